Source: an optimization exercise on an open RTL-to-GDS flow (aim: small area). Production flows keep margins and buffers that such runs may drop. The RTL was checked by simulation tests, not by an equivalence proof against the original design. Runs are listed by start time; runs that overlapped did not see each other's results, and the first one shown may already differ from the original design. Some runs may be left out. An edit can pass the tests and still lose a function that they never use. The clock cells of runs 9 to 12 come from the design's own scripts or RTL, not from TritonCTS. The clock port is modelled as an ideal driver, which makes a skipped or thinned clock tree look cheaper than it is; a real chip needs a root buffer or a tree. No activity file was given, so power comes from the tool's default toggle rates.

<file path="design/flow/design.v">
typedef logic [7:0]  char_t;        
typedef logic [9:0]  cell_addr_t;   
typedef logic [4:0]  row_t;
typedef logic [4:0]  col_t;
typedef logic [6:0]  str_addr_t;    
typedef logic [56:0] chip_id_t;
typedef struct packed {
   logic progress;
   logic result;
} test_status_t;
typedef struct packed {
   logic         vga;
   logic         mode;      
   chip_id_t     chip_id;
   test_status_t memtest;
   test_status_t sdtest;
   logic [2:0]   mouse;     
} status_t;
`timescale 1ns/1ns
module status_console (
   input  logic         clk,
   input  logic         arst_n,
   input  logic [65:0]  status,        
   input  logic [9:0]   fetch_addr,    
   output logic [7:0]   fetch_char     
);
typedef logic [7:0]  char_t;        
typedef logic [9:0]  cell_addr_t;   
typedef logic [4:0]  row_t;
typedef logic [4:0]  col_t;
typedef logic [6:0]  str_addr_t;    
typedef logic [56:0] chip_id_t;
typedef struct packed {
   logic progress;
   logic result;
} test_status_t;
typedef struct packed {
   logic         vga;
   logic         mode;      
   chip_id_t     chip_id;
   test_status_t memtest;
   test_status_t sdtest;
   logic [2:0]   mouse;     
} status_t;
   status_t st;
   assign st = status;
   logic [4:0]  row, col;
   logic [59:0] id_full;
   logic [3:0]  nib;
   logic [7:0]  hex_char, res_char, ch;
   test_status_t t;
   assign row     = fetch_addr[9:5];
   assign col     = fetch_addr[4:0];
   assign id_full = {3'b000, st.chip_id};
   always_comb begin
      nib = id_full[4*(24 - int'(col)) +: 4];
   end
   assign hex_char = (nib < 4'd10) ? (8'h30 + {4'h0, nib}) : (8'h37 + {4'h0, nib});
   assign t = (row == 5'd6) ? st.memtest : st.sdtest;
   always_comb begin
      res_char = " ";
      if (t.progress) begin
         case (col)
            5'd21: res_char = "w";
            5'd22: res_char = "a";
            5'd23: res_char = "i";
            5'd24: res_char = "t";
            default: ;
         endcase
      end else if (t.result) begin
         case (col)
            5'd21: res_char = "O";
            5'd22: res_char = "K";
            default: ;
         endcase
      end else begin
         case (col)
            5'd21: res_char = "E";
            5'd22: res_char = "R";
            5'd23: res_char = "R";
            5'd24: res_char = "O";
            5'd25: res_char = "R";
            default: ;
         endcase
      end
   end
   always_comb begin
      ch = " ";
      case (row)
         5'd3: begin
            if (col >= 5'd10 && col <= 5'd13) begin
               if (st.vga)
                  case (col[1:0])
                     2'd2: ch = "V";
                     2'd3: ch = "G";
                     2'd0: ch = "A";
                     default: ;
                  endcase
               else if (st.mode)
                  case (col[1:0])
                     2'd2: ch = "N";
                     2'd3: ch = "T";
                     2'd0: ch = "S";
                     default: ch = "C";
                  endcase
               else
                  case (col[1:0])
                     2'd2: ch = "P";
                     2'd3: ch = "A";
                     2'd0: ch = "L";
                     default: ;
                  endcase
            end
         end
         5'd4: if (col >= 5'd10 && col <= 5'd24) ch = hex_char;
         5'd6, 5'd12: ch = res_char;
         5'd14: begin
            if (col == 5'd21 && st.mouse[0]) ch = "L";
            if (col == 5'd22 && st.mouse[2]) ch = "M";
            if (col == 5'd23 && st.mouse[1]) ch = "R";
         end
         default: ;
      endcase
   end
   always_ff @(posedge clk) begin
      fetch_char <= ch;
   end
endmodule
</file>
<file path="design/flow/run.sh">
#!/bin/bash
# synth_recipe.tcl (not shown) runs the flow's synth.tcl, then flattens the netlist and writes it again
# the make line also repeats each setting of config.mk as NAME=value (left out here)
make -C /OpenROAD-flow-scripts/flow DESIGN_CONFIG=/design/flow/config.mk WORK_HOME=/design/flow/orfs CLKGATE_MAP_FILE= SYNTH_SCRIPT=/design/flow/synth_recipe.tcl finish
</file>
<file path="design/flow/config.mk">
export PLATFORM = sky130hd
export DESIGN_NAME = status_console
export DESIGN_NICKNAME = status_console
export VERILOG_FILES = /design/flow/design.v
export SDC_FILE = /design/flow/constraint.sdc
export NUM_CORES = 4
export LEC_CHECK = 0
export ABC_AREA = 1
export CAP_MARGIN = 20
export CORE_MARGIN = 2
export CORE_UTILIZATION = 35
export PLACE_DENSITY = 0.55
export SLEW_MARGIN = 20
export SYNTH_MEMORY_MAX_BITS = 8192
</file>
<file path="design/flow/constraint.sdc">
create_clock -name core_clock -period 6.0 [get_ports {clk}]
set_input_delay 1.2000 -clock core_clock [delete_from_list [all_inputs] [get_ports {clk}]]
set_output_delay 1.2000 -clock core_clock [all_outputs]
set_load 0.01 [all_outputs]
</file>
==> results of run 1 <==
## worst paths after layout
kind / from / endpoint / slack (ns) / depth (start not counted)
max: fetch_addr[0] / fetch_char[2]$_DFF_P_ / 1.72 / 18
min: fetch_addr[7] / fetch_char[5]$_DFF_P_ / 1.78 / 5
## area by class of cell
type,instances,share of cell area [%]
Clock buffer,4,1.752
Inverter,47,6.959
Multi-Input combinational cell,264,50.61
Sequential cell,7,5.450
Tap cell,54,2.628
Timing Repair Buffer,84,32.60
## synth_stat cells, types with 2 or more instances
cell	n
nand2_2	5
nor2_1	30
buf_4	4
nand4_1	5
nand3_1	46
nand2_4	3
o21ai_0	23
a211oi_1	2
buf_2	3
o21ai_1	3
inv_1	44
nor3_1	3
nand2_1	108
inv_2	2
ha_1	7
o211ai_1	4
a21oi_1	9
o21ai_2	2
dfxtp_1	7
nand3b_1	3
## power by group
| part | leakage, uW | total [uW] | switching (uW) | internal, uW |
|---|---|---|---|---|
| Sequential | 0.0000568 | 48.6 | 0.314 | 48.3 |
| Combinational | 0.00122 | 170 | 86.3 | 84.0 |
| Clock | 0.0000228 | 64.3 | 18.5 | 45.8 |
## worst max-delay path: stages
cell and delay [ns]:
clkdlybuf4s50_1 0.45, buf_4 0.30, inv_4 0.20, ha_1 0.70, inv_1 0.39, nand3_1 0.18, nand3_1 0.08, nand3_1 0.11
nand2_1 0.05, inv_1 0.06, nand2_2 0.08, ha_1 0.22, inv_1 0.06, nand2_1 0.05, nand2_1 0.05, nand3_1 0.06
nand3_1 0.08, nand2_1 0.05
## cells by family after synthesis
group                    Yosys count
XOR/XNOR                           1
AND/OR/NAND/NOR                  208
adder cells (fa/ha/maj)            7
AO/OA/AOI/OAI                     47
other                              1
flip-flops                         7
buffers and inverters             56
## per-stage QoR
stage	std cells	instance area [sq um]
6_report	460	2571
5_1_grt	460	2571
4_1_cts	460	2571
3_5_place_dp	456	2526
3_3_place_gp	456	2526
2_1_floorplan	327	1680
## metal layers
layer  routed length (um)  share of wire (%)  track usage (%)  vias to the layer above
li1                     -                  -                -                     1205
met5                    0                  0                0                        -
met1                 2558                 48            26.49                      918
met2                 2480                 46            34.83                       64
met3                  275                5.1            2.606                        4
met4                   29               0.54            4.444                        0
==> flow_metrics.env, run 1 <==
export IMPL_cp_end_kind="register"
export IMPL_synthMuxAreaShare_pct=0
export IMPL_worst_setup_path_start_kind="input port"
export IMPL_grt_max_degree=32
export IMPL_worstHoldPathType="in2reg"
export IMPL_timing_setup_tns_ns=0
export IMPL_seq_area_sq_um=140.1
export IMPL_whs_ns=1.779
export IMPL_synth_xor_area_share_pct=0.9680
export IMPL_io_buffers=83
export IMPL_pwr_density_cell_nw_per_um2=110.2
export IMPL_grt_pass1_vias=2032
export IMPL_num_rows=25
export IMPL_route_detailed_drc=0
export IMPL_finalPower_uw=283.3
export IMPL_synth_area_leaders="nand2_1 24%, nand3_1 14%, inv_1 9.8%"
export IMPL_grt_pass1_wl_um=8707
export IMPL_antenna_cells=0
export IMPL_die_y_um=73.29
export IMPL_start_util_pct=36.05
export IMPL_cts_max_path_buffers=2
export IMPL_final_common_cell="nand2_1"
export IMPL_setup_viol_count_final=0
export IMPL_max_vdd_ir_drop_v=0.00006380
export IMPL_vias=2191
export IMPL_area_delta_synth_final_pct=53.02
export IMPL_postCtsHoldBufs=0
export IMPL_num_fill_cells=506
export IMPL_top_register="fetch_char"
export IMPL_ys_types=34
export IMPL_slew_headroom_pct=62.29
export IMPL_ys_ff_latch=7
export IMPL_yosys_area_share_simple_pct=54.65
export IMPL_tightest_slew_ns=0.5656
export IMPL_design_core_area_sq_um=4661
export IMPL_synth_compound_gate_area_share_pct=16.38
export IMPL_gp_congestion=0.8998
export IMPL_post_cts_resized=0
export IMPL_synthCells=327
export IMPL_wl_per_cell_um=11.62
export IMPL_io_pins=86
export IMPL_h_tree_depth=1
export IMPL_synth_main_ff_cell="dfxtp_1"
export IMPL_fin_crit_sh_pct=71.30
export IMPL_synth_top_area_share_pct=24.13
export IMPL_largestRegisters="fetch_char x7"
export IMPL_finalHoldViolCount=0
export IMPL_synth_edff_count=0
export IMPL_clock_root_buffer="clkbuf_8"
export IMPL_syn_area_per_cell_sq_um=5.139
export IMPL_min_period_ns=4.278
export IMPL_grt_overflow=0
export IMPL_syn_nets=412
export IMPL_crit_required_ns=6.11
export IMPL_p_leak_uw=0.001296
export IMPL_dp_hpwl_um=4413
export IMPL_yosysSeqAreaShare_pct=8.340
export IMPL_drt_total_wl_um=5344
export IMPL_antenna_found_initial=0
export IMPL_crit_arrival_ns=4.38
export IMPL_final_util_pct=55.17
export IMPL_grt_usage_pct=20.08
export IMPL_cts_setup_buffers=0
export IMPL_crit_type="in2reg"
export IMPL_synth_warning_count=1
export IMPL_async_flop_share_pct=0
export IMPL_layout_nets=492
export IMPL_rsz0062_at_grt="no"
export IMPL_drive_above_1_share_pct=5.172
export IMPL_maxSlewViolCount=0
export IMPL_clk_pin_slew_ns=0.04
export IMPL_die_w_um=73.29
export IMPL_dp_worst_setup_slack_ns=1.479
export IMPL_cts_tree="done"
export IMPL_fin_ws_ns=1.722
export IMPL_via_per_inst=4.763
export IMPL_drv_cap=0
export IMPL_synthAdderAreaFrac_pct=5.212
export IMPL_cts_buffers=3
export IMPL_synth_top_area_cell="nand2_1"
export IMPL_cts_num_sinks=7
export IMPL_synth_comb_area_leader="simple AND/OR/NAND/NOR gates"
export IMPL_drtAntennaViolNets=0
export IMPL_drt_initial_drc_count=80
export IMPL_critPathMaxFanout=31
export IMPL_netlist_area_sq_um=1680
export IMPL_first_pass_iters=4
export IMPL_fmax_mhz=233.8
export IMPL_outcome="no timing/DRC/antenna violations"
export IMPL_die_area_sq_um=5371
export IMPL_largest_reg_flops=7
export IMPL_final_cell_mix="108 x nand2_1, 83 x clkdlybuf4s50_1, 46 x nand3_1"
export IMPL_multi_input_area_sq_um=1301
==> run 2: changes to the inputs <==
--- a/design/flow/config.mk
+++ b/design/flow/config.mk
@@ -7,3 +7,2 @@
 export LEC_CHECK = 0
-export ABC_AREA = 1
 export CAP_MARGIN = 20
==> flow_metrics.env, run 2 <==
export IMPL_outcome="no timing/DRC/antenna violations"
export IMPL_multi_input_area_sq_um=1333
export IMPL_post_cts_resized=0
export IMPL_crit_chain="clkdlybuf4s50_1, buf_4, inv_1, ha_1, xnor2_2, mux4_1, o32ai_1, nor3_2, inv_1, ha_1, inv_1, a21oi_1, nor3_1, o21ai_0"
export IMPL_antenna_cells=0
export IMPL_drt_total_wl_um=4755
export IMPL_antenna_found_initial=0
export IMPL_cts_tree="done"
export IMPL_netlist_area_sq_um=1551
export IMPL_die_area_sq_um=4982
export IMPL_finalPower_uw=270.0
export IMPL_synth_warning_count=1
export IMPL_min_period_ns=4.467
export IMPL_cts_num_sinks=7
export IMPL_grt_overflow=0
export IMPL_route_detailed_drc=0
export IMPL_slowest_stage="xnor2_2"
export IMPL_fin_crit_sh_pct=74.45
export IMPL_ys_ff_latch=7
export IMPL_largestRegisters="fetch_char x7"
export IMPL_layout_nets=360
export IMPL_yosysSeqAreaShare_pct=9.032
export IMPL_finalHoldViolCount=0
export IMPL_crit_required_ns=6.15
export IMPL_grt_busiest_layer="met2"
export IMPL_gp_congestion=0.9188
export IMPL_drtAntennaViolNets=0
export IMPL_met2_usage_pct=32.60
export IMPL_syn_nets=280
export IMPL_grt_max_degree=22
export IMPL_grt_use_met1_pct=25.73
export IMPL_num_fill_cells=436
export IMPL_synthCells=195
export IMPL_drive_above_1_share_pct=8.394
export IMPL_ys_types=54
export IMPL_synth_top_area_cell="mux4_2"
export IMPL_use_met3_pct=2.137
export IMPL_seq_area_sq_um=140.1
export IMPL_postCtsHoldBufs=0
export IMPL_tightest_slew_ns=0.8522
export IMPL_max_stage_delay_ns=0.68
export IMPL_path_common_cell="inv_1"
export IMPL_maxSlewViolCount=0
export IMPL_largest_reg_flops=7
export IMPL_synth_main_ff_cell="dfxtp_1"
export IMPL_first_pass_iters=5
export IMPL_clk_pin_slew_ns=0.04
export IMPL_design_core_area_sq_um=4324
export IMPL_pwr_density_cell_nw_per_um2=110.3
export IMPL_cts_buffers=3
export IMPL_h_tree_depth=1
export IMPL_wl_per_cell_um=14.59
export IMPL_grt_usage_pct=18.87
export IMPL_worst_setup_path_start_kind="input port"
export IMPL_setup_viol_count_final=0
export IMPL_syn_area_per_cell_sq_um=7.956
export IMPL_synth_top_area_share_pct=10.16
export IMPL_finalInstanceArea_sq_um=2447
export IMPL_die_y_um=70.58
export IMPL_io_pins=86
export IMPL_final_cell_mix="83 x clkdlybuf4s50_1, 22 x a21oi_1, 22 x nand2_1"
export IMPL_vias=1772
export IMPL_async_flop_share_pct=0
export IMPL_synth_area_leaders="mux4_2 10%, dfxtp_1 9.0%, mux4_1 8.5%"
export IMPL_worstHoldPathType="in2reg"
export IMPL_critPathMaxFanout=21
export IMPL_timing_setup_tns_ns=0
export IMPL_area_delta_synth_final_pct=57.74
export IMPL_start_util_pct=35.88
export IMPL_io_buffers=83
export IMPL_min_delay_path_depth=3
export IMPL_grt_pass1_wl_um=7714
export IMPL_cts_setup_buffers=0
export IMPL_ys_top_cells_by_count="22 x a21oi_1, 22 x nand2_1, 13 x nor2_1"
export IMPL_final_common_cell="clkdlybuf4s50_1"
export IMPL_grt_pass1_vias=1677
export IMPL_drt_initial_drc_count=81
export IMPL_top_register="fetch_char"
export IMPL_fmax_mhz=223.9
export IMPL_crit_type="in2reg"
export IMPL_max_vdd_ir_drop_v=0.00004394
export IMPL_clock_root_buffer="clkbuf_8"
export IMPL_dp_hpwl_um=4056
export IMPL_crit_arrival_ns=4.61
export IMPL_synth_edff_count=0
export IMPL_via_per_inst=5.436
export IMPL_rsz0062_at_grt="no"
export IMPL_p_leak_uw=0.0009166
export IMPL_post_dp_cell_area_sq_um=2402
export IMPL_slew_headroom_pct=42.91
export IMPL_num_rows=24
export IMPL_drv_cap=0
export IMPL_die_w_um=70.58
export IMPL_cp_end_kind="register"
export IMPL_cts_max_path_buffers=2
run 2: cell families after synthesis:
logic type	Yosys count	share of synthesized area, %
AO/OA/AOI/OAI	59	24.76
XOR/XNOR	5	3.307
adder cells (fa/ha/maj)	7	5.645
buffers and inverters	16	5.080
flip-flops	7	9.032
multiplexers	22	25.16
other	1	0.2417
AND/OR/NAND/NOR	78	26.78
run 2: worst max-delay path: cells and delay by family:
family / cells / cell delay, ns
buf+inv: 5 / 1.00
xor+xnor: 1 / 0.68
compound gates: 3 / 0.65
fa+ha+maj: 2 / 0.47
mux: 1 / 0.40
simple gates: 2 / 0.20
run 2: layout make-up:
class	count	area share, %
Inverter	7	1.074
Tap cell	52	2.658
Multi-Input combinational cell	172	54.45
Clock buffer	4	1.840
Timing Repair Buffer	84	34.25
Sequential cell	7	5.726
run 2: through the flow:
step | setup slack, ns | cells | utilization (%) | hold WS (ns)
after floorplan | 2.182 | 195 | - | 1.305
after global placement | 1.231 | 322 | 55.56 | 1.924
after detailed placement | 1.253 | 322 | 55.56 | 1.906
after CTS | 1.474 | 326 | 56.60 | 1.676
after global routing | 1.163 | 326 | 56.60 | 1.738
final | 1.533 | 326 | 56.60 | 1.686
run 2: worst paths after layout:
kind / startpoint / endpoint / slack, ns
setup / recovery: fetch_addr[0] / fetch_char[4]$_DFF_P_ / 1.53
hold / removal: fetch_addr[9] / fetch_char[5]$_DFF_P_ / 1.69
run 2: layer usage:
layer / share of wire, % / vias to the layer above
met4: 0.34 / 0
met5: 0 / -
li1: - / 904
met3: 6.1 / 4
met1: 45 / 789
met2: 48 / 75
run 2: report_power, final:
group / total (uW) / leakage [uW] / internal [uW] / switching [uW]
clock: 64.9 / 0.0000228 / 45.8 / 19.1
combinational: 157 / 0.000837 / 90.5 / 66.8
sequential: 47.8 / 0.0000566 / 47.6 / 0.174
total: 270 / 0.000917 / 184 / 86.0
==> run 3: changes to the inputs <==
==> design/flow/design.v (replaced) <==
typedef logic [7:0]  char_t;        
typedef logic [9:0]  cell_addr_t;   
typedef logic [4:0]  row_t;
typedef logic [4:0]  col_t;
typedef logic [6:0]  str_addr_t;    
typedef logic [56:0] chip_id_t;
typedef struct packed {
   logic progress;
   logic result;
} test_status_t;
typedef struct packed {
   logic         vga;
   logic         mode;      
   chip_id_t     chip_id;
   test_status_t memtest;
   test_status_t sdtest;
   logic [2:0]   mouse;     
} status_t;
`timescale 1ns/1ns
module status_console (
   input  logic         clk,
   input  logic         arst_n,
   input  logic [65:0]  status,        
   input  logic [9:0]   fetch_addr,    
   output logic [7:0]   fetch_char     
);
typedef logic [7:0]  char_t;        
typedef logic [9:0]  cell_addr_t;   
typedef logic [4:0]  row_t;
typedef logic [4:0]  col_t;
typedef logic [6:0]  str_addr_t;    
typedef logic [56:0] chip_id_t;
typedef struct packed {
   logic progress;
   logic result;
} test_status_t;
typedef struct packed {
   logic         vga;
   logic         mode;      
   chip_id_t     chip_id;
   test_status_t memtest;
   test_status_t sdtest;
   logic [2:0]   mouse;     
} status_t;
   status_t st;
   assign st = status;
   logic [4:0]  r, c;
   logic [59:0] id_full;
   assign r       = fetch_addr[9:5];
   assign c       = fetch_addr[4:0];
   assign id_full = {3'b000, st.chip_id};
   logic row3, row4, row_res, row14;
   assign row3    = ~r[3] & ~r[2] &  r[1] &  r[0];
   assign row4    = ~r[3] &  r[2] & ~r[1] & ~r[0];
   assign row_res =  (r[3] ^ r[1]) & r[2] & ~r[0];    
   assign row14   =  r[3] &  r[2] &  r[1] & ~r[0];
   logic in_video, in_id, in_res, in_mouse;
   assign in_video = row3 & ~c[4] & c[3] & (c[2] ^ c[1]);                     
   assign in_id    = row4 & (c[4] ? (~c[3] | ~(c[2] | c[1] | c[0]))
                                  : (c[3] & (c[2] | c[1])));                    
   assign in_res   = row_res & c[4] & ((~c[3] & c[2] & (c[1] | c[0]))
                                     | (c[3] & ~c[2] & ~c[1]));                
   assign in_mouse = row14 & c[4] & ~c[3] & c[2] & (c[1] | c[0]);              
   logic [15:0] sel;
   logic [3:0]  nib_of [16];
   logic [3:0]  nib;
   for (genvar i = 0; i < 16; i++) begin : g_nib
      assign sel[i]    = (c[3:0] == 4'(i));
      assign nib_of[i] = (i >= 10) ? id_full[4*(24 - i) +: 4]
                       : (i <= 8)  ? id_full[4*(8 - i) +: 4] : 4'h0;
   end
   always_comb begin
      nib = 4'h0;
      for (int i = 0; i < 16; i++)
         nib = nib | ({4{sel[i]}} & nib_of[i]);
   end
   logic       ge10;
   logic [6:0] hex_char;
   assign ge10     = nib[3] & (nib[2] | nib[1]);
   assign hex_char = ge10 ? {4'b1000, nib[2] & (nib[1] | nib[0]), ~(nib[1] ^ nib[0]), ~nib[0]}
                          : {3'b011, nib};
   logic [6:0] vga_char, ntsc_char, pal_char, video_char;
   assign vga_char   = (c[1:0] == 2'd2) ? 7'h56 :      
                       (c[1:0] == 2'd3) ? 7'h47 :      
                       (c[1:0] == 2'd0) ? 7'h41 :      
                                          7'h20;
   assign ntsc_char  = (c[1:0] == 2'd2) ? 7'h4E :      
                       (c[1:0] == 2'd3) ? 7'h54 :      
                       (c[1:0] == 2'd0) ? 7'h53 :      
                                          7'h43;       
   assign pal_char   = (c[1:0] == 2'd2) ? 7'h50 :      
                       (c[1:0] == 2'd3) ? 7'h41 :      
                       (c[1:0] == 2'd0) ? 7'h4C :      
                                          7'h20;
   assign video_char = st.vga ? vga_char : st.mode ? ntsc_char : pal_char;
   test_status_t t;
   logic [6:0]   wait_char, ok_char, error_char, res_char;
   assign t          = r[3] ? st.sdtest : st.memtest;
   assign wait_char  = (c[3:0] == 4'd5) ? 7'h77 :      
                       (c[3:0] == 4'd6) ? 7'h61 :      
                       (c[3:0] == 4'd7) ? 7'h69 :      
                       (c[3:0] == 4'd8) ? 7'h74 :      
                                          7'h20;
   assign ok_char    = (c[3:0] == 4'd5) ? 7'h4F :      
                       (c[3:0] == 4'd6) ? 7'h4B :      
                                          7'h20;
   assign error_char = (c[3:0] == 4'd5) ? 7'h45 :      
                       (c[3:0] == 4'd8) ? 7'h4F :      
                                          7'h52;       
   assign res_char   = t.progress ? wait_char : t.result ? ok_char : error_char;
   logic [6:0] mouse_char;
   assign mouse_char = (c[1:0] == 2'd1) ? (st.mouse[0] ? 7'h4C : 7'h20) :    
                       (c[1:0] == 2'd2) ? (st.mouse[2] ? 7'h4D : 7'h20) :    
                                          (st.mouse[1] ? 7'h52 : 7'h20);     
   logic [6:0] ch;
   assign ch = in_mouse ? mouse_char :
               in_res   ? res_char   :
               in_id    ? hex_char   :
               in_video ? video_char : 7'h20;
   always_ff @(posedge clk) begin
      fetch_char <= {1'b0, ch};
   end
endmodule
==> design/flow/flow/run.sh (new file) <==
#!/bin/bash
# The standard layout, except that the port buffers are the smallest
# buffer (buf_1) instead of the delay buffer the resizer picks by default.
set -euo pipefail
export BUFFER_PORTS_ARGS="-buffer_cell sky130_fd_sc_hd__buf_1"
bash standard.sh finish > flow_standard.log 2>&1
==> design/flow/standard.sh (new file) <==
#!/bin/bash
# synth_recipe.tcl (not shown) runs the flow's synth.tcl, then flattens the netlist and writes it again
# the make line also repeats each setting of config.mk as NAME=value (left out here)
make -C /OpenROAD-flow-scripts/flow DESIGN_CONFIG=/design/flow/config.mk WORK_HOME=/design/flow/orfs CLKGATE_MAP_FILE= SYNTH_SCRIPT=/design/flow/synth_recipe.tcl "${@:-finish}"
--- a/design/flow/config.mk
+++ b/design/flow/config.mk
@@ -8,5 +8,6 @@
 export CAP_MARGIN = 20
-export CORE_MARGIN = 2
-export CORE_UTILIZATION = 35
-export PLACE_DENSITY = 0.55
+export CORE_AREA = 2.3 2.72 58.7 60.0
+export CTS_BUF_LIST = sky130_fd_sc_hd__clkbuf_2
+export DIE_AREA = 0 0 61 62.2
+export PLACE_DENSITY = 0.7
 export SLEW_MARGIN = 20
removed: design/flow/run.sh
==> flow_metrics.env, run 3 <==
export IMPL_cts_max_path_buffers=2
export IMPL_crit_chain="buf_1, inv_1, ha_1, a221oi_1, o32ai_1, nor4_4, ha_1, a211oi_1, or4_1"
export IMPL_drt_initial_drc_count=103
export IMPL_cts_tree="done"
export IMPL_path_common_cell="ha_1"
export IMPL_tightest_slew_ns=0.8691
export IMPL_cp_endpoint="fetch_char[2]$_DFF_P_"
export IMPL_pwr_density_cell_nw_per_um2=104.6
export IMPL_outcome="no timing/DRC/antenna violations"
export IMPL_design_core_area_sq_um=3206
export IMPL_p_sw_share_pct=39.34
export IMPL_worstHoldPathType="in2reg"
export IMPL_ys_ff_latch=7
export IMPL_critPathMaxFanout=19
export IMPL_rsz0062_at_grt="no"
export IMPL_start_util_pct=43.64
export IMPL_drtAntennaViolNets=0
export IMPL_ys_top_cells_by_count="17 x nand2_1, 12 x a21oi_1, 10 x a22oi_1, 10 x nor2_1"
export IMPL_yosysMostFrequentCell="nand2_1"
export IMPL_worst_setup_path_start_kind="input port"
export IMPL_max_stage_delay_ns=0.53
export IMPL_crit_path_start="fetch_addr[1]"
export IMPL_drive_above_1_share_pct=7.143
export IMPL_max_vdd_ir_drop_v=0.00003532
export IMPL_antenna_found_initial=0
export IMPL_cp_top_family="simple AND/OR/NAND/NOR gates"
export IMPL_dp_hpwl_um=3098
export IMPL_area_delta_synth_final_pct=21.56
export IMPL_syn_area_per_cell_sq_um=7.815
export IMPL_synth_top_area_cell="dfxtp_1"
export IMPL_p_leak_uw=0.0006004
export IMPL_grt_usage_pct=21.65
export IMPL_grt_pass1_vias=1481
export IMPL_largestRegisters="fetch_char x7"
export IMPL_num_rows=21
export IMPL_min_period_ns=3.623
export IMPL_io_pins=86
export IMPL_clk_pin_slew_ns=0.06
export IMPL_seqPwrFrac_pct=26.8
export IMPL_top_register="fetch_char"
export IMPL_ys_types=59
export IMPL_finalInstanceArea_sq_um=1700
export IMPL_num_fill_cells=356
export IMPL_crit_arrival_ns=3.71
export IMPL_grt_max_degree=28
export IMPL_p_clk_share_pct=18.9
export IMPL_async_flop_share_pct=0
export IMPL_h_tree_depth=1
export IMPL_crit_required_ns=6.09
export IMPL_drv_cap=0
export IMPL_vias=1674
export IMPL_yosysSeqAreaShare_pct=10.02
export IMPL_final_cell_mix="82 x buf_1, 17 x nand2_1, 12 x a21oi_1"
export IMPL_grt_overflow=0
export IMPL_wl_per_cell_um=13.12
export IMPL_layout_nets=339
export IMPL_p_sw_uw=69.96
export IMPL_slew_headroom_pct=42.06
export IMPL_finalHoldViolCount=0
export IMPL_first_pass_iters=5
export IMPL_die_w_um=61
export IMPL_drt_total_wl_um=3910
export IMPL_post_cts_resized=0
export IMPL_slowest_stage="or4_1"
export IMPL_fin_crit_sh_pct=60.38
export IMPL_post_dp_cell_area_sq_um=1680
export IMPL_setup_viol_count_final=0
export IMPL_die_y_um=62.20
export IMPL_fmax_mhz=276.0
export IMPL_final_common_cell="buf_1"
export IMPL_io_buffers=82
export IMPL_synth_warning_count=2
export IMPL_cts_num_sinks=7
export IMPL_share_comb_of_total_power_pct=54.3
export IMPL_timing_setup_tns_ns=0
export IMPL_p_int_uw=107.9
export IMPL_synth_area_leaders="dfxtp_1 10%, ha_1 7.2%, a22oi_1 5.4%"
export IMPL_cp_end_kind="register"
export IMPL_die_area_sq_um=3794
export IMPL_cts_buffers=3
export IMPL_antenna_cells=0
export IMPL_clock_root_buffer="clkbuf_2"
export IMPL_grt_pass1_wl_um=6499
export IMPL_synthCells=179
export IMPL_crit_cells=9
export IMPL_postCtsHoldBufs=0
export IMPL_syn_nets=265
export IMPL_route_detailed_drc=0
export IMPL_netlist_area_sq_um=1399
export IMPL_synth_top_area_share_pct=10.02
export IMPL_crit_buf_inv=2
export IMPL_maxSlewViolCount=0
export IMPL_gp_congestion=0.8578
export IMPL_synth_edff_count=0
export IMPL_crit_type="in2reg"
export IMPL_largest_reg_flops=7
export IMPL_via_per_inst=5.617
export IMPL_synth_main_ff_cell="dfxtp_1"
export IMPL_cts_setup_buffers=0
## run 3: changes by cell type in the layout (fill, tap and decap cells not counted), sizes merged, moves of 6 or more
| cell | previous run | this run |
|---|---|---|
| a21oi | 22 | 13 |
| a221oi | 0 | 6 |
| a22oi | 1 | 10 |
| buf | 1 | 83 |
| clkdlybuf4s50 | 83 | 0 |
| mux4 | 12 | 1 |
| nor3 | 16 | 3 |
## run 3: worst min-delay path: cells and delay by family
family,cells,cell delay (ns)
AND/OR/NAND/NOR,2,0.21
AO/OA/AOI/OAI,1,0.16
buffers and inverters,1,0.07
## run 3: how the worst min path moves through the flow
| stage | startpoint | end | cells past startpoint | slack (ns) |
|---|---|---|---|---|
| 3_5_place_dp | fetch_char[5]$_DFF_P_ | fetch_char[5] | 1 | 1.59 |
| 4_1_cts | status[0] | fetch_char[2]$_DFF_P_ | 4 | 1.43 |
| 5_1_grt | status[2] | fetch_char[0]$_DFF_P_ | 4 | 1.47 |
| 2_1_floorplan | status[65] | fetch_char[2]$_DFF_P_ | 2 | 1.44 |
| 6_report | status[0] | fetch_char[2]$_DFF_P_ | 4 | 1.45 |
| 3_3_place_gp | fetch_char[6]$_DFF_P_ | fetch_char[6] | 1 | 1.59 |
## run 3: routing by layer
| metal | wire length, um | vias up | track usage (%) |
|---|---|---|---|
| met2 | 1858 | 58 | 33.47 |
| met3 | 173 | 10 | 1.875 |
| met5 | 0 | - | 0 |
| li1 | - | 844 | - |
| met1 | 1791 | 762 | 29.89 |
| met4 | 86 | 0 | 9.511 |
## run 3: cell type report
type	instances	area, sq um	area share, %
multi-input cells	152	1145	67.33
repair buffers	83	315.3	18.54
flip-flops and latches	7	140.1	8.241
well taps	46	57.56	3.385
inverters	6	22.52	1.325
clock buffers	4	20.02	1.177
## run 3: metrics by stage
step                power, uW  hold WS, ns  util, %  instances  setup slack, ns
global placement        143.5        1.586    52.42        294            2.168
detailed placement      144.4        1.586    52.42        294            2.155
finish                  177.8        1.446    53.04        298            2.377
floorplan               115.3        1.440        -        179            2.776
CTS                     178.8        1.426    53.04        298            2.398
global route            196.3        1.472    53.04        298            2.190
## run 3: cells by family (layout without fill, tap and decap cells)
kind of cell / Yosys count / after routing / share of synthesized area, %
buf+inv: 20 / 93 / 8.139
xor+xnor: 2 / 2 / 1.252
mux: 11 / 11 / 9.302
compound gates: 69 / 69 / 35.96
flops: 7 / 7 / 10.02
simple gates: 61 / 61 / 27.91
other cells: 1 / 1 / 0.2681
fa+ha+maj: 8 / 8 / 7.156
## run 3: power groups by stage
stage               Clock [uW]  Combinational [uW]  Sequential [uW]
finish                    33.6                96.5             47.7
global route              39.8                 109             47.8
detailed placement           0                95.6             48.8
global placement             0                94.7             48.8
floorplan                    0                65.9             49.4
CTS                       35.0                96.1             47.7
==> run 4: changes to the inputs <==
==> design/flow/flow/run.sh (replaced) <==
#!/bin/bash
# The standard layout with two changes:
#  - synthesis maps the logic with an area-only ABC script (flow/abc_min_area.script)
#    instead of ORFS's delay-driven one; everything else in synthesis is the standard flow's own
#    script, so the registers keep their names and cells;
#  - the port buffers are the smallest buffer (buf_1) instead of the delay buffer the
#    resizer picks by default.
set -euo pipefail
here=$(pwd)
export FLOW_ABC_SCRIPT=$here/flow/abc_min_area.script
export BUFFER_PORTS_ARGS="-buffer_cell sky130_fd_sc_hd__buf_1"
cat flow/abc_override.tcl synth_recipe.tcl > my_synth.tcl
sed "s#SYNTH_SCRIPT=[^ ]*#SYNTH_SCRIPT=$here/my_synth.tcl#" standard.sh > my_standard.sh
grep -q "SYNTH_SCRIPT=$here/my_synth.tcl" my_standard.sh
bash my_standard.sh finish > flow_standard.log 2>&1
==> design/flow/flow/abc_min_area.script (new file) <==
strash
dch -f
map -a
strash
dch -f
map -a
topo
==> design/flow/flow/abc_override.tcl (new file) <==
# Map with an area-only ABC script: the flow's abc call keeps its liberty and
# dont_use arguments, only its -script is replaced.
proc abc {args} {
  set i [lsearch -exact $args -script]
  if { $i >= 0 } { set args [lreplace $args $i [expr {$i + 1}]] }
  set i [lsearch -exact $args -D]
  if { $i >= 0 } { set args [lreplace $args $i [expr {$i + 1}]] }
  yosys abc -script $::env(FLOW_ABC_SCRIPT) {*}$args
}
==> flow_metrics.env, run 4 <==
export IMPL_outcome="no timing/DRC/antenna violations"
export IMPL_grt_pass1_vias=1414
export IMPL_cts_num_sinks=7
export IMPL_async_flop_share_pct=0
export IMPL_largestRegisters="fetch_char x7"
export IMPL_ys_types=23
export IMPL_finalInstanceArea_sq_um=1499
export IMPL_start_util_pct=34.97
export IMPL_synth_edff_count=0
export IMPL_area_delta_synth_final_pct=33.71
export IMPL_synth_main_ff_cell="dfxtp_1"
export IMPL_ys_ff_latch=7
export IMPL_gp_congestion=0.9244
export IMPL_final_cell_mix="82 x buf_1, 32 x nand2_1, 31 x clkinv_1"
export IMPL_via_per_inst=5.135
export IMPL_die_w_um=61
export IMPL_worst_setup_path_start_kind="input port"
export IMPL_fin_crit_sh_pct=64.26
export IMPL_largest_reg_flops=7
export IMPL_slew_headroom_pct=29.36
export IMPL_antenna_cells=0
export IMPL_final_common_cell="buf_1"
export IMPL_io_pins=86
export IMPL_worstHoldPathType="in2reg"
export IMPL_synth_top_area_share_pct=12.50
export IMPL_clk_pin_slew_ns=0.06
export IMPL_finalHoldViolCount=0
export IMPL_clock_root_buffer="clkbuf_2"
export IMPL_antenna_found_initial=0
export IMPL_post_cts_resized=0
export IMPL_finalPower_uw=153.0
export IMPL_num_rows=21
export IMPL_postCtsHoldBufs=0
export IMPL_crit_arrival_ns=3.95
export IMPL_drt_total_wl_um=3887
export IMPL_hold_path_end="fetch_char[2]$_DFF_P_"
export IMPL_rsz0062_at_grt="no"
export IMPL_multi_input_area_sq_um=857.1
export IMPL_netlist_area_sq_um=1121
export IMPL_setup_viol_count_final=0
export IMPL_critPathMaxFanout=7
export IMPL_cts_setup_buffers=0
export IMPL_route_detailed_drc=0
export IMPL_drtAntennaViolNets=0
export IMPL_synth_warning_count=2
export IMPL_min_delay_path_depth=3
export IMPL_cp_end_kind="register"
export IMPL_fmax_mhz=259.4
export IMPL_maxSlewViolCount=0
export IMPL_die_area_sq_um=3794
export IMPL_syn_nets=273
export IMPL_cts_buffers=3
export IMPL_die_y_um=62.20
export IMPL_synth_area_leaders="dfxtp_1 13%, a22oi_1 11%, nand2_1 11%"
export IMPL_post_dp_cell_area_sq_um=1479
export IMPL_worstHoldStart="status[0]"
export IMPL_max_vdd_ir_drop_v=0.00002891
export IMPL_crit_type="in2reg"
export IMPL_min_period_ns=3.856
export IMPL_top_register="fetch_char"
export IMPL_yosysSeqAreaShare_pct=12.50
export IMPL_h_tree_depth=1
export IMPL_cts_max_path_buffers=2
export IMPL_drt_initial_drc_count=132
export IMPL_timing_setup_tns_ns=0
export IMPL_dp_hpwl_um=3324
export IMPL_p_leak_uw=0.0005477
export IMPL_grt_max_degree=10
export IMPL_seq_area_sq_um=140.1
export IMPL_crit_path_start="fetch_addr[0]"
export IMPL_syn_area_per_cell_sq_um=5.995
export IMPL_grt_usage_pct=20.74
export IMPL_drive_above_1_share_pct=1.838
export IMPL_wl_per_cell_um=12.22
export IMPL_first_pass_iters=4
export IMPL_cts_tree="done"
export IMPL_yosysMostFrequentCell="nand2_1"
export IMPL_vias=1633
export IMPL_pwr_density_cell_nw_per_um2=102.1
export IMPL_crit_required_ns=6.09
export IMPL_layout_nets=359
export IMPL_grt_pass1_wl_um=6223
export IMPL_design_core_area_sq_um=3206
export IMPL_grt_overflow=0
export IMPL_io_buffers=82
export IMPL_drv_cap=0
export IMPL_num_fill_cells=364
export IMPL_synth_top_area_cell="dfxtp_1"
export IMPL_tightest_slew_ns=1.033
export IMPL_synthCells=187
export IMPL_ys_top_cells_by_count="32 x nand2_1, 31 x clkinv_1, 25 x nor2_1"
-- run 4: stage by stage --
step                      hold slack [ns]  worst slack, ns  instances  utilization [%]
after floorplan                     1.383            2.861        187                -
after global routing                1.288            1.890        318            46.76
after detailed placement            1.525            2.017        314            46.14
after CTS                           1.289            2.234        318            46.76
after global placement              1.535            2.059        314            46.14
final                               1.296            2.144        318            46.76
-- run 4: worst max-delay path by stage --
stage | endpoint | slack [ns] | cells past startpoint
final | fetch_char[2]$_DFF_P_ | 2.14 | 12
after floorplan | fetch_char[2]$_DFF_P_ | 2.86 | 11
after global placement | fetch_char[2]$_DFF_P_ | 2.06 | 12
after CTS | fetch_char[2]$_DFF_P_ | 2.23 | 12
after detailed placement | fetch_char[2]$_DFF_P_ | 2.02 | 12
after global routing | fetch_char[2]$_DFF_P_ | 1.89 | 12
-- run 4: worst max-delay path, stage by stage --
cell and delay, ns:
buf_1 0.21, clkinv_1 0.17, ha_1 0.33, clkinv_1 0.16
nor2_1 0.11, a22oi_1 0.20, nand4_1 0.10, a2111oi_0 0.82
ha_1 0.29, a22oi_1 0.08, a22oi_1 0.19, nand3_1 0.09
-- run 4: cells by family after synthesis --
group                    after synthesis  synth area share (%)
AND/OR/NAND/NOR                       85                 32.81
AO/OA/AOI/OAI                         53                 33.59
flip-flops                             7                 12.50
buffers and inverters                 32                 11.05
adder cells (fa/ha/maj)                8                 8.929
other                                  1                0.3345
XOR/XNOR                               1                0.7814
-- run 4: where the power goes --
| part | switching, uW | total (uW) | internal, uW |
|---|---|---|---|
| Combinational | 44.3 | 73.1 | 28.8 |
| Sequential | 0.220 | 47.9 | 47.7 |
| Clock | 14.3 | 32.0 | 17.7 |
| Total | 58.9 | 153 | 94.1 |
-- run 4: area by class of cell --
class	count	share of cell area, %
clock buffers	4	1.336
inverters	31	7.763
well taps	46	3.840
flip-flops and latches	7	9.349
repair buffers	82	20.53
multi-input cells	148	57.18
-- run 4: layer usage --
layer  GRT usage [%]  up-vias  part of all wire, %
met4           4.891        0                 0.26
met1           30.23      737                   44
met3          0.8333        2                  5.0
met2           33.06       44                   51
met5               0        -                    0
li1                -      850                    -
==> run 5: changes to the inputs <==
==> design/flow/design.v (replaced) <==
typedef logic [7:0]  char_t;        
typedef logic [9:0]  cell_addr_t;   
typedef logic [4:0]  row_t;
typedef logic [4:0]  col_t;
typedef logic [6:0]  str_addr_t;    
typedef logic [56:0] chip_id_t;
typedef struct packed {
   logic progress;
   logic result;
} test_status_t;
typedef struct packed {
   logic         vga;
   logic         mode;      
   chip_id_t     chip_id;
   test_status_t memtest;
   test_status_t sdtest;
   logic [2:0]   mouse;     
} status_t;
`timescale 1ns/1ns
module video_text (
   input  logic [1:0] pos,
   input  logic       vga,
   input  logic       mode,
   output logic [6:0] ch
);
   always_comb
      case ({vga, mode, pos})
         4'b1010, 4'b1110: ch = 7'h56;    
         4'b1011, 4'b1111: ch = 7'h47;    
         4'b1000, 4'b1100: ch = 7'h41;    
         4'b1001, 4'b1101: ch = 7'h20;
         4'b0110:          ch = 7'h4E;    
         4'b0111:          ch = 7'h54;    
         4'b0100:          ch = 7'h53;    
         4'b0101:          ch = 7'h43;    
         4'b0010:          ch = 7'h50;    
         4'b0011:          ch = 7'h41;    
         4'b0000:          ch = 7'h4C;    
         default:          ch = 7'h20;
      endcase
endmodule
module result_text (
   input  logic [3:0] pos,
   input  logic       progress,
   input  logic       result,
   output logic [6:0] ch
);
   always_comb begin
      ch = 7'h20;
      if (progress)
         case (pos)
            4'd5: ch = 7'h77;    
            4'd6: ch = 7'h61;    
            4'd7: ch = 7'h69;    
            4'd8: ch = 7'h74;    
            default: ;
         endcase
      else if (result)
         case (pos)
            4'd5: ch = 7'h4F;    
            4'd6: ch = 7'h4B;    
            default: ;
         endcase
      else
         case (pos)
            4'd5: ch = 7'h45;    
            4'd8: ch = 7'h4F;    
            default: ch = 7'h52;  
         endcase
   end
endmodule
module mouse_text (
   input  logic [1:0] pos,
   input  logic [2:0] mouse,       
   output logic [6:0] ch
);
   always_comb
      case (pos)
         2'd1:    ch = mouse[0] ? 7'h4C : 7'h20;    
         2'd2:    ch = mouse[2] ? 7'h4D : 7'h20;    
         default: ch = mouse[1] ? 7'h52 : 7'h20;    
      endcase
endmodule
`timescale 1ns/1ns
module id_nibble_mux (
   input  logic [24:10] col_sel,
   input  logic [56:0]  chip_id,
   output logic [3:0]   nib
);
   logic [59:0] id_full;
   assign id_full = {3'b000, chip_id};
   always_comb begin
      nib = 4'h0;
      for (int col = 10; col <= 24; col++)
         nib = nib | ({4{col_sel[col]}} & id_full[4*(24 - col) +: 4]);
   end
endmodule
module hex_digit (
   input  logic [3:0] nib,
   output logic [6:0] ch
);
   always_comb
      case (nib)
         4'h0: ch = 7'h30;  4'h1: ch = 7'h31;  4'h2: ch = 7'h32;  4'h3: ch = 7'h33;
         4'h4: ch = 7'h34;  4'h5: ch = 7'h35;  4'h6: ch = 7'h36;  4'h7: ch = 7'h37;
         4'h8: ch = 7'h38;  4'h9: ch = 7'h39;  4'hA: ch = 7'h41;  4'hB: ch = 7'h42;
         4'hC: ch = 7'h43;  4'hD: ch = 7'h44;  4'hE: ch = 7'h45;  default: ch = 7'h46;
      endcase
endmodule
`timescale 1ns/1ns
module cell_decode (
   input  logic [9:0]  addr,
   output logic [25:10] col_sel,    
   output logic        row3,        
   output logic        row4,        
   output logic        row_res,     
   output logic        row14        
);
   logic [4:0] r, c;
   assign r = addr[9:5];
   assign c = addr[4:0];
   always_comb
      for (int i = 10; i <= 25; i++)
         col_sel[i] = (c == 5'(i));
   assign row3    = ~r[3] & ~r[2] &  r[1] &  r[0];
   assign row4    = ~r[3] &  r[2] & ~r[1] & ~r[0];
   assign row_res =  (r[3] ^ r[1]) & r[2] & ~r[0];
   assign row14   =  r[3] &  r[2] &  r[1] & ~r[0];
endmodule
`timescale 1ns/1ns
module status_console (
   input  logic         clk,
   input  logic         arst_n,
   input  logic [65:0]  status,        
   input  logic [9:0]   fetch_addr,    
   output logic [7:0]   fetch_char     
);
typedef logic [7:0]  char_t;        
typedef logic [9:0]  cell_addr_t;   
typedef logic [4:0]  row_t;
typedef logic [4:0]  col_t;
typedef logic [6:0]  str_addr_t;    
typedef logic [56:0] chip_id_t;
typedef struct packed {
   logic progress;
   logic result;
} test_status_t;
typedef struct packed {
   logic         vga;
   logic         mode;      
   chip_id_t     chip_id;
   test_status_t memtest;
   test_status_t sdtest;
   logic [2:0]   mouse;     
} status_t;
   status_t st;
   assign st = status;
   logic [25:10] col_sel;
   logic         row3, row4, row_res, row14;
   cell_decode u_dec (.addr(fetch_addr), .col_sel, .row3, .row4, .row_res, .row14);
   logic [3:0] nib;
   logic [6:0] hex_ch, video_ch, res_ch, mouse_ch;
   test_status_t t;
   id_nibble_mux u_nib (.col_sel(col_sel[24:10]), .chip_id(st.chip_id), .nib);
   hex_digit     u_hex (.nib, .ch(hex_ch));
   video_text u_video (.pos(fetch_addr[1:0]), .vga(st.vga), .mode(st.mode), .ch(video_ch));
   assign t = fetch_addr[8] ? st.sdtest : st.memtest;     
   result_text u_res (.pos(fetch_addr[3:0]), .progress(t.progress), .result(t.result),
                      .ch(res_ch));
   mouse_text u_mouse (.pos(fetch_addr[1:0]), .mouse(st.mouse), .ch(mouse_ch));
   logic in_id, in_video, in_res, in_mouse;
   assign in_id    = row4    & (|col_sel[24:10]);
   assign in_video = row3    & (|col_sel[13:10]);
   assign in_res   = row_res & (|col_sel[25:21]);
   assign in_mouse = row14   & (|col_sel[23:21]);
   logic [6:0] ch;
   always_comb
      for (int b = 0; b < 7; b++)
         if (b == 5)    
            ch[b] = ~((in_id    & ~hex_ch[b])   | (in_video & ~video_ch[b]) |
                      (in_res   & ~res_ch[b])   | (in_mouse & ~mouse_ch[b]));
         else
            ch[b] =   (in_id    &  hex_ch[b])   | (in_video &  video_ch[b]) |
                      (in_res   &  res_ch[b])   | (in_mouse &  mouse_ch[b]);
   always_ff @(posedge clk) begin
      fetch_char <= {1'b0, ch};
   end
endmodule
==> design/flow/flow/run.sh (replaced) <==
#!/bin/bash
# The standard layout, with two changes:
#  - the synthesized netlist is flow/netlist.v, built gate by gate from the same
#    function as the RTL (see gen/ in the version); this script first proves with
#    yosys that it does exactly what design.v does, and stops if it does not.
#    Its registers are the standard synthesis's: same names, same dfxtp cells;
#  - the port buffers are the smallest buffer (buf_1) instead of the delay buffer
#    the resizer picks by default.
set -euo pipefail
here=$(pwd)
res=$here/orfs/results/$FLOW_PLATFORM/status_console/base
lib=$FLOW_HOME/platforms/$FLOW_PLATFORM/lib/sky130_fd_sc_hd__tt_025C_1v80.lib
export BUFFER_PORTS_ARGS="-buffer_cell sky130_fd_sc_hd__buf_1"

# The standard synthesis, for everything the later steps read besides the netlist
bash standard.sh synth > flow_synth.log 2>&1

bash flow/equiv.sh "$FLOW_DESIGN" flow/netlist.v "$lib" > flow_equiv.log 2>&1
grep -q "Equivalence successfully proven" flow_equiv.log

cp "$res/1_2_yosys.v" standard_1_2_yosys.v
cp flow/netlist.v "$res/1_2_yosys.v"
rm -f "$res/1_synth.odb" "$res/1_synth.sdc"
bash standard.sh finish > flow_layout.log 2>&1
==> design/flow/flow/equiv.sh (new file) <==
#!/bin/bash
# equiv.sh DESIGN NETLIST LIB: proves that NETLIST does what DESIGN (the RTL) does,
# register for register (the registers are paired by name).
set -euo pipefail
D=$1; N=$2; LIB=$3; T=$(mktemp -d equiv.XXXXXX)
yosys -p "read_verilog -sv $D; hierarchy -top status_console; proc; flatten; memory; memory_map; opt; rename status_console gold; write_rtlil $T/gold.il"
yosys -p "read_liberty -ignore_miss_func $LIB; read_verilog $N; hierarchy -top status_console; proc; flatten; opt_clean; rename status_console gate; write_rtlil $T/gate.il"
yosys -p "read_rtlil $T/gold.il; read_rtlil $T/gate.il; equiv_make gold gate equiv; hierarchy -top equiv; equiv_simple -seq 2; equiv_induct -seq 2; equiv_status -assert"
rm -rf "$T"
==> design/flow/flow/netlist.v (new file) <==
/* Generated by Yosys 0.63+post (git sha1 UNKNOWN-dirty, g++ 11.4.0-1ubuntu1~22.04.3 -fPIC -O3) */

module status_console(clk, arst_n, status, fetch_addr, fetch_char);
  input clk;
  wire clk;
  input arst_n;
  wire arst_n;
  input [65:0] status;
  wire [65:0] status;
  input [9:0] fetch_addr;
  wire [9:0] fetch_addr;
  output [7:0] fetch_char;
  wire [7:0] fetch_char;
  wire hex_g_g0;
  wire hex_g_g1;
  wire hex_g_g2;
  wire hex_g_g3;
  wire hex_g_g4;
  wire hex_g_g5;
  wire hex_g_g6;
  wire n1;
  wire n10;
  wire n11;
  wire n12;
  wire n13;
  wire n14;
  wire n15;
  wire n16;
  wire n17;
  wire n18;
  wire n19;
  wire n2;
  wire n20;
  wire n21;
  wire n22;
  wire n23;
  wire n24;
  wire n25;
  wire n26;
  wire n27;
  wire n28;
  wire n29;
  wire n3;
  wire n31;
  wire n32;
  wire n33;
  wire n34;
  wire n35;
  wire n36;
  wire n37;
  wire n38;
  wire n39;
  wire n4;
  wire n40;
  wire n41;
  wire n42;
  wire n43;
  wire n44;
  wire n45;
  wire n46;
  wire n47;
  wire n48;
  wire n49;
  wire n5;
  wire n50;
  wire n51;
  wire n52;
  wire n53;
  wire n54;
  wire n55;
  wire n56;
  wire n57;
  wire n58;
  wire n59;
  wire n6;
  wire n60;
  wire n61;
  wire n62;
  wire n63;
  wire n64;
  wire n65;
  wire n66;
  wire n67;
  wire n68;
  wire n69;
  wire n7;
  wire n70;
  wire n71;
  wire n72;
  wire n73;
  wire n74;
  wire n75;
  wire n76;
  wire n77;
  wire n78;
  wire n79;
  wire n8;
  wire n80;
  wire n81;
  wire n82;
  wire n83;
  wire n84;
  wire n85;
  wire n86;
  wire n87;
  wire n88;
  wire n89;
  wire n9;
  wire n90;
  wire n91;
  wire n92;
  wire n93;
  wire res_g_g0;
  wire res_g_g1;
  wire res_g_g2;
  wire res_g_g3;
  wire res_g_g4;
  wire res_g_g5;
  wire res_g_g6;
  wire \u_hex_g._00_ ;
  wire \u_hex_g._01_ ;
  wire \u_hex_g._02_ ;
  wire \u_hex_g._03_ ;
  wire \u_hex_g._04_ ;
  wire \u_hex_g._05_ ;
  wire \u_hex_g._06_ ;
  wire \u_hex_g._07_ ;
  wire \u_res_g._00_ ;
  wire \u_res_g._01_ ;
  wire \u_res_g._02_ ;
  wire \u_res_g._03_ ;
  wire \u_res_g._04_ ;
  wire \u_res_g._05_ ;
  wire \u_res_g._06_ ;
  wire \u_res_g._07_ ;
  wire \u_res_g._08_ ;
  wire \u_res_g._09_ ;
  wire \u_res_g._10_ ;
  wire \u_res_g._11_ ;
  wire \u_res_g._12_ ;
  wire \u_res_g._13_ ;
  wire \u_res_g._14_ ;
  wire \u_res_g._15_ ;
  wire \u_res_g._16_ ;
  wire \u_res_g._17_ ;
  wire \u_res_g._18_ ;
  wire \u_res_g._19_ ;
  wire \u_res_g._20_ ;
  wire \u_res_g._21_ ;
  wire \u_res_g._22_ ;
  wire \u_res_g._23_ ;
  wire \u_res_g._24_ ;
  wire \u_res_g._25_ ;
  wire \u_res_g._26_ ;
  wire \u_res_g._27_ ;
  wire \u_video_g._00_ ;
  wire \u_video_g._01_ ;
  wire \u_video_g._02_ ;
  wire \u_video_g._03_ ;
  wire \u_video_g._04_ ;
  wire \u_video_g._05_ ;
  wire \u_video_g._06_ ;
  wire \u_video_g._07_ ;
  wire \u_video_g._08_ ;
  wire \u_video_g._09_ ;
  wire \u_video_g._10_ ;
  wire \u_video_g._11_ ;
  wire \u_video_g._12_ ;
  wire video_g_g0;
  wire video_g_g1;
  wire video_g_g2;
  wire video_g_g3;
  wire video_g_g4;
  wire video_g_g5;
  wire video_g_g6;
  sky130_fd_sc_hd__dfxtp_1 \fetch_char[0]$_DFF_P_  (
    .CLK(clk),
    .D(n87),
    .Q(fetch_char[0])
  );
  sky130_fd_sc_hd__dfxtp_1 \fetch_char[1]$_DFF_P_  (
    .CLK(clk),
    .D(n88),
    .Q(fetch_char[1])
  );
  sky130_fd_sc_hd__dfxtp_1 \fetch_char[2]$_DFF_P_  (
    .CLK(clk),
    .D(n89),
    .Q(fetch_char[2])
  );
  sky130_fd_sc_hd__dfxtp_1 \fetch_char[3]$_DFF_P_  (
    .CLK(clk),
    .D(n90),
    .Q(fetch_char[3])
  );
  sky130_fd_sc_hd__dfxtp_1 \fetch_char[4]$_DFF_P_  (
    .CLK(clk),
    .D(n91),
    .Q(fetch_char[4])
  );
  sky130_fd_sc_hd__dfxtp_1 \fetch_char[5]$_DFF_P_  (
    .CLK(clk),
    .D(n92),
    .Q(fetch_char[5])
  );
  sky130_fd_sc_hd__dfxtp_1 \fetch_char[6]$_DFF_P_  (
    .CLK(clk),
    .D(n93),
    .Q(fetch_char[6])
  );
  sky130_fd_sc_hd__inv_1 g1 (
    .A(fetch_addr[0]),
    .Y(n1)
  );
  sky130_fd_sc_hd__nand3_1 g10 (
    .A(fetch_addr[4]),
    .B(n4),
    .C(n3),
    .Y(n10)
  );
  sky130_fd_sc_hd__nand3_1 g11 (
    .A(fetch_addr[4]),
    .B(n4),
    .C(fetch_addr[2]),
    .Y(n11)
  );
  sky130_fd_sc_hd__nand3_1 g12 (
    .A(fetch_addr[4]),
    .B(fetch_addr[3]),
    .C(n3),
    .Y(n12)
  );
  sky130_fd_sc_hd__nand3_1 g13 (
    .A(n5),
    .B(fetch_addr[3]),
    .C(n3),
    .Y(n13)
  );
  sky130_fd_sc_hd__nand3_1 g14 (
    .A(n5),
    .B(fetch_addr[3]),
    .C(fetch_addr[2]),
    .Y(n14)
  );
  sky130_fd_sc_hd__nor2_1 g15 (
    .A(n8),
    .B(n13),
    .Y(n15)
  );
  sky130_fd_sc_hd__nor2_1 g16 (
    .A(n9),
    .B(n13),
    .Y(n16)
  );
  sky130_fd_sc_hd__nor2_1 g17 (
    .A(n6),
    .B(n14),
    .Y(n17)
  );
  sky130_fd_sc_hd__nor2_1 g18 (
    .A(n7),
    .B(n14),
    .Y(n18)
  );
  sky130_fd_sc_hd__nor2_1 g19 (
    .A(n8),
    .B(n14),
    .Y(n19)
  );
  sky130_fd_sc_hd__inv_1 g2 (
    .A(fetch_addr[1]),
    .Y(n2)
  );
  sky130_fd_sc_hd__nor2_1 g20 (
    .A(n9),
    .B(n14),
    .Y(n20)
  );
  sky130_fd_sc_hd__nor2_1 g21 (
    .A(n6),
    .B(n10),
    .Y(n21)
  );
  sky130_fd_sc_hd__nor2_1 g22 (
    .A(n7),
    .B(n10),
    .Y(n22)
  );
  sky130_fd_sc_hd__nor2_1 g23 (
    .A(n8),
    .B(n10),
    .Y(n23)
  );
  sky130_fd_sc_hd__nor2_1 g24 (
    .A(n9),
    .B(n10),
    .Y(n24)
  );
  sky130_fd_sc_hd__nor2_1 g25 (
    .A(n6),
    .B(n11),
    .Y(n25)
  );
  sky130_fd_sc_hd__nor2_1 g26 (
    .A(n7),
    .B(n11),
    .Y(n26)
  );
  sky130_fd_sc_hd__nor2_1 g27 (
    .A(n8),
    .B(n11),
    .Y(n27)
  );
  sky130_fd_sc_hd__nor2_1 g28 (
    .A(n9),
    .B(n11),
    .Y(n28)
  );
  sky130_fd_sc_hd__nor2_1 g29 (
    .A(n6),
    .B(n12),
    .Y(n29)
  );
  sky130_fd_sc_hd__inv_1 g3 (
    .A(fetch_addr[2]),
    .Y(n3)
  );
  sky130_fd_sc_hd__inv_1 g31 (
    .A(fetch_addr[5]),
    .Y(n31)
  );
  sky130_fd_sc_hd__inv_1 g32 (
    .A(fetch_addr[6]),
    .Y(n32)
  );
  sky130_fd_sc_hd__inv_1 g33 (
    .A(fetch_addr[7]),
    .Y(n33)
  );
  sky130_fd_sc_hd__inv_1 g34 (
    .A(fetch_addr[8]),
    .Y(n34)
  );
  sky130_fd_sc_hd__nor4_1 g35 (
    .A(fetch_addr[8]),
    .B(fetch_addr[7]),
    .C(n32),
    .D(n31),
    .Y(n35)
  );
  sky130_fd_sc_hd__nor4_1 g36 (
    .A(fetch_addr[8]),
    .B(n33),
    .C(fetch_addr[6]),
    .D(fetch_addr[5]),
    .Y(n36)
  );
  sky130_fd_sc_hd__nor4_1 g37 (
    .A(n34),
    .B(n33),
    .C(n32),
    .D(fetch_addr[5]),
    .Y(n37)
  );
  sky130_fd_sc_hd__xnor2_1 g38 (
    .A(fetch_addr[8]),
    .B(fetch_addr[6]),
    .Y(n38)
  );
  sky130_fd_sc_hd__nor3_1 g39 (
    .A(n38),
    .B(n33),
    .C(fetch_addr[5]),
    .Y(n39)
  );
  sky130_fd_sc_hd__inv_1 g4 (
    .A(fetch_addr[3]),
    .Y(n4)
  );
  sky130_fd_sc_hd__mux2i_1 g40 (
    .A0(n14),
    .A1(n13),
    .S(fetch_addr[1]),
    .Y(n40)
  );
  sky130_fd_sc_hd__nor2_1 g41 (
    .A(n13),
    .B(n2),
    .Y(n41)
  );
  sky130_fd_sc_hd__nor2_1 g42 (
    .A(n41),
    .B(n29),
    .Y(n42)
  );
  sky130_fd_sc_hd__nand4_1 g43 (
    .A(n14),
    .B(n10),
    .C(n11),
    .D(n42),
    .Y(n43)
  );
  sky130_fd_sc_hd__nor2_1 g44 (
    .A(fetch_addr[1]),
    .B(fetch_addr[0]),
    .Y(n44)
  );
  sky130_fd_sc_hd__o22ai_1 g45 (
    .A1(n11),
    .A2(n44),
    .B1(n12),
    .B2(fetch_addr[1]),
    .Y(n45)
  );
  sky130_fd_sc_hd__and2_0 g46 (
    .A(n36),
    .B(n43),
    .X(n46)
  );
  sky130_fd_sc_hd__and2_0 g47 (
    .A(n35),
    .B(n40),
    .X(n47)
  );
  sky130_fd_sc_hd__and2_0 g48 (
    .A(n39),
    .B(n45),
    .X(n48)
  );
  sky130_fd_sc_hd__a222oi_1 g49 (
    .A1(n15),
    .A2(status[63]),
    .B1(n16),
    .B2(status[59]),
    .C1(n17),
    .C2(status[55]),
    .Y(n49)
  );
  sky130_fd_sc_hd__inv_1 g5 (
    .A(fetch_addr[4]),
    .Y(n5)
  );
  sky130_fd_sc_hd__a222oi_1 g50 (
    .A1(n18),
    .A2(status[51]),
    .B1(n19),
    .B2(status[47]),
    .C1(n20),
    .C2(status[43]),
    .Y(n50)
  );
  sky130_fd_sc_hd__a222oi_1 g51 (
    .A1(n21),
    .A2(status[39]),
    .B1(n22),
    .B2(status[35]),
    .C1(n23),
    .C2(status[31]),
    .Y(n51)
  );
  sky130_fd_sc_hd__a222oi_1 g52 (
    .A1(n24),
    .A2(status[27]),
    .B1(n25),
    .B2(status[23]),
    .C1(n26),
    .C2(status[19]),
    .Y(n52)
  );
  sky130_fd_sc_hd__a222oi_1 g53 (
    .A1(n27),
    .A2(status[15]),
    .B1(n28),
    .B2(status[11]),
    .C1(n29),
    .C2(status[7]),
    .Y(n53)
  );
  sky130_fd_sc_hd__nand3_1 g54 (
    .A(n49),
    .B(n50),
    .C(n51),
    .Y(n54)
  );
  sky130_fd_sc_hd__nand2_1 g55 (
    .A(n52),
    .B(n53),
    .Y(n55)
  );
  sky130_fd_sc_hd__nor2_1 g56 (
    .A(n54),
    .B(n55),
    .Y(n56)
  );
  sky130_fd_sc_hd__a222oi_1 g57 (
    .A1(n16),
    .A2(status[60]),
    .B1(n17),
    .B2(status[56]),
    .C1(n18),
    .C2(status[52]),
    .Y(n57)
  );
  sky130_fd_sc_hd__a222oi_1 g58 (
    .A1(n19),
    .A2(status[48]),
    .B1(n20),
    .B2(status[44]),
    .C1(n21),
    .C2(status[40]),
    .Y(n58)
  );
  sky130_fd_sc_hd__a222oi_1 g59 (
    .A1(n22),
    .A2(status[36]),
    .B1(n23),
    .B2(status[32]),
    .C1(n24),
    .C2(status[28]),
    .Y(n59)
  );
  sky130_fd_sc_hd__nand2_1 g6 (
    .A(n2),
    .B(n1),
    .Y(n6)
  );
  sky130_fd_sc_hd__a222oi_1 g60 (
    .A1(n25),
    .A2(status[24]),
    .B1(n26),
    .B2(status[20]),
    .C1(n27),
    .C2(status[16]),
    .Y(n60)
  );
  sky130_fd_sc_hd__a22oi_1 g61 (
    .A1(n28),
    .A2(status[12]),
    .B1(n29),
    .B2(status[8]),
    .Y(n61)
  );
  sky130_fd_sc_hd__nand3_1 g62 (
    .A(n57),
    .B(n58),
    .C(n59),
    .Y(n62)
  );
  sky130_fd_sc_hd__nand2_1 g63 (
    .A(n60),
    .B(n61),
    .Y(n63)
  );
  sky130_fd_sc_hd__nor2_1 g64 (
    .A(n62),
    .B(n63),
    .Y(n64)
  );
  sky130_fd_sc_hd__a222oi_1 g65 (
    .A1(n16),
    .A2(status[61]),
    .B1(n17),
    .B2(status[57]),
    .C1(n18),
    .C2(status[53]),
    .Y(n65)
  );
  sky130_fd_sc_hd__a222oi_1 g66 (
    .A1(n19),
    .A2(status[49]),
    .B1(n20),
    .B2(status[45]),
    .C1(n21),
    .C2(status[41]),
    .Y(n66)
  );
  sky130_fd_sc_hd__a222oi_1 g67 (
    .A1(n22),
    .A2(status[37]),
    .B1(n23),
    .B2(status[33]),
    .C1(n24),
    .C2(status[29]),
    .Y(n67)
  );
  sky130_fd_sc_hd__a222oi_1 g68 (
    .A1(n25),
    .A2(status[25]),
    .B1(n26),
    .B2(status[21]),
    .C1(n27),
    .C2(status[17]),
    .Y(n68)
  );
  sky130_fd_sc_hd__a22oi_1 g69 (
    .A1(n28),
    .A2(status[13]),
    .B1(n29),
    .B2(status[9]),
    .Y(n69)
  );
  sky130_fd_sc_hd__nand2_1 g7 (
    .A(n2),
    .B(fetch_addr[0]),
    .Y(n7)
  );
  sky130_fd_sc_hd__nand3_1 g70 (
    .A(n65),
    .B(n66),
    .C(n67),
    .Y(n70)
  );
  sky130_fd_sc_hd__nand2_1 g71 (
    .A(n68),
    .B(n69),
    .Y(n71)
  );
  sky130_fd_sc_hd__nor2_1 g72 (
    .A(n70),
    .B(n71),
    .Y(n72)
  );
  sky130_fd_sc_hd__a222oi_1 g73 (
    .A1(n16),
    .A2(status[62]),
    .B1(n17),
    .B2(status[58]),
    .C1(n18),
    .C2(status[54]),
    .Y(n73)
  );
  sky130_fd_sc_hd__a222oi_1 g74 (
    .A1(n19),
    .A2(status[50]),
    .B1(n20),
    .B2(status[46]),
    .C1(n21),
    .C2(status[42]),
    .Y(n74)
  );
  sky130_fd_sc_hd__a222oi_1 g75 (
    .A1(n22),
    .A2(status[38]),
    .B1(n23),
    .B2(status[34]),
    .C1(n24),
    .C2(status[30]),
    .Y(n75)
  );
  sky130_fd_sc_hd__a222oi_1 g76 (
    .A1(n25),
    .A2(status[26]),
    .B1(n26),
    .B2(status[22]),
    .C1(n27),
    .C2(status[18]),
    .Y(n76)
  );
  sky130_fd_sc_hd__a22oi_1 g77 (
    .A1(n28),
    .A2(status[14]),
    .B1(n29),
    .B2(status[10]),
    .Y(n77)
  );
  sky130_fd_sc_hd__nand3_1 g78 (
    .A(n73),
    .B(n74),
    .C(n75),
    .Y(n78)
  );
  sky130_fd_sc_hd__nand2_1 g79 (
    .A(n76),
    .B(n77),
    .Y(n79)
  );
  sky130_fd_sc_hd__nand2_1 g8 (
    .A(fetch_addr[1]),
    .B(n1),
    .Y(n8)
  );
  sky130_fd_sc_hd__nor2_1 g80 (
    .A(n78),
    .B(n79),
    .Y(n80)
  );
  sky130_fd_sc_hd__nand3_1 g81 (
    .A(n37),
    .B(n26),
    .C(status[0]),
    .Y(n81)
  );
  sky130_fd_sc_hd__nand3_1 g82 (
    .A(n37),
    .B(n27),
    .C(status[2]),
    .Y(n82)
  );
  sky130_fd_sc_hd__nand3_1 g83 (
    .A(n37),
    .B(n28),
    .C(status[1]),
    .Y(n83)
  );
  sky130_fd_sc_hd__and3_1 g84 (
    .A(n81),
    .B(n82),
    .C(n83),
    .X(n84)
  );
  sky130_fd_sc_hd__nand3_1 g85 (
    .A(n81),
    .B(n82),
    .C(n83),
    .Y(n85)
  );
  sky130_fd_sc_hd__and2_0 g86 (
    .A(n81),
    .B(n82),
    .X(n86)
  );
  sky130_fd_sc_hd__nand4_1 g87 (
    .A(hex_g_g0),
    .B(video_g_g0),
    .C(res_g_g0),
    .D(n82),
    .Y(n87)
  );
  sky130_fd_sc_hd__nand4_1 g88 (
    .A(hex_g_g1),
    .B(video_g_g1),
    .C(res_g_g1),
    .D(n83),
    .Y(n88)
  );
  sky130_fd_sc_hd__nand4_1 g89 (
    .A(hex_g_g2),
    .B(video_g_g2),
    .C(res_g_g2),
    .D(n86),
    .Y(n89)
  );
  sky130_fd_sc_hd__nand2_1 g9 (
    .A(fetch_addr[1]),
    .B(fetch_addr[0]),
    .Y(n9)
  );
  sky130_fd_sc_hd__nand4_1 g90 (
    .A(hex_g_g3),
    .B(video_g_g3),
    .C(res_g_g3),
    .D(n86),
    .Y(n90)
  );
  sky130_fd_sc_hd__nand4_1 g91 (
    .A(hex_g_g4),
    .B(video_g_g4),
    .C(res_g_g4),
    .D(n83),
    .Y(n91)
  );
  sky130_fd_sc_hd__nor4_1 g92 (
    .A(hex_g_g5),
    .B(video_g_g5),
    .C(res_g_g5),
    .D(n85),
    .Y(n92)
  );
  sky130_fd_sc_hd__nand4_1 g93 (
    .A(hex_g_g6),
    .B(video_g_g6),
    .C(res_g_g6),
    .D(n84),
    .Y(n93)
  );
  sky130_fd_sc_hd__conb_1 tie_lo (
    .LO(fetch_char[7])
  );
  sky130_fd_sc_hd__nand2_1 \u_hex_g._08_  (
    .A(n72),
    .B(n64),
    .Y(\u_hex_g._00_ )
  );
  sky130_fd_sc_hd__clkinv_1 \u_hex_g._09_  (
    .A(\u_hex_g._00_ ),
    .Y(\u_hex_g._01_ )
  );
  sky130_fd_sc_hd__clkinv_1 \u_hex_g._10_  (
    .A(n80),
    .Y(\u_hex_g._02_ )
  );
  sky130_fd_sc_hd__nand3_1 \u_hex_g._11_  (
    .A(\u_hex_g._01_ ),
    .B(\u_hex_g._02_ ),
    .C(n46),
    .Y(hex_g_g3)
  );
  sky130_fd_sc_hd__clkinv_1 \u_hex_g._12_  (
    .A(n46),
    .Y(\u_hex_g._03_ )
  );
  sky130_fd_sc_hd__a311o_2 \u_hex_g._13_  (
    .A1(\u_hex_g._02_ ),
    .A2(n64),
    .A3(n56),
    .B1(n72),
    .C1(\u_hex_g._03_ ),
    .X(hex_g_g2)
  );
  sky130_fd_sc_hd__nand2_1 \u_hex_g._14_  (
    .A(\u_hex_g._02_ ),
    .B(n56),
    .Y(\u_hex_g._04_ )
  );
  sky130_fd_sc_hd__xor2_1 \u_hex_g._15_  (
    .A(n64),
    .B(\u_hex_g._04_ ),
    .X(\u_hex_g._05_ )
  );
  sky130_fd_sc_hd__nand3_1 \u_hex_g._16_  (
    .A(\u_hex_g._05_ ),
    .B(n46),
    .C(\u_hex_g._00_ ),
    .Y(hex_g_g1)
  );
  sky130_fd_sc_hd__nor3_1 \u_hex_g._17_  (
    .A(n80),
    .B(\u_hex_g._03_ ),
    .C(\u_hex_g._01_ ),
    .Y(hex_g_g5)
  );
  sky130_fd_sc_hd__nor2_1 \u_hex_g._18_  (
    .A(\u_hex_g._03_ ),
    .B(hex_g_g5),
    .Y(\u_hex_g._06_ )
  );
  sky130_fd_sc_hd__clkinv_1 \u_hex_g._19_  (
    .A(hex_g_g5),
    .Y(hex_g_g6)
  );
  sky130_fd_sc_hd__nand2_1 \u_hex_g._20_  (
    .A(hex_g_g6),
    .B(n56),
    .Y(\u_hex_g._07_ )
  );
  sky130_fd_sc_hd__o21ai_0 \u_hex_g._21_  (
    .A1(n56),
    .A2(\u_hex_g._06_ ),
    .B1(\u_hex_g._07_ ),
    .Y(hex_g_g0)
  );
  sky130_fd_sc_hd__clkinv_1 \u_hex_g._22_  (
    .A(\u_hex_g._06_ ),
    .Y(hex_g_g4)
  );
  sky130_fd_sc_hd__clkinv_1 \u_res_g._28_  (
    .A(n48),
    .Y(\u_res_g._00_ )
  );
  sky130_fd_sc_hd__clkinv_1 \u_res_g._29_  (
    .A(status[4]),
    .Y(\u_res_g._01_ )
  );
  sky130_fd_sc_hd__nand2_1 \u_res_g._30_  (
    .A(\u_res_g._01_ ),
    .B(fetch_addr[8]),
    .Y(\u_res_g._02_ )
  );
  sky130_fd_sc_hd__o21ai_0 \u_res_g._31_  (
    .A1(fetch_addr[8]),
    .A2(status[6]),
    .B1(\u_res_g._02_ ),
    .Y(\u_res_g._03_ )
  );
  sky130_fd_sc_hd__nor2_1 \u_res_g._32_  (
    .A(\u_res_g._00_ ),
    .B(\u_res_g._03_ ),
    .Y(\u_res_g._04_ )
  );
  sky130_fd_sc_hd__clkinv_1 \u_res_g._33_  (
    .A(fetch_addr[3]),
    .Y(\u_res_g._05_ )
  );
  sky130_fd_sc_hd__nand3_1 \u_res_g._34_  (
    .A(\u_res_g._04_ ),
    .B(\u_res_g._05_ ),
    .C(fetch_addr[2]),
    .Y(\u_res_g._06_ )
  );
  sky130_fd_sc_hd__clkinv_1 \u_res_g._35_  (
    .A(\u_res_g._06_ ),
    .Y(\u_res_g._07_ )
  );
  sky130_fd_sc_hd__clkinv_1 \u_res_g._36_  (
    .A(status[3]),
    .Y(\u_res_g._08_ )
  );
  sky130_fd_sc_hd__nand2_1 \u_res_g._37_  (
    .A(\u_res_g._08_ ),
    .B(fetch_addr[8]),
    .Y(\u_res_g._09_ )
  );
  sky130_fd_sc_hd__o21ai_0 \u_res_g._38_  (
    .A1(status[5]),
    .A2(fetch_addr[8]),
    .B1(\u_res_g._09_ ),
    .Y(\u_res_g._10_ )
  );
  sky130_fd_sc_hd__nor2_1 \u_res_g._39_  (
    .A(fetch_addr[1]),
    .B(fetch_addr[0]),
    .Y(\u_res_g._11_ )
  );
  sky130_fd_sc_hd__nand2_1 \u_res_g._40_  (
    .A(fetch_addr[1]),
    .B(fetch_addr[0]),
    .Y(\u_res_g._12_ )
  );
  sky130_fd_sc_hd__nand3_1 \u_res_g._41_  (
    .A(\u_res_g._05_ ),
    .B(\u_res_g._12_ ),
    .C(fetch_addr[2]),
    .Y(\u_res_g._13_ )
  );
  sky130_fd_sc_hd__nor2_1 \u_res_g._42_  (
    .A(\u_res_g._11_ ),
    .B(\u_res_g._13_ ),
    .Y(\u_res_g._14_ )
  );
  sky130_fd_sc_hd__clkinv_1 \u_res_g._43_  (
    .A(\u_res_g._03_ ),
    .Y(\u_res_g._15_ )
  );
  sky130_fd_sc_hd__nor2_1 \u_res_g._44_  (
    .A(\u_res_g._00_ ),
    .B(\u_res_g._15_ ),
    .Y(\u_res_g._16_ )
  );
  sky130_fd_sc_hd__o21a_1 \u_res_g._45_  (
    .A1(\u_res_g._14_ ),
    .A2(\u_res_g._10_ ),
    .B1(\u_res_g._16_ ),
    .X(res_g_g5)
  );
  sky130_fd_sc_hd__clkinv_1 \u_res_g._46_  (
    .A(\u_res_g._10_ ),
    .Y(\u_res_g._17_ )
  );
  sky130_fd_sc_hd__clkinv_1 \u_res_g._47_  (
    .A(fetch_addr[0]),
    .Y(\u_res_g._18_ )
  );
  sky130_fd_sc_hd__nor2_1 \u_res_g._48_  (
    .A(fetch_addr[2]),
    .B(\u_res_g._05_ ),
    .Y(\u_res_g._19_ )
  );
  sky130_fd_sc_hd__nand2_1 \u_res_g._49_  (
    .A(\u_res_g._19_ ),
    .B(\u_res_g._11_ ),
    .Y(\u_res_g._20_ )
  );
  sky130_fd_sc_hd__o21ai_0 \u_res_g._50_  (
    .A1(\u_res_g._18_ ),
    .A2(\u_res_g._13_ ),
    .B1(\u_res_g._20_ ),
    .Y(\u_res_g._21_ )
  );
  sky130_fd_sc_hd__nor2_1 \u_res_g._51_  (
    .A(\u_res_g._17_ ),
    .B(\u_res_g._21_ ),
    .Y(\u_res_g._22_ )
  );
  sky130_fd_sc_hd__clkinv_1 \u_res_g._52_  (
    .A(\u_res_g._22_ ),
    .Y(\u_res_g._23_ )
  );
  sky130_fd_sc_hd__nand2_1 \u_res_g._53_  (
    .A(res_g_g5),
    .B(\u_res_g._23_ ),
    .Y(\u_res_g._24_ )
  );
  sky130_fd_sc_hd__a21oi_1 \u_res_g._54_  (
    .A1(fetch_addr[2]),
    .A2(\u_res_g._10_ ),
    .B1(\u_res_g._24_ ),
    .Y(\u_res_g._25_ )
  );
  sky130_fd_sc_hd__a31oi_1 \u_res_g._55_  (
    .A1(fetch_addr[1]),
    .A2(fetch_addr[0]),
    .A3(\u_res_g._07_ ),
    .B1(\u_res_g._25_ ),
    .Y(res_g_g3)
  );
  sky130_fd_sc_hd__o21a_1 \u_res_g._56_  (
    .A1(\u_res_g._11_ ),
    .A2(\u_res_g._06_ ),
    .B1(\u_res_g._24_ ),
    .X(res_g_g0)
  );
  sky130_fd_sc_hd__a22oi_1 \u_res_g._57_  (
    .A1(\u_res_g._04_ ),
    .A2(\u_res_g._21_ ),
    .B1(\u_res_g._22_ ),
    .B2(\u_res_g._16_ ),
    .Y(res_g_g4)
  );
  sky130_fd_sc_hd__nand2_1 \u_res_g._58_  (
    .A(res_g_g0),
    .B(res_g_g4),
    .Y(\u_res_g._26_ )
  );
  sky130_fd_sc_hd__nand2_1 \u_res_g._59_  (
    .A(\u_res_g._26_ ),
    .B(\u_res_g._21_ ),
    .Y(res_g_g2)
  );
  sky130_fd_sc_hd__a21oi_1 \u_res_g._60_  (
    .A1(\u_res_g._11_ ),
    .A2(\u_res_g._19_ ),
    .B1(res_g_g4),
    .Y(\u_res_g._27_ )
  );
  sky130_fd_sc_hd__nor2_1 \u_res_g._61_  (
    .A(\u_res_g._27_ ),
    .B(\u_res_g._25_ ),
    .Y(res_g_g1)
  );
  sky130_fd_sc_hd__clkinv_1 \u_res_g._62_  (
    .A(\u_res_g._26_ ),
    .Y(res_g_g6)
  );
  sky130_fd_sc_hd__clkinv_1 \u_video_g._13_  (
    .A(fetch_addr[0]),
    .Y(\u_video_g._00_ )
  );
  sky130_fd_sc_hd__o21ai_0 \u_video_g._14_  (
    .A1(fetch_addr[1]),
    .A2(\u_video_g._00_ ),
    .B1(n47),
    .Y(\u_video_g._01_ )
  );
  sky130_fd_sc_hd__nand2_1 \u_video_g._15_  (
    .A(fetch_addr[1]),
    .B(n47),
    .Y(\u_video_g._02_ )
  );
  sky130_fd_sc_hd__clkinv_1 \u_video_g._16_  (
    .A(status[65]),
    .Y(\u_video_g._03_ )
  );
  sky130_fd_sc_hd__nand2_1 \u_video_g._17_  (
    .A(\u_video_g._03_ ),
    .B(status[64]),
    .Y(\u_video_g._04_ )
  );
  sky130_fd_sc_hd__clkinv_1 \u_video_g._18_  (
    .A(\u_video_g._04_ ),
    .Y(\u_video_g._05_ )
  );
  sky130_fd_sc_hd__o21ai_0 \u_video_g._19_  (
    .A1(fetch_addr[0]),
    .A2(\u_video_g._02_ ),
    .B1(\u_video_g._05_ ),
    .Y(\u_video_g._06_ )
  );
  sky130_fd_sc_hd__nand4_1 \u_video_g._20_  (
    .A(\u_video_g._04_ ),
    .B(\u_video_g._00_ ),
    .C(fetch_addr[1]),
    .D(n47),
    .Y(\u_video_g._07_ )
  );
  sky130_fd_sc_hd__o21ai_0 \u_video_g._21_  (
    .A1(\u_video_g._01_ ),
    .A2(\u_video_g._06_ ),
    .B1(\u_video_g._07_ ),
    .Y(\u_video_g._08_ )
  );
  sky130_fd_sc_hd__clkinv_1 \u_video_g._22_  (
    .A(\u_video_g._08_ ),
    .Y(video_g_g4)
  );
  sky130_fd_sc_hd__nand4_1 \u_video_g._23_  (
    .A(video_g_g4),
    .B(\u_video_g._00_ ),
    .C(\u_video_g._03_ ),
    .D(n47),
    .Y(video_g_g3)
  );
  sky130_fd_sc_hd__nand2_1 \u_video_g._24_  (
    .A(\u_video_g._08_ ),
    .B(fetch_addr[1]),
    .Y(\u_video_g._09_ )
  );
  sky130_fd_sc_hd__nand2_1 \u_video_g._25_  (
    .A(video_g_g3),
    .B(\u_video_g._09_ ),
    .Y(\u_video_g._10_ )
  );
  sky130_fd_sc_hd__nor2_1 \u_video_g._26_  (
    .A(\u_video_g._02_ ),
    .B(\u_video_g._03_ ),
    .Y(\u_video_g._11_ )
  );
  sky130_fd_sc_hd__a21oi_1 \u_video_g._27_  (
    .A1(\u_video_g._10_ ),
    .A2(\u_video_g._07_ ),
    .B1(\u_video_g._11_ ),
    .Y(video_g_g2)
  );
  sky130_fd_sc_hd__a31oi_1 \u_video_g._28_  (
    .A1(\u_video_g._09_ ),
    .A2(n47),
    .A3(\u_video_g._05_ ),
    .B1(\u_video_g._11_ ),
    .Y(video_g_g1)
  );
  sky130_fd_sc_hd__clkinv_1 \u_video_g._29_  (
    .A(n47),
    .Y(\u_video_g._12_ )
  );
  sky130_fd_sc_hd__o21ai_0 \u_video_g._30_  (
    .A1(\u_video_g._12_ ),
    .A2(\u_video_g._04_ ),
    .B1(\u_video_g._01_ ),
    .Y(video_g_g5)
  );
  sky130_fd_sc_hd__nand3_1 \u_video_g._31_  (
    .A(video_g_g3),
    .B(\u_video_g._09_ ),
    .C(video_g_g5),
    .Y(video_g_g0)
  );
  sky130_fd_sc_hd__clkinv_1 \u_video_g._32_  (
    .A(video_g_g5),
    .Y(video_g_g6)
  );
endmodule
removed: design/flow/flow/abc_min_area.script
removed: design/flow/flow/abc_override.tcl
==> flow_metrics.env, run 5 <==
export IMPL_synth_warning_count=7
export IMPL_timing_setup_tns_ns=0
export IMPL_slew_headroom_pct=63.76
export IMPL_finalPower_uw=138.6
export IMPL_crit_chain="buf_1, inv_1, nand2_1, nor2_1, a222oi_1, nand3_1, nor2_1, nand2_1, clkinv_1, nor3_1, clkinv_1, nand2_1, o21ai_0, nand4_1"
export IMPL_design_core_area_sq_um=3206
export IMPL_min_delay_path_depth=4
export IMPL_max_vdd_ir_drop_v=0.00002700
export IMPL_via_per_inst=5.275
export IMPL_max_stage_delay_ns=0.42
export IMPL_top_register="fetch_char"
export IMPL_route_detailed_drc=0
export IMPL_die_w_um=61
export IMPL_grt_usage_pct=18.50
export IMPL_area_delta_synth_final_pct=38.69
export IMPL_path_common_cell="nand2_1"
export IMPL_pwr_density_cell_nw_per_um2=100.3
export IMPL_setup_viol_count_final=0
export IMPL_clock_root_buffer="clkbuf_2"
export IMPL_worstHoldPathType="in2reg"
export IMPL_drive_above_1_share_pct=1.953
export IMPL_grt_pass1_vias=1350
export IMPL_num_rows=21
export IMPL_cts_tree="done"
export IMPL_drt_total_wl_um=3642
export IMPL_io_pins=86
export IMPL_min_period_ns=3.209
export IMPL_syn_nets=248
export IMPL_drtAntennaViolNets=0
export IMPL_io_buffers=82
export IMPL_p_leak_uw=0.0005254
export IMPL_vias=1593
export IMPL_seq_area_sq_um=140.1
export IMPL_postCtsHoldBufs=0
export IMPL_wl_per_cell_um=12.06
export IMPL_finalHoldViolCount=0
export IMPL_layout_nets=335
export IMPL_die_y_um=62.20
export IMPL_crit_arrival_ns=3.30
export IMPL_syn_area_per_cell_sq_um=5.859
export IMPL_first_pass_iters=10
export IMPL_num_fill_cells=363
export IMPL_cts_max_path_buffers=2
export IMPL_multi_input_area_sq_um=743.2
export IMPL_tightest_slew_ns=0.5435
export IMPL_antenna_cells=0
export IMPL_cts_num_sinks=7
export IMPL_cp_end_kind="register"
export IMPL_antenna_found_initial=0
export IMPL_critPathMaxFanout=13
export IMPL_largestRegisters="fetch_char x7"
export IMPL_h_tree_depth=1
export IMPL_largest_reg_flops=7
export IMPL_post_cts_resized=0
export IMPL_cts_setup_buffers=0
export IMPL_final_common_cell="buf_1"
export IMPL_grt_pass1_wl_um=5526
export IMPL_gp_congestion=0.9254
export IMPL_rsz0062_at_grt="no"
export IMPL_clk_pin_slew_ns=0.06
export IMPL_worst_setup_path_start_kind="input port"
export IMPL_grt_overflow=0
export IMPL_fmax_mhz=311.6
export IMPL_final_cell_mix="82 x buf_1, 31 x nor2_1, 22 x nand2_1"
export IMPL_die_area_sq_um=3794
export IMPL_fin_crit_sh_pct=53.49
export IMPL_crit_required_ns=6.09
export IMPL_drv_cap=0
export IMPL_drt_initial_drc_count=186
export IMPL_grt_max_degree=14
export IMPL_synthCells=170
export IMPL_outcome="no timing/DRC/antenna violations"
export IMPL_slowest_stage="a222oi_1"
export IMPL_crit_type="in2reg"
export IMPL_maxSlewViolCount=0
export IMPL_dp_hpwl_um=3127
export IMPL_netlist_area_sq_um=996.0
export IMPL_cts_buffers=3
export IMPL_start_util_pct=31.07
[run 5: area by class of cell]
type / count / share of cell area, %
clock buffers: 4 / 1.449
inverters: 30 / 8.152
multi-input cells: 133 / 53.80
flip-flops and latches: 7 / 10.14
well taps: 46 / 4.167
repair buffers: 82 / 22.28
[run 5: final timing paths]
check | startpoint | endpoint | slack, ns
setup / recovery | fetch_addr[1] | fetch_char[0]$_DFF_P_ | 2.79
hold / removal | status[0] | fetch_char[5]$_DFF_P_ | 1.36
[run 5: power breakdown]
group	internal [uW]	total [uW]	switching (uW)
Combinational	22.6	57.1	34.5
Clock	17.7	32.8	15.2
Sequential	48.2	48.6	0.440
[run 5: routing by layer]
metal  GRT usage, %  wire length, um
met5              0                0
met2          27.02             1654
met1          26.48             1580
met3          2.917              382
met4          7.609               25
[run 5: worst max-delay path, delay by kind of cell]
family,cells,cell delay [ns]
AND/OR/NAND/NOR,8,0.92
buffers and inverters,4,0.68
AO/OA/AOI/OAI,2,0.49
[run 5: metrics by stage]
stage	std cells	hold WS, ns	util, %	setup WS (ns)	cell area (sq um)
2_1_floorplan	170	1.360	-	3.288	996.0
3_3_place_gp	298	1.588	42.47	2.619	1361
3_5_place_dp	298	1.589	42.47	2.616	1361
4_1_cts	302	1.330	43.09	2.872	1381
5_1_grt	302	1.346	43.09	2.549	1381
6_report	302	1.358	43.09	2.791	1381
==> run 6: changes to the inputs <==
--- a/design/flow/flow/run.sh
+++ b/design/flow/flow/run.sh
@@ -13,2 +13,3 @@
 export BUFFER_PORTS_ARGS="-buffer_cell sky130_fd_sc_hd__buf_1"
+export CTS_ARGS="-buf_list sky130_fd_sc_hd__clkbuf_2 -root_buf sky130_fd_sc_hd__clkbuf_2 -dont_use_dummy_load -repair_clock_nets -sink_clustering_enable -sink_clustering_size 10 -sink_clustering_max_diameter 200"
 
==> design/flow/flow/netlist.v (replaced) <==
/* Generated by Yosys 0.63+post (git sha1 UNKNOWN-dirty, g++ 11.4.0-1ubuntu1~22.04.3 -fPIC -O3) */

module status_console(clk, arst_n, status, fetch_addr, fetch_char);
  input clk;
  wire clk;
  input arst_n;
  wire arst_n;
  input [65:0] status;
  wire [65:0] status;
  input [9:0] fetch_addr;
  wire [9:0] fetch_addr;
  output [7:0] fetch_char;
  wire [7:0] fetch_char;
  wire hex_g_g0;
  wire hex_g_g1;
  wire hex_g_g2;
  wire hex_g_g3;
  wire hex_g_g4;
  wire hex_g_g5;
  wire hex_g_g6;
  wire n1;
  wire n10;
  wire n11;
  wire n12;
  wire n13;
  wire n14;
  wire n15;
  wire n16;
  wire n17;
  wire n18;
  wire n19;
  wire n2;
  wire n20;
  wire n21;
  wire n22;
  wire n23;
  wire n24;
  wire n25;
  wire n26;
  wire n27;
  wire n28;
  wire n29;
  wire n3;
  wire n31;
  wire n32;
  wire n33;
  wire n34;
  wire n35;
  wire n36;
  wire n37;
  wire n38;
  wire n39;
  wire n4;
  wire n40;
  wire n41;
  wire n42;
  wire n43;
  wire n44;
  wire n45;
  wire n46;
  wire n47;
  wire n48;
  wire n49;
  wire n5;
  wire n50;
  wire n51;
  wire n52;
  wire n53;
  wire n54;
  wire n55;
  wire n56;
  wire n57;
  wire n58;
  wire n59;
  wire n6;
  wire n60;
  wire n61;
  wire n62;
  wire n63;
  wire n64;
  wire n65;
  wire n66;
  wire n67;
  wire n68;
  wire n69;
  wire n7;
  wire n70;
  wire n71;
  wire n72;
  wire n73;
  wire n74;
  wire n75;
  wire n76;
  wire n77;
  wire n78;
  wire n79;
  wire n8;
  wire n80;
  wire n81;
  wire n82;
  wire n83;
  wire n84;
  wire n85;
  wire n86;
  wire n87;
  wire n88;
  wire n9;
  wire res_g_g0;
  wire res_g_g1;
  wire res_g_g2;
  wire res_g_g3;
  wire res_g_g4;
  wire res_g_g5;
  wire res_g_g6;
  wire \u_hex_g._00_ ;
  wire \u_hex_g._01_ ;
  wire \u_hex_g._02_ ;
  wire \u_hex_g._03_ ;
  wire \u_hex_g._04_ ;
  wire \u_hex_g._05_ ;
  wire \u_hex_g._06_ ;
  wire \u_res_g._00_ ;
  wire \u_res_g._01_ ;
  wire \u_res_g._02_ ;
  wire \u_res_g._03_ ;
  wire \u_res_g._04_ ;
  wire \u_res_g._05_ ;
  wire \u_res_g._06_ ;
  wire \u_res_g._07_ ;
  wire \u_res_g._08_ ;
  wire \u_res_g._09_ ;
  wire \u_res_g._10_ ;
  wire \u_res_g._11_ ;
  wire \u_res_g._12_ ;
  wire \u_res_g._13_ ;
  wire \u_res_g._14_ ;
  wire \u_res_g._15_ ;
  wire \u_video_g._00_ ;
  wire \u_video_g._01_ ;
  wire \u_video_g._02_ ;
  wire \u_video_g._03_ ;
  wire \u_video_g._04_ ;
  wire \u_video_g._05_ ;
  wire \u_video_g._06_ ;
  wire \u_video_g._07_ ;
  wire \u_video_g._08_ ;
  wire \u_video_g._09_ ;
  wire \u_video_g._10_ ;
  wire video_g_g0;
  wire video_g_g1;
  wire video_g_g2;
  wire video_g_g3;
  wire video_g_g4;
  wire video_g_g5;
  wire video_g_g6;
  sky130_fd_sc_hd__dfxtp_1 \fetch_char[0]$_DFF_P_  (
    .CLK(clk),
    .D(n82),
    .Q(fetch_char[0])
  );
  sky130_fd_sc_hd__dfxtp_1 \fetch_char[1]$_DFF_P_  (
    .CLK(clk),
    .D(n83),
    .Q(fetch_char[1])
  );
  sky130_fd_sc_hd__dfxtp_1 \fetch_char[2]$_DFF_P_  (
    .CLK(clk),
    .D(n84),
    .Q(fetch_char[2])
  );
  sky130_fd_sc_hd__dfxtp_1 \fetch_char[3]$_DFF_P_  (
    .CLK(clk),
    .D(n85),
    .Q(fetch_char[3])
  );
  sky130_fd_sc_hd__dfxtp_1 \fetch_char[4]$_DFF_P_  (
    .CLK(clk),
    .D(n86),
    .Q(fetch_char[4])
  );
  sky130_fd_sc_hd__dfxtp_1 \fetch_char[5]$_DFF_P_  (
    .CLK(clk),
    .D(n87),
    .Q(fetch_char[5])
  );
  sky130_fd_sc_hd__dfxtp_1 \fetch_char[6]$_DFF_P_  (
    .CLK(clk),
    .D(n88),
    .Q(fetch_char[6])
  );
  sky130_fd_sc_hd__inv_1 g1 (
    .A(fetch_addr[0]),
    .Y(n1)
  );
  sky130_fd_sc_hd__nand3_1 g10 (
    .A(fetch_addr[4]),
    .B(n4),
    .C(n3),
    .Y(n10)
  );
  sky130_fd_sc_hd__nand3_1 g11 (
    .A(fetch_addr[4]),
    .B(n4),
    .C(fetch_addr[2]),
    .Y(n11)
  );
  sky130_fd_sc_hd__nand3_1 g12 (
    .A(fetch_addr[4]),
    .B(fetch_addr[3]),
    .C(n3),
    .Y(n12)
  );
  sky130_fd_sc_hd__nand3_1 g13 (
    .A(n5),
    .B(fetch_addr[3]),
    .C(n3),
    .Y(n13)
  );
  sky130_fd_sc_hd__nand3_1 g14 (
    .A(n5),
    .B(fetch_addr[3]),
    .C(fetch_addr[2]),
    .Y(n14)
  );
  sky130_fd_sc_hd__nor2_1 g15 (
    .A(n8),
    .B(n13),
    .Y(n15)
  );
  sky130_fd_sc_hd__nor2_1 g16 (
    .A(n9),
    .B(n13),
    .Y(n16)
  );
  sky130_fd_sc_hd__nor2_1 g17 (
    .A(n6),
    .B(n14),
    .Y(n17)
  );
  sky130_fd_sc_hd__nor2_1 g18 (
    .A(n7),
    .B(n14),
    .Y(n18)
  );
  sky130_fd_sc_hd__nor2_1 g19 (
    .A(n8),
    .B(n14),
    .Y(n19)
  );
  sky130_fd_sc_hd__inv_1 g2 (
    .A(fetch_addr[1]),
    .Y(n2)
  );
  sky130_fd_sc_hd__nor2_1 g20 (
    .A(n9),
    .B(n14),
    .Y(n20)
  );
  sky130_fd_sc_hd__nor2_1 g21 (
    .A(n6),
    .B(n10),
    .Y(n21)
  );
  sky130_fd_sc_hd__nor2_1 g22 (
    .A(n7),
    .B(n10),
    .Y(n22)
  );
  sky130_fd_sc_hd__nor2_1 g23 (
    .A(n8),
    .B(n10),
    .Y(n23)
  );
  sky130_fd_sc_hd__nor2_1 g24 (
    .A(n9),
    .B(n10),
    .Y(n24)
  );
  sky130_fd_sc_hd__nor2_1 g25 (
    .A(n6),
    .B(n11),
    .Y(n25)
  );
  sky130_fd_sc_hd__nor2_1 g26 (
    .A(n7),
    .B(n11),
    .Y(n26)
  );
  sky130_fd_sc_hd__nor2_1 g27 (
    .A(n8),
    .B(n11),
    .Y(n27)
  );
  sky130_fd_sc_hd__nor2_1 g28 (
    .A(n9),
    .B(n11),
    .Y(n28)
  );
  sky130_fd_sc_hd__nor2_1 g29 (
    .A(n6),
    .B(n12),
    .Y(n29)
  );
  sky130_fd_sc_hd__inv_1 g3 (
    .A(fetch_addr[2]),
    .Y(n3)
  );
  sky130_fd_sc_hd__inv_1 g31 (
    .A(fetch_addr[5]),
    .Y(n31)
  );
  sky130_fd_sc_hd__inv_1 g32 (
    .A(fetch_addr[6]),
    .Y(n32)
  );
  sky130_fd_sc_hd__inv_1 g33 (
    .A(fetch_addr[7]),
    .Y(n33)
  );
  sky130_fd_sc_hd__inv_1 g34 (
    .A(fetch_addr[8]),
    .Y(n34)
  );
  sky130_fd_sc_hd__nor4_1 g35 (
    .A(fetch_addr[8]),
    .B(fetch_addr[7]),
    .C(n32),
    .D(n31),
    .Y(n35)
  );
  sky130_fd_sc_hd__nor4_1 g36 (
    .A(fetch_addr[8]),
    .B(n33),
    .C(fetch_addr[6]),
    .D(fetch_addr[5]),
    .Y(n36)
  );
  sky130_fd_sc_hd__nor4_1 g37 (
    .A(n34),
    .B(n33),
    .C(n32),
    .D(fetch_addr[5]),
    .Y(n37)
  );
  sky130_fd_sc_hd__xnor2_1 g38 (
    .A(fetch_addr[8]),
    .B(fetch_addr[6]),
    .Y(n38)
  );
  sky130_fd_sc_hd__nor3_1 g39 (
    .A(n38),
    .B(n33),
    .C(fetch_addr[5]),
    .Y(n39)
  );
  sky130_fd_sc_hd__inv_1 g4 (
    .A(fetch_addr[3]),
    .Y(n4)
  );
  sky130_fd_sc_hd__mux2i_1 g40 (
    .A0(n14),
    .A1(n13),
    .S(fetch_addr[1]),
    .Y(n40)
  );
  sky130_fd_sc_hd__nor2_1 g41 (
    .A(n13),
    .B(n2),
    .Y(n41)
  );
  sky130_fd_sc_hd__nor2_1 g42 (
    .A(n41),
    .B(n29),
    .Y(n42)
  );
  sky130_fd_sc_hd__nand4_1 g43 (
    .A(n14),
    .B(n10),
    .C(n11),
    .D(n42),
    .Y(n43)
  );
  sky130_fd_sc_hd__nor2_1 g44 (
    .A(fetch_addr[1]),
    .B(fetch_addr[0]),
    .Y(n44)
  );
  sky130_fd_sc_hd__o22ai_1 g45 (
    .A1(n11),
    .A2(n44),
    .B1(n12),
    .B2(fetch_addr[1]),
    .Y(n45)
  );
  sky130_fd_sc_hd__and2_0 g46 (
    .A(n36),
    .B(n43),
    .X(n46)
  );
  sky130_fd_sc_hd__and2_0 g47 (
    .A(n39),
    .B(n45),
    .X(n47)
  );
  sky130_fd_sc_hd__a222oi_1 g48 (
    .A1(n15),
    .A2(status[63]),
    .B1(n16),
    .B2(status[59]),
    .C1(n17),
    .C2(status[55]),
    .Y(n48)
  );
  sky130_fd_sc_hd__a222oi_1 g49 (
    .A1(n18),
    .A2(status[51]),
    .B1(n19),
    .B2(status[47]),
    .C1(n20),
    .C2(status[43]),
    .Y(n49)
  );
  sky130_fd_sc_hd__inv_1 g5 (
    .A(fetch_addr[4]),
    .Y(n5)
  );
  sky130_fd_sc_hd__a222oi_1 g50 (
    .A1(n21),
    .A2(status[39]),
    .B1(n22),
    .B2(status[35]),
    .C1(n23),
    .C2(status[31]),
    .Y(n50)
  );
  sky130_fd_sc_hd__a222oi_1 g51 (
    .A1(n24),
    .A2(status[27]),
    .B1(n25),
    .B2(status[23]),
    .C1(n26),
    .C2(status[19]),
    .Y(n51)
  );
  sky130_fd_sc_hd__a222oi_1 g52 (
    .A1(n27),
    .A2(status[15]),
    .B1(n28),
    .B2(status[11]),
    .C1(n29),
    .C2(status[7]),
    .Y(n52)
  );
  sky130_fd_sc_hd__nand3_1 g53 (
    .A(n48),
    .B(n49),
    .C(n50),
    .Y(n53)
  );
  sky130_fd_sc_hd__nand2_1 g54 (
    .A(n51),
    .B(n52),
    .Y(n54)
  );
  sky130_fd_sc_hd__a222oi_1 g55 (
    .A1(n16),
    .A2(status[60]),
    .B1(n17),
    .B2(status[56]),
    .C1(n18),
    .C2(status[52]),
    .Y(n55)
  );
  sky130_fd_sc_hd__a222oi_1 g56 (
    .A1(n19),
    .A2(status[48]),
    .B1(n20),
    .B2(status[44]),
    .C1(n21),
    .C2(status[40]),
    .Y(n56)
  );
  sky130_fd_sc_hd__a222oi_1 g57 (
    .A1(n22),
    .A2(status[36]),
    .B1(n23),
    .B2(status[32]),
    .C1(n24),
    .C2(status[28]),
    .Y(n57)
  );
  sky130_fd_sc_hd__a222oi_1 g58 (
    .A1(n25),
    .A2(status[24]),
    .B1(n26),
    .B2(status[20]),
    .C1(n27),
    .C2(status[16]),
    .Y(n58)
  );
  sky130_fd_sc_hd__a22oi_1 g59 (
    .A1(n28),
    .A2(status[12]),
    .B1(n29),
    .B2(status[8]),
    .Y(n59)
  );
  sky130_fd_sc_hd__nand2_1 g6 (
    .A(n2),
    .B(n1),
    .Y(n6)
  );
  sky130_fd_sc_hd__nand3_1 g60 (
    .A(n55),
    .B(n56),
    .C(n57),
    .Y(n60)
  );
  sky130_fd_sc_hd__nand2_1 g61 (
    .A(n58),
    .B(n59),
    .Y(n61)
  );
  sky130_fd_sc_hd__a222oi_1 g62 (
    .A1(n16),
    .A2(status[61]),
    .B1(n17),
    .B2(status[57]),
    .C1(n18),
    .C2(status[53]),
    .Y(n62)
  );
  sky130_fd_sc_hd__a222oi_1 g63 (
    .A1(n19),
    .A2(status[49]),
    .B1(n20),
    .B2(status[45]),
    .C1(n21),
    .C2(status[41]),
    .Y(n63)
  );
  sky130_fd_sc_hd__a222oi_1 g64 (
    .A1(n22),
    .A2(status[37]),
    .B1(n23),
    .B2(status[33]),
    .C1(n24),
    .C2(status[29]),
    .Y(n64)
  );
  sky130_fd_sc_hd__a222oi_1 g65 (
    .A1(n25),
    .A2(status[25]),
    .B1(n26),
    .B2(status[21]),
    .C1(n27),
    .C2(status[17]),
    .Y(n65)
  );
  sky130_fd_sc_hd__a22oi_1 g66 (
    .A1(n28),
    .A2(status[13]),
    .B1(n29),
    .B2(status[9]),
    .Y(n66)
  );
  sky130_fd_sc_hd__nand3_1 g67 (
    .A(n62),
    .B(n63),
    .C(n64),
    .Y(n67)
  );
  sky130_fd_sc_hd__nand2_1 g68 (
    .A(n65),
    .B(n66),
    .Y(n68)
  );
  sky130_fd_sc_hd__a222oi_1 g69 (
    .A1(n16),
    .A2(status[62]),
    .B1(n17),
    .B2(status[58]),
    .C1(n18),
    .C2(status[54]),
    .Y(n69)
  );
  sky130_fd_sc_hd__nand2_1 g7 (
    .A(n2),
    .B(fetch_addr[0]),
    .Y(n7)
  );
  sky130_fd_sc_hd__a222oi_1 g70 (
    .A1(n19),
    .A2(status[50]),
    .B1(n20),
    .B2(status[46]),
    .C1(n21),
    .C2(status[42]),
    .Y(n70)
  );
  sky130_fd_sc_hd__a222oi_1 g71 (
    .A1(n22),
    .A2(status[38]),
    .B1(n23),
    .B2(status[34]),
    .C1(n24),
    .C2(status[30]),
    .Y(n71)
  );
  sky130_fd_sc_hd__a222oi_1 g72 (
    .A1(n25),
    .A2(status[26]),
    .B1(n26),
    .B2(status[22]),
    .C1(n27),
    .C2(status[18]),
    .Y(n72)
  );
  sky130_fd_sc_hd__a22oi_1 g73 (
    .A1(n28),
    .A2(status[14]),
    .B1(n29),
    .B2(status[10]),
    .Y(n73)
  );
  sky130_fd_sc_hd__nand3_1 g74 (
    .A(n69),
    .B(n70),
    .C(n71),
    .Y(n74)
  );
  sky130_fd_sc_hd__nand2_1 g75 (
    .A(n72),
    .B(n73),
    .Y(n75)
  );
  sky130_fd_sc_hd__nand3_1 g76 (
    .A(n37),
    .B(n26),
    .C(status[0]),
    .Y(n76)
  );
  sky130_fd_sc_hd__nand3_1 g77 (
    .A(n37),
    .B(n27),
    .C(status[2]),
    .Y(n77)
  );
  sky130_fd_sc_hd__nand3_1 g78 (
    .A(n37),
    .B(n28),
    .C(status[1]),
    .Y(n78)
  );
  sky130_fd_sc_hd__and3_1 g79 (
    .A(n76),
    .B(n77),
    .C(n78),
    .X(n79)
  );
  sky130_fd_sc_hd__nand2_1 g8 (
    .A(fetch_addr[1]),
    .B(n1),
    .Y(n8)
  );
  sky130_fd_sc_hd__nand3_1 g80 (
    .A(n76),
    .B(n77),
    .C(n78),
    .Y(n80)
  );
  sky130_fd_sc_hd__and2_0 g81 (
    .A(n76),
    .B(n77),
    .X(n81)
  );
  sky130_fd_sc_hd__nand4_1 g82 (
    .A(hex_g_g0),
    .B(video_g_g0),
    .C(res_g_g0),
    .D(n77),
    .Y(n82)
  );
  sky130_fd_sc_hd__nand4_1 g83 (
    .A(hex_g_g1),
    .B(video_g_g1),
    .C(res_g_g1),
    .D(n78),
    .Y(n83)
  );
  sky130_fd_sc_hd__nand4_1 g84 (
    .A(hex_g_g2),
    .B(video_g_g2),
    .C(res_g_g2),
    .D(n81),
    .Y(n84)
  );
  sky130_fd_sc_hd__nand4_1 g85 (
    .A(hex_g_g3),
    .B(video_g_g3),
    .C(res_g_g3),
    .D(n81),
    .Y(n85)
  );
  sky130_fd_sc_hd__nand4_1 g86 (
    .A(hex_g_g4),
    .B(video_g_g4),
    .C(res_g_g4),
    .D(n78),
    .Y(n86)
  );
  sky130_fd_sc_hd__nor4_1 g87 (
    .A(hex_g_g5),
    .B(video_g_g5),
    .C(res_g_g5),
    .D(n80),
    .Y(n87)
  );
  sky130_fd_sc_hd__nand4_1 g88 (
    .A(hex_g_g6),
    .B(video_g_g6),
    .C(res_g_g6),
    .D(n79),
    .Y(n88)
  );
  sky130_fd_sc_hd__nand2_1 g9 (
    .A(fetch_addr[1]),
    .B(fetch_addr[0]),
    .Y(n9)
  );
  sky130_fd_sc_hd__conb_1 tie_lo (
    .LO(fetch_char[7])
  );
  sky130_fd_sc_hd__nor2_1 \u_hex_g._07_  (
    .A(n75),
    .B(n74),
    .Y(\u_hex_g._00_ )
  );
  sky130_fd_sc_hd__o21ai_0 \u_hex_g._08_  (
    .A1(n68),
    .A2(n67),
    .B1(n46),
    .Y(\u_hex_g._01_ )
  );
  sky130_fd_sc_hd__o21ai_0 \u_hex_g._09_  (
    .A1(n61),
    .A2(n60),
    .B1(n46),
    .Y(\u_hex_g._02_ )
  );
  sky130_fd_sc_hd__a21oi_1 \u_hex_g._10_  (
    .A1(\u_hex_g._01_ ),
    .A2(\u_hex_g._02_ ),
    .B1(\u_hex_g._00_ ),
    .Y(hex_g_g5)
  );
  sky130_fd_sc_hd__clkinv_1 \u_hex_g._11_  (
    .A(hex_g_g5),
    .Y(hex_g_g6)
  );
  sky130_fd_sc_hd__nand2_1 \u_hex_g._12_  (
    .A(n46),
    .B(hex_g_g6),
    .Y(hex_g_g4)
  );
  sky130_fd_sc_hd__or2_0 \u_hex_g._13_  (
    .A(\u_hex_g._00_ ),
    .B(hex_g_g4),
    .X(hex_g_g3)
  );
  sky130_fd_sc_hd__nor2_1 \u_hex_g._14_  (
    .A(n54),
    .B(n53),
    .Y(\u_hex_g._03_ )
  );
  sky130_fd_sc_hd__nand2_1 \u_hex_g._15_  (
    .A(hex_g_g5),
    .B(\u_hex_g._03_ ),
    .Y(\u_hex_g._04_ )
  );
  sky130_fd_sc_hd__nor3_1 \u_hex_g._16_  (
    .A(n61),
    .B(n60),
    .C(\u_hex_g._04_ ),
    .Y(\u_hex_g._05_ )
  );
  sky130_fd_sc_hd__or2_0 \u_hex_g._17_  (
    .A(\u_hex_g._01_ ),
    .B(\u_hex_g._05_ ),
    .X(hex_g_g2)
  );
  sky130_fd_sc_hd__clkinv_1 \u_hex_g._18_  (
    .A(\u_hex_g._02_ ),
    .Y(\u_hex_g._06_ )
  );
  sky130_fd_sc_hd__a21oi_1 \u_hex_g._19_  (
    .A1(\u_hex_g._06_ ),
    .A2(\u_hex_g._04_ ),
    .B1(\u_hex_g._05_ ),
    .Y(hex_g_g1)
  );
  sky130_fd_sc_hd__o21a_1 \u_hex_g._20_  (
    .A1(hex_g_g4),
    .A2(\u_hex_g._03_ ),
    .B1(\u_hex_g._04_ ),
    .X(hex_g_g0)
  );
  sky130_fd_sc_hd__o21a_1 \u_res_g._16_  (
    .A1(fetch_addr[1]),
    .A2(fetch_addr[3]),
    .B1(fetch_addr[0]),
    .X(\u_res_g._00_ )
  );
  sky130_fd_sc_hd__clkinv_1 \u_res_g._17_  (
    .A(n47),
    .Y(\u_res_g._01_ )
  );
  sky130_fd_sc_hd__nor3_1 \u_res_g._18_  (
    .A(fetch_addr[1]),
    .B(fetch_addr[3]),
    .C(\u_res_g._01_ ),
    .Y(\u_res_g._02_ )
  );
  sky130_fd_sc_hd__or2_0 \u_res_g._19_  (
    .A(fetch_addr[8]),
    .B(status[6]),
    .X(\u_res_g._03_ )
  );
  sky130_fd_sc_hd__nand2b_1 \u_res_g._20_  (
    .A_N(status[4]),
    .B(fetch_addr[8]),
    .Y(\u_res_g._04_ )
  );
  sky130_fd_sc_hd__o22ai_1 \u_res_g._21_  (
    .A1(status[5]),
    .A2(\u_res_g._03_ ),
    .B1(status[3]),
    .B2(\u_res_g._04_ ),
    .Y(\u_res_g._05_ )
  );
  sky130_fd_sc_hd__and2_0 \u_res_g._22_  (
    .A(\u_res_g._03_ ),
    .B(\u_res_g._04_ ),
    .X(\u_res_g._06_ )
  );
  sky130_fd_sc_hd__nor2_1 \u_res_g._23_  (
    .A(fetch_addr[1]),
    .B(\u_res_g._00_ ),
    .Y(\u_res_g._07_ )
  );
  sky130_fd_sc_hd__nor2b_1 \u_res_g._24_  (
    .A(\u_res_g._07_ ),
    .B_N(\u_res_g._05_ ),
    .Y(\u_res_g._08_ )
  );
  sky130_fd_sc_hd__a21oi_1 \u_res_g._25_  (
    .A1(\u_res_g._06_ ),
    .A2(\u_res_g._07_ ),
    .B1(\u_res_g._08_ ),
    .Y(\u_res_g._09_ )
  );
  sky130_fd_sc_hd__a211oi_1 \u_res_g._26_  (
    .A1(fetch_addr[1]),
    .A2(fetch_addr[3]),
    .B1(\u_res_g._01_ ),
    .C1(\u_res_g._09_ ),
    .Y(\u_res_g._10_ )
  );
  sky130_fd_sc_hd__clkinv_1 \u_res_g._27_  (
    .A(fetch_addr[3]),
    .Y(\u_res_g._11_ )
  );
  sky130_fd_sc_hd__nor2_1 \u_res_g._28_  (
    .A(\u_res_g._00_ ),
    .B(\u_res_g._08_ ),
    .Y(\u_res_g._12_ )
  );
  sky130_fd_sc_hd__o221ai_1 \u_res_g._29_  (
    .A1(\u_res_g._11_ ),
    .A2(\u_res_g._05_ ),
    .B1(\u_res_g._06_ ),
    .B2(\u_res_g._12_ ),
    .C1(n47),
    .Y(res_g_g0)
  );
  sky130_fd_sc_hd__clkinv_1 \u_res_g._30_  (
    .A(res_g_g0),
    .Y(\u_res_g._13_ )
  );
  sky130_fd_sc_hd__nor2_1 \u_res_g._31_  (
    .A(\u_res_g._10_ ),
    .B(\u_res_g._13_ ),
    .Y(res_g_g6)
  );
  sky130_fd_sc_hd__nor2_1 \u_res_g._32_  (
    .A(\u_res_g._06_ ),
    .B(res_g_g6),
    .Y(res_g_g5)
  );
  sky130_fd_sc_hd__nor2_1 \u_res_g._33_  (
    .A(\u_res_g._02_ ),
    .B(res_g_g5),
    .Y(\u_res_g._14_ )
  );
  sky130_fd_sc_hd__a21oi_1 \u_res_g._34_  (
    .A1(\u_res_g._02_ ),
    .A2(\u_res_g._05_ ),
    .B1(\u_res_g._14_ ),
    .Y(\u_res_g._15_ )
  );
  sky130_fd_sc_hd__clkinv_1 \u_res_g._35_  (
    .A(\u_res_g._10_ ),
    .Y(res_g_g4)
  );
  sky130_fd_sc_hd__o211ai_1 \u_res_g._36_  (
    .A1(\u_res_g._00_ ),
    .A2(\u_res_g._15_ ),
    .B1(res_g_g4),
    .C1(\u_res_g._13_ ),
    .Y(res_g_g3)
  );
  sky130_fd_sc_hd__o21ai_0 \u_res_g._37_  (
    .A1(\u_res_g._10_ ),
    .A2(\u_res_g._13_ ),
    .B1(\u_res_g._07_ ),
    .Y(res_g_g2)
  );
  sky130_fd_sc_hd__clkinv_1 \u_res_g._38_  (
    .A(\u_res_g._15_ ),
    .Y(res_g_g1)
  );
  sky130_fd_sc_hd__and2_0 \u_video_g._11_  (
    .A(n40),
    .B(n35),
    .X(\u_video_g._00_ )
  );
  sky130_fd_sc_hd__nand2_1 \u_video_g._12_  (
    .A(fetch_addr[1]),
    .B(\u_video_g._00_ ),
    .Y(\u_video_g._01_ )
  );
  sky130_fd_sc_hd__clkinv_1 \u_video_g._13_  (
    .A(status[65]),
    .Y(\u_video_g._02_ )
  );
  sky130_fd_sc_hd__nand2_1 \u_video_g._14_  (
    .A(status[64]),
    .B(\u_video_g._02_ ),
    .Y(\u_video_g._03_ )
  );
  sky130_fd_sc_hd__nor2_1 \u_video_g._15_  (
    .A(fetch_addr[0]),
    .B(\u_video_g._03_ ),
    .Y(\u_video_g._04_ )
  );
  sky130_fd_sc_hd__nor2_1 \u_video_g._16_  (
    .A(\u_video_g._01_ ),
    .B(\u_video_g._04_ ),
    .Y(\u_video_g._05_ )
  );
  sky130_fd_sc_hd__nor2_1 \u_video_g._17_  (
    .A(status[64]),
    .B(status[65]),
    .Y(\u_video_g._06_ )
  );
  sky130_fd_sc_hd__nand2_1 \u_video_g._18_  (
    .A(fetch_addr[1]),
    .B(\u_video_g._06_ ),
    .Y(\u_video_g._07_ )
  );
  sky130_fd_sc_hd__nand2_1 \u_video_g._19_  (
    .A(fetch_addr[0]),
    .B(\u_video_g._03_ ),
    .Y(\u_video_g._08_ )
  );
  sky130_fd_sc_hd__o21ai_0 \u_video_g._20_  (
    .A1(fetch_addr[1]),
    .A2(\u_video_g._08_ ),
    .B1(\u_video_g._00_ ),
    .Y(video_g_g6)
  );
  sky130_fd_sc_hd__clkinv_1 \u_video_g._21_  (
    .A(video_g_g6),
    .Y(video_g_g5)
  );
  sky130_fd_sc_hd__o211ai_1 \u_video_g._22_  (
    .A1(fetch_addr[1]),
    .A2(\u_video_g._06_ ),
    .B1(\u_video_g._07_ ),
    .C1(video_g_g5),
    .Y(video_g_g2)
  );
  sky130_fd_sc_hd__or2_0 \u_video_g._23_  (
    .A(\u_video_g._05_ ),
    .B(video_g_g2),
    .X(video_g_g3)
  );
  sky130_fd_sc_hd__nand2_1 \u_video_g._24_  (
    .A(\u_video_g._05_ ),
    .B(\u_video_g._08_ ),
    .Y(\u_video_g._09_ )
  );
  sky130_fd_sc_hd__nor2_1 \u_video_g._25_  (
    .A(\u_video_g._02_ ),
    .B(\u_video_g._01_ ),
    .Y(\u_video_g._10_ )
  );
  sky130_fd_sc_hd__a41oi_1 \u_video_g._26_  (
    .A1(status[64]),
    .A2(\u_video_g._02_ ),
    .A3(video_g_g5),
    .A4(\u_video_g._09_ ),
    .B1(\u_video_g._10_ ),
    .Y(video_g_g1)
  );
  sky130_fd_sc_hd__nand3_1 \u_video_g._27_  (
    .A(video_g_g5),
    .B(\u_video_g._09_ ),
    .C(video_g_g3),
    .Y(video_g_g0)
  );
  sky130_fd_sc_hd__o31a_1 \u_video_g._28_  (
    .A1(fetch_addr[0]),
    .A2(\u_video_g._03_ ),
    .A3(video_g_g0),
    .B1(\u_video_g._09_ ),
    .X(video_g_g4)
  );
endmodule
==> flow_metrics.env, run 6 <==
export IMPL_synthCells=150
export IMPL_worst_setup_path_start_kind="input port"
export IMPL_via_per_inst=5.203
export IMPL_grt_usage_pct=17.23
export IMPL_critPathMaxFanout=14
export IMPL_p_sw_uw=41.26
export IMPL_min_period_ns=3.372
export IMPL_tightest_slew_ns=0.5843
export IMPL_grt_max_degree=15
export IMPL_num_rows=21
export IMPL_maxSlewViolCount=0
export IMPL_syn_nets=228
export IMPL_synth_warning_count=7
export IMPL_path_common_cell="nand2_1"
export IMPL_gp_congestion=0.8630
export IMPL_finalPower_uw=122.9
export IMPL_drive_above_1_share_pct=1.277
export IMPL_p_clk_share_pct=21.9
export IMPL_crit_type="in2reg"
export IMPL_vias=1462
export IMPL_outcome="no timing/DRC/antenna violations"
export IMPL_postCtsHoldBufs=0
export IMPL_p_int_uw=81.64
export IMPL_wl_per_cell_um=11.70
export IMPL_pwr_density_cell_nw_per_um2=93.55
export IMPL_post_cts_resized=0
export IMPL_dp_hpwl_um=2785
export IMPL_max_stage_delay_ns=0.42
export IMPL_final_cell_mix="82 x buf_1, 29 x nor2_1, 17 x a222oi_1"
export IMPL_clock_root_buffer="clkbuf_2"
export IMPL_area_delta_synth_final_pct=40.75
export IMPL_p_leak_uw=0.0004781
export IMPL_start_util_pct=29.12
export IMPL_largest_reg_flops=7
export IMPL_die_y_um=62.20
export IMPL_cts_setup_buffers=0
export IMPL_fin_crit_sh_pct=56.19
export IMPL_drt_total_wl_um=3287
export IMPL_antenna_found_initial=0
export IMPL_grt_pass1_vias=1306
export IMPL_drtAntennaViolNets=0
export IMPL_share_comb_of_total_power_pct=39.2
export IMPL_slew_headroom_pct=60.69
export IMPL_io_pins=86
export IMPL_drt_initial_drc_count=109
export IMPL_clk_pin_slew_ns=0.06
export IMPL_fmax_mhz=296.6
export IMPL_drv_cap=0
export IMPL_p_sw_share_pct=33.57
export IMPL_crit_arrival_ns=3.46
export IMPL_final_common_cell="buf_1"
export IMPL_setup_viol_count_final=0
export IMPL_layout_nets=315
export IMPL_first_pass_iters=5
export IMPL_crit_chain="buf_1, nand2_1, nor2_1, a22oi_1, nand2_1, o21ai_0, a21oi_1, nand2_1, nor3_1, or2_0, nand4_1"
export IMPL_netlist_area_sq_um=933.4
export IMPL_finalHoldViolCount=0
export IMPL_die_w_um=61
export IMPL_crit_required_ns=6.09
export IMPL_grt_overflow=0
export IMPL_worstHoldPathType="in2reg"
export IMPL_io_buffers=82
export IMPL_timing_setup_tns_ns=0
export IMPL_cts_tree="done"
export IMPL_route_detailed_drc=0
export IMPL_top_register="fetch_char"
export IMPL_die_area_sq_um=3794
export IMPL_seqPwrFrac_pct=38.9
export IMPL_cts_num_sinks=7
export IMPL_h_tree_depth=1
export IMPL_cts_buffers=3
export IMPL_largestRegisters="fetch_char x7"
export IMPL_syn_area_per_cell_sq_um=6.223
export IMPL_rsz0062_at_grt="no"
export IMPL_slowest_stage="buf_1"
export IMPL_antenna_cells=0
export IMPL_grt_pass1_wl_um=5306
export IMPL_cts_max_path_buffers=2
export IMPL_cp_end_kind="register"
export IMPL_design_core_area_sq_um=3206
export IMPL_max_vdd_ir_drop_v=0.00002574
export IMPL_num_fill_cells=386
-- run 6: path summary, 6_finish.rpt --
path	from	to	slack [ns]	cells after the start
worst max-delay path	fetch_addr[1]	fetch_char[2]$_DFF_P_	2.63	11
worst min-delay path	status[64]	fetch_char[1]$_DFF_P_	1.34	3
-- run 6: layout make-up --
class	instances	area [sq um]	share of cell area, %
Sequential cell	7	140.1	10.67
Clock buffer	3	15.01	1.143
Tap cell	46	57.56	4.381
Timing Repair Buffer	82	307.8	23.43
Multi-Input combinational cell	125	725.7	55.24
Inverter	18	67.56	5.143
-- run 6: routing by layer --
layer / global-route usage (%) / routed length, um
met2: 29.84 / 1708
met5: 0 / 0
met3: 1.042 / 221
met4: 3.261 / 0
met1: 23.05 / 1357
-- run 6: stage by stage --
stage	instances	setup WS, ns	util [%]	cell area [sq um]	hold slack [ns]
2_1_floorplan	150	3.163	-	933.4	1.371
3_3_place_gp	278	2.516	40.52	1299	1.553
3_5_place_dp	278	2.428	40.52	1299	1.557
4_1_cts	281	2.654	40.98	1314	1.322
5_1_grt	281	2.318	40.98	1314	1.344
6_report	281	2.628	40.98	1314	1.337
-- run 6: worst max-delay path, delay by kind of cell --
kind / cells / cell delay [ns]
AO/OA/AOI/OAI: 3 / 0.56
AND/OR/NAND/NOR: 7 / 1.28
buffers and inverters: 1 / 0.42
-- run 6: power by group through the flow --
stage                     Sequential [uW]  Clock, uW  Combinational, uW
after detailed placement             48.8          0               48.0
after global placement               48.8          0               47.2
after global routing                 47.8       31.3               55.2
final                                47.8       27.0               48.2
after floorplan                      49.4          0               20.5
after CTS                            47.8       28.3               48.3
==> run 7: changes to the inputs <==
--- a/design/flow/flow/run.sh
+++ b/design/flow/flow/run.sh
@@ -13,3 +13,3 @@
 export BUFFER_PORTS_ARGS="-buffer_cell sky130_fd_sc_hd__buf_1"
-export CTS_ARGS="-buf_list sky130_fd_sc_hd__clkbuf_2 -root_buf sky130_fd_sc_hd__clkbuf_2 -dont_use_dummy_load -repair_clock_nets -sink_clustering_enable -sink_clustering_size 10 -sink_clustering_max_diameter 200"
+export CTS_ARGS="-buf_list sky130_fd_sc_hd__clkbuf_2 -root_buf sky130_fd_sc_hd__clkbuf_2 -dont_use_dummy_load -repair_clock_nets"
 
==> flow_metrics.env, run 7 <==
export IMPL_timing_setup_tns_ns=0
export IMPL_post_dp_cell_area_sq_um=1299
export IMPL_drt_total_wl_um=3287
export IMPL_postCtsHoldBufs=0
export IMPL_num_rows=21
export IMPL_path_common_cell="nand2_1"
export IMPL_h_tree_depth=1
export IMPL_cts_tree="done"
export IMPL_finalInstanceArea_sq_um=1314
export IMPL_drtAntennaViolNets=0
export IMPL_crit_type="in2reg"
export IMPL_layout_nets=315
export IMPL_min_period_ns=3.372
export IMPL_crit_arrival_ns=3.46
export IMPL_clk_pin_slew_ns=0.06
export IMPL_seqPwrFrac_pct=38.9
export IMPL_cts_setup_buffers=0
export IMPL_drv_cap=0
export IMPL_grt_pass1_wl_um=5306
export IMPL_rsz0062_at_grt="no"
export IMPL_p_int_uw=81.64
export IMPL_die_area_sq_um=3794
export IMPL_p_leak_uw=0.0004781
export IMPL_area_delta_synth_final_pct=40.75
export IMPL_largestRegisters="fetch_char x7"
export IMPL_finalHoldViolCount=0
export IMPL_syn_nets=228
export IMPL_antenna_cells=0
export IMPL_syn_area_per_cell_sq_um=6.223
export IMPL_first_pass_iters=5
export IMPL_dp_hpwl_um=2785
export IMPL_maxSlewViolCount=0
export IMPL_netlist_area_sq_um=933.4
export IMPL_top_register="fetch_char"
export IMPL_p_sw_uw=41.26
export IMPL_start_util_pct=29.12
export IMPL_largest_reg_flops=7
export IMPL_max_stage_delay_ns=0.42
export IMPL_vias=1462
export IMPL_worst_setup_path_start_kind="input port"
export IMPL_wl_per_cell_um=11.70
export IMPL_cts_buffers=3
export IMPL_cp_end_kind="register"
export IMPL_synth_warning_count=7
export IMPL_antenna_found_initial=0
export IMPL_max_vdd_ir_drop_v=0.00002574
export IMPL_crit_chain="buf_1, nand2_1, nor2_1, a22oi_1, nand2_1, o21ai_0, a21oi_1, nand2_1, nor3_1, or2_0, nand4_1"
export IMPL_io_pins=86
export IMPL_crit_required_ns=6.09
export IMPL_cts_max_path_buffers=2
export IMPL_final_common_cell="buf_1"
export IMPL_drt_initial_drc_count=109
export IMPL_grt_overflow=0
export IMPL_fin_crit_sh_pct=56.19
export IMPL_grt_max_degree=15
export IMPL_gp_congestion=0.8630
export IMPL_critPathMaxFanout=14
export IMPL_grt_usage_pct=17.23
export IMPL_p_sw_share_pct=33.57
export IMPL_post_cts_resized=0
export IMPL_grt_pass1_vias=1306
export IMPL_worstHoldPathType="in2reg"
export IMPL_die_w_um=61
export IMPL_slowest_stage="buf_1"
export IMPL_route_detailed_drc=0
export IMPL_outcome="no timing/DRC/antenna violations"
export IMPL_slew_headroom_pct=60.69
export IMPL_io_buffers=82
export IMPL_tightest_slew_ns=0.5843
export IMPL_clock_root_buffer="clkbuf_2"
export IMPL_pwr_density_cell_nw_per_um2=93.55
export IMPL_design_core_area_sq_um=3206
export IMPL_setup_viol_count_final=0
export IMPL_share_comb_of_total_power_pct=39.2
export IMPL_via_per_inst=5.203
export IMPL_die_y_um=62.20
export IMPL_final_cell_mix="82 x buf_1, 29 x nor2_1, 17 x a222oi_1"
export IMPL_cts_num_sinks=7
export IMPL_drive_above_1_share_pct=1.277
export IMPL_fmax_mhz=296.6
export IMPL_synthCells=150
export IMPL_p_clk_share_pct=21.9
## run 7: path summary, 6_finish.rpt
kind | cells after the start | to | slack [ns] | from
max | 11 | fetch_char[2]$_DFF_P_ | 2.63 | fetch_addr[1]
min | 3 | fetch_char[1]$_DFF_P_ | 1.34 | status[64]
## run 7: area by class of cell
| cell class | count | area [sq um] |
|---|---|---|
| timing repair buffer | 82 | 307.8 |
| inverter | 18 | 67.56 |
| sequential | 7 | 140.1 |
| tap | 46 | 57.56 |
| fill | 386 | 1892 |
| multi-input combinational | 125 | 725.7 |
| clock buffer | 3 | 15.01 |
## run 7: through the flow
| stage | instances | setup WS (ns) | hold WS [ns] | power, uW | util [%] |
|---|---|---|---|---|---|
| finish | 281 | 2.628 | 1.337 | 122.9 | 40.98 |
| global route | 281 | 2.318 | 1.344 | 134.3 | 40.98 |
| CTS | 281 | 2.654 | 1.322 | 124.4 | 40.98 |
| detailed placement | 278 | 2.428 | 1.557 | 96.76 | 40.52 |
| global placement | 278 | 2.516 | 1.553 | 95.99 | 40.52 |
| floorplan | 150 | 3.163 | 1.371 | 69.85 | - |
## run 7: power by group through the flow
stage	clock [uW]	sequential, uW	combinational, uW
after global routing	31.3	47.8	55.2
after floorplan	0	49.4	20.5
after CTS	28.3	47.8	48.3
after global placement	0	48.8	47.2
after detailed placement	0	48.8	48.0
final	27.0	47.8	48.2
## run 7: critical path: cells and delay by family
family,cells,cell delay [ns]
AOI/OAI and AO/OA,3,0.56
buffers and inverters,1,0.42
and+or+nand+nor,7,1.28
## run 7: layer usage
layer  up-vias  routed length [um]  global-route usage, %
met5         -                   0                      0
met4         0                   0                  3.261
met3         0                 221                  1.042
met2        59                1708                  29.84
met1       652                1357                  23.05
li1        751                   -                      -
==> run 8: changes to the inputs <==
--- a/design/flow/flow/netlist.v
+++ b/design/flow/flow/netlist.v
@@ -147,3 +147,2 @@
   wire \u_video_g._09_ ;
-  wire \u_video_g._10_ ;
   wire video_g_g0;
@@ -931,18 +930,19 @@
   );
-  sky130_fd_sc_hd__and2_0 \u_video_g._11_  (
+  sky130_fd_sc_hd__nand3_1 \u_video_g._10_  (
     .A(n40),
     .B(n35),
-    .X(\u_video_g._00_ )
+    .C(fetch_addr[1]),
+    .Y(\u_video_g._00_ )
   );
-  sky130_fd_sc_hd__nand2_1 \u_video_g._12_  (
-    .A(fetch_addr[1]),
-    .B(\u_video_g._00_ ),
+  sky130_fd_sc_hd__clkinv_1 \u_video_g._11_  (
+    .A(status[65]),
     .Y(\u_video_g._01_ )
   );
-  sky130_fd_sc_hd__clkinv_1 \u_video_g._13_  (
-    .A(status[65]),
+  sky130_fd_sc_hd__nand2_1 \u_video_g._12_  (
+    .A(status[64]),
+    .B(\u_video_g._01_ ),
     .Y(\u_video_g._02_ )
   );
-  sky130_fd_sc_hd__nand2_1 \u_video_g._14_  (
-    .A(status[64]),
+  sky130_fd_sc_hd__nor2_1 \u_video_g._13_  (
+    .A(fetch_addr[0]),
     .B(\u_video_g._02_ ),
@@ -950,11 +950,17 @@
   );
-  sky130_fd_sc_hd__nor2_1 \u_video_g._15_  (
-    .A(fetch_addr[0]),
-    .B(\u_video_g._03_ ),
+  sky130_fd_sc_hd__nand2_1 \u_video_g._14_  (
+    .A(n40),
+    .B(n35),
     .Y(\u_video_g._04_ )
   );
-  sky130_fd_sc_hd__nor2_1 \u_video_g._16_  (
-    .A(\u_video_g._01_ ),
-    .B(\u_video_g._04_ ),
-    .Y(\u_video_g._05_ )
+  sky130_fd_sc_hd__and2_0 \u_video_g._15_  (
+    .A(fetch_addr[0]),
+    .B(\u_video_g._02_ ),
+    .X(\u_video_g._05_ )
+  );
+  sky130_fd_sc_hd__o21ai_0 \u_video_g._16_  (
+    .A1(\u_video_g._04_ ),
+    .A2(\u_video_g._05_ ),
+    .B1(\u_video_g._00_ ),
+    .Y(video_g_g5)
   );
@@ -965,4 +971,4 @@
   );
-  sky130_fd_sc_hd__nand2_1 \u_video_g._18_  (
-    .A(fetch_addr[1]),
+  sky130_fd_sc_hd__nor2_1 \u_video_g._18_  (
+    .A(\u_video_g._00_ ),
     .B(\u_video_g._06_ ),
@@ -970,31 +976,35 @@
   );
-  sky130_fd_sc_hd__nand2_1 \u_video_g._19_  (
-    .A(fetch_addr[0]),
-    .B(\u_video_g._03_ ),
-    .Y(\u_video_g._08_ )
+  sky130_fd_sc_hd__a31oi_1 \u_video_g._19_  (
+    .A1(\u_video_g._00_ ),
+    .A2(video_g_g5),
+    .A3(\u_video_g._06_ ),
+    .B1(\u_video_g._07_ ),
+    .Y(video_g_g2)
   );
-  sky130_fd_sc_hd__o21ai_0 \u_video_g._20_  (
-    .A1(fetch_addr[1]),
-    .A2(\u_video_g._08_ ),
-    .B1(\u_video_g._00_ ),
-    .Y(video_g_g6)
+  sky130_fd_sc_hd__o21bai_1 \u_video_g._20_  (
+    .A1(\u_video_g._00_ ),
+    .A2(\u_video_g._03_ ),
+    .B1_N(video_g_g2),
+    .Y(video_g_g3)
   );
   sky130_fd_sc_hd__clkinv_1 \u_video_g._21_  (
-    .A(video_g_g6),
-    .Y(video_g_g5)
+    .A(video_g_g5),
+    .Y(video_g_g6)
   );
-  sky130_fd_sc_hd__o211ai_1 \u_video_g._22_  (
-    .A1(fetch_addr[1]),
-    .A2(\u_video_g._06_ ),
-    .B1(\u_video_g._07_ ),
-    .C1(video_g_g5),
-    .Y(video_g_g2)
+  sky130_fd_sc_hd__nor3_1 \u_video_g._22_  (
+    .A(\u_video_g._00_ ),
+    .B(\u_video_g._03_ ),
+    .C(\u_video_g._05_ ),
+    .Y(\u_video_g._08_ )
   );
-  sky130_fd_sc_hd__or2_0 \u_video_g._23_  (
-    .A(\u_video_g._05_ ),
-    .B(video_g_g2),
-    .X(video_g_g3)
+  sky130_fd_sc_hd__o32a_1 \u_video_g._23_  (
+    .A1(video_g_g6),
+    .A2(\u_video_g._08_ ),
+    .A3(\u_video_g._02_ ),
+    .B1(\u_video_g._01_ ),
+    .B2(\u_video_g._00_ ),
+    .X(video_g_g1)
   );
-  sky130_fd_sc_hd__nand2_1 \u_video_g._24_  (
-    .A(\u_video_g._05_ ),
+  sky130_fd_sc_hd__nor2_1 \u_video_g._24_  (
+    .A(video_g_g6),
     .B(\u_video_g._08_ ),
@@ -1002,27 +1012,13 @@
   );
-  sky130_fd_sc_hd__nor2_1 \u_video_g._25_  (
-    .A(\u_video_g._02_ ),
-    .B(\u_video_g._01_ ),
-    .Y(\u_video_g._10_ )
-  );
-  sky130_fd_sc_hd__a41oi_1 \u_video_g._26_  (
-    .A1(status[64]),
-    .A2(\u_video_g._02_ ),
-    .A3(video_g_g5),
-    .A4(\u_video_g._09_ ),
-    .B1(\u_video_g._10_ ),
-    .Y(video_g_g1)
-  );
-  sky130_fd_sc_hd__nand3_1 \u_video_g._27_  (
-    .A(video_g_g5),
+  sky130_fd_sc_hd__nand2_1 \u_video_g._25_  (
+    .A(video_g_g3),
     .B(\u_video_g._09_ ),
-    .C(video_g_g3),
     .Y(video_g_g0)
   );
-  sky130_fd_sc_hd__o31a_1 \u_video_g._28_  (
-    .A1(fetch_addr[0]),
-    .A2(\u_video_g._03_ ),
-    .A3(video_g_g0),
-    .B1(\u_video_g._09_ ),
-    .X(video_g_g4)
+  sky130_fd_sc_hd__a31oi_1 \u_video_g._26_  (
+    .A1(\u_video_g._00_ ),
+    .A2(video_g_g5),
+    .A3(\u_video_g._03_ ),
+    .B1(\u_video_g._08_ ),
+    .Y(video_g_g4)
   );
==> flow_metrics.env, run 8 <==
export IMPL_hold_path_end="fetch_char[0]$_DFF_P_"
export IMPL_die_y_um=62.20
export IMPL_whs_ns=1.317
export IMPL_drv_cap=0
export IMPL_antenna_cells=0
export IMPL_min_delay_path_depth=3
export IMPL_post_cts_resized=0
export IMPL_antenna_found_initial=0
export IMPL_slew_headroom_pct=61.08
export IMPL_share_comb_of_total_power_pct=39.1
export IMPL_area_delta_synth_final_pct=40.92
export IMPL_p_int_uw=81.89
export IMPL_drive_above_1_share_pct=1.282
export IMPL_synthCells=149
export IMPL_pwr_density_cell_nw_per_um2=94.45
export IMPL_dp_hpwl_um=2929
export IMPL_p_leak_uw=0.0004729
export IMPL_top_register="fetch_char"
export IMPL_num_rows=21
export IMPL_cts_setup_buffers=0
export IMPL_crit_chain="buf_1, inv_1, nand2_1, nor2_1, nor2_1, nand4_1, and2_0, o21ai_0, a21oi_1, nand2_1, nor3_1, or2_0, nand4_1"
export IMPL_cts_num_sinks=7
export IMPL_rsz0062_at_grt="no"
export IMPL_fmax_mhz=306.9
export IMPL_dp_worst_setup_slack_ns=2.534
export IMPL_p_clk_share_pct=22.2
export IMPL_via_per_inst=5.250
export IMPL_setup_viol_count_final=0
export IMPL_final_common_cell="buf_1"
export IMPL_crit_buf_inv=2
export IMPL_drt_total_wl_um=3403
export IMPL_max_vdd_ir_drop_v=0.00003043
export IMPL_fin_crit_sh_pct=54.31
export IMPL_grt_overflow=0
export IMPL_p_sw_uw=41.85
export IMPL_tightest_slew_ns=0.5784
export IMPL_gp_congestion=0.9257
export IMPL_seqPwrFrac_pct=38.7
export IMPL_grt_pass1_vias=1298
export IMPL_drt_initial_drc_count=190
export IMPL_syn_area_per_cell_sq_um=6.239
export IMPL_fin_ws_ns=2.741
export IMPL_worstHoldPathType="in2reg"
export IMPL_layout_nets=314
export IMPL_drtAntennaViolNets=0
export IMPL_cp_top_family="simple AND/OR/NAND/NOR gates"
export IMPL_clock_root_buffer="clkbuf_2"
export IMPL_synth_warning_count=7
export IMPL_cts_tree="done"
export IMPL_start_util_pct=29.00
export IMPL_grt_usage_pct=17.42
export IMPL_vias=1470
export IMPL_crit_required_ns=6.09
export IMPL_worst_setup_path_start_kind="input port"
export IMPL_timing_setup_tns_ns=0
export IMPL_final_cell_mix="82 x buf_1, 29 x nor2_1, 17 x a222oi_1"
export IMPL_min_period_ns=3.259
export IMPL_clk_pin_slew_ns=0.06
export IMPL_cp_end_kind="register"
export IMPL_design_core_area_sq_um=3206
export IMPL_crit_type="in2reg"
export IMPL_cts_max_path_buffers=2
export IMPL_max_stage_delay_ns=0.36
export IMPL_maxSlewViolCount=0
export IMPL_syn_nets=227
export IMPL_postCtsHoldBufs=0
export IMPL_critPathMaxFanout=11
export IMPL_grt_max_degree=12
export IMPL_die_w_um=61
export IMPL_io_pins=86
export IMPL_crit_cells=13
export IMPL_route_detailed_drc=0
export IMPL_largestRegisters="fetch_char x7"
export IMPL_die_area_sq_um=3794
export IMPL_finalPower_uw=123.7
export IMPL_cts_buffers=3
export IMPL_slowest_stage="nor2_1"
export IMPL_crit_arrival_ns=3.35
export IMPL_grt_pass1_wl_um=5250
export IMPL_largest_reg_flops=7
export IMPL_worstHoldStart="status[2]"
export IMPL_h_tree_depth=1
export IMPL_p_sw_share_pct=33.82
export IMPL_netlist_area_sq_um=929.6
export IMPL_outcome="no timing/DRC/antenna violations"
export IMPL_io_buffers=82
export IMPL_wl_per_cell_um=12.15
export IMPL_finalHoldViolCount=0
export IMPL_first_pass_iters=8
run 8: cell types whose count changed in the layout (fill, tap and decap cells not counted), sizes merged:
cell | previous run | this run
o31a | 1 | 0
nand2 | 15 | 13
nor3 | 3 | 4
o211ai | 2 | 1
o21bai | 0 | 1
o32a | 0 | 1
a41oi | 1 | 0
or2 | 4 | 3
a31oi | 0 | 2
run 8: worst max path at each step:
stage                        startpoint               endpoint
after floorplan           fetch_addr[8]  fetch_char[3]$_DFF_P_
after global placement    fetch_addr[1]  fetch_char[2]$_DFF_P_
after detailed placement  fetch_addr[1]  fetch_char[2]$_DFF_P_
after CTS                 fetch_addr[1]  fetch_char[2]$_DFF_P_
after global routing      fetch_addr[1]  fetch_char[2]$_DFF_P_
final                     fetch_addr[1]  fetch_char[2]$_DFF_P_
run 8: cell type report:
type | instances | area, sq um
repair buffers | 82 | 307.8
flip-flops and latches | 7 | 140.1
clock buffers | 3 | 15.01
fillers | 380 | 1896
well taps | 46 | 57.56
inverters | 18 | 67.56
multi-input cells | 124 | 721.9
run 8: metrics by stage:
step / util (%) / cells / area [sq um]
after CTS: 40.87 / 280 / 1310
after global routing: 40.87 / 280 / 1310
after detailed placement: 40.40 / 277 / 1295
after floorplan: - / 149 / 929.6
after global placement: 40.40 / 277 / 1295
final: 40.87 / 280 / 1310
run 8: power groups by stage:
stage                     registers (uW)  logic (uW)  clock network (uW)
after global placement              48.9        47.1                   0
after CTS                           47.9        48.1                29.6
after detailed placement            48.9        47.8                   0
after global routing                47.9        54.5                33.2
after floorplan                     49.5        20.7                   0
final                               47.9        48.4                27.5
run 8: routing by layer:
metal | track usage, % | up-vias | part of all wire [%]
met3 | 2.083 | 6 | 6.8
met4 | 4.620 | 0 | 1.4
met1 | 23.89 | 644 | 45
li1 | - | 752 | -
met2 | 28.23 | 68 | 47
met5 | 0 | - | 0
==> run 9: changes to the inputs <==
--- a/design/flow/flow/run.sh
+++ b/design/flow/flow/run.sh
@@ -1,3 +1,3 @@
 #!/bin/bash
-# The standard layout, with two changes:
+# The standard layout, with three changes:
 #  - the synthesized netlist is flow/netlist.v, built gate by gate from the same
@@ -7,3 +7,6 @@
 #  - the port buffers are the smallest buffer (buf_1) instead of the delay buffer
-#    the resizer picks by default.
+#    the resizer picks by default;
+#  - the clock of the seven registers comes through one clkbuf_2 placed among them
+#    (flow/cts_one_buffer.tcl) instead of TritonCTS's root buffer, two leaf
+#    buffers and a dummy load.
 set -euo pipefail
@@ -13,3 +16,2 @@
 export BUFFER_PORTS_ARGS="-buffer_cell sky130_fd_sc_hd__buf_1"
-export CTS_ARGS="-buf_list sky130_fd_sc_hd__clkbuf_2 -root_buf sky130_fd_sc_hd__clkbuf_2 -dont_use_dummy_load -repair_clock_nets"
 
@@ -24,2 +26,4 @@
 rm -f "$res/1_synth.odb" "$res/1_synth.sdc"
+bash standard.sh place > flow_place.log 2>&1
+RESULTS=$res LIB=$lib openroad -no_init -exit flow/cts_one_buffer.tcl > flow_cts.log 2>&1
 bash standard.sh finish > flow_layout.log 2>&1
==> design/flow/flow/cts_one_buffer.tcl (new file) <==
# Clock "tree" for the seven fetch_char registers: one clkbuf_2 between the clk
# port and every register clock pin, placed at the registers' centroid. All
# registers get the same clock arrival; no other change to the placement.
set res $::env(RESULTS)
read_liberty $::env(LIB)
read_db $res/3_place.odb
read_sdc $res/3_place.sdc

set block [ord::get_db_block]
set clk [$block findNet clk]
set master [[ord::get_db] findMaster sky130_fd_sc_hd__clkbuf_2]
set buf [odb::dbInst_create $block $master clkbuf_regs]
set leaf [odb::dbNet_create $block clknet_regs]
$leaf setSigType CLOCK
$clk setSigType CLOCK

set n 0; set sx 0; set sy 0
foreach it [$clk getITerms] {
  set inst [$it getInst]
  if {[[$it getMTerm] getName] ne "CLK"} { error "unexpected load on clk: [$inst getName]" }
  $it disconnect
  $it connect $leaf
  lassign [$inst getLocation] x y
  incr sx $x; incr sy $y; incr n
}
puts "moved $n register clock pins to clknet_regs"
[$buf findITerm A] connect $clk
[$buf findITerm X] connect $leaf
$buf setLocation [expr {$sx / $n}] [expr {$sy / $n}]
$buf setPlacementStatus PLACED
global_connect

detailed_placement
check_placement -verbose

set_propagated_clock [all_clocks]
estimate_parasitics -placement
report_clock_skew
report_checks -path_delay min_max
report_check_types -max_slew -max_capacitance -violators

write_db $res/4_1_cts.odb
write_sdc $res/4_cts.sdc
file copy -force $res/4_1_cts.odb $res/4_cts.odb
==> flow_metrics.env, run 9 <==
export IMPL_slew_headroom_pct=61.43
export IMPL_cp_end_kind="register"
export IMPL_rsz0062_at_grt="no"
export IMPL_wl_met1_um=1526
export IMPL_io_buffers=82
export IMPL_first_pass_iters=7
export IMPL_fin_crit_sh_pct=55.51
export IMPL_cp_top_family="simple AND/OR/NAND/NOR gates"
export IMPL_largest_reg_flops=7
export IMPL_num_rows=21
export IMPL_grt_overflow=0
export IMPL_crit_required_ns=6.03
export IMPL_clk_pin_slew_ns=0.11
export IMPL_layout_nets=312
export IMPL_outcome="no timing/DRC/antenna violations"
export IMPL_p_leak_uw=0.0004646
export IMPL_final_common_cell="buf_1"
export IMPL_syn_nets=227
export IMPL_finalPower_uw=111.7
export IMPL_slowest_stage="nor2_1"
export IMPL_largestRegisters="fetch_char x7"
export IMPL_whs_ns=1.386
export IMPL_tightest_slew_ns=0.5732
export IMPL_die_area_sq_um=3794
export IMPL_vias=1459
export IMPL_netlist_area_sq_um=929.6
export IMPL_finalInstanceArea_sq_um=1300
export IMPL_grt_pass1_vias=1279
export IMPL_crit_buf_inv=2
export IMPL_final_cell_mix="82 x buf_1, 29 x nor2_1, 17 x a222oi_1"
export IMPL_finalHoldViolCount=0
export IMPL_crit_type="in2reg"
export IMPL_grt_usage_pct=16.76
export IMPL_area_delta_synth_final_pct=39.84
export IMPL_num_fill_cells=382
export IMPL_worstHoldPathType="in2reg"
export IMPL_drt_initial_drc_count=196
export IMPL_top_register="fetch_char"
export IMPL_crit_arrival_ns=3.36
export IMPL_route_detailed_drc=0
export IMPL_via_per_inst=5.248
export IMPL_start_util_pct=29.00
export IMPL_gp_congestion=0.9257
export IMPL_min_period_ns=3.330
export IMPL_syn_area_per_cell_sq_um=6.239
export IMPL_wl_per_cell_um=12.18
export IMPL_fmax_mhz=300.3
export IMPL_setup_viol_count_final=0
export IMPL_die_w_um=61
export IMPL_grt_max_degree=12
export IMPL_post_dp_cell_area_sq_um=1295
export IMPL_drive_above_1_share_pct=0.4310
export IMPL_die_y_um=62.20
export IMPL_max_stage_delay_ns=0.37
export IMPL_maxSlewViolCount=0
export IMPL_grt_pass1_wl_um=5195
export IMPL_max_vdd_ir_drop_v=0.00003905
export IMPL_drtAntennaViolNets=0
export IMPL_worst_setup_path_start_kind="input port"
export IMPL_final_util_pct=40.55
export IMPL_synth_warning_count=7
export IMPL_timing_setup_tns_ns=0
export IMPL_antenna_cells=0
export IMPL_synthCells=149
export IMPL_dp_hpwl_um=2929
export IMPL_crit_chain="buf_1, inv_1, nand2_1, nor2_1, nor2_1, nand4_1, and2_0, o21ai_0, a21oi_1, nand2_1, nor3_1, or2_0, nand4_1"
export IMPL_pwr_density_cell_nw_per_um2=85.90
export IMPL_wl_met2_um=1554
export IMPL_routed_wl_met3_um=249
export IMPL_design_core_area_sq_um=3206
export IMPL_antenna_found_initial=0
export IMPL_highest_layer="met4"
export IMPL_critPathMaxFanout=11
export IMPL_drv_cap=0
export IMPL_drt_total_wl_um=3387
export IMPL_io_pins=86
[run 9: path summary, 6_finish.rpt]
kind,from,end,slack [ns],cells after the start
setup / recovery,fetch_addr[1],fetch_char[2]$_DFF_P_,2.67,13
hold / removal,status[2],fetch_char[0]$_DFF_P_,1.39,3
[run 9: layout make-up]
cell class	count	area [sq um]	share of cell area, %
multi-input combinational	124	721.9	55.53
timing repair buffer	82	307.8	23.68
sequential	7	140.1	10.78
inverter	18	67.56	5.197
tap	46	57.56	4.427
buffer	1	5.005	0.3850
[run 9: per-layer routing]
layer | track usage, % | vias to the layer above
li1 | - | 751
met1 | 23.89 | 630
met2 | 28.23 | 72
met3 | 0.4167 | 6
met4 | 2.446 | 0
met5 | 0 | -
[run 9: stage by stage]
step	cells	setup WS, ns
global placement	277	2.600
detailed placement	277	2.534
finish	278	2.670
floorplan	149	3.161
global route	278	2.350
[run 9: power by group]
| part | switching, uW | total [uW] | leakage [uW] | internal, uW |
|---|---|---|---|---|
| registers | 0.239 | 47.8 | 0.0000566 | 47.6 |
| logic | 27.8 | 48.5 | 0.000404 | 20.7 |
| clock network | 10.7 | 15.4 | 0.00000415 | 4.67 |
==> run 10: changes to the inputs <==
--- a/design/flow/flow/run.sh
+++ b/design/flow/flow/run.sh
@@ -8,3 +8,3 @@
 #    the resizer picks by default;
-#  - the clock of the seven registers comes through one clkbuf_2 placed among them
+#  - the clock of the seven registers comes through one clkbuf_4 placed among them
 #    (flow/cts_one_buffer.tcl) instead of TritonCTS's root buffer, two leaf
--- a/design/flow/flow/cts_one_buffer.tcl
+++ b/design/flow/flow/cts_one_buffer.tcl
@@ -1,2 +1,2 @@
-# Clock "tree" for the seven fetch_char registers: one clkbuf_2 between the clk
+# Clock "tree" for the seven fetch_char registers: one clkbuf_4 between the clk
 # port and every register clock pin, placed at the registers' centroid. All
@@ -10,3 +10,3 @@
 set clk [$block findNet clk]
-set master [[ord::get_db] findMaster sky130_fd_sc_hd__clkbuf_2]
+set master [[ord::get_db] findMaster sky130_fd_sc_hd__clkbuf_4]
 set buf [odb::dbInst_create $block $master clkbuf_regs]
==> flow_metrics.env, run 10 <==
export IMPL_drt_total_wl_um=3386
export IMPL_io_pins=86
export IMPL_route_detailed_drc=0
export IMPL_fin_crit_sh_pct=55.67
export IMPL_timing_setup_tns_ns=0
export IMPL_worstHoldStart="status[2]"
export IMPL_fmax_mhz=299.4
export IMPL_antenna_cells=0
export IMPL_cp_end_kind="register"
export IMPL_die_y_um=62.20
export IMPL_synthCells=149
export IMPL_slowest_stage="nor2_1"
export IMPL_die_area_sq_um=3794
export IMPL_first_pass_iters=7
export IMPL_wl_per_cell_um=12.18
export IMPL_outcome="no timing/DRC/antenna violations"
export IMPL_grt_busiest_layer="met2"
export IMPL_synth_warning_count=7
export IMPL_num_fill_cells=381
export IMPL_design_core_area_sq_um=3206
export IMPL_fin_cells=278
export IMPL_netlist_area_sq_um=929.6
export IMPL_start_util_pct=29.00
export IMPL_pwr_density_cell_nw_per_um2=88.27
export IMPL_layout_nets=312
export IMPL_tightest_slew_ns=0.5732
export IMPL_syn_area_per_cell_sq_um=6.239
export IMPL_io_buffers=82
export IMPL_place_inst=277
export IMPL_grt_pass1_vias=1279
export IMPL_met2_usage_pct=28.23
export IMPL_worst_setup_path_start_kind="input port"
export IMPL_use_met3_pct=0.4167
export IMPL_rsz0062_at_grt="no"
export IMPL_crit_required_ns=6.02
export IMPL_grt_pass1_wl_um=5195
export IMPL_vias=1459
export IMPL_via_per_inst=5.248
export IMPL_area_delta_synth_final_pct=40.11
export IMPL_crit_chain="buf_1, inv_1, nand2_1, nor2_1, nor2_1, nand4_1, and2_0, o21ai_0, a21oi_1, nand2_1, nor3_1, or2_0, nand4_1"
export IMPL_grt_usage_pct=16.76
export IMPL_drv_cap=0
export IMPL_grt_overflow=0
export IMPL_p_leak_uw=0.0004651
export IMPL_finalHoldViolCount=0
export IMPL_slew_headroom_pct=61.43
export IMPL_grt_use_met1_pct=23.89
export IMPL_critPathMaxFanout=11
export IMPL_max_vdd_ir_drop_v=0.00004469
export IMPL_drt_initial_drc_count=196
export IMPL_final_cell_mix="82 x buf_1, 29 x nor2_1, 17 x a222oi_1"
export IMPL_crit_path_start="fetch_addr[1]"
export IMPL_syn_nets=227
export IMPL_grt_max_degree=12
export IMPL_clk_pin_slew_ns=0.07
export IMPL_crit_arrival_ns=3.36
export IMPL_gp_congestion=0.9257
export IMPL_top_register="fetch_char"
export IMPL_largestRegisters="fetch_char x7"
export IMPL_drtAntennaViolNets=0
export IMPL_finalInstanceArea_sq_um=1303
export IMPL_drive_above_1_share_pct=0.4310
export IMPL_num_rows=21
export IMPL_maxSlewViolCount=0
export IMPL_die_w_um=61
export IMPL_post_dp_cell_area_sq_um=1295
export IMPL_worstHoldPathType="in2reg"
export IMPL_dp_hpwl_um=2929
export IMPL_max_stage_delay_ns=0.37
export IMPL_setup_viol_count_final=0
export IMPL_antenna_found_initial=0
export IMPL_crit_type="in2reg"
export IMPL_min_period_ns=3.340
export IMPL_largest_reg_flops=7
export IMPL_final_common_cell="buf_1"
-- run 10: cell count changes in the layout (fill, tap and decap cells not counted) --
cell,change
clkbuf_2,-1
clkbuf_4,+1
-- run 10: per-stage QoR --
stage	power [uW]	util, %	worst slack [ns]	hold WS, ns
2_1_floorplan	70.28	-	3.161	1.424
3_3_place_gp	96.01	40.40	2.600	1.543
3_5_place_dp	96.73	40.40	2.534	1.546
5_1_grt	123.3	40.63	2.332	1.432
6_report	115.0	40.63	2.660	1.391
-- run 10: final timing paths --
path	cells past startpoint	slack, ns	end
worst max-delay path	13	2.66	fetch_char[2]$_DFF_P_
worst min-delay path	3	1.39	fetch_char[0]$_DFF_P_
-- run 10: cell type report --
| type | instances | area, sq um | area share [%] |
|---|---|---|---|
| repair buffers | 82 | 307.8 | 23.63 |
| multi-input cells | 124 | 721.9 | 55.43 |
| inverters | 18 | 67.56 | 5.187 |
| plain buffers | 1 | 7.507 | 0.5764 |
| well taps | 46 | 57.56 | 4.419 |
| flip-flops and latches | 7 | 140.1 | 10.76 |
-- run 10: per-layer routing --
metal / up-vias / routed length (um)
li1: 751 / -
met1: 630 / 1525
met2: 72 / 1553
met3: 6 / 249
met4: 0 / 57
met5: - / 0
-- run 10: power by group --
part / leakage (uW) / switching (uW) / internal (uW)
registers: 0.0000566 / 0.239 / 47.5
logic: 0.000404 / 27.8 / 20.7
clock network: 0.00000460 / 10.8 / 7.95
-- run 10: critical path: cells and delay by family --
kind	cells	cell delay [ns]
AND/OR/NAND/NOR	9	1.40
AO/OA/AOI/OAI	2	0.40
buffers and inverters	2	0.36
==> run 11: changes to the inputs <==
==> design/flow/flow/netlist.v (replaced) <==
/* Generated by Yosys 0.63+post (git sha1 UNKNOWN-dirty, g++ 11.4.0-1ubuntu1~22.04.3 -fPIC -O3) */

module status_console(clk, arst_n, status, fetch_addr, fetch_char);
  input clk;
  wire clk;
  input arst_n;
  wire arst_n;
  input [65:0] status;
  wire [65:0] status;
  input [9:0] fetch_addr;
  wire [9:0] fetch_addr;
  output [7:0] fetch_char;
  wire [7:0] fetch_char;
  wire cell_dec_en_h;
  wire cell_dec_en_s;
  wire cell_dec_in10_13;
  wire cell_dec_row14;
  wire cell_dec_row3;
  wire cell_dec_s0;
  wire cell_dec_s1;
  wire cell_dec_s10;
  wire cell_dec_s11;
  wire cell_dec_s12;
  wire cell_dec_s13;
  wire cell_dec_s14;
  wire cell_dec_s2;
  wire cell_dec_s3;
  wire cell_dec_s4;
  wire cell_dec_s5;
  wire cell_dec_s6;
  wire cell_dec_s7;
  wire cell_dec_s8;
  wire cell_dec_s9;
  wire hex_g_g0;
  wire hex_g_g1;
  wire hex_g_g2;
  wire hex_g_g3;
  wire hex_g_g4;
  wire hex_g_g5;
  wire hex_g_g6;
  wire mouse_g_g0;
  wire mouse_g_g1;
  wire mouse_g_g2;
  wire mouse_g_g5;
  wire mouse_g_g6;
  wire n1;
  wire n10;
  wire n11;
  wire n12;
  wire n13;
  wire n14;
  wire n15;
  wire n16;
  wire n17;
  wire n18;
  wire n19;
  wire n2;
  wire n20;
  wire n21;
  wire n22;
  wire n23;
  wire n24;
  wire n25;
  wire n26;
  wire n27;
  wire n28;
  wire n29;
  wire n3;
  wire n30;
  wire n31;
  wire n32;
  wire n33;
  wire n34;
  wire n35;
  wire n4;
  wire n5;
  wire n6;
  wire n7;
  wire n8;
  wire n9;
  wire res_g_g0;
  wire res_g_g1;
  wire res_g_g2;
  wire res_g_g3;
  wire res_g_g4;
  wire res_g_g5;
  wire res_g_g6;
  wire \u_cell_dec._00_ ;
  wire \u_cell_dec._01_ ;
  wire \u_cell_dec._02_ ;
  wire \u_cell_dec._03_ ;
  wire \u_cell_dec._04_ ;
  wire \u_cell_dec._05_ ;
  wire \u_cell_dec._06_ ;
  wire \u_cell_dec._07_ ;
  wire \u_cell_dec._08_ ;
  wire \u_cell_dec._09_ ;
  wire \u_cell_dec._10_ ;
  wire \u_cell_dec._11_ ;
  wire \u_cell_dec._12_ ;
  wire \u_cell_dec._13_ ;
  wire \u_cell_dec._14_ ;
  wire \u_cell_dec._15_ ;
  wire \u_cell_dec._16_ ;
  wire \u_cell_dec._17_ ;
  wire \u_cell_dec._18_ ;
  wire \u_cell_dec._19_ ;
  wire \u_cell_dec._20_ ;
  wire \u_hex_g._00_ ;
  wire \u_hex_g._01_ ;
  wire \u_hex_g._02_ ;
  wire \u_hex_g._03_ ;
  wire \u_hex_g._04_ ;
  wire \u_hex_g._05_ ;
  wire \u_hex_g._06_ ;
  wire \u_mouse_g._0_ ;
  wire \u_res_g._00_ ;
  wire \u_res_g._01_ ;
  wire \u_res_g._02_ ;
  wire \u_res_g._03_ ;
  wire \u_res_g._04_ ;
  wire \u_res_g._05_ ;
  wire \u_res_g._06_ ;
  wire \u_res_g._07_ ;
  wire \u_res_g._08_ ;
  wire \u_res_g._09_ ;
  wire \u_res_g._10_ ;
  wire \u_res_g._11_ ;
  wire \u_res_g._12_ ;
  wire \u_res_g._13_ ;
  wire \u_res_g._14_ ;
  wire \u_res_g._15_ ;
  wire \u_video_g._00_ ;
  wire \u_video_g._01_ ;
  wire \u_video_g._02_ ;
  wire \u_video_g._03_ ;
  wire \u_video_g._04_ ;
  wire \u_video_g._05_ ;
  wire \u_video_g._06_ ;
  wire \u_video_g._07_ ;
  wire \u_video_g._08_ ;
  wire \u_video_g._09_ ;
  wire video_g_g0;
  wire video_g_g1;
  wire video_g_g2;
  wire video_g_g3;
  wire video_g_g4;
  wire video_g_g5;
  wire video_g_g6;
  sky130_fd_sc_hd__dfxtp_1 \fetch_char[0]$_DFF_P_  (
    .CLK(clk),
    .D(n29),
    .Q(fetch_char[0])
  );
  sky130_fd_sc_hd__dfxtp_1 \fetch_char[1]$_DFF_P_  (
    .CLK(clk),
    .D(n30),
    .Q(fetch_char[1])
  );
  sky130_fd_sc_hd__dfxtp_1 \fetch_char[2]$_DFF_P_  (
    .CLK(clk),
    .D(n31),
    .Q(fetch_char[2])
  );
  sky130_fd_sc_hd__dfxtp_1 \fetch_char[3]$_DFF_P_  (
    .CLK(clk),
    .D(n32),
    .Q(fetch_char[3])
  );
  sky130_fd_sc_hd__dfxtp_1 \fetch_char[4]$_DFF_P_  (
    .CLK(clk),
    .D(n33),
    .Q(fetch_char[4])
  );
  sky130_fd_sc_hd__dfxtp_1 \fetch_char[5]$_DFF_P_  (
    .CLK(clk),
    .D(n34),
    .Q(fetch_char[5])
  );
  sky130_fd_sc_hd__dfxtp_1 \fetch_char[6]$_DFF_P_  (
    .CLK(clk),
    .D(n35),
    .Q(fetch_char[6])
  );
  sky130_fd_sc_hd__a222oi_1 g1 (
    .A1(cell_dec_s0),
    .A2(status[63]),
    .B1(cell_dec_s1),
    .B2(status[59]),
    .C1(cell_dec_s2),
    .C2(status[55]),
    .Y(n1)
  );
  sky130_fd_sc_hd__a222oi_1 g10 (
    .A1(cell_dec_s7),
    .A2(status[36]),
    .B1(cell_dec_s8),
    .B2(status[32]),
    .C1(cell_dec_s9),
    .C2(status[28]),
    .Y(n10)
  );
  sky130_fd_sc_hd__a222oi_1 g11 (
    .A1(cell_dec_s10),
    .A2(status[24]),
    .B1(cell_dec_s11),
    .B2(status[20]),
    .C1(cell_dec_s12),
    .C2(status[16]),
    .Y(n11)
  );
  sky130_fd_sc_hd__a22oi_1 g12 (
    .A1(cell_dec_s13),
    .A2(status[12]),
    .B1(cell_dec_s14),
    .B2(status[8]),
    .Y(n12)
  );
  sky130_fd_sc_hd__nand3_1 g13 (
    .A(n8),
    .B(n9),
    .C(n10),
    .Y(n13)
  );
  sky130_fd_sc_hd__nand2_1 g14 (
    .A(n11),
    .B(n12),
    .Y(n14)
  );
  sky130_fd_sc_hd__a222oi_1 g15 (
    .A1(cell_dec_s1),
    .A2(status[61]),
    .B1(cell_dec_s2),
    .B2(status[57]),
    .C1(cell_dec_s3),
    .C2(status[53]),
    .Y(n15)
  );
  sky130_fd_sc_hd__a222oi_1 g16 (
    .A1(cell_dec_s4),
    .A2(status[49]),
    .B1(cell_dec_s5),
    .B2(status[45]),
    .C1(cell_dec_s6),
    .C2(status[41]),
    .Y(n16)
  );
  sky130_fd_sc_hd__a222oi_1 g17 (
    .A1(cell_dec_s7),
    .A2(status[37]),
    .B1(cell_dec_s8),
    .B2(status[33]),
    .C1(cell_dec_s9),
    .C2(status[29]),
    .Y(n17)
  );
  sky130_fd_sc_hd__a222oi_1 g18 (
    .A1(cell_dec_s10),
    .A2(status[25]),
    .B1(cell_dec_s11),
    .B2(status[21]),
    .C1(cell_dec_s12),
    .C2(status[17]),
    .Y(n18)
  );
  sky130_fd_sc_hd__a22oi_1 g19 (
    .A1(cell_dec_s13),
    .A2(status[13]),
    .B1(cell_dec_s14),
    .B2(status[9]),
    .Y(n19)
  );
  sky130_fd_sc_hd__a222oi_1 g2 (
    .A1(cell_dec_s3),
    .A2(status[51]),
    .B1(cell_dec_s4),
    .B2(status[47]),
    .C1(cell_dec_s5),
    .C2(status[43]),
    .Y(n2)
  );
  sky130_fd_sc_hd__nand3_1 g20 (
    .A(n15),
    .B(n16),
    .C(n17),
    .Y(n20)
  );
  sky130_fd_sc_hd__nand2_1 g21 (
    .A(n18),
    .B(n19),
    .Y(n21)
  );
  sky130_fd_sc_hd__a222oi_1 g22 (
    .A1(cell_dec_s1),
    .A2(status[62]),
    .B1(cell_dec_s2),
    .B2(status[58]),
    .C1(cell_dec_s3),
    .C2(status[54]),
    .Y(n22)
  );
  sky130_fd_sc_hd__a222oi_1 g23 (
    .A1(cell_dec_s4),
    .A2(status[50]),
    .B1(cell_dec_s5),
    .B2(status[46]),
    .C1(cell_dec_s6),
    .C2(status[42]),
    .Y(n23)
  );
  sky130_fd_sc_hd__a222oi_1 g24 (
    .A1(cell_dec_s7),
    .A2(status[38]),
    .B1(cell_dec_s8),
    .B2(status[34]),
    .C1(cell_dec_s9),
    .C2(status[30]),
    .Y(n24)
  );
  sky130_fd_sc_hd__a222oi_1 g25 (
    .A1(cell_dec_s10),
    .A2(status[26]),
    .B1(cell_dec_s11),
    .B2(status[22]),
    .C1(cell_dec_s12),
    .C2(status[18]),
    .Y(n25)
  );
  sky130_fd_sc_hd__a22oi_1 g26 (
    .A1(cell_dec_s13),
    .A2(status[14]),
    .B1(cell_dec_s14),
    .B2(status[10]),
    .Y(n26)
  );
  sky130_fd_sc_hd__nand3_1 g27 (
    .A(n22),
    .B(n23),
    .C(n24),
    .Y(n27)
  );
  sky130_fd_sc_hd__nand2_1 g28 (
    .A(n25),
    .B(n26),
    .Y(n28)
  );
  sky130_fd_sc_hd__nand4_1 g29 (
    .A(hex_g_g0),
    .B(video_g_g0),
    .C(res_g_g0),
    .D(mouse_g_g0),
    .Y(n29)
  );
  sky130_fd_sc_hd__a222oi_1 g3 (
    .A1(cell_dec_s6),
    .A2(status[39]),
    .B1(cell_dec_s7),
    .B2(status[35]),
    .C1(cell_dec_s8),
    .C2(status[31]),
    .Y(n3)
  );
  sky130_fd_sc_hd__nand4_1 g30 (
    .A(hex_g_g1),
    .B(video_g_g1),
    .C(res_g_g1),
    .D(mouse_g_g1),
    .Y(n30)
  );
  sky130_fd_sc_hd__nand4_1 g31 (
    .A(hex_g_g2),
    .B(video_g_g2),
    .C(res_g_g2),
    .D(mouse_g_g2),
    .Y(n31)
  );
  sky130_fd_sc_hd__nand4_1 g32 (
    .A(hex_g_g3),
    .B(video_g_g3),
    .C(res_g_g3),
    .D(mouse_g_g2),
    .Y(n32)
  );
  sky130_fd_sc_hd__nand4_1 g33 (
    .A(hex_g_g4),
    .B(video_g_g4),
    .C(res_g_g4),
    .D(mouse_g_g1),
    .Y(n33)
  );
  sky130_fd_sc_hd__nor4_1 g34 (
    .A(hex_g_g5),
    .B(video_g_g5),
    .C(res_g_g5),
    .D(mouse_g_g5),
    .Y(n34)
  );
  sky130_fd_sc_hd__nand4_1 g35 (
    .A(hex_g_g6),
    .B(video_g_g6),
    .C(res_g_g6),
    .D(mouse_g_g6),
    .Y(n35)
  );
  sky130_fd_sc_hd__a222oi_1 g4 (
    .A1(cell_dec_s9),
    .A2(status[27]),
    .B1(cell_dec_s10),
    .B2(status[23]),
    .C1(cell_dec_s11),
    .C2(status[19]),
    .Y(n4)
  );
  sky130_fd_sc_hd__a222oi_1 g5 (
    .A1(cell_dec_s12),
    .A2(status[15]),
    .B1(cell_dec_s13),
    .B2(status[11]),
    .C1(cell_dec_s14),
    .C2(status[7]),
    .Y(n5)
  );
  sky130_fd_sc_hd__nand3_1 g6 (
    .A(n1),
    .B(n2),
    .C(n3),
    .Y(n6)
  );
  sky130_fd_sc_hd__nand2_1 g7 (
    .A(n4),
    .B(n5),
    .Y(n7)
  );
  sky130_fd_sc_hd__a222oi_1 g8 (
    .A1(cell_dec_s1),
    .A2(status[60]),
    .B1(cell_dec_s2),
    .B2(status[56]),
    .C1(cell_dec_s3),
    .C2(status[52]),
    .Y(n8)
  );
  sky130_fd_sc_hd__a222oi_1 g9 (
    .A1(cell_dec_s4),
    .A2(status[48]),
    .B1(cell_dec_s5),
    .B2(status[44]),
    .C1(cell_dec_s6),
    .C2(status[40]),
    .Y(n9)
  );
  sky130_fd_sc_hd__conb_1 tie_lo (
    .LO(fetch_char[7])
  );
  sky130_fd_sc_hd__nor2_1 \u_cell_dec._21_  (
    .A(\u_cell_dec._02_ ),
    .B(\u_cell_dec._19_ ),
    .Y(cell_dec_s10)
  );
  sky130_fd_sc_hd__nand2_1 \u_cell_dec._22_  (
    .A(\u_cell_dec._05_ ),
    .B(\u_cell_dec._01_ ),
    .Y(\u_cell_dec._20_ )
  );
  sky130_fd_sc_hd__nor2_1 \u_cell_dec._23_  (
    .A(\u_cell_dec._18_ ),
    .B(\u_cell_dec._20_ ),
    .Y(cell_dec_s9)
  );
  sky130_fd_sc_hd__nor2_1 \u_cell_dec._24_  (
    .A(\u_cell_dec._09_ ),
    .B(\u_cell_dec._20_ ),
    .Y(cell_dec_s8)
  );
  sky130_fd_sc_hd__nor2_1 \u_cell_dec._25_  (
    .A(\u_cell_dec._04_ ),
    .B(\u_cell_dec._20_ ),
    .Y(cell_dec_s7)
  );
  sky130_fd_sc_hd__nor2_1 \u_cell_dec._26_  (
    .A(\u_cell_dec._19_ ),
    .B(\u_cell_dec._20_ ),
    .Y(cell_dec_s6)
  );
  sky130_fd_sc_hd__nor2_1 \u_cell_dec._27_  (
    .A(\u_cell_dec._11_ ),
    .B(\u_cell_dec._18_ ),
    .Y(cell_dec_s5)
  );
  sky130_fd_sc_hd__nor2_1 \u_cell_dec._28_  (
    .A(\u_cell_dec._09_ ),
    .B(\u_cell_dec._11_ ),
    .Y(cell_dec_s4)
  );
  sky130_fd_sc_hd__nor2_1 \u_cell_dec._29_  (
    .A(\u_cell_dec._11_ ),
    .B(\u_cell_dec._19_ ),
    .Y(cell_dec_s2)
  );
  sky130_fd_sc_hd__nor2_1 \u_cell_dec._30_  (
    .A(\u_cell_dec._08_ ),
    .B(\u_cell_dec._18_ ),
    .Y(cell_dec_s1)
  );
  sky130_fd_sc_hd__clkinv_1 \u_cell_dec._31_  (
    .A(fetch_addr[4]),
    .Y(\u_cell_dec._00_ )
  );
  sky130_fd_sc_hd__nor2_1 \u_cell_dec._32_  (
    .A(fetch_addr[3]),
    .B(\u_cell_dec._00_ ),
    .Y(\u_cell_dec._01_ )
  );
  sky130_fd_sc_hd__nand2_1 \u_cell_dec._33_  (
    .A(fetch_addr[2]),
    .B(\u_cell_dec._01_ ),
    .Y(\u_cell_dec._02_ )
  );
  sky130_fd_sc_hd__clkinv_1 \u_cell_dec._34_  (
    .A(fetch_addr[1]),
    .Y(\u_cell_dec._03_ )
  );
  sky130_fd_sc_hd__nand2_1 \u_cell_dec._35_  (
    .A(fetch_addr[0]),
    .B(\u_cell_dec._03_ ),
    .Y(\u_cell_dec._04_ )
  );
  sky130_fd_sc_hd__nor2_1 \u_cell_dec._36_  (
    .A(\u_cell_dec._02_ ),
    .B(\u_cell_dec._04_ ),
    .Y(cell_dec_s11)
  );
  sky130_fd_sc_hd__clkinv_1 \u_cell_dec._37_  (
    .A(fetch_addr[2]),
    .Y(\u_cell_dec._05_ )
  );
  sky130_fd_sc_hd__nand2_1 \u_cell_dec._38_  (
    .A(fetch_addr[3]),
    .B(\u_cell_dec._00_ ),
    .Y(\u_cell_dec._06_ )
  );
  sky130_fd_sc_hd__a21oi_1 \u_cell_dec._39_  (
    .A1(\u_cell_dec._05_ ),
    .A2(\u_cell_dec._03_ ),
    .B1(\u_cell_dec._06_ ),
    .Y(\u_cell_dec._07_ )
  );
  sky130_fd_sc_hd__o21ai_0 \u_cell_dec._40_  (
    .A1(\u_cell_dec._05_ ),
    .A2(\u_cell_dec._03_ ),
    .B1(\u_cell_dec._07_ ),
    .Y(\u_cell_dec._08_ )
  );
  sky130_fd_sc_hd__or2_0 \u_cell_dec._41_  (
    .A(fetch_addr[0]),
    .B(\u_cell_dec._03_ ),
    .X(\u_cell_dec._09_ )
  );
  sky130_fd_sc_hd__nor2_1 \u_cell_dec._42_  (
    .A(\u_cell_dec._08_ ),
    .B(\u_cell_dec._09_ ),
    .Y(cell_dec_s0)
  );
  sky130_fd_sc_hd__nand4_1 \u_cell_dec._43_  (
    .A(\u_cell_dec._05_ ),
    .B(\u_cell_dec._03_ ),
    .C(fetch_addr[3]),
    .D(fetch_addr[4]),
    .Y(\u_cell_dec._10_ )
  );
  sky130_fd_sc_hd__nor2_1 \u_cell_dec._44_  (
    .A(fetch_addr[0]),
    .B(\u_cell_dec._10_ ),
    .Y(cell_dec_s14)
  );
  sky130_fd_sc_hd__nand3_1 \u_cell_dec._45_  (
    .A(fetch_addr[3]),
    .B(\u_cell_dec._00_ ),
    .C(fetch_addr[2]),
    .Y(\u_cell_dec._11_ )
  );
  sky130_fd_sc_hd__nor2_1 \u_cell_dec._46_  (
    .A(\u_cell_dec._04_ ),
    .B(\u_cell_dec._11_ ),
    .Y(cell_dec_s3)
  );
  sky130_fd_sc_hd__clkinv_1 \u_cell_dec._47_  (
    .A(\u_cell_dec._08_ ),
    .Y(cell_dec_in10_13)
  );
  sky130_fd_sc_hd__nor2_1 \u_cell_dec._48_  (
    .A(fetch_addr[6]),
    .B(fetch_addr[8]),
    .Y(\u_cell_dec._12_ )
  );
  sky130_fd_sc_hd__nor2b_1 \u_cell_dec._49_  (
    .A(fetch_addr[5]),
    .B_N(fetch_addr[7]),
    .Y(\u_cell_dec._13_ )
  );
  sky130_fd_sc_hd__clkinv_1 \u_cell_dec._50_  (
    .A(\u_cell_dec._13_ ),
    .Y(\u_cell_dec._14_ )
  );
  sky130_fd_sc_hd__nor2_1 \u_cell_dec._51_  (
    .A(fetch_addr[0]),
    .B(fetch_addr[1]),
    .Y(\u_cell_dec._15_ )
  );
  sky130_fd_sc_hd__o21a_1 \u_cell_dec._52_  (
    .A1(\u_cell_dec._02_ ),
    .A2(\u_cell_dec._15_ ),
    .B1(\u_cell_dec._10_ ),
    .X(\u_cell_dec._16_ )
  );
  sky130_fd_sc_hd__a2111oi_0 \u_cell_dec._53_  (
    .A1(fetch_addr[6]),
    .A2(fetch_addr[8]),
    .B1(\u_cell_dec._12_ ),
    .C1(\u_cell_dec._14_ ),
    .D1(\u_cell_dec._16_ ),
    .Y(cell_dec_en_s)
  );
  sky130_fd_sc_hd__and3_1 \u_cell_dec._54_  (
    .A(fetch_addr[6]),
    .B(fetch_addr[8]),
    .C(\u_cell_dec._13_ ),
    .X(cell_dec_row14)
  );
  sky130_fd_sc_hd__o311a_1 \u_cell_dec._55_  (
    .A1(\u_cell_dec._01_ ),
    .A2(\u_cell_dec._07_ ),
    .A3(cell_dec_s14),
    .B1(\u_cell_dec._12_ ),
    .C1(\u_cell_dec._13_ ),
    .X(cell_dec_en_h)
  );
  sky130_fd_sc_hd__nand2_1 \u_cell_dec._56_  (
    .A(fetch_addr[5]),
    .B(fetch_addr[6]),
    .Y(\u_cell_dec._17_ )
  );
  sky130_fd_sc_hd__nor3_1 \u_cell_dec._57_  (
    .A(fetch_addr[8]),
    .B(fetch_addr[7]),
    .C(\u_cell_dec._17_ ),
    .Y(cell_dec_row3)
  );
  sky130_fd_sc_hd__nand2_1 \u_cell_dec._58_  (
    .A(fetch_addr[0]),
    .B(fetch_addr[1]),
    .Y(\u_cell_dec._18_ )
  );
  sky130_fd_sc_hd__nor2_1 \u_cell_dec._59_  (
    .A(\u_cell_dec._02_ ),
    .B(\u_cell_dec._18_ ),
    .Y(cell_dec_s13)
  );
  sky130_fd_sc_hd__nor2_1 \u_cell_dec._60_  (
    .A(\u_cell_dec._02_ ),
    .B(\u_cell_dec._09_ ),
    .Y(cell_dec_s12)
  );
  sky130_fd_sc_hd__clkinv_1 \u_cell_dec._61_  (
    .A(\u_cell_dec._15_ ),
    .Y(\u_cell_dec._19_ )
  );
  sky130_fd_sc_hd__nor2_1 \u_hex_g._07_  (
    .A(n28),
    .B(n27),
    .Y(\u_hex_g._00_ )
  );
  sky130_fd_sc_hd__o21ai_0 \u_hex_g._08_  (
    .A1(n21),
    .A2(n20),
    .B1(cell_dec_en_h),
    .Y(\u_hex_g._01_ )
  );
  sky130_fd_sc_hd__o21ai_0 \u_hex_g._09_  (
    .A1(n14),
    .A2(n13),
    .B1(cell_dec_en_h),
    .Y(\u_hex_g._02_ )
  );
  sky130_fd_sc_hd__a21oi_1 \u_hex_g._10_  (
    .A1(\u_hex_g._01_ ),
    .A2(\u_hex_g._02_ ),
    .B1(\u_hex_g._00_ ),
    .Y(hex_g_g5)
  );
  sky130_fd_sc_hd__clkinv_1 \u_hex_g._11_  (
    .A(hex_g_g5),
    .Y(hex_g_g6)
  );
  sky130_fd_sc_hd__nand2_1 \u_hex_g._12_  (
    .A(cell_dec_en_h),
    .B(hex_g_g6),
    .Y(hex_g_g4)
  );
  sky130_fd_sc_hd__or2_0 \u_hex_g._13_  (
    .A(\u_hex_g._00_ ),
    .B(hex_g_g4),
    .X(hex_g_g3)
  );
  sky130_fd_sc_hd__nor2_1 \u_hex_g._14_  (
    .A(n7),
    .B(n6),
    .Y(\u_hex_g._03_ )
  );
  sky130_fd_sc_hd__nand2_1 \u_hex_g._15_  (
    .A(hex_g_g5),
    .B(\u_hex_g._03_ ),
    .Y(\u_hex_g._04_ )
  );
  sky130_fd_sc_hd__nor3_1 \u_hex_g._16_  (
    .A(n14),
    .B(n13),
    .C(\u_hex_g._04_ ),
    .Y(\u_hex_g._05_ )
  );
  sky130_fd_sc_hd__or2_0 \u_hex_g._17_  (
    .A(\u_hex_g._01_ ),
    .B(\u_hex_g._05_ ),
    .X(hex_g_g2)
  );
  sky130_fd_sc_hd__clkinv_1 \u_hex_g._18_  (
    .A(\u_hex_g._02_ ),
    .Y(\u_hex_g._06_ )
  );
  sky130_fd_sc_hd__a21oi_1 \u_hex_g._19_  (
    .A1(\u_hex_g._06_ ),
    .A2(\u_hex_g._04_ ),
    .B1(\u_hex_g._05_ ),
    .Y(hex_g_g1)
  );
  sky130_fd_sc_hd__o21a_1 \u_hex_g._20_  (
    .A1(hex_g_g4),
    .A2(\u_hex_g._03_ ),
    .B1(\u_hex_g._04_ ),
    .X(hex_g_g0)
  );
  sky130_fd_sc_hd__nand3_1 \u_mouse_g._1_  (
    .A(cell_dec_row14),
    .B(status[2]),
    .C(cell_dec_s12),
    .Y(mouse_g_g0)
  );
  sky130_fd_sc_hd__clkinv_1 \u_mouse_g._2_  (
    .A(mouse_g_g0),
    .Y(\u_mouse_g._0_ )
  );
  sky130_fd_sc_hd__a31oi_1 \u_mouse_g._3_  (
    .A1(cell_dec_s11),
    .A2(cell_dec_row14),
    .A3(status[0]),
    .B1(\u_mouse_g._0_ ),
    .Y(mouse_g_g2)
  );
  sky130_fd_sc_hd__nand3_1 \u_mouse_g._4_  (
    .A(cell_dec_row14),
    .B(status[1]),
    .C(cell_dec_s13),
    .Y(mouse_g_g1)
  );
  sky130_fd_sc_hd__nand2_1 \u_mouse_g._5_  (
    .A(mouse_g_g2),
    .B(mouse_g_g1),
    .Y(mouse_g_g5)
  );
  sky130_fd_sc_hd__clkinv_1 \u_mouse_g._6_  (
    .A(mouse_g_g5),
    .Y(mouse_g_g6)
  );
  sky130_fd_sc_hd__o21a_1 \u_res_g._16_  (
    .A1(fetch_addr[1]),
    .A2(fetch_addr[3]),
    .B1(fetch_addr[0]),
    .X(\u_res_g._00_ )
  );
  sky130_fd_sc_hd__clkinv_1 \u_res_g._17_  (
    .A(cell_dec_en_s),
    .Y(\u_res_g._01_ )
  );
  sky130_fd_sc_hd__nor3_1 \u_res_g._18_  (
    .A(fetch_addr[1]),
    .B(fetch_addr[3]),
    .C(\u_res_g._01_ ),
    .Y(\u_res_g._02_ )
  );
  sky130_fd_sc_hd__or2_0 \u_res_g._19_  (
    .A(fetch_addr[8]),
    .B(status[6]),
    .X(\u_res_g._03_ )
  );
  sky130_fd_sc_hd__nand2b_1 \u_res_g._20_  (
    .A_N(status[4]),
    .B(fetch_addr[8]),
    .Y(\u_res_g._04_ )
  );
  sky130_fd_sc_hd__o22ai_1 \u_res_g._21_  (
    .A1(status[5]),
    .A2(\u_res_g._03_ ),
    .B1(status[3]),
    .B2(\u_res_g._04_ ),
    .Y(\u_res_g._05_ )
  );
  sky130_fd_sc_hd__and2_0 \u_res_g._22_  (
    .A(\u_res_g._03_ ),
    .B(\u_res_g._04_ ),
    .X(\u_res_g._06_ )
  );
  sky130_fd_sc_hd__nor2_1 \u_res_g._23_  (
    .A(fetch_addr[1]),
    .B(\u_res_g._00_ ),
    .Y(\u_res_g._07_ )
  );
  sky130_fd_sc_hd__nor2b_1 \u_res_g._24_  (
    .A(\u_res_g._07_ ),
    .B_N(\u_res_g._05_ ),
    .Y(\u_res_g._08_ )
  );
  sky130_fd_sc_hd__a21oi_1 \u_res_g._25_  (
    .A1(\u_res_g._06_ ),
    .A2(\u_res_g._07_ ),
    .B1(\u_res_g._08_ ),
    .Y(\u_res_g._09_ )
  );
  sky130_fd_sc_hd__a211oi_1 \u_res_g._26_  (
    .A1(fetch_addr[1]),
    .A2(fetch_addr[3]),
    .B1(\u_res_g._01_ ),
    .C1(\u_res_g._09_ ),
    .Y(\u_res_g._10_ )
  );
  sky130_fd_sc_hd__clkinv_1 \u_res_g._27_  (
    .A(fetch_addr[3]),
    .Y(\u_res_g._11_ )
  );
  sky130_fd_sc_hd__nor2_1 \u_res_g._28_  (
    .A(\u_res_g._00_ ),
    .B(\u_res_g._08_ ),
    .Y(\u_res_g._12_ )
  );
  sky130_fd_sc_hd__o221ai_1 \u_res_g._29_  (
    .A1(\u_res_g._11_ ),
    .A2(\u_res_g._05_ ),
    .B1(\u_res_g._06_ ),
    .B2(\u_res_g._12_ ),
    .C1(cell_dec_en_s),
    .Y(res_g_g0)
  );
  sky130_fd_sc_hd__clkinv_1 \u_res_g._30_  (
    .A(res_g_g0),
    .Y(\u_res_g._13_ )
  );
  sky130_fd_sc_hd__nor2_1 \u_res_g._31_  (
    .A(\u_res_g._10_ ),
    .B(\u_res_g._13_ ),
    .Y(res_g_g6)
  );
  sky130_fd_sc_hd__nor2_1 \u_res_g._32_  (
    .A(\u_res_g._06_ ),
    .B(res_g_g6),
    .Y(res_g_g5)
  );
  sky130_fd_sc_hd__nor2_1 \u_res_g._33_  (
    .A(\u_res_g._02_ ),
    .B(res_g_g5),
    .Y(\u_res_g._14_ )
  );
  sky130_fd_sc_hd__a21oi_1 \u_res_g._34_  (
    .A1(\u_res_g._02_ ),
    .A2(\u_res_g._05_ ),
    .B1(\u_res_g._14_ ),
    .Y(\u_res_g._15_ )
  );
  sky130_fd_sc_hd__clkinv_1 \u_res_g._35_  (
    .A(\u_res_g._10_ ),
    .Y(res_g_g4)
  );
  sky130_fd_sc_hd__o211ai_1 \u_res_g._36_  (
    .A1(\u_res_g._00_ ),
    .A2(\u_res_g._15_ ),
    .B1(res_g_g4),
    .C1(\u_res_g._13_ ),
    .Y(res_g_g3)
  );
  sky130_fd_sc_hd__o21ai_0 \u_res_g._37_  (
    .A1(\u_res_g._10_ ),
    .A2(\u_res_g._13_ ),
    .B1(\u_res_g._07_ ),
    .Y(res_g_g2)
  );
  sky130_fd_sc_hd__clkinv_1 \u_res_g._38_  (
    .A(\u_res_g._15_ ),
    .Y(res_g_g1)
  );
  sky130_fd_sc_hd__nand3_1 \u_video_g._10_  (
    .A(cell_dec_in10_13),
    .B(cell_dec_row3),
    .C(fetch_addr[1]),
    .Y(\u_video_g._00_ )
  );
  sky130_fd_sc_hd__clkinv_1 \u_video_g._11_  (
    .A(status[65]),
    .Y(\u_video_g._01_ )
  );
  sky130_fd_sc_hd__nand2_1 \u_video_g._12_  (
    .A(status[64]),
    .B(\u_video_g._01_ ),
    .Y(\u_video_g._02_ )
  );
  sky130_fd_sc_hd__nor2_1 \u_video_g._13_  (
    .A(fetch_addr[0]),
    .B(\u_video_g._02_ ),
    .Y(\u_video_g._03_ )
  );
  sky130_fd_sc_hd__nand2_1 \u_video_g._14_  (
    .A(cell_dec_in10_13),
    .B(cell_dec_row3),
    .Y(\u_video_g._04_ )
  );
  sky130_fd_sc_hd__and2_0 \u_video_g._15_  (
    .A(fetch_addr[0]),
    .B(\u_video_g._02_ ),
    .X(\u_video_g._05_ )
  );
  sky130_fd_sc_hd__o21ai_0 \u_video_g._16_  (
    .A1(\u_video_g._04_ ),
    .A2(\u_video_g._05_ ),
    .B1(\u_video_g._00_ ),
    .Y(video_g_g5)
  );
  sky130_fd_sc_hd__nor2_1 \u_video_g._17_  (
    .A(status[64]),
    .B(status[65]),
    .Y(\u_video_g._06_ )
  );
  sky130_fd_sc_hd__nor2_1 \u_video_g._18_  (
    .A(\u_video_g._00_ ),
    .B(\u_video_g._06_ ),
    .Y(\u_video_g._07_ )
  );
  sky130_fd_sc_hd__a31oi_1 \u_video_g._19_  (
    .A1(\u_video_g._00_ ),
    .A2(video_g_g5),
    .A3(\u_video_g._06_ ),
    .B1(\u_video_g._07_ ),
    .Y(video_g_g2)
  );
  sky130_fd_sc_hd__o21bai_1 \u_video_g._20_  (
    .A1(\u_video_g._00_ ),
    .A2(\u_video_g._03_ ),
    .B1_N(video_g_g2),
    .Y(video_g_g3)
  );
  sky130_fd_sc_hd__clkinv_1 \u_video_g._21_  (
    .A(video_g_g5),
    .Y(video_g_g6)
  );
  sky130_fd_sc_hd__nor3_1 \u_video_g._22_  (
    .A(\u_video_g._00_ ),
    .B(\u_video_g._03_ ),
    .C(\u_video_g._05_ ),
    .Y(\u_video_g._08_ )
  );
  sky130_fd_sc_hd__o32a_1 \u_video_g._23_  (
    .A1(video_g_g6),
    .A2(\u_video_g._08_ ),
    .A3(\u_video_g._02_ ),
    .B1(\u_video_g._01_ ),
    .B2(\u_video_g._00_ ),
    .X(video_g_g1)
  );
  sky130_fd_sc_hd__nor2_1 \u_video_g._24_  (
    .A(video_g_g6),
    .B(\u_video_g._08_ ),
    .Y(\u_video_g._09_ )
  );
  sky130_fd_sc_hd__nand2_1 \u_video_g._25_  (
    .A(video_g_g3),
    .B(\u_video_g._09_ ),
    .Y(video_g_g0)
  );
  sky130_fd_sc_hd__a31oi_1 \u_video_g._26_  (
    .A1(\u_video_g._00_ ),
    .A2(video_g_g5),
    .A3(\u_video_g._03_ ),
    .B1(\u_video_g._08_ ),
    .Y(video_g_g4)
  );
endmodule
==> flow_metrics.env, run 11 <==
export IMPL_netlist_area_sq_um=899.6
export IMPL_finalHoldViolCount=0
export IMPL_antenna_cells=0
export IMPL_largestRegisters="fetch_char x7"
export IMPL_layout_nets=307
export IMPL_max_vdd_ir_drop_v=0.00003799
export IMPL_grt_max_degree=9
export IMPL_grt_overflow=0
export IMPL_synthCells=144
export IMPL_p_clk_share_pct=15.3
export IMPL_critPathMaxFanout=8
export IMPL_num_fill_cells=362
export IMPL_num_rows=21
export IMPL_p_leak_uw=0.0004293
export IMPL_vias=1436
export IMPL_syn_nets=222
export IMPL_wl_per_cell_um=11.90
export IMPL_slew_headroom_pct=59.67
export IMPL_fin_crit_sh_pct=61.19
export IMPL_cp_end_kind="register"
export IMPL_seqPwrFrac_pct=42.7
export IMPL_worstHoldStart="status[2]"
export IMPL_share_comb_of_total_power_pct=42.0
export IMPL_outcome="no timing/DRC/antenna violations"
export IMPL_drv_cap=0
export IMPL_drtAntennaViolNets=0
export IMPL_drt_initial_drc_count=90
export IMPL_first_pass_iters=7
export IMPL_io_pins=86
export IMPL_clk_pin_slew_ns=0.06
export IMPL_tightest_slew_ns=0.5897
export IMPL_place_inst=272
export IMPL_p_sw_uw=36.35
export IMPL_die_y_um=62.20
export IMPL_dp_worst_setup_slack_ns=2.192
export IMPL_final_cell_mix="82 x buf_1, 29 x nor2_1, 17 x a222oi_1, 17 x clkinv_1, 16 x nand2_1"
export IMPL_die_w_um=61
export IMPL_grt_pass1_wl_um=5195
export IMPL_antenna_found_initial=0
export IMPL_largest_reg_flops=7
export IMPL_final_common_cell="buf_1"
export IMPL_gp_congestion=0.9230
export IMPL_cp_top_family="compound AO/OA/AOI/OAI gates"
export IMPL_syn_area_per_cell_sq_um=6.247
export IMPL_fmax_mhz=272.4
export IMPL_drive_above_1_share_pct=0.4405
export IMPL_start_util_pct=28.06
export IMPL_area_delta_synth_final_pct=41.45
export IMPL_crit_type="in2reg"
export IMPL_maxSlewViolCount=0
export IMPL_crit_arrival_ns=3.75
export IMPL_worst_setup_path_start_kind="input port"
export IMPL_final_util_pct=39.70
export IMPL_top_register="fetch_char"
export IMPL_path_common_cell="nor2_1"
export IMPL_dp_hpwl_um=2827
export IMPL_rsz0062_at_grt="no"
export IMPL_max_stage_delay_ns=0.48
export IMPL_p_sw_share_pct=32.47
export IMPL_min_period_ns=3.672
export IMPL_worstHoldPathType="in2reg"
export IMPL_crit_buf_inv=2
export IMPL_setup_viol_count_final=0
export IMPL_die_area_sq_um=3794
export IMPL_fin_cells=273
export IMPL_pwr_density_cell_nw_per_um2=87.97
export IMPL_grt_pass1_vias=1210
export IMPL_timing_setup_tns_ns=0
export IMPL_p_int_uw=75.59
export IMPL_drt_total_wl_um=3248
export IMPL_crit_required_ns=6.07
export IMPL_crit_chain="buf_1, nor2_1, nand2_1, o21a_1, a2111oi_0, clkinv_1, a211oi_1, nor2_1, nor2_1, nor2_1, a21oi_1, o211ai_1, nand4_1"
export IMPL_crit_path_start="fetch_addr[3]"
export IMPL_fin_ws_ns=2.328
export IMPL_design_core_area_sq_um=3206
export IMPL_io_buffers=82
export IMPL_via_per_inst=5.260
export IMPL_route_detailed_drc=0
export IMPL_slowest_stage="a2111oi_0"
export IMPL_grt_usage_pct=16.66
export IMPL_synth_warning_count=7
[run 11: cell types whose count changed in the layout (fill, tap and decap cells not counted), sizes merged, moves of 3 or more]
cell	before	now
and2	5	2
clkinv	9	17
inv	9	0
nand2	13	16
nand3	14	8
nor4	4	1
[run 11: layout make-up]
| type | count | area [sq um] | area share (%) |
|---|---|---|---|
| Multi-Input combinational cell | 120 | 695.7 | 54.67 |
| Timing Repair Buffer | 82 | 307.8 | 24.19 |
| Sequential cell | 7 | 140.1 | 11.01 |
| Inverter | 17 | 63.81 | 5.015 |
| Tap cell | 46 | 57.56 | 4.523 |
| Buffer | 1 | 7.507 | 0.5900 |
[run 11: final timing paths]
check | slack, ns | cells after the start | endpoint
max | 2.33 | 13 | fetch_char[3]$_DFF_P_
min | 1.39 | 3 | fetch_char[0]$_DFF_P_
[run 11: through the flow]
| step | power (uW) | instance area, sq um | hold WS (ns) |
|---|---|---|---|
| floorplan | 69.39 | 899.6 | 1.393 |
| finish | 111.9 | 1272 | 1.391 |
| global placement | 94.78 | 1265 | 1.532 |
| detailed placement | 95.22 | 1265 | 1.530 |
| global route | 120.8 | 1272 | 1.407 |
[run 11: power by group through the flow]
stage	clock, uW	sequential (uW)	combinational, uW
after floorplan	0	49.6	19.8
after global placement	0	48.9	45.9
after global routing	19.8	48.0	53.1
after detailed placement	0	48.9	46.3
final	17.1	47.8	47.0
[run 11: worst min-delay path: stages]
cell and delay (ns):
buf_1 0.09, nand3_1 0.10, nand4_1 0.10
[run 11: per-layer routing]
layer | global-route usage, % | part of all wire (%) | up-vias
met4 | 0.5435 | 0 | 0
met1 | 23.05 | 42 | 638
met5 | 0 | 0 | -
met3 | 1.458 | 7.2 | 0
li1 | - | - | 732
met2 | 29.03 | 50 | 66
==> run 12: changes to the inputs <==
--- a/design/flow/flow/netlist.v
+++ b/design/flow/flow/netlist.v
@@ -126,8 +126,2 @@
   wire \u_res_g._09_ ;
-  wire \u_res_g._10_ ;
-  wire \u_res_g._11_ ;
-  wire \u_res_g._12_ ;
-  wire \u_res_g._13_ ;
-  wire \u_res_g._14_ ;
-  wire \u_res_g._15_ ;
   wire \u_video_g._00_ ;
@@ -773,90 +767,73 @@
   );
-  sky130_fd_sc_hd__o21a_1 \u_res_g._16_  (
-    .A1(fetch_addr[1]),
-    .A2(fetch_addr[3]),
-    .B1(fetch_addr[0]),
-    .X(\u_res_g._00_ )
+  sky130_fd_sc_hd__nand2b_1 \u_res_g._10_  (
+    .A_N(status[4]),
+    .B(fetch_addr[8]),
+    .Y(\u_res_g._00_ )
   );
-  sky130_fd_sc_hd__clkinv_1 \u_res_g._17_  (
-    .A(cell_dec_en_s),
+  sky130_fd_sc_hd__o32ai_1 \u_res_g._11_  (
+    .A1(fetch_addr[8]),
+    .A2(status[6]),
+    .A3(status[5]),
+    .B1(status[3]),
+    .B2(\u_res_g._00_ ),
     .Y(\u_res_g._01_ )
   );
-  sky130_fd_sc_hd__nor3_1 \u_res_g._18_  (
-    .A(fetch_addr[1]),
-    .B(fetch_addr[3]),
-    .C(\u_res_g._01_ ),
+  sky130_fd_sc_hd__a21oi_1 \u_res_g._12_  (
+    .A1(fetch_addr[0]),
+    .A2(fetch_addr[3]),
+    .B1(fetch_addr[1]),
     .Y(\u_res_g._02_ )
   );
-  sky130_fd_sc_hd__or2_0 \u_res_g._19_  (
-    .A(fetch_addr[8]),
-    .B(status[6]),
-    .X(\u_res_g._03_ )
+  sky130_fd_sc_hd__clkinv_1 \u_res_g._13_  (
+    .A(\u_res_g._02_ ),
+    .Y(\u_res_g._03_ )
   );
-  sky130_fd_sc_hd__nand2b_1 \u_res_g._20_  (
-    .A_N(status[4]),
-    .B(fetch_addr[8]),
+  sky130_fd_sc_hd__o21ai_0 \u_res_g._14_  (
+    .A1(fetch_addr[0]),
+    .A2(\u_res_g._01_ ),
+    .B1(\u_res_g._03_ ),
     .Y(\u_res_g._04_ )
   );
-  sky130_fd_sc_hd__o22ai_1 \u_res_g._21_  (
-    .A1(status[5]),
-    .A2(\u_res_g._03_ ),
-    .B1(status[3]),
-    .B2(\u_res_g._04_ ),
+  sky130_fd_sc_hd__clkinv_1 \u_res_g._15_  (
+    .A(\u_res_g._01_ ),
     .Y(\u_res_g._05_ )
   );
-  sky130_fd_sc_hd__and2_0 \u_res_g._22_  (
-    .A(\u_res_g._03_ ),
-    .B(\u_res_g._04_ ),
+  sky130_fd_sc_hd__o21a_1 \u_res_g._16_  (
+    .A1(fetch_addr[8]),
+    .A2(status[6]),
+    .B1(\u_res_g._00_ ),
     .X(\u_res_g._06_ )
   );
-  sky130_fd_sc_hd__nor2_1 \u_res_g._23_  (
-    .A(fetch_addr[1]),
-    .B(\u_res_g._00_ ),
+  sky130_fd_sc_hd__clkinv_1 \u_res_g._17_  (
+    .A(fetch_addr[3]),
     .Y(\u_res_g._07_ )
   );
-  sky130_fd_sc_hd__nor2b_1 \u_res_g._24_  (
-    .A(\u_res_g._07_ ),
-    .B_N(\u_res_g._05_ ),
-    .Y(\u_res_g._08_ )
-  );
-  sky130_fd_sc_hd__a21oi_1 \u_res_g._25_  (
-    .A1(\u_res_g._06_ ),
-    .A2(\u_res_g._07_ ),
-    .B1(\u_res_g._08_ ),
-    .Y(\u_res_g._09_ )
+  sky130_fd_sc_hd__o221ai_1 \u_res_g._18_  (
+    .A1(\u_res_g._07_ ),
+    .A2(\u_res_g._01_ ),
+    .B1(\u_res_g._04_ ),
+    .B2(\u_res_g._06_ ),
+    .C1(cell_dec_en_s),
+    .Y(res_g_g0)
   );
-  sky130_fd_sc_hd__a211oi_1 \u_res_g._26_  (
+  sky130_fd_sc_hd__a21oi_1 \u_res_g._19_  (
     .A1(fetch_addr[1]),
     .A2(fetch_addr[3]),
-    .B1(\u_res_g._01_ ),
-    .C1(\u_res_g._09_ ),
-    .Y(\u_res_g._10_ )
-  );
-  sky130_fd_sc_hd__clkinv_1 \u_res_g._27_  (
-    .A(fetch_addr[3]),
-    .Y(\u_res_g._11_ )
-  );
-  sky130_fd_sc_hd__nor2_1 \u_res_g._28_  (
-    .A(\u_res_g._00_ ),
-    .B(\u_res_g._08_ ),
-    .Y(\u_res_g._12_ )
+    .B1(\u_res_g._05_ ),
+    .Y(\u_res_g._08_ )
   );
-  sky130_fd_sc_hd__o221ai_1 \u_res_g._29_  (
-    .A1(\u_res_g._11_ ),
-    .A2(\u_res_g._05_ ),
-    .B1(\u_res_g._06_ ),
-    .B2(\u_res_g._12_ ),
+  sky130_fd_sc_hd__o221ai_1 \u_res_g._20_  (
+    .A1(\u_res_g._03_ ),
+    .A2(\u_res_g._06_ ),
+    .B1(\u_res_g._02_ ),
+    .B2(\u_res_g._08_ ),
     .C1(cell_dec_en_s),
-    .Y(res_g_g0)
+    .Y(res_g_g4)
   );
-  sky130_fd_sc_hd__clkinv_1 \u_res_g._30_  (
+  sky130_fd_sc_hd__and2_0 \u_res_g._21_  (
     .A(res_g_g0),
-    .Y(\u_res_g._13_ )
-  );
-  sky130_fd_sc_hd__nor2_1 \u_res_g._31_  (
-    .A(\u_res_g._10_ ),
-    .B(\u_res_g._13_ ),
-    .Y(res_g_g6)
+    .B(res_g_g4),
+    .X(res_g_g6)
   );
-  sky130_fd_sc_hd__nor2_1 \u_res_g._32_  (
+  sky130_fd_sc_hd__nor2_1 \u_res_g._22_  (
     .A(\u_res_g._06_ ),
@@ -865,33 +842,24 @@
   );
-  sky130_fd_sc_hd__nor2_1 \u_res_g._33_  (
-    .A(\u_res_g._02_ ),
-    .B(res_g_g5),
-    .Y(\u_res_g._14_ )
-  );
-  sky130_fd_sc_hd__a21oi_1 \u_res_g._34_  (
-    .A1(\u_res_g._02_ ),
+  sky130_fd_sc_hd__o21ai_0 \u_res_g._23_  (
+    .A1(fetch_addr[3]),
     .A2(\u_res_g._05_ ),
-    .B1(\u_res_g._14_ ),
-    .Y(\u_res_g._15_ )
+    .B1(res_g_g5),
+    .Y(\u_res_g._09_ )
   );
-  sky130_fd_sc_hd__clkinv_1 \u_res_g._35_  (
-    .A(\u_res_g._10_ ),
-    .Y(res_g_g4)
+  sky130_fd_sc_hd__a21o_1 \u_res_g._24_  (
+    .A1(\u_res_g._04_ ),
+    .A2(\u_res_g._09_ ),
+    .B1(res_g_g0),
+    .X(res_g_g3)
+  );
+  sky130_fd_sc_hd__or2_0 \u_res_g._25_  (
+    .A(\u_res_g._03_ ),
+    .B(res_g_g6),
+    .X(res_g_g2)
   );
-  sky130_fd_sc_hd__o211ai_1 \u_res_g._36_  (
-    .A1(\u_res_g._00_ ),
-    .A2(\u_res_g._15_ ),
-    .B1(res_g_g4),
-    .C1(\u_res_g._13_ ),
-    .Y(res_g_g3)
-  );
-  sky130_fd_sc_hd__o21ai_0 \u_res_g._37_  (
-    .A1(\u_res_g._10_ ),
-    .A2(\u_res_g._13_ ),
-    .B1(\u_res_g._07_ ),
-    .Y(res_g_g2)
-  );
-  sky130_fd_sc_hd__clkinv_1 \u_res_g._38_  (
-    .A(\u_res_g._15_ ),
-    .Y(res_g_g1)
+  sky130_fd_sc_hd__o21a_1 \u_res_g._26_  (
+    .A1(fetch_addr[3]),
+    .A2(res_g_g4),
+    .B1(\u_res_g._09_ ),
+    .X(res_g_g1)
   );
==> flow_metrics.env, run 12 <==
export IMPL_outcome="no timing/DRC/antenna violations"
export IMPL_antenna_found_initial=0
export IMPL_worstHoldStart="status[2]"
export IMPL_wl_met2_um=1514
export IMPL_drive_above_1_share_pct=0.4525
export IMPL_first_pass_iters=5
export IMPL_route_detailed_drc=0
export IMPL_crit_type="in2reg"
export IMPL_via_per_inst=5.056
export IMPL_synth_warning_count=7
export IMPL_syn_area_per_cell_sq_um=6.392
export IMPL_rsz0062_at_grt="no"
export IMPL_grt_pass1_vias=1147
export IMPL_final_common_cell="buf_1"
export IMPL_finalHoldViolCount=0
export IMPL_io_buffers=82
export IMPL_dp_hpwl_um=2712
export IMPL_synthCells=138
export IMPL_fin_cells=267
export IMPL_io_pins=86
export IMPL_area_delta_synth_final_pct=42.27
export IMPL_critPathMaxFanout=9
export IMPL_routed_wl_met3_um=214
export IMPL_die_w_um=61
export IMPL_pwr_density_cell_nw_per_um2=88.49
export IMPL_p_leak_uw=0.0004221
export IMPL_finalInstanceArea_sq_um=1255
export IMPL_crit_required_ns=6.07
export IMPL_drtAntennaViolNets=0
export IMPL_setup_viol_count_final=0
export IMPL_top_register="fetch_char"
export IMPL_maxSlewViolCount=0
export IMPL_tightest_slew_ns=0.6062
export IMPL_finalPower_uw=111.0
export IMPL_design_core_area_sq_um=3206
export IMPL_crit_path_start="fetch_addr[3]"
export IMPL_min_delay_path_depth=3
export IMPL_worstHoldPathType="in2reg"
export IMPL_post_dp_cell_area_sq_um=1247
export IMPL_start_util_pct=27.52
export IMPL_grt_usage_pct=16.09
export IMPL_place_inst=266
export IMPL_wl_per_cell_um=11.61
export IMPL_highest_layer="met3"
export IMPL_cp_end_kind="register"
export IMPL_largestRegisters="fetch_char x7"
export IMPL_num_rows=21
export IMPL_die_y_um=62.20
export IMPL_grt_overflow=0
export IMPL_netlist_area_sq_um=882.1
export IMPL_min_period_ns=3.505
export IMPL_die_area_sq_um=3794
export IMPL_final_cell_mix="82 x buf_1, 25 x nor2_1, 17 x a222oi_1"
export IMPL_drt_total_wl_um=3099
export IMPL_vias=1350
export IMPL_drv_cap=0
export IMPL_slew_headroom_pct=58.54
export IMPL_fin_crit_sh_pct=58.42
export IMPL_grt_pass1_wl_um=4995
export IMPL_wl_met1_um=1370
export IMPL_clk_pin_slew_ns=0.06
export IMPL_syn_nets=216
export IMPL_antenna_cells=0
export IMPL_drt_initial_drc_count=83
export IMPL_worst_setup_path_start_kind="input port"
export IMPL_gp_congestion=0.7811
export IMPL_crit_arrival_ns=3.58
export IMPL_layout_nets=301
export IMPL_fmax_mhz=285.3
export IMPL_max_vdd_ir_drop_v=0.00003516
export IMPL_timing_setup_tns_ns=0
export IMPL_grt_max_degree=10
export IMPL_num_fill_cells=382
export IMPL_largest_reg_flops=7
-- run 12: worst max-delay path: stages --
cell and delay, ns:
buf_1 0.18, nor2_1 0.24, nand2_1 0.15, o21a_1 0.20, a2111oi_0 0.47, o221ai_1 0.31, and2_0 0.26, nor2_1 0.12
o21ai_0 0.13, a21o_1 0.21, nand4_1 0.09
-- run 12: path summary, 6_finish.rpt --
path,to,slack [ns]
setup / recovery,fetch_char[3]$_DFF_P_,2.49
hold / removal,fetch_char[0]$_DFF_P_,1.38
-- run 12: final cells by class --
cell class	instances	area, sq um	share of cell area (%)
Multi-Input combinational cell	116	685.7	54.64
Sequential cell	7	140.1	11.17
Inverter	15	56.30	4.487
Tap cell	46	57.56	4.586
Timing Repair Buffer	82	307.8	24.53
Buffer	1	7.507	0.5982
-- run 12: per-layer routing --
| layer | GRT usage, % | vias to the layer above |
|---|---|---|
| li1 | - | 716 |
| met1 | 22.17 | 584 |
| met2 | 28.09 | 50 |
| met3 | 1.250 | 0 |
| met4 | 0.8152 | 0 |
| met5 | 0 | - |
-- run 12: per-stage QoR --
step	util [%]	worst slack [ns]	hold slack [ns]
floorplan	-	2.931	1.393
global placement	38.91	2.361	1.527
detailed placement	38.91	2.343	1.520
global route	39.15	2.130	1.403
finish	39.15	2.495	1.381
-- run 12: where the power goes --
group	internal, uW	switching (uW)	total, uW
clock network	7.93	8.96	16.9
registers	47.7	0.235	47.9
logic	19.7	26.5	46.2

-- re-timing with driven ports --
The flow's constraints put no driver on any port. The routed layouts listed below were extracted and timed again, unchanged, in two steps.
Step 1, drivers: a clkbuf_16 drives clk and a buf_2 each remaining input, both assumed.
Step 2 adds t to the input delays and takes it off the output delays; t is the mean of the earliest and latest rising clock arrival at the registers after step 1. Input paths then give back, and output paths get back, about the clock's delay inside the block.
a / b / c = ideal ports / drivers / drivers and shift; a / b = the first two.
| run | shift t [ns] | slack for setup (ns) | worst data-port slew with drivers (ns) |
|---|---|---|---|
| run 1 | 0.242 | 1.722 / 1.720 / 1.477 | 0.05 |
| run 2 | 0.244 | 1.533 / 1.526 / 1.282 | 0.04 |
| run 3 | 0.241 | 2.377 / 2.363 / 2.122 | 0.04 |
| run 4 | 0.231 | 2.144 / 2.140 / 1.909 | 0.04 |
| run 5 | 0.236 | 2.791 / 2.780 / 2.543 | 0.04 |
| run 6 | 0.227 | 2.628 / 2.616 / 2.389 | 0.04 |
| run 7 | 0.227 | 2.628 / 2.616 / 2.389 | 0.04 |
| run 8 | 0.228 | 2.741 / 2.737 / 2.509 | 0.05 |
| run 9 | 0.154 | 2.670 / 2.665 / 2.511 | 0.05 |
| run 10 | 0.154 | 2.660 / 2.656 / 2.502 | 0.05 |
| run 11 | 0.149 | 2.328 / 2.323 / 2.174 | 0.04 |
| run 12 | 0.147 | 2.495 / 2.481 / 2.334 | 0.04 |
After both steps every run listed still meets setup and hold. The setup slack of run 3, which loses most, moves by -0.014 ns with the drivers and by -0.255 ns with both steps.
